From an optimization exercise on the open Yosys and OpenROAD flow, aimed at small area, a short achievable clock period and few clock cycles per item; shortcuts taken in it are not production practice. The RTL was checked by simulation tests, not by an equivalence proof against the original design. Runs are listed by start time; runs that overlapped did not see each other's results, and the first one shown may already differ from the original design. Some runs may be left out. An edit can pass the tests and still lose a function that they never use. No activity file was given, so power comes from the tool's default toggle rates.

$ cat constraint.sdc
create_clock -name core_clock -period 10.0 [get_ports {Clock}]
set_input_delay 2.0000 -clock core_clock [delete_from_list [all_inputs] [get_ports {Clock}]]
set_output_delay 2.0000 -clock core_clock [all_outputs]
set_load 0.01 [all_outputs]
$ cat design.v
package idct_pkg;
	localparam int BLOCK_SIZE = 8;
	localparam int SRAM_LATENCY = 2;
	localparam int PASS1_SHIFT = 8;
	localparam int PASS2_SHIFT = 16;
	typedef logic [17:0] sram_addr_t;
	typedef logic [15:0] sram_data_t;
	typedef logic signed [15:0] sample_t;
	typedef logic signed [15:0] coeff_t;
	typedef logic signed [31:0] acc_t;
	typedef logic [7:0] pixel_t;
	typedef logic [5:0] buf_addr_t;
	typedef struct packed {
		buf_addr_t addr;
		acc_t data;
		logic en;
	} ram_wr_t;
	typedef struct packed {
		sram_addr_t sram_address;
		sram_data_t sram_write_data;
		logic sram_we_n;
	} sram_req_t;
	typedef enum logic [1:0] {IO_IDLE, IO_FETCH, IO_DRAIN, IO_WRITE} io_state_t;
	typedef enum logic [1:0] {SEQ_IDLE, SEQ_ROW, SEQ_COLUMN} seq_state_t;
	typedef enum logic {PASS_ROW, PASS_COLUMN} pass_t;
	function automatic coeff_t cos_table(input logic [2:0] k, input logic [2:0] n);
		case ({k, n})
			6'd0: cos_table = 16'sd2048;
			6'd1: cos_table = 16'sd2048;
			6'd2: cos_table = 16'sd2048;
			6'd3: cos_table = 16'sd2048;
			6'd4: cos_table = 16'sd2048;
			6'd5: cos_table = 16'sd2048;
			6'd6: cos_table = 16'sd2048;
			6'd7: cos_table = 16'sd2048;
			6'd8: cos_table = 16'sd2841;
			6'd9: cos_table = 16'sd2408;
			6'd10: cos_table = 16'sd1609;
			6'd11: cos_table = 16'sd565;
			6'd12: cos_table = -16'sd565;
			6'd13: cos_table = -16'sd1609;
			6'd14: cos_table = -16'sd2408;
			6'd15: cos_table = -16'sd2841;
			6'd16: cos_table = 16'sd2676;
			6'd17: cos_table = 16'sd1108;
			6'd18: cos_table = -16'sd1108;
			6'd19: cos_table = -16'sd2676;
			6'd20: cos_table = -16'sd2676;
			6'd21: cos_table = -16'sd1108;
			6'd22: cos_table = 16'sd1108;
			6'd23: cos_table = 16'sd2676;
			6'd24: cos_table = 16'sd2408;
			6'd25: cos_table = -16'sd565;
			6'd26: cos_table = -16'sd2841;
			6'd27: cos_table = -16'sd1609;
			6'd28: cos_table = 16'sd1609;
			6'd29: cos_table = 16'sd2841;
			6'd30: cos_table = 16'sd565;
			6'd31: cos_table = -16'sd2408;
			6'd32: cos_table = 16'sd2048;
			6'd33: cos_table = -16'sd2048;
			6'd34: cos_table = -16'sd2048;
			6'd35: cos_table = 16'sd2048;
			6'd36: cos_table = 16'sd2048;
			6'd37: cos_table = -16'sd2048;
			6'd38: cos_table = -16'sd2048;
			6'd39: cos_table = 16'sd2048;
			6'd40: cos_table = 16'sd1609;
			6'd41: cos_table = -16'sd2841;
			6'd42: cos_table = 16'sd565;
			6'd43: cos_table = 16'sd2408;
			6'd44: cos_table = -16'sd2408;
			6'd45: cos_table = -16'sd565;
			6'd46: cos_table = 16'sd2841;
			6'd47: cos_table = -16'sd1609;
			6'd48: cos_table = 16'sd1108;
			6'd49: cos_table = -16'sd2676;
			6'd50: cos_table = 16'sd2676;
			6'd51: cos_table = -16'sd1108;
			6'd52: cos_table = -16'sd1108;
			6'd53: cos_table = 16'sd2676;
			6'd54: cos_table = -16'sd2676;
			6'd55: cos_table = 16'sd1108;
			6'd56: cos_table = 16'sd565;
			6'd57: cos_table = -16'sd1609;
			6'd58: cos_table = 16'sd2408;
			6'd59: cos_table = -16'sd2841;
			6'd60: cos_table = 16'sd2841;
			6'd61: cos_table = -16'sd2408;
			6'd62: cos_table = 16'sd1609;
			6'd63: cos_table = -16'sd565;
			default: cos_table = 16'sd0;
		endcase
	endfunction
endpackage
`timescale 1ns/100ps
module block_ram #(
	parameter int WIDTH = 16,
	parameter int DEPTH = 64
) (
	input logic Clock,
	input idct_pkg::ram_wr_t wr,
	input idct_pkg::buf_addr_t rd_addr,
	output logic [WIDTH-1:0] rd_data
);
localparam int AW = $clog2(DEPTH);
logic [WIDTH-1:0] mem [DEPTH];
always_ff @(posedge Clock) begin
	if (wr.en) begin
		mem[wr.addr[AW-1:0]] <= wr.data[WIDTH-1:0];
	end
	rd_data <= mem[rd_addr[AW-1:0]];
end
endmodule
`timescale 1ns/100ps
module mac_unit (
	input logic Clock,
	input logic Resetn,
	input idct_pkg::acc_t op_a,
	input idct_pkg::coeff_t op_b,
	input logic mac_clear,
	input logic mac_enable,
	input idct_pkg::pass_t pass,
	output idct_pkg::acc_t mac_result
);
idct_pkg::acc_t accumulator;
idct_pkg::acc_t product;
idct_pkg::acc_t column_sum;
idct_pkg::pixel_t pixel;
assign product = op_a * {{16{op_b[15]}}, op_b};
always_ff @(posedge Clock or negedge Resetn) begin
	if (!Resetn) begin
		accumulator <= '0;
	end else if (mac_enable) begin
		accumulator <= (mac_clear ? 32'd0 : accumulator) + product;
	end
end
always_comb begin
	column_sum = $signed(accumulator) >>> idct_pkg::PASS2_SHIFT;
	if (column_sum[31]) begin
		pixel = 8'h00;
	end else if ($signed(column_sum) > 32'sd255) begin
		pixel = 8'hff;
	end else begin
		pixel = column_sum[7:0];
	end
	if (pass == idct_pkg::PASS_COLUMN) begin
		mac_result = {24'd0, pixel};
	end else begin
		mac_result = $signed(accumulator) >>> idct_pkg::PASS1_SHIFT;
	end
end
endmodule
`timescale 1ns/100ps
module sram_block_io #(
	parameter int ROW_PITCH = 320
) (
	input logic Clock,
	input logic Resetn,
	input logic start,
	input idct_pkg::sram_addr_t in_base,
	input idct_pkg::sram_addr_t out_base,
	input idct_pkg::sram_data_t sram_read_data,
	output idct_pkg::sram_req_t sram,
	output idct_pkg::ram_wr_t sample_wr,
	output idct_pkg::buf_addr_t pixel_rd_addr,
	input idct_pkg::sram_data_t pixel_rd_data,
	input logic write_start,
	output logic fetch_done,
	output logic busy,
	output logic finish
);
localparam idct_pkg::sram_addr_t COEFF_ROW_STEP = idct_pkg::sram_addr_t'(ROW_PITCH);
localparam idct_pkg::sram_addr_t PIXEL_ROW_STEP = idct_pkg::sram_addr_t'(ROW_PITCH / 2);
localparam idct_pkg::buf_addr_t LAST_WRITE_COUNT =
	idct_pkg::buf_addr_t'(idct_pkg::BLOCK_SIZE * idct_pkg::BLOCK_SIZE / 2 + 1);
idct_pkg::io_state_t state;
idct_pkg::buf_addr_t count;
idct_pkg::buf_addr_t pair_idx;
idct_pkg::sram_addr_t row_base;
idct_pkg::sram_addr_t out_base_r;
logic start_d;
logic start_edge;
logic [idct_pkg::SRAM_LATENCY:0] fetch_valid;
idct_pkg::buf_addr_t fetch_idx [idct_pkg::SRAM_LATENCY+1];
assign start_edge = start && !start_d;
assign pair_idx = count - 6'd1;
assign pixel_rd_addr = count;
always_ff @(posedge Clock or negedge Resetn) begin
	if (!Resetn) begin
		state <= idct_pkg::IO_IDLE;
		count <= '0;
		row_base <= '0;
		out_base_r <= '0;
		start_d <= 1'b0;
		busy <= 1'b0;
		finish <= 1'b0;
		sram <= {18'd0, 16'd0, 1'b1};
	end else begin
		start_d <= start;
		finish <= 1'b0;
		sram.sram_we_n <= 1'b1;
		case (state)
			idct_pkg::IO_IDLE: begin
				if (start_edge) begin
					busy <= 1'b1;
					row_base <= in_base;
					out_base_r <= out_base;
					count <= '0;
					state <= idct_pkg::IO_FETCH;
				end
			end
			idct_pkg::IO_FETCH: begin
				sram.sram_address <= row_base + idct_pkg::sram_addr_t'(count[2:0]);
				count <= count + 6'd1;
				if (count[2:0] == 3'd7) begin
					row_base <= row_base + COEFF_ROW_STEP;
				end
				if (&count) begin
					state <= idct_pkg::IO_DRAIN;
				end
			end
			idct_pkg::IO_DRAIN: begin
				if (write_start) begin
					row_base <= out_base_r;
					count <= '0;
					state <= idct_pkg::IO_WRITE;
				end
			end
			idct_pkg::IO_WRITE: begin
				count <= count + 6'd1;
				if (count == LAST_WRITE_COUNT) begin
					finish <= 1'b1;
					busy <= 1'b0;
					state <= idct_pkg::IO_IDLE;
				end else if (count != '0) begin
					sram.sram_address <= row_base + idct_pkg::sram_addr_t'(pair_idx[1:0]);
					sram.sram_write_data <= pixel_rd_data;
					sram.sram_we_n <= 1'b0;
					if (pair_idx[1:0] == 2'd3) begin
						row_base <= row_base + PIXEL_ROW_STEP;
					end
				end
			end
		endcase
	end
end
always_ff @(posedge Clock or negedge Resetn) begin
	if (!Resetn) begin
		fetch_valid <= '0;
		sample_wr <= '0;
		fetch_done <= 1'b0;
	end else begin
		fetch_valid <= {fetch_valid[idct_pkg::SRAM_LATENCY-1:0], state == idct_pkg::IO_FETCH};
		sample_wr.en <= fetch_valid[idct_pkg::SRAM_LATENCY];
		sample_wr.addr <= fetch_idx[idct_pkg::SRAM_LATENCY];
		sample_wr.data <= {{16{sram_read_data[15]}}, sram_read_data};
		fetch_done <= sample_wr.en && (&sample_wr.addr);
	end
end
always_ff @(posedge Clock) begin
	fetch_idx[0] <= count;
	for (int i = 1; i <= idct_pkg::SRAM_LATENCY; i++) begin
		fetch_idx[i] <= fetch_idx[i-1];
	end
end
endmodule
`timescale 1ns/100ps
module matrix_sequencer (
	input logic Clock,
	input logic Resetn,
	input logic fetch_done,
	output idct_pkg::buf_addr_t sample_rd_addr,
	output idct_pkg::buf_addr_t inter_rd_addr,
	input idct_pkg::sram_data_t sample_rd_data,
	input idct_pkg::acc_t inter_rd_data,
	output idct_pkg::ram_wr_t inter_wr,
	output idct_pkg::ram_wr_t pixel_wr,
	output idct_pkg::acc_t op_a,
	output idct_pkg::coeff_t op_b,
	output logic mac_clear,
	output logic mac_enable,
	output idct_pkg::pass_t pass,
	input idct_pkg::acc_t mac_result,
	output logic write_start
);
localparam int LAST_PHASE = idct_pkg::BLOCK_SIZE + 1;
idct_pkg::seq_state_t state;
logic [3:0] phase;
logic [2:0] row;
logic [2:0] col;
logic [2:0] k;
logic issue;
logic result_valid;
logic last_pixel;
idct_pkg::pixel_t pixel_hold;
assign k = phase[2:0];
assign issue = (state != idct_pkg::SEQ_IDLE) && (phase < 4'(idct_pkg::BLOCK_SIZE));
assign result_valid = (state != idct_pkg::SEQ_IDLE) && (phase == 4'(LAST_PHASE));
assign pass = (state == idct_pkg::SEQ_COLUMN) ? idct_pkg::PASS_COLUMN : idct_pkg::PASS_ROW;
assign sample_rd_addr = {row, k};
assign inter_rd_addr = {k, col};
always_comb begin
	if (pass == idct_pkg::PASS_COLUMN) begin
		op_a = inter_rd_data;
	end else begin
		op_a = {{16{sample_rd_data[15]}}, sample_rd_data};
	end
end
always_ff @(posedge Clock or negedge Resetn) begin
	if (!Resetn) begin
		state <= idct_pkg::SEQ_IDLE;
		phase <= '0;
		row <= '0;
		col <= '0;
	end else if (state == idct_pkg::SEQ_IDLE) begin
		phase <= '0;
		row <= '0;
		col <= '0;
		if (fetch_done) begin
			state <= idct_pkg::SEQ_ROW;
		end
	end else if (result_valid) begin
		phase <= '0;
		col <= col + 3'd1;
		if (col == 3'd7) begin
			row <= row + 3'd1;
			if (row == 3'd7 && state == idct_pkg::SEQ_ROW) begin
				state <= idct_pkg::SEQ_COLUMN;
			end else if (row == 3'd7) begin
				state <= idct_pkg::SEQ_IDLE;
			end
		end
	end else begin
		phase <= phase + 4'd1;
	end
end
always_ff @(posedge Clock) begin
	if (state == idct_pkg::SEQ_COLUMN) begin
		op_b <= idct_pkg::cos_table(k, row);
	end else begin
		op_b <= idct_pkg::cos_table(k, col);
	end
end
always_ff @(posedge Clock or negedge Resetn) begin
	if (!Resetn) begin
		mac_enable <= 1'b0;
		mac_clear <= 1'b0;
		inter_wr <= '0;
		pixel_wr <= '0;
		pixel_hold <= '0;
		last_pixel <= 1'b0;
		write_start <= 1'b0;
	end else begin
		mac_enable <= issue;
		mac_clear <= issue && (phase == 4'd0);
		inter_wr.en <= result_valid && (state == idct_pkg::SEQ_ROW);
		pixel_wr.en <= result_valid && (state == idct_pkg::SEQ_COLUMN) && col[0];
		last_pixel <= result_valid && (state == idct_pkg::SEQ_COLUMN) &&
			(row == 3'd7) && (col == 3'd7);
		write_start <= last_pixel;
		if (result_valid) begin
			inter_wr.addr <= {row, col};
			inter_wr.data <= mac_result;
			pixel_wr.addr <= {1'b0, row, col[2:1]};
			pixel_wr.data <= {16'd0, pixel_hold, mac_result[7:0]};
			if (!col[0]) begin
				pixel_hold <= mac_result[7:0];
			end
		end
	end
end
endmodule
`timescale 1ns/100ps
module idct_top #(
	parameter int ROW_PITCH = 320
) (
	input logic Clock,
	input logic Resetn,
	input logic start,
	input logic [17:0] in_base,
	input logic [17:0] out_base,
	input logic [15:0] sram_read_data,
	output logic [17:0] sram_address,
	output logic [15:0] sram_write_data,
	output logic sram_we_n,
	output logic busy,
	output logic finish
);
idct_pkg::sram_req_t sram;
idct_pkg::ram_wr_t sample_wr;
idct_pkg::ram_wr_t inter_wr;
idct_pkg::ram_wr_t pixel_wr;
idct_pkg::buf_addr_t sample_rd_addr;
idct_pkg::buf_addr_t inter_rd_addr;
idct_pkg::buf_addr_t pixel_rd_addr;
idct_pkg::sram_data_t sample_rd_data;
idct_pkg::sram_data_t pixel_rd_data;
idct_pkg::acc_t inter_rd_data;
idct_pkg::acc_t op_a;
idct_pkg::acc_t mac_result;
idct_pkg::coeff_t op_b;
idct_pkg::pass_t pass;
logic mac_clear;
logic mac_enable;
logic fetch_done;
logic write_start;
sram_block_io #(
	.ROW_PITCH(ROW_PITCH)
) sram_block_io_i (
	.Clock(Clock),
	.Resetn(Resetn),
	.start(start),
	.in_base(in_base),
	.out_base(out_base),
	.sram_read_data(sram_read_data),
	.sram(sram),
	.sample_wr(sample_wr),
	.pixel_rd_addr(pixel_rd_addr),
	.pixel_rd_data(pixel_rd_data),
	.write_start(write_start),
	.fetch_done(fetch_done),
	.busy(busy),
	.finish(finish)
);
matrix_sequencer matrix_sequencer_i (
	.Clock(Clock),
	.Resetn(Resetn),
	.fetch_done(fetch_done),
	.sample_rd_addr(sample_rd_addr),
	.inter_rd_addr(inter_rd_addr),
	.sample_rd_data(sample_rd_data),
	.inter_rd_data(inter_rd_data),
	.inter_wr(inter_wr),
	.pixel_wr(pixel_wr),
	.op_a(op_a),
	.op_b(op_b),
	.mac_clear(mac_clear),
	.mac_enable(mac_enable),
	.pass(pass),
	.mac_result(mac_result),
	.write_start(write_start)
);
mac_unit mac_unit_i (
	.Clock(Clock),
	.Resetn(Resetn),
	.op_a(op_a),
	.op_b(op_b),
	.mac_clear(mac_clear),
	.mac_enable(mac_enable),
	.pass(pass),
	.mac_result(mac_result)
);
assign sram_address = sram.sram_address;
assign sram_write_data = sram.sram_write_data;
assign sram_we_n = sram.sram_we_n;
block_ram #(
	.WIDTH(16),
	.DEPTH(64)
) sample_buf (
	.Clock(Clock),
	.wr(sample_wr),
	.rd_addr(sample_rd_addr),
	.rd_data(sample_rd_data)
);
block_ram #(
	.WIDTH(32),
	.DEPTH(64)
) inter_buf (
	.Clock(Clock),
	.wr(inter_wr),
	.rd_addr(inter_rd_addr),
	.rd_data(inter_rd_data)
);
block_ram #(
	.WIDTH(16),
	.DEPTH(32)
) pixel_buf (
	.Clock(Clock),
	.wr(pixel_wr),
	.rd_addr(pixel_rd_addr),
	.rd_data(pixel_rd_data)
);
endmodule
$ cat config.mk
export PLATFORM = sky130hd
export DESIGN_NAME = idct_top
export DESIGN_NICKNAME = idct_top
export VERILOG_FILES = /design/flow/design.v
export SDC_FILE = /design/flow/constraint.sdc
export NUM_CORES = 4
export LEC_CHECK = 0
export CAP_MARGIN = 20
export CORE_MARGIN = 2
export CORE_UTILIZATION = 40
export PLACE_DENSITY = 0.6
export SLEW_MARGIN = 20
export SYNTH_MEMORY_MAX_BITS = 8192
$ cat run.sh
#!/bin/bash
# synth_recipe.tcl (not shown) runs the flow's synth.tcl, then flattens the netlist and writes it again
# the make line also repeats each setting of config.mk as NAME=value (left out here)
make -C /OpenROAD-flow-scripts/flow DESIGN_CONFIG=/design/flow/config.mk WORK_HOME=/design/flow/orfs CLKGATE_MAP_FILE= SYNTH_SCRIPT=/design/flow/synth_recipe.tcl finish
==> metrics.csv, run 1 <==
stage,metric,value,unit
finish,area_occupied_by_multi_input_gates,0.0400,sq mm
yosys,main_combinational_cell_family_by_area_after_synthesis,multiplexers,
grt,global_route.overflow_total,0,
grt,grt_first_pass_wirelength,507000,microns
timing,worst_slew_margin_rel,0.212,
power,p_switching,6.51,mW
floorplan,placeableCoreArea,0.353,sq mm
setup_path,max_stage_delay,890,ps
yosys,synth_async_sr_flop_share,0.0609,
yosys,compound_gate_portion_of_the_synthesized_area,0.0171,
floorplan,rows,218,
grt,grt_max_degree,152,
power,peakVddDrop,0.160,mV
route,wl,350000,microns
cts,number_of_buffers_inserted_during_clock_tree_synthesis,338,
floorplan,y_dimension_of_the_die,599,microns
floorplan,io_pins,92,
finish,drive_above_1_share,0.249,
yosys,synth.net_count,7715,
power,combinationalPowerShare,0.058,
setup_path,worst_path_max_delay_cell,sky130_fd_sc_hd__nor2b_4,
yosys,syn-cell-area,0.142,sq mm
power,power.internal,23.1,mW
route,drt_drc_violations_left,0,
worst_hold_path,start_point_of_the_worst_min_delay_path,sram_block_io_i.fetch_idx[1][0]$_DFF_P_,
yosys,synth_edf_count,3072,
power,p_total,29.6,mW
cts,cts_num_sinks,3364,
setup_path,worst-endpoint-required,10750,ps
cts,ctsLongestPathBuffers,4,
yosys,postSynthRegisterBits,3364,
placed_design,pre_cts_slack,2230,ps
finish,layout-area-overhead-vs-synth,13.1,%
yosys,ys.flop_type,sky130_fd_sc_hd__edfxtp_1,
timing,rsz_0062_raised_after_global_routing,false,
timing,period_needed,7810,ps
cts,h_tree_levels,5,
timing,worst-slew-pin-transition,1180,ps
setup_path,critPathMaxFanout,39,
setup_path,worst_ep_arrival_time,8560,ps
cts,ctsResizeCount,0,
setup_path,r2r-start,matrix_sequencer_i.state[1]$_DFFE_PN0P_,
timing,slew_violations,0,
yosys,synth_sequential_area_ratio,0.699,
setup_path,setup.worst_path.start,matrix_sequencer_i.state[1]$_DFFE_PN0P_,
setup_path,crit_family,adder cells,
power,p_seq_frac,0.530,
cts,cts_root_buffer,sky130_fd_sc_hd__clkbuf_16,
timing,max_freq,128,MHz
floorplan,initial_utilization,0.402,
route,ant_nets,0,
setup_path,crit_path_end_kind,flip-flop,
floorplan,dieWidth,599,microns
worst_hold_path,hold_path.class,flip-flop to flip-flop,
timing,fin_worst_hold_slack,329,ps
route,viasPerCell,5.54,
cts,cts.repair_timing.setup_buffer_count,0,
setup_path,cp_num_buf_inv,4,
placed_design,hpwlAfterDp,204000,microns
cts,cts_tree,built,
job,drv_cap,0,
finish,nets,7982,
route,post_dr_wirelength_cell,28.1,microns
yosys,synth-xor-area-share,0.00566,
power,cellLeakagePower,46.4,nW
timing,tns,0,ps
yosys,synthesized_area_divided_by_synthesized_cell_count,19.7,sq um
floorplan,die-area,0.359,sq mm
cts,clk-insertion-delay-late,900,ps
power,p_clk_frac,0.412,
finish,layout.filler_cells,29538,
run_status,outcome,timing/DRC/antenna clean,
finish,largest_register_ffs,1536,
yosys,netlist_instances,7204,
yosys,synthAdderAreaFrac,0.0575,
grt,first_global_vias,71543,
grt,grt_antenna_before_repair,20,
yosys,synth_mux_area_frac,0.166,
power,power.density,185,mW/mm^2
grt,grt_usage,0.194,
timing,setup_viol,0,
finish,layout.area.seq,0.0992,sq mm
route,first_pass_iters,6,
placed_design,gp_congestion,0.852,
yosys,total_of_warnings_raised_by_yosys,7,
route,route.vias.total,69164,
yosys,yosys.area_share.simple,0.0320,
setup_path,worstSetupPathType,flip-flop to flip-flop,
timing,timing_hold_violations_final,0,
timing,post-route-period-util,0.781,
timing,clock_skew_after_layout,58.3,ps
cts,clk_pin_slew_worst_setup_hold_paths,70,ps
cts,cts_hold_buf,0,
setup_path,worstSetupStartpointType,flip-flop,
timing,postLayoutSetupSlackWorst,2190,ps
power,netSwitchingFraction,0.220,
finish,utilization,0.455,
placed_design,io_buffers,91,
setup_path,worst_path_most_repeated_cell,sky130_fd_sc_hd__fa_1,
yosys,synth.distinct_cells,76,
setup_path,path_cells,nor2b_4 -> buf_4 -> nand2_1 -> nand2_1 -> nand2_1 -> fa_1 -> inv_1 -> fa_1 -> fa_1 -> fa_1 -> fa_1 -> inv_1 -> fa_1 -> inv_1 -> ha_1 -> a21o_1 -> a211oi_1 -> o211ai_1 -> a211o_1 -> o211ai_1 -> nand2_1 -> xor2_1 -> mux2_2,
route,drt-initial-drc-count,7000,
-- worst register-to-register path, delay by kind of cell, from the launching register on --
| kind | cells | cell delay [ps] |
|---|---|---|
| xor+xnor | 1 | 150 |
| flops | 1 | 500 |
| fa+ha+maj | 7 | 3380 |
| compound gates | 5 | 1210 |
| mux | 1 | 260 |
| simple gates | 5 | 1750 |
| buf+inv | 4 | 460 |
-- per-layer routing --
metal / global-route usage / share of wire
met2: 0.318 / 0.49
met5: 0 / 0.000037
met4: 0.0515 / 0.026
met1: 0.272 / 0.42
met3: 0.0300 / 0.066
-- final timing paths --
path	endpoint	slack, ps	cells past startpoint
max in group asynchronous	sram_block_io_i.sample_wr[2]$_DFF_PN0_	6860	3
max	mac_unit_i.accumulator[29]$_DFFE_PN0P_	2190	23
min reg2reg	sram_block_io_i.fetch_idx[2][0]$_DFF_P_	330	0
min in group asynchronous	sram_block_io_i.sram[5]$_DFFE_PN0P_	1150	1
max reg2reg	mac_unit_i.accumulator[29]$_DFFE_PN0P_	2190	23
min	sram_block_io_i.fetch_idx[2][0]$_DFF_P_	330	0
-- metrics by stage --
step,std cells,instance area [sq um]
after floorplan,7204,142000
after global placement,11840,149000
after detailed placement,11849,149000
after CTS,12454,160000
after global routing,12474,160000
final,12480,160000
-- area by class of cell --
| cell class | instances | share of cell area |
|---|---|---|
| antenna | 14 | 0.000218 |
| clock buffer | 464 | 0.0587 |
| clock inverter | 141 | 0.00709 |
| inverter | 426 | 0.0100 |
| multi-input combinational | 3029 | 0.250 |
| sequential | 3364 | 0.619 |
| tap | 4730 | 0.0369 |
| timing repair buffer | 312 | 0.0185 |
-- Yosys cell counts (89+ instances only) --
| library cell | count | area (sq um) |
|---|---|---|
| sky130_fd_sc_hd__a21oi_1 | 103 | 515 |
| sky130_fd_sc_hd__and2_1 | 107 | 669 |
| sky130_fd_sc_hd__clkbuf_1 | 252 | 946 |
| sky130_fd_sc_hd__dfrtp_1 | 204 | 5100 |
| sky130_fd_sc_hd__edfxtp_1 | 3072 | 92200 |
| sky130_fd_sc_hd__fa_1 | 326 | 6530 |
| sky130_fd_sc_hd__ha_1 | 130 | 1630 |
| sky130_fd_sc_hd__inv_1 | 421 | 1580 |
| sky130_fd_sc_hd__mux2_2 | 89 | 1000 |
| sky130_fd_sc_hd__mux4_2 | 993 | 22400 |
| sky130_fd_sc_hd__nand2_1 | 400 | 1500 |
| sky130_fd_sc_hd__nor2_1 | 294 | 1100 |
| sky130_fd_sc_hd__o21ai_0 | 101 | 505 |
-- placed cells by master (no fill, tap or decap), types with 58 or more instances in the layout --
cell type,instances
sky130_fd_sc_hd__clkbuf_1,89
sky130_fd_sc_hd__mux4_2,993
sky130_fd_sc_hd__xnor2_1,58
sky130_fd_sc_hd__nor2_1,214
sky130_fd_sc_hd__a21oi_1,103
sky130_fd_sc_hd__dfrtp_1,154
sky130_fd_sc_hd__nor2b_1,62
sky130_fd_sc_hd__inv_1,420
sky130_fd_sc_hd__edfxtp_1,3072
sky130_fd_sc_hd__o21ai_0,100
sky130_fd_sc_hd__dfxtp_1,87
sky130_fd_sc_hd__buf_4,194
sky130_fd_sc_hd__clkdlybuf4s50_1,90
sky130_fd_sc_hd__fa_1,326
sky130_fd_sc_hd__clkbuf_16,350
sky130_fd_sc_hd__ha_1,130
sky130_fd_sc_hd__nand2_1,400
sky130_fd_sc_hd__and2_1,107
sky130_fd_sc_hd__nor2_4,63
sky130_fd_sc_hd__mux2_2,89
-- cells by family (layout without fill, tap and decap cells) --
group | after synthesis | count (layout)
other cells | 0 | 14
mux | 1101 | 1101
simple gates | 1003 | 1003
buf+inv | 811 | 1343
compound gates | 382 | 382
fa+ha+maj | 456 | 456
flops | 3364 | 3364
xor+xnor | 87 | 87
-- power groups by stage --
stage	clock, mW	combinational, mW	sequential, mW
6_report	12.2	1.72	15.7
5_1_grt	13.0	1.90	15.7
3_3_place_gp	0	1.70	16.0
3_5_place_dp	0	1.74	16.0
4_1_cts	12.4	1.74	15.7
2_1_floorplan	0	1.17	15.9
Testbench counts, summed over its fixed seeds: cycles 88,712, blocks 64.
==> run 2: changes to the inputs <==
==> design.v (replaced) <==
package idct_pkg;
	localparam int BLOCK_SIZE = 8;
	function automatic logic [2:0] cmag(input logic [2:0] k, input logic [1:0] n);
		case ({k, n})
			5'd0, 5'd1, 5'd2, 5'd3: cmag = 3'd0;
			5'd4: cmag = 3'd1;
			5'd5: cmag = 3'd2;
			5'd6: cmag = 3'd3;
			5'd7: cmag = 3'd4;
			5'd8: cmag = 3'd5;
			5'd9: cmag = 3'd6;
			5'd10: cmag = 3'd6;
			5'd11: cmag = 3'd5;
			5'd12: cmag = 3'd2;
			5'd13: cmag = 3'd4;
			5'd14: cmag = 3'd1;
			5'd15: cmag = 3'd3;
			5'd16, 5'd17, 5'd18, 5'd19: cmag = 3'd0;
			5'd20: cmag = 3'd3;
			5'd21: cmag = 3'd1;
			5'd22: cmag = 3'd4;
			5'd23: cmag = 3'd2;
			5'd24: cmag = 3'd6;
			5'd25: cmag = 3'd5;
			5'd26: cmag = 3'd5;
			5'd27: cmag = 3'd6;
			5'd28: cmag = 3'd4;
			5'd29: cmag = 3'd3;
			5'd30: cmag = 3'd2;
			default: cmag = 3'd1;
		endcase
	endfunction
	function automatic logic cneg(input logic [2:0] k, input logic [1:0] n);
		case ({k, n})
			5'd10, 5'd11: cneg = 1'b1;
			5'd13, 5'd14, 5'd15: cneg = 1'b1;
			5'd17, 5'd18: cneg = 1'b1;
			5'd21: cneg = 1'b1;
			5'd25, 5'd27: cneg = 1'b1;
			5'd29, 5'd31: cneg = 1'b1;
			default: cneg = 1'b0;
		endcase
	endfunction
endpackage
`timescale 1ns/100ps
module idct_addsub #(
	parameter int W = 32
) (
	input logic [W-1:0] a,
	input logic [W-1:0] b,
	input logic sub,
	output logic [W-1:0] y
);
logic [W:0] t;
assign t = {a, 1'b1} + {b ^ {W{sub}}, sub};
assign y = t[W:1];
endmodule
`timescale 1ns/100ps
module idct_mcm #(
	parameter int IW = 16,
	parameter int OW = 28
) (
	input logic signed [IW-1:0] x_in,
	output logic [6:0][OW-1:0] p
);
logic signed [OW-1:0] x;
logic signed [OW-1:0] x3, x5, x9, x11, x25, x45, x29, x21;
assign x = OW'(x_in);
assign x3 = x + (x <<< 1);
assign x5 = x + (x <<< 2);
assign x9 = x + (x <<< 3);
assign x11 = (x <<< 3) + x3;
assign x25 = (x5 <<< 2) + x5;
assign x45 = (x9 <<< 2) + x9;
assign x29 = (x <<< 5) - x3;
assign x21 = (x <<< 4) + x5;
assign p[0] = x <<< 11;
assign p[1] = (x11 <<< 8) + x25;
assign p[2] = ((x <<< 8) + x45) <<< 3;
assign p[3] = (x3 <<< 9) + (x <<< 6) + x9;
assign p[4] = (x5 <<< 7) - (x5 <<< 4) + x5;
assign p[5] = ((x5 <<< 7) + x29) <<< 2;
assign p[6] = ((x <<< 8) + x21) <<< 2;
endmodule
`timescale 1ns/100ps
module idct_top #(
	parameter int ROW_PITCH = 320
) (
	input logic Clock,
	input logic Resetn,
	input logic start,
	input logic [17:0] in_base,
	input logic [17:0] out_base,
	input logic [15:0] sram_read_data,
	output logic [17:0] sram_address,
	output logic [15:0] sram_write_data,
	output logic sram_we_n,
	output logic busy,
	output logic finish
);
localparam logic [17:0] PIX_PITCH = 18'(ROW_PITCH / 2);
logic start_d;
logic [6:0] cnt;           
logic [17:0] out_base_r;
always_ff @(posedge Clock or negedge Resetn) begin
	if (!Resetn) begin
		start_d <= 1'b0;
		busy <= 1'b0;
		finish <= 1'b0;
		cnt <= '0;
	end else begin
		start_d <= start;
		finish <= 1'b0;
		if (!busy) begin
			if (start && !start_d) begin
				busy <= 1'b1;
				cnt <= 7'd1;
			end
		end else begin
			cnt <= cnt + 7'd1;
			if (cnt == 7'd106) begin
				busy <= 1'b0;
				finish <= 1'b1;
			end
		end
	end
end
logic acc_v;       
logic hold_ld;     
logic drain_v;     
logic t_v;         
logic ring_v;      
logic wr_tap;      
logic [2:0] n1;    
logic [2:0] n2;    
logic [2:0] dr_c;  
logic [2:0] t_k, t_c;
logic [2:0] rg_k;
logic [4:0] wm;    
always_ff @(posedge Clock) begin
	n1 <= 3'(cnt - 7'd3);
	n2 <= n1;
	dr_c <= 3'(cnt - 7'd13);
	t_c <= dr_c;
	t_k <= 3'((cnt - 7'd14) >> 3);
	rg_k <= t_k;
	wm <= 5'(cnt - 7'd73);
end
always_ff @(posedge Clock or negedge Resetn) begin
	if (!Resetn) begin
		acc_v <= 1'b0;
		hold_ld <= 1'b0;
		drain_v <= 1'b0;
		t_v <= 1'b0;
		ring_v <= 1'b0;
		wr_tap <= 1'b0;
	end else begin
		acc_v <= busy && cnt >= 7'd4 && cnt <= 7'd67;
		hold_ld <= busy && cnt >= 7'd12 && cnt <= 7'd68 && cnt[2:0] == 3'd4;
		drain_v <= busy && cnt >= 7'd13 && cnt <= 7'd76;
		t_v <= drain_v;
		ring_v <= t_v;
		wr_tap <= busy && cnt >= 7'd73 && cnt <= 7'd104;
	end
end
logic [17:0] addr_delta;
logic rd_phase;
logic wr_phase;
assign rd_phase = busy && cnt <= 7'd63;
assign wr_phase = busy && cnt >= 7'd75 && cnt <= 7'd105;
always_comb begin
	if (rd_phase) begin
		addr_delta = (cnt[2:0] == 3'd0) ? 18'(ROW_PITCH - 7) : 18'd1;
	end else if (cnt[0] == 1'b1) begin
		addr_delta = PIX_PITCH;
	end else if (cnt[2:1] == 2'b01) begin
		addr_delta = PIX_PITCH - 18'd3;
	end else begin
		addr_delta = 18'd1 - PIX_PITCH;
	end
end
always_ff @(posedge Clock or negedge Resetn) begin
	if (!Resetn) begin
		sram_address <= '0;
		sram_we_n <= 1'b1;
		out_base_r <= '0;
	end else begin
		sram_we_n <= 1'b1;
		if (!busy) begin
			if (start && !start_d) begin
				sram_address <= in_base;
				out_base_r <= out_base;
			end
		end else begin
			if (cnt == 7'd74) begin
				sram_address <= out_base_r;
			end else if (rd_phase || wr_phase) begin
				sram_address <= sram_address + addr_delta;
			end
			if (cnt >= 7'd74 && cnt <= 7'd105) begin
				sram_we_n <= 1'b0;
			end
		end
	end
end
logic signed [15:0] s_reg;
logic [6:0][27:0] mp1;
logic [3:0][27:0] p1;
logic [3:0] p1_neg;
logic [3:0][29:0] ev;
logic [3:0][29:0] od;
logic [3:0][29:0] ev_h;
logic [3:0][29:0] od_h;
always_ff @(posedge Clock) begin
	s_reg <= sram_read_data;
end
idct_mcm #(.IW(16), .OW(28)) mcm1 (.x_in(s_reg), .p(mp1));
always_ff @(posedge Clock) begin
	for (int c = 0; c < 4; c++) begin
		p1[c] <= mp1[idct_pkg::cmag(n1, 2'(c))];
		p1_neg[c] <= idct_pkg::cneg(n1, 2'(c));
	end
end
for (genvar c = 0; c < 4; c++) begin : g_row
	logic [29:0] acc_in;
	logic [29:0] acc_out;
	logic first;
	assign first = (n2 == 3'd0) || (n2 == 3'd1);
	assign acc_in = first ? 30'd0 : (n2[0] ? od[c] : ev[c]);
	idct_addsub #(.W(30)) as_row (.a(acc_in), .b(30'($signed(p1[c]))), .sub(p1_neg[c]), .y(acc_out));
	always_ff @(posedge Clock) begin
		if (acc_v) begin
			if (n2[0]) begin
				od[c] <= acc_out;
			end else begin
				ev[c] <= acc_out;
			end
		end
		if (hold_ld) begin
			ev_h[c] <= ev[c];
			od_h[c] <= od[c];
		end
	end
end
logic [1:0] dr_i;
logic [30:0] dr_sum;
logic signed [22:0] t_reg;
assign dr_i = dr_c[2] ? ~dr_c[1:0] : dr_c[1:0];
idct_addsub #(.W(31)) as_drain (
	.a(31'($signed(ev_h[dr_i]))),
	.b(31'($signed(od_h[dr_i]))),
	.sub(dr_c[2]),
	.y(dr_sum)
);
always_ff @(posedge Clock) begin
	t_reg <= dr_sum[30:8];
end
logic [6:0][31:0] mp2;
logic [3:0][31:0] p2;
logic [3:0] p2_neg;
idct_mcm #(.IW(23), .OW(32)) mcm2 (.x_in(t_reg), .p(mp2));
always_ff @(posedge Clock) begin
	for (int r = 0; r < 4; r++) begin
		p2[r] <= mp2[idct_pkg::cmag(t_k, 2'(r))];
		p2_neg[r] <= idct_pkg::cneg(t_k, 2'(r));
	end
end
logic [7:0][3:0][31:0] re;
logic [7:0][3:0][31:0] ro;
for (genvar r = 0; r < 4; r++) begin : g_col
	logic [31:0] acc_in;
	logic [31:0] acc_out;
	logic first;
	assign first = (rg_k == 3'd0);
	assign acc_in = first ? 32'd0 : (rg_k[0] ? ro[7][r] : re[7][r]);
	idct_addsub #(.W(32)) as_col (.a(acc_in), .b(p2[r]), .sub(p2_neg[r]), .y(acc_out));
	always_ff @(posedge Clock) begin
		for (int i = 1; i < 8; i++) begin
			re[i][r] <= re[i-1][r];
			ro[i][r] <= ro[i-1][r];
		end
		if (ring_v && !rg_k[0]) begin
			re[0][r] <= acc_out;
		end else begin
			re[0][r] <= re[7][r];
		end
		if (ring_v && rg_k[0]) begin
			ro[0][r] <= acc_out;
		end else if (ring_v && first) begin
			ro[0][r] <= 32'd0;
		end else begin
			ro[0][r] <= ro[7][r];
		end
	end
end
logic [2:0] wr_r;
logic [1:0] wr_i;
logic [31:0] ev_e, ev_o, od_e, od_o;
logic [31:0] q_e, q_o;
assign wr_r = {wm[4:3], wm[0]};
assign wr_i = wr_r[2] ? ~wr_r[1:0] : wr_r[1:0];
assign ev_e = wm[0] ? re[2][wr_i] : re[1][wr_i];
assign od_e = wm[0] ? ro[2][wr_i] : ro[1][wr_i];
assign ev_o = wm[0] ? re[1][wr_i] : re[0][wr_i];
assign od_o = wm[0] ? ro[1][wr_i] : ro[0][wr_i];
idct_addsub #(.W(32)) as_qe (.a(ev_e), .b(od_e), .sub(wr_r[2]), .y(q_e));
idct_addsub #(.W(32)) as_qo (.a(ev_o), .b(od_o), .sub(wr_r[2]), .y(q_o));
function automatic logic [7:0] clip(input logic [31:0] q);
	if (q[31]) begin
		clip = 8'h00;
	end else if (|q[30:24]) begin
		clip = 8'hff;
	end else begin
		clip = q[23:16];
	end
endfunction
always_ff @(posedge Clock) begin
	if (wr_tap) begin
		sram_write_data <= {clip(q_e), clip(q_o)};
	end
end
endmodule
==> run 2 against run 1 <==
Net effect: sequential share of layout area fell by 19 points; routed wire length grew 13%; die area fell by 6.5%; design area decreased by 6.9%; synthesized cell count grew 80%; largest cell class is now multi-input gates; critical endpoint is now p2[61]$_DFF_P_.
==> metrics.csv, run 2 <==
stage,metric,value,unit,change
run_status,outcome,timing/DRC/antenna clean,,
yosys,post-synth-top-count-cell,sky130_fd_sc_hd__dfxtp_1,,
timing,rsz_0062_raised_after_global_routing,false,,
cts,cts_tree,built,,
grt,grt_max_degree,150,,-1.3%
floorplan,dieWidth,580,microns,-3.3%
route,viasPerCell,5.54,,about the same
placed_design,pre_cts_slack,1840,ps,-385 ps
yosys,netlist_instances,12960,,+80%
route,wl,397000,microns,+13%
route,first_pass_iters,8,,+2
placed_design,hpwlAfterDp,292000,microns,+43%
yosys,synth.net_count,14051,,+82%
timing,postLayoutSetupSlackWorst,1700,ps,-497 ps
yosys,synthesized_area_divided_by_synthesized_cell_count,10.2,sq um,-48%
yosys,postSynthRegisterBits,2898,,-14%
route,drt-initial-drc-count,8309,,+19%
yosys,yosysTopAreaCellShare,0.355,,-0.296
cts,number_of_buffers_inserted_during_clock_tree_synthesis,299,,-12%
yosys,syn-cell-area,0.133,sq mm,-6.5%
floorplan,initial_utilization,0.402,,-0.000470
timing,worst-slew-pin-transition,1300,ps,+120 ps
grt,grt_first_pass_wirelength,592000,microns,+17%
cts,ctsResizeCount,0,,unchanged
setup_path,cp_num_buf_inv,3,,-1
yosys,synth_top_cell_by_area,sky130_fd_sc_hd__dfxtp_1,,
yosys,synth.distinct_cells,96,,+26%
route,drt_drc_violations_left,0,,unchanged
grt,global_route.overflow_total,0,,unchanged
finish,layoutNonFillerInstCount,17634,,+41%
setup_path,worst_path_max_delay_cell,sky130_fd_sc_hd__a2111oi_0,,
setup_path,crit_path_end_kind,flip-flop,,
floorplan,placeableCoreArea,0.330,sq mm,-6.4%
timing,period_needed,8300,ps,+497 ps
cts,cts_hold_buf,0,,unchanged
finish,nets,14110,,+77%
placed_design,gp_congestion,0.995,,+17%
route,ant_nets,0,,unchanged
yosys,ys.flop_type,sky130_fd_sc_hd__dfxtp_1,,
timing,post-route-period-util,0.830,,+0.0497
yosys,top_cells_by_area_in_the_synthesized_netlist,"sky130_fd_sc_hd__dfxtp_1, sky130_fd_sc_hd__edfxtp_1, sky130_fd_sc_hd__ha_1",,
finish,layout.area.seq,0.0633,sq mm,-36%
setup_path,crit_family,compound AO/OA/AOI/OAI gates,,
yosys,synth.cells.most_frequent,"sky130_fd_sc_hd__dfxtp_1, sky130_fd_sc_hd__nand2_1, sky130_fd_sc_hd__nor2_1",,
floorplan,y_dimension_of_the_die,580,microns,-3.3%
finish,layout-area-overhead-vs-synth,12.6,%,
finish,layout.filler_cells,30942,,+4.8%
worst_hold_path,hold_path.class,flip-flop to flip-flop,,
finish,drive_above_1_share,0.0782,,-0.170
timing,max_freq,120,MHz,-6.0%
yosys,synth_edf_count,496,,-84%
floorplan,rows,211,,-3.2%
setup_path,worst_ep_arrival_time,9130,ps,+570 ps
setup_path,worst_path_most_repeated_cell,sky130_fd_sc_hd__a21oi_1,,
finish,area_occupied_by_multi_input_gates,0.0655,sq mm,+63%
timing,clock_skew_after_layout,98.4,ps,+40.1 ps
grt,grt_antenna_before_repair,9,,-55%
cts,ctsLongestPathBuffers,4,,unchanged
grt,grt_usage,0.228,,+0.0340
placed_design,io_buffers,91,,unchanged
route,post_dr_wirelength_cell,22.5,microns,-20%
route,route.vias.total,97630,,+41%
finish,utilization,0.452,,-0.00249
cts,clk-insertion-delay-late,960,ps,+60 ps
cts,clk_pin_slew_worst_setup_hold_paths,60,ps,about the same
job,drv_cap,0,,unchanged
setup_path,worstSetupPathType,flip-flop to flip-flop,,
floorplan,io_pins,92,,unchanged
setup_path,critPathMaxFanout,16,,-59%
yosys,synth_async_sr_flop_share,0.0183,,-0.0427
cts,h_tree_levels,5,,unchanged
placed_design,place.detailed.instances,17084,,+44%
setup_path,worstSetupStartpointType,flip-flop,,
setup_path,max_stage_delay,750,ps,-140 ps
cts,cts_root_buffer,sky130_fd_sc_hd__clkbuf_16,,
timing,tns,0,ps,unchanged
yosys,synth_sequential_area_ratio,0.477,,-0.222
finish,most_frequent_standard_cell_in_the_layout_excluding_fill_and_tap_cells,sky130_fd_sc_hd__dfxtp_1,,
timing,setup_viol,0,,unchanged
finish,layout_common_cells,"sky130_fd_sc_hd__dfxtp_1, sky130_fd_sc_hd__nand2_1, sky130_fd_sc_hd__nor2_1",,
timing,timing_hold_violations_final,0,,unchanged
grt,first_global_vias,93914,,+31%
yosys,total_of_warnings_raised_by_yosys,1,,-6
floorplan,die-area,0.336,sq mm,-6.5%
cts,cts_num_sinks,2898,,-14%
timing,slew_violations,0,,unchanged
setup_path,worst-endpoint-required,10830,ps,+80 ps
timing,worst_slew_margin_rel,0.128,,-0.0832
cts,cts.repair_timing.setup_buffer_count,0,,unchanged
-- run 2: stage by stage --
| stage | area (sq um) | hold slack, ps |
|---|---|---|
| 2_1_floorplan | 133000 | 310 |
| 3_3_place_gp | 139000 | 309 |
| 3_5_place_dp | 139000 | 312 |
| 4_1_cts | 149000 | 283 |
| 5_1_grt | 149000 | 282 |
| 6_report | 149000 | 269 |
-- run 2: layout make-up --
cell class,count,area share
Clock buffer,391,0.0557
Sequential cell,2898,0.424
Clock inverter,150,0.0139
Inverter,535,0.0136
Tap cell,4366,0.0366
Antenna cell,9,0.000151
Multi-Input combinational cell,8988,0.439
Timing Repair Buffer,297,0.0172
-- run 2: cell families (layout without fill, tap and decap cells) --
group / count (synthesis) / after routing / share of synthesized area
AOI/OAI and AO/OA: 3517 / 3517 / 0.172
and+or+nand+nor: 3011 / 3011 / 0.101
DFF: 2898 / 2898 / 0.477
buffers and inverters: 1074 / 1373 / 0.0304
adders and majority gates: 1043 / 1043 / 0.107
xor gates and xnor gates: 1022 / 1022 / 0.0677
muxes: 395 / 395 / 0.0442
other: 0 / 9 / 0
-- run 2: layer usage --
metal | track usage | share of wire
met1 | 0.308 | 0.44
met2 | 0.372 | 0.46
met3 | 0.0280 | 0.058
met4 | 0.0880 | 0.040
met5 | 0 | 0.000068
-- run 2: worst paths after layout --
path | from | end | slack [ps] | depth (start not counted)
max in group asynchronous | Resetn | hold_ld$_DFF_PN0_ | 8200 | 2
min in group asynchronous | Resetn | sram_address[3]$_DFFE_PN0P_ | 1210 | 2
setup reg to reg | t_reg[1]$_DFF_P_ | p2[61]$_DFF_P_ | 1700 | 32
hold reg to reg | re[610]$_DFF_P_ | re[738]$_DFF_P_ | 270 | 0
setup / recovery | t_reg[1]$_DFF_P_ | p2[61]$_DFF_P_ | 1700 | 32
hold / removal | re[610]$_DFF_P_ | re[738]$_DFF_P_ | 270 | 0
Testbench counts for the RTL of run 2, summed over its fixed seeds: cycles 6,856, blocks 64.
Power of run 2 is not shown: default switching activity piles up to over one toggle a cycle in this logic, so the estimate is an artifact.
==> run 3: changes to the inputs <==
==> design.v (replaced) <==
package idct_pkg;
	function automatic logic [1:0] lane(input logic [2:0] k, input logic [1:0] n);
		case ({k, n})
			5'd5, 5'd9, 5'd10, 5'd12, 5'd23, 5'd24, 5'd27, 5'd30: lane = 2'd1;
			5'd6, 5'd15, 5'd20, 5'd29: lane = 2'd2;
			5'd7, 5'd13, 5'd22, 5'd28: lane = 2'd3;
			default: lane = 2'd0;
		endcase
	endfunction
	function automatic logic cneg(input logic [2:0] k, input logic [1:0] n);
		case ({k, n})
			5'd10, 5'd11: cneg = 1'b1;
			5'd13, 5'd14, 5'd15: cneg = 1'b1;
			5'd17, 5'd18: cneg = 1'b1;
			5'd21: cneg = 1'b1;
			5'd25, 5'd27: cneg = 1'b1;
			5'd29, 5'd31: cneg = 1'b1;
			default: cneg = 1'b0;
		endcase
	endfunction
endpackage
`timescale 1ns/100ps
module idct_addsub #(
	parameter int W = 32
) (
	input logic [W-1:0] a,
	input logic [W-1:0] b,
	input logic sub,
	output logic [W-1:0] y
);
logic [W:0] t;
assign t = {a, 1'b1} + {b ^ {W{sub}}, sub};
assign y = t[W:1];
endmodule
`timescale 1ns/100ps
module idct_mcm #(
	parameter int IW = 16,
	parameter int OW = 28
) (
	input logic Clock,
	input logic signed [IW-1:0] x_in,
	input logic [2:0] k_in,
	output logic [3:0][OW-1:0] p
);
logic [OW-1:0] x;
logic [OW-1:0] x9_c, x11_c, x25_c, x35_c, x257_c;
logic [OW-1:0] xa, x9, x11, x25, x35, x257;
logic [2:0] ka;
assign x = OW'(x_in);
assign x9_c = (x << 3) + x;
assign x11_c = (x << 4) - (x << 2) - x;
assign x25_c = (x << 5) - (x << 3) + x;
assign x35_c = (x << 5) + (x << 2) - x;
assign x257_c = (x << 8) + x;
always_ff @(posedge Clock) begin
	xa <= x;
	x9 <= x9_c;
	x11 <= x11_c;
	x25 <= x25_c;
	x35 <= x35_c;
	x257 <= x257_c;
	ka <= k_in;
end
logic odd, zero4;
logic [OW-1:0] l0_a, l0_b, l1_a, l1_b;
logic [OW-1:0] l0, l1, l2, l3;
assign odd = ka[0];
assign zero4 = (ka[1:0] == 2'b00);
assign l0_a = zero4 ? (xa << 11) : (x11 << 8);
assign l0_b = odd ? x25 : (zero4 ? '0 : (x35 << 2));
idct_addsub #(.W(OW)) as_l0 (.a(l0_a), .b(l0_b), .sub(!odd && !zero4), .y(l0));
assign l1_a = odd ? (x257 << 3) : (x9 << 7);
assign l1_b = odd ? (x11 << 5) : (x11 << 2);
idct_addsub #(.W(OW)) as_l1 (.a(l1_a), .b(l1_b), .sub(!odd), .y(l1));
assign l2 = (x25 << 6) + x9;
assign l3 = (x9 << 6) - x11;
always_ff @(posedge Clock) begin
	p <= {l3, l2, l1, l0};
end
endmodule
`timescale 1ns/100ps
module idct_top #(
	parameter int ROW_PITCH = 320
) (
	input logic Clock,
	input logic Resetn,
	input logic start,
	input logic [17:0] in_base,
	input logic [17:0] out_base,
	input logic [15:0] sram_read_data,
	output logic [17:0] sram_address,
	output logic [15:0] sram_write_data,
	output logic sram_we_n,
	output logic busy,
	output logic finish
);
localparam logic [17:0] PIX_PITCH = 18'(ROW_PITCH / 2);
localparam logic [6:0] LAST = 7'd109;
logic start_d;
logic [6:0] cnt;           
logic [17:0] out_base_r;
logic go;
assign go = !busy && start && !start_d;
always_ff @(posedge Clock or negedge Resetn) begin
	if (!Resetn) begin
		start_d <= 1'b0;
		busy <= 1'b0;
		finish <= 1'b0;
		cnt <= '0;
	end else begin
		start_d <= start;
		finish <= 1'b0;
		if (go) begin
			busy <= 1'b1;
			cnt <= 7'd1;
		end else if (busy) begin
			cnt <= cnt + 7'd1;
			if (cnt == LAST) begin
				busy <= 1'b0;
				finish <= 1'b1;
			end
		end
	end
end
logic [2:0] ra_n;      
logic [2:0] rc_n;      
logic rc_first;
logic hold_ld;         
logic [2:0] dr_c;      
logic [2:0] ca_k;      
logic [2:0] cc_k;      
logic ring_v;
logic [4:0] wm;        
logic [1:0] wi;        
logic wsub;            
logic [17:0] addr_delta;
logic rd_step;         
logic wr_load;         
logic wr_step;         
logic we_next;         
always_ff @(posedge Clock) begin
	ra_n <= 3'(cnt - 7'd3);
	rc_n <= 3'(cnt - 7'd5);
	rc_first <= (3'(cnt - 7'd5) == 3'd0) || (3'(cnt - 7'd5) == 3'd1);
	dr_c <= 3'(cnt - 7'd14);
	ca_k <= 3'((cnt - 7'd15) >> 3);
	cc_k <= 3'((cnt - 7'd17) >> 3);
	wm <= 5'(cnt - 7'd75);
end
always_comb begin
	case ({wm[4:3], wm[0]})
		3'b000: wi = 2'd0;
		3'b001: wi = 2'd1;
		3'b010: wi = 2'd3;
		3'b011: wi = 2'd2;
		3'b100: wi = 2'd2;
		3'b101: wi = 2'd3;
		3'b110: wi = 2'd1;
		default: wi = 2'd0;
	endcase
	wsub = wm[3];
end
always_ff @(posedge Clock or negedge Resetn) begin
	if (!Resetn) begin
		hold_ld <= 1'b0;
		ring_v <= 1'b0;
		rd_step <= 1'b0;
		wr_load <= 1'b0;
		wr_step <= 1'b0;
		we_next <= 1'b0;
		addr_delta <= '0;
	end else begin
		hold_ld <= busy && cnt >= 7'd13 && cnt <= 7'd69 && cnt[2:0] == 3'd5;
		ring_v <= busy && cnt >= 7'd17 && cnt <= 7'd80;
		rd_step <= (go || busy) && cnt <= 7'd62 || go;
		wr_load <= busy && cnt == 7'd76;
		wr_step <= busy && cnt >= 7'd77 && cnt <= 7'd107;
		we_next <= busy && cnt >= 7'd76 && cnt <= 7'd107;
		if (go || (busy && cnt <= 7'd62)) begin
			addr_delta <= (go || cnt[2:0] != 3'd7) ? 18'd1 : 18'(ROW_PITCH - 7);
		end else begin
			if (cnt[0] == 1'b1) begin
				addr_delta <= PIX_PITCH;
			end else if (cnt[2:0] == 3'd4) begin
				addr_delta <= (cnt[4:3] == 2'b11) ? (18'd0 - 18'd3 * PIX_PITCH - 18'd3) :
					(18'd3 * PIX_PITCH - 18'd3);
			end else begin
				addr_delta <= 18'd1 - PIX_PITCH;
			end
		end
	end
end
always_ff @(posedge Clock or negedge Resetn) begin
	if (!Resetn) begin
		sram_address <= '0;
		sram_we_n <= 1'b1;
		out_base_r <= '0;
	end else begin
		sram_we_n <= !(busy && we_next);
		if (go) begin
			sram_address <= in_base;
			out_base_r <= out_base;
		end else if (wr_load) begin
			sram_address <= out_base_r;
		end else if (busy && (rd_step || wr_step)) begin
			sram_address <= sram_address + addr_delta;
		end
	end
end
logic signed [15:0] s_reg;
logic [3:0][27:0] lp1;
always_ff @(posedge Clock) begin
	s_reg <= sram_read_data;
end
idct_mcm #(.IW(16), .OW(28)) mcm1 (.Clock(Clock), .x_in(s_reg), .k_in(ra_n), .p(lp1));
logic [3:0][29:0] acc1;    
logic [3:0][29:0] acc2;    
logic [3:0][29:0] ev_h;
logic [3:0][29:0] od_h;
for (genvar c = 0; c < 4; c++) begin : g_row
	logic [29:0] a_in;
	logic [29:0] a_out;
	logic [27:0] sel;
	assign sel = lp1[idct_pkg::lane(rc_n, 2'(c))];
	assign a_in = rc_first ? 30'd0 : acc2[c];
	idct_addsub #(.W(30)) as_row (
		.a(a_in),
		.b(30'($signed(sel))),
		.sub(idct_pkg::cneg(rc_n, 2'(c))),
		.y(a_out)
	);
	always_ff @(posedge Clock) begin
		acc1[c] <= a_out;
		acc2[c] <= acc1[c];
		if (hold_ld) begin
			ev_h[c] <= acc2[c];
			od_h[c] <= acc1[c];
		end
	end
end
logic [1:0] dr_i;
logic [30:0] dr_sum;
logic signed [22:0] t_reg;
assign dr_i = dr_c[2] ? ~dr_c[1:0] : dr_c[1:0];
idct_addsub #(.W(31)) as_drain (
	.a(31'($signed(ev_h[dr_i]))),
	.b(31'($signed(od_h[dr_i]))),
	.sub(dr_c[2]),
	.y(dr_sum)
);
always_ff @(posedge Clock) begin
	t_reg <= dr_sum[30:8];
end
logic [3:0][31:0] lp2;
idct_mcm #(.IW(23), .OW(32)) mcm2 (.Clock(Clock), .x_in(t_reg), .k_in(ca_k), .p(lp2));
logic [15:0][3:0][31:0] ring;
for (genvar r = 0; r < 4; r++) begin : g_col
	logic [31:0] a_in;
	logic [31:0] a_out;
	assign a_in = (cc_k[2:1] == 2'b00) ? 32'd0 : ring[15][r];
	idct_addsub #(.W(32)) as_col (
		.a(a_in),
		.b(lp2[idct_pkg::lane(cc_k, 2'(r))]),
		.sub(idct_pkg::cneg(cc_k, 2'(r))),
		.y(a_out)
	);
	always_ff @(posedge Clock) begin
		for (int i = 1; i < 16; i++) begin
			ring[i][r] <= ring[i-1][r];
		end
		ring[0][r] <= ring_v ? a_out : ring[15][r];
	end
end
logic [31:0] ae, be, ao, bo;
logic [31:0] q_e, q_o;
logic [15:0] qh_e, qh_o;
assign ae = wm[0] ? ring[2][wi] : ring[1][wi];
assign be = wm[0] ? ring[10][wi] : ring[9][wi];
assign ao = wm[0] ? ring[1][wi] : ring[0][wi];
assign bo = wm[0] ? ring[9][wi] : ring[8][wi];
idct_addsub #(.W(32)) as_qe (.a(ae), .b(be), .sub(wsub), .y(q_e));
idct_addsub #(.W(32)) as_qo (.a(ao), .b(bo), .sub(wsub), .y(q_o));
always_ff @(posedge Clock) begin
	qh_e <= q_e[31:16];
	qh_o <= q_o[31:16];
end
function automatic logic [7:0] clip(input logic [15:0] q);
	if (q[15]) begin
		clip = 8'h00;
	end else if (|q[14:8]) begin
		clip = 8'hff;
	end else begin
		clip = q[7:0];
	end
endfunction
always_ff @(posedge Clock) begin
	sram_write_data <= {clip(qh_e), clip(qh_o)};
end
endmodule
--- a/config.mk
+++ b/config.mk
@@ -9,5 +9,6 @@
 export CORE_MARGIN = 2
 export CORE_UTILIZATION = 40
 export PLACE_DENSITY = 0.6
+export SETUP_SLACK_MARGIN = 5
 export SLEW_MARGIN = 20
 export SYNTH_MEMORY_MAX_BITS = 8192
==> run 3 against run 2 <==
Net effect: still clean; fmax increased by 65%; register-to-register slack better by 3300 ps; non-clock buffer count increased by 3; critical path depth decreased by 11; die area decreased by 2.9%; routed wire length down 12%; critical endpoint is now qh_e[14]$_DFF_P_.
==> metrics.csv, run 3 <==
stage,metric,value,unit,change
setup_path,worstSetupPathType,flip-flop to flip-flop,,
yosys,syn-cell-area,0.129,sq mm,-3.0%
yosys,synth.distinct_cells,101,,+5.2%
placed_design,pre_cts_slack,3600,ps,+1750 ps
yosys,synth.net_count,12869,,-8.4%
finish,layout_common_cells,"sky130_fd_sc_hd__dfxtp_1, sky130_fd_sc_hd__nand2_1, sky130_fd_sc_hd__ha_1",,
floorplan,y_dimension_of_the_die,571,microns,-1.5%
cts,cts_tree,built,,
timing,worst_slew_margin_rel,0.260,,+0.131
grt,grt_antenna_before_repair,5,,-4
floorplan,initial_utilization,0.401,,about the same
finish,largest_register_ffs,2048,,
grt,grt_max_degree,90,,-40%
yosys,ys.flop_type,sky130_fd_sc_hd__dfxtp_1,,
finish,utilization,0.462,,+0.00974
floorplan,die-area,0.326,sq mm,-2.9%
floorplan,rows,208,,-1.4%
timing,clock_skew_after_layout,97.6,ps,-0.714 ps
timing,tns,0,ps,unchanged
setup_path,worst_ep_arrival_time,5920,ps,-3210 ps
job,drv_cap,0,,unchanged
yosys,synthesized_area_divided_by_synthesized_cell_count,10.8,sq um,+5.4%
timing,setup_viol,0,,unchanged
route,viasPerCell,5.20,,-6.2%
timing,slew_violations,0,,unchanged
route,first_pass_iters,6,,-2
cts,h_tree_levels,5,,unchanged
setup_path,path_cells,buf_4 -> buf_6 -> buf_16 -> nand3_1 -> o21ai_0 -> a21oi_1 -> a21oi_1 -> xnor2_1 -> ha_2 -> a21o_1 -> a311oi_4 -> nand2_1 -> o211ai_1 -> buf_4 -> a211oi_2 -> a31oi_4 -> o21bai_4 -> a211oi_1 -> o21bai_1 -> a21oi_1 -> xnor2_1,,
yosys,postSynthRegisterBits,3190,,+10%
timing,period_needed,5050,ps,-3260 ps
yosys,top_cells_by_area_in_the_synthesized_netlist,"sky130_fd_sc_hd__dfxtp_1, sky130_fd_sc_hd__ha_1, sky130_fd_sc_hd__edfxtp_1",,
yosys,total_of_warnings_raised_by_yosys,3,,+2
timing,postLayoutSetupSlackWorst,4950,ps,+3260 ps
yosys,synth_async_sr_flop_share,0.0191,,+0.000834
setup_path,cp_num_buf_inv,4,,+1
yosys,synth_top_cell_by_area,sky130_fd_sc_hd__dfxtp_1,,
route,drt-initial-drc-count,6180,,-26%
route,post_dr_wirelength_cell,20.8,microns,-7.5%
setup_path,crit_path_end_kind,flip-flop,,
setup_path,worst-endpoint-required,10870,ps,+40 ps
setup_path,worst_path_max_delay_cell,sky130_fd_sc_hd__dfxtp_4,,
yosys,synth_sequential_area_ratio,0.518,,+0.0404
setup_path,max_stage_delay,490,ps,-260 ps
grt,grt_usage,0.204,,-0.0239
finish,layout.filler_cells,29402,,-5.0%
cts,clk-insertion-delay-late,960,ps,about the same
route,wl,347000,microns,-12%
route,drt_drc_violations_left,0,,unchanged
yosys,netlist_instances,11932,,-7.9%
floorplan,io_pins,92,,unchanged
timing,rsz_0062_raised_after_global_routing,true,,
cts,cts_hold_buf,0,,unchanged
cts,cts_root_buffer,sky130_fd_sc_hd__clkbuf_16,,
finish,drive_above_1_share,0.110,,+0.0319
floorplan,placeableCoreArea,0.320,sq mm,-2.9%
yosys,synth_edf_count,240,,-52%
floorplan,dieWidth,571,microns,-1.5%
cts,clk_pin_slew_worst_setup_hold_paths,70,ps,about the same
grt,first_global_vias,83744,,-11%
grt,grt_first_pass_wirelength,515000,microns,-13%
cts,ctsLongestPathBuffers,4,,unchanged
placed_design,io_buffers,91,,unchanged
timing,post-route-period-util,0.505,,-0.326
placed_design,hpwlAfterDp,245000,microns,-16%
yosys,post-synth-top-count-cell,sky130_fd_sc_hd__dfxtp_1,,
timing,timing_hold_violations_final,0,,unchanged
setup_path,crit_family,compound AO/OA/AOI/OAI gates,,
yosys,synth.cells.most_frequent,"sky130_fd_sc_hd__dfxtp_1, sky130_fd_sc_hd__nand2_1, sky130_fd_sc_hd__ha_1",,
run_status,outcome,timing/DRC/antenna clean,,
finish,most_frequent_standard_cell_in_the_layout_excluding_fill_and_tap_cells,sky130_fd_sc_hd__dfxtp_1,,
setup_path,worst_path_most_repeated_cell,sky130_fd_sc_hd__a21oi_1,,
setup_path,worstSetupStartpointType,flip-flop,,
route,ant_nets,0,,unchanged
yosys,yosysTopAreaCellShare,0.450,,+0.0949
setup_path,critPathMaxFanout,76,,+60
placed_design,gp_congestion,0.910,,-8.5%
finish,nets,13044,,-7.6%
route,route.vias.total,86679,,-11%
timing,worst-slew-pin-transition,1100,ps,-201 ps
cts,number_of_buffers_inserted_during_clock_tree_synthesis,323,,+8.0%
cts,cts_num_sinks,3190,,+10%
finish,layout-area-overhead-vs-synth,15.1,%,
worst_hold_path,hold_path.class,flip-flop to flip-flop,,
timing,max_freq,198,MHz,+65%
grt,global_route.overflow_total,0,,unchanged
## run 3: changes by cell type after synthesis, sizes merged, moves of 104 or more
cell    previous run  this run
a22o             135        22
edfxtp           496       240
mux2              50       178
o21ai            837       677
ha               881       777
xor2             436       227
nor2b             89       360
nor2             984       637
a21oi            872       693
clkbuf           461       347
o211ai           211        77
dfxtp           2349      2889
## run 3: logic make-up after synthesis
family                   share of synthesized area
buffers and inverters                       0.0270
AND/OR/NAND/NOR                              0.101
adder cells (fa/ha/maj)                     0.0919
XOR/XNOR                                    0.0570
multiplexers                                0.0707
flip-flops                                   0.518
AO/OA/AOI/OAI                                0.134
## run 3: timing repair
item                       4_1_cts  5_1_grt
gates cloned                    13       13
gates resized for setup        140      128
setup endpoints to repair      173       70
pin swaps                       11       31
setup buffers                   36       57
## run 3: worst register-to-register path: stages (launching register included)
cell	delay [ps]
sky130_fd_sc_hd__dfxtp_4	490
sky130_fd_sc_hd__buf_4	180
sky130_fd_sc_hd__buf_6	310
sky130_fd_sc_hd__buf_16	380
sky130_fd_sc_hd__nand3_1	240
sky130_fd_sc_hd__o21ai_0	100
sky130_fd_sc_hd__a21oi_1	100
sky130_fd_sc_hd__a21oi_1	190
sky130_fd_sc_hd__xnor2_1	190
sky130_fd_sc_hd__ha_2	350
sky130_fd_sc_hd__a21o_1	200
sky130_fd_sc_hd__a311oi_4	420
sky130_fd_sc_hd__nand2_1	150
sky130_fd_sc_hd__o211ai_1	230
sky130_fd_sc_hd__buf_4	210
sky130_fd_sc_hd__a211oi_2	110
sky130_fd_sc_hd__a31oi_4	290
sky130_fd_sc_hd__o21bai_4	130
sky130_fd_sc_hd__a211oi_1	270
sky130_fd_sc_hd__o21bai_1	110
sky130_fd_sc_hd__a21oi_1	180
sky130_fd_sc_hd__xnor2_1	130
## run 3: layout make-up
| class | count | area (sq um) | share of cell area |
|---|---|---|---|
| repair inverters | 1 | 11.3 | 0.0000761 |
| clock buffers | 443 | 9320 | 0.0630 |
| inverters | 456 | 1770 | 0.0120 |
| multi-input cells | 7835 | 59500 | 0.402 |
| repair buffers | 300 | 3580 | 0.0242 |
| clock inverters | 147 | 1820 | 0.0123 |
| well taps | 4305 | 5390 | 0.0364 |
| flip-flops and latches | 3190 | 66600 | 0.450 |
| diodes | 6 | 15.0 | 0.000101 |
## run 3: path summary, 6_finish.rpt
kind,cells after the start,from,slack (ps),end
hold / removal,0,ring[805]$_DFF_P_,270,ring[933]$_DFF_P_
setup reg to reg,21,wm[0]$_DFF_P_,4950,qh_e[14]$_DFF_P_
setup / recovery,21,wm[0]$_DFF_P_,4950,qh_e[14]$_DFF_P_
min in group asynchronous,2,Resetn,1250,out_base_r[7]$_DFFE_PN0P_
max in group asynchronous,2,Resetn,8110,ring_v$_DFF_PN0_
hold reg to reg,0,ring[805]$_DFF_P_,270,ring[933]$_DFF_P_
## run 3: stage by stage
stage / hold WS [ps] / area (sq um) / cells
final: 273 / 148000 / 16683
after global routing: 277 / 148000 / 16679
after CTS: 269 / 147000 / 16607
after detailed placement: 312 / 134000 / 15968
after global placement: 310 / 134000 / 15968
after floorplan: 310 / 129000 / 11932
## run 3: per-layer routing
layer  up-vias  global-route usage  part of all wire
li1      42358                   -                 -
met3       562              0.0269             0.046
met5         -                   0          0.000040
met4         2              0.0673             0.035
met1     41634               0.263              0.44
met2      2123               0.353              0.48
Testbench counts for the RTL of run 3, summed over its fixed seeds: cycles 7,048, blocks 64.
Power of run 3 is left out for the same reason.
==> run 4: changes to the inputs <==
==> design.v (replaced) <==
package idct_pkg;
	function automatic logic [1:0] lane(input logic [2:0] k, input logic [1:0] n);
		case ({k, n})
			5'd5, 5'd9, 5'd10, 5'd12, 5'd23, 5'd24, 5'd27, 5'd30: lane = 2'd1;
			5'd6, 5'd15, 5'd20, 5'd29: lane = 2'd2;
			5'd7, 5'd13, 5'd22, 5'd28: lane = 2'd3;
			default: lane = 2'd0;
		endcase
	endfunction
	function automatic logic cneg(input logic [2:0] k, input logic [1:0] n);
		case ({k, n})
			5'd10, 5'd11: cneg = 1'b1;
			5'd13, 5'd14, 5'd15: cneg = 1'b1;
			5'd17, 5'd18: cneg = 1'b1;
			5'd21: cneg = 1'b1;
			5'd25, 5'd27: cneg = 1'b1;
			5'd29, 5'd31: cneg = 1'b1;
			default: cneg = 1'b0;
		endcase
	endfunction
endpackage
`timescale 1ns/100ps
module idct_addsub #(
	parameter int W = 32
) (
	input logic [W-1:0] a,
	input logic [W-1:0] b,
	input logic sub,
	output logic [W-1:0] y
);
logic [W:0] t;
assign t = {a, 1'b1} + {b ^ {W{sub}}, sub};
assign y = t[W:1];
endmodule
`timescale 1ns/100ps
module idct_mcm #(
	parameter int IW = 16,
	parameter int OW = 28
) (
	input logic Clock,
	input logic signed [IW-1:0] x_in,
	input logic odd_in,      
	input logic zero4_in,    
	output logic [3:0][OW-1:0] p
);
localparam int W9 = IW + 4;
localparam int W11 = IW + 4;
localparam int W25 = IW + 5;
localparam int W35 = IW + 6;
localparam int W257 = (IW + 9 < OW) ? IW + 9 : OW;
logic signed [IW-1:0] xa;
logic signed [W9-1:0] x9;
logic signed [W11-1:0] x11;
logic signed [W25-1:0] x25;
logic signed [W35-1:0] x35;
logic signed [W257-1:0] x257;
logic odd, zero4, even26;
always_ff @(posedge Clock) begin
	xa <= x_in;
	x9 <= (W9'(x_in) <<< 3) + W9'(x_in);
	x11 <= (W11'(x_in) <<< 4) - (W11'(x_in) <<< 2) - W11'(x_in);
	x25 <= (W25'(x_in) <<< 5) - (W25'(x_in) <<< 3) + W25'(x_in);
	x35 <= (W35'(x_in) <<< 5) + (W35'(x_in) <<< 2) - W35'(x_in);
	x257 <= (W257'(x_in) <<< 8) + W257'(x_in);
	odd <= odd_in;
	zero4 <= zero4_in;
	even26 <= !odd_in && !zero4_in;
end
logic [OW-1:0] ex, e9, e11, e25, e35, e257;
assign ex = OW'(xa);
assign e9 = OW'(x9);
assign e11 = OW'(x11);
assign e25 = OW'(x25);
assign e35 = OW'(x35);
assign e257 = OW'(x257);
logic [OW-1:0] l0_a, l0_b, l1_a, l1_b;
logic [OW-1:0] l0, l1, l2, l3;
assign l0_a = zero4 ? (ex << 11) : (e11 << 8);
assign l0_b = odd ? e25 : (zero4 ? '0 : (e35 << 2));
idct_addsub #(.W(OW)) as_l0 (.a(l0_a), .b(l0_b), .sub(even26), .y(l0));
assign l1_a = odd ? (e257 << 3) : (e9 << 7);
assign l1_b = odd ? (e11 << 5) : (e11 << 2);
idct_addsub #(.W(OW)) as_l1 (.a(l1_a), .b(l1_b), .sub(!odd), .y(l1));
assign l2 = (e25 << 6) + e9;
assign l3 = (e9 << 6) - e11;
always_ff @(posedge Clock) begin
	p <= {l3, l2, l1, l0};
end
endmodule
`timescale 1ns/100ps
module idct_top #(
	parameter int ROW_PITCH = 320
) (
	input logic Clock,
	input logic Resetn,
	input logic start,
	input logic [17:0] in_base,
	input logic [17:0] out_base,
	input logic [15:0] sram_read_data,
	output logic [17:0] sram_address,
	output logic [15:0] sram_write_data,
	output logic sram_we_n,
	output logic busy,
	output logic finish
);
localparam logic [17:0] PIX_PITCH = 18'(ROW_PITCH / 2);
localparam logic [6:0] LAST = 7'd110;
logic start_d;
logic [6:0] cnt;           
logic [17:0] out_base_r;
logic go;
assign go = !busy && start && !start_d;
always_ff @(posedge Clock or negedge Resetn) begin
	if (!Resetn) begin
		start_d <= 1'b0;
		busy <= 1'b0;
		finish <= 1'b0;
		cnt <= '0;
	end else begin
		start_d <= start;
		finish <= 1'b0;
		if (go) begin
			busy <= 1'b1;
			cnt <= 7'd1;
		end else if (busy) begin
			cnt <= cnt + 7'd1;
			if (cnt == LAST) begin
				busy <= 1'b0;
				finish <= 1'b1;
			end
		end
	end
end
logic [2:0] n_mcm1, n_cnt, dr_n, k_ring, k_mcm2;
logic [4:0] m_tap;
assign n_mcm1 = 3'(cnt - 7'd3);          
assign n_cnt = 3'(cnt - 7'd5);           
assign dr_n = 3'(cnt - 7'd14);           
assign k_mcm2 = 3'((cnt - 7'd15) >> 3);  
assign k_ring = 3'((cnt - 7'd17) >> 3);  
assign m_tap = 5'(cnt - 7'd75);          
logic ra_odd, ra_zero4;       
logic ca_odd, ca_zero4;       
logic [3:0][1:0] r_sel;       
logic [3:0] r_neg;
logic r_first;
logic [3:0][1:0] r_sel_d;
logic [3:0] r_neg_d;
logic r_first_d;
logic hold_ld;                
logic [1:0] dr_i;             
logic dr_sub;
logic [3:0][1:0] c_sel;       
logic [3:0] c_neg;
logic c_first;
logic ring_v;
logic [3:0][1:0] c_sel_d;
logic [3:0] c_neg_d;
logic c_first_d;
logic ring_v_d;
logic tp_odd;                 
logic [1:0] tp_i;             
logic tp_sub;                 
logic tp_odd_d;
logic [1:0] tp_i_d;
logic tp_sub_d;
logic [17:0] addr_delta;
logic rd_step;                
logic wr_load;                
logic wr_step;                
logic we_next;                
function automatic logic [1:0] row_index(input logic [4:0] m);
	case ({m[4:3], m[0]})
		3'b000: row_index = 2'd0;
		3'b001: row_index = 2'd1;
		3'b010: row_index = 2'd3;
		3'b011: row_index = 2'd2;
		3'b100: row_index = 2'd2;
		3'b101: row_index = 2'd3;
		3'b110: row_index = 2'd1;
		default: row_index = 2'd0;
	endcase
endfunction
always_ff @(posedge Clock) begin
	ra_odd <= n_mcm1[0];
	ra_zero4 <= (n_mcm1[1:0] == 2'b00);
	ca_odd <= k_mcm2[0];
	ca_zero4 <= (k_mcm2[1:0] == 2'b00);
	for (int c = 0; c < 4; c++) begin
		r_sel[c] <= idct_pkg::lane(n_cnt, 2'(c));
		r_neg[c] <= idct_pkg::cneg(n_cnt, 2'(c));
		c_sel[c] <= idct_pkg::lane(k_ring, 2'(c));
		c_neg[c] <= idct_pkg::cneg(k_ring, 2'(c));
	end
	r_first <= (n_cnt == 3'd0) || (n_cnt == 3'd1);
	r_sel_d <= r_sel;
	r_neg_d <= r_neg;
	r_first_d <= r_first;
	dr_i <= dr_n[2] ? ~dr_n[1:0] : dr_n[1:0];
	dr_sub <= dr_n[2];
	c_sel_d <= c_sel;
	c_neg_d <= c_neg;
	c_first_d <= c_first;
	ring_v_d <= ring_v;
	tp_odd <= m_tap[0];
	tp_i <= row_index(m_tap);
	tp_sub <= m_tap[3];
	tp_odd_d <= tp_odd;
	tp_i_d <= tp_i;
	tp_sub_d <= tp_sub;
end
always_ff @(posedge Clock or negedge Resetn) begin
	if (!Resetn) begin
		hold_ld <= 1'b0;
		ring_v <= 1'b0;
		c_first <= 1'b0;
		rd_step <= 1'b0;
		wr_load <= 1'b0;
		wr_step <= 1'b0;
		we_next <= 1'b0;
		addr_delta <= '0;
	end else begin
		hold_ld <= busy && cnt >= 7'd13 && cnt <= 7'd69 && cnt[2:0] == 3'd5;
		ring_v <= busy && cnt >= 7'd17 && cnt <= 7'd80;
		c_first <= busy && cnt >= 7'd17 && cnt <= 7'd32;
		rd_step <= go || (busy && cnt <= 7'd62);
		wr_load <= busy && cnt == 7'd77;
		wr_step <= busy && cnt >= 7'd78 && cnt <= 7'd108;
		we_next <= busy && cnt >= 7'd77 && cnt <= 7'd108;
		if (go || (busy && cnt <= 7'd62)) begin
			addr_delta <= (go || cnt[2:0] != 3'd7) ? 18'd1 : 18'(ROW_PITCH - 7);
		end else begin
			if (cnt[0] == 1'b0) begin
				addr_delta <= PIX_PITCH;
			end else if (cnt[2:0] == 3'd5) begin
				addr_delta <= (cnt[4:3] == 2'b11) ? (18'd0 - 18'd3 * PIX_PITCH - 18'd3) :
					(18'd3 * PIX_PITCH - 18'd3);
			end else begin
				addr_delta <= 18'd1 - PIX_PITCH;
			end
		end
	end
end
always_ff @(posedge Clock or negedge Resetn) begin
	if (!Resetn) begin
		sram_address <= '0;
		sram_we_n <= 1'b1;
		out_base_r <= '0;
	end else begin
		sram_we_n <= !(busy && we_next);
		if (go) begin
			sram_address <= in_base;
			out_base_r <= out_base;
		end else if (wr_load) begin
			sram_address <= out_base_r;
		end else if (busy && (rd_step || wr_step)) begin
			sram_address <= sram_address + addr_delta;
		end
	end
end
logic signed [15:0] s_reg;
logic [3:0][27:0] lp1;
logic [3:0][12:0] lp1_hi_d;
always_ff @(posedge Clock) begin
	s_reg <= sram_read_data;
	for (int l = 0; l < 4; l++) begin
		lp1_hi_d[l] <= lp1[l][27:15];
	end
end
idct_mcm #(.IW(16), .OW(28)) mcm1 (
	.Clock(Clock),
	.x_in(s_reg),
	.odd_in(ra_odd),
	.zero4_in(ra_zero4),
	.p(lp1)
);
logic [3:0][29:0] acc1;    
logic [3:0][29:0] acc2;    
logic [3:0][29:0] ev_h;
logic [3:0][29:0] od_h;
for (genvar c = 0; c < 4; c++) begin : g_row
	logic [14:0] lo_a, lo_b;
	logic [15:0] lo_s;
	logic [14:0] hi_a, hi_b, hi_s;
	logic cy;
	assign lo_a = r_first ? 15'd0 : acc2[c][14:0];
	assign lo_b = lp1[r_sel[c]][14:0] ^ {15{r_neg[c]}};
	assign lo_s = {1'b0, lo_a} + {1'b0, lo_b} + 16'(r_neg[c]);
	assign hi_a = r_first_d ? 15'd0 : acc1[c][29:15];
	assign hi_b = 15'($signed(lp1_hi_d[r_sel_d[c]])) ^ {15{r_neg_d[c]}};
	assign hi_s = hi_a + hi_b + 15'(cy);
	always_ff @(posedge Clock) begin
		acc1[c] <= {acc2[c][29:15], lo_s[14:0]};
		cy <= lo_s[15];
		acc2[c] <= {hi_s, acc1[c][14:0]};
		if (hold_ld) begin
			ev_h[c] <= acc2[c];
			od_h[c] <= {hi_s, acc1[c][14:0]};
		end
	end
end
logic [30:0] dr_sum;
logic signed [22:0] t_reg;
idct_addsub #(.W(31)) as_drain (
	.a(31'($signed(ev_h[dr_i]))),
	.b(31'($signed(od_h[dr_i]))),
	.sub(dr_sub),
	.y(dr_sum)
);
always_ff @(posedge Clock) begin
	t_reg <= dr_sum[30:8];
end
logic [3:0][31:0] lp2;
logic [3:0][15:0] lp2_hi_d;
idct_mcm #(.IW(23), .OW(32)) mcm2 (
	.Clock(Clock),
	.x_in(t_reg),
	.odd_in(ca_odd),
	.zero4_in(ca_zero4),
	.p(lp2)
);
always_ff @(posedge Clock) begin
	for (int l = 0; l < 4; l++) begin
		lp2_hi_d[l] <= lp2[l][31:16];
	end
end
logic [15:0][3:0][31:0] ring;
for (genvar r = 0; r < 4; r++) begin : g_col
	logic [15:0] lo_a, lo_b;
	logic [16:0] lo_s;
	logic [15:0] hi_a, hi_b, hi_s;
	logic lo_cin, hi_cy;
	assign lo_a = c_first ? 16'd0 : ring[15][r][15:0];
	assign lo_b = ring_v ? (lp2[c_sel[r]][15:0] ^ {16{c_neg[r]}}) : 16'd0;
	assign lo_cin = ring_v && c_neg[r];
	assign lo_s = {1'b0, lo_a} + {1'b0, lo_b} + 17'(lo_cin);
	assign hi_a = c_first_d ? 16'd0 : ring[0][r][31:16];
	assign hi_b = ring_v_d ? (lp2_hi_d[c_sel_d[r]] ^ {16{c_neg_d[r]}}) : 16'd0;
	assign hi_s = hi_a + hi_b + 16'(hi_cy);
	always_ff @(posedge Clock) begin
		for (int i = 2; i < 16; i++) begin
			ring[i][r] <= ring[i-1][r];
		end
		ring[0][r] <= {ring[15][r][31:16], lo_s[15:0]};
		hi_cy <= lo_s[16];
		ring[1][r] <= {hi_s, ring[0][r][15:0]};
	end
end
logic [15:0] ae_l, be_l, ao_l, bo_l;
logic [15:0] ae_h, be_h, ao_h, bo_h;
logic [16:0] ce, co;
logic cy_e, cy_o;
logic [15:0] qh_e, qh_o;
assign ae_l = tp_odd ? ring[2][tp_i][15:0] : ring[1][tp_i][15:0];
assign be_l = tp_odd ? ring[10][tp_i][15:0] : ring[9][tp_i][15:0];
assign ao_l = tp_odd ? ring[1][tp_i][15:0] : ring[0][tp_i][15:0];
assign bo_l = tp_odd ? ring[9][tp_i][15:0] : ring[8][tp_i][15:0];
assign ce = {1'b0, ae_l} + {1'b0, be_l ^ {16{tp_sub}}} + 17'(tp_sub);
assign co = {1'b0, ao_l} + {1'b0, bo_l ^ {16{tp_sub}}} + 17'(tp_sub);
assign ae_h = tp_odd_d ? ring[3][tp_i_d][31:16] : ring[2][tp_i_d][31:16];
assign be_h = tp_odd_d ? ring[11][tp_i_d][31:16] : ring[10][tp_i_d][31:16];
assign ao_h = tp_odd_d ? ring[2][tp_i_d][31:16] : ring[1][tp_i_d][31:16];
assign bo_h = tp_odd_d ? ring[10][tp_i_d][31:16] : ring[9][tp_i_d][31:16];
always_ff @(posedge Clock) begin
	cy_e <= ce[16];
	cy_o <= co[16];
	qh_e <= ae_h + (be_h ^ {16{tp_sub_d}}) + 16'(cy_e);
	qh_o <= ao_h + (bo_h ^ {16{tp_sub_d}}) + 16'(cy_o);
end
function automatic logic [7:0] clip(input logic [15:0] q);
	if (q[15]) begin
		clip = 8'h00;
	end else if (|q[14:8]) begin
		clip = 8'hff;
	end else begin
		clip = q[7:0];
	end
endfunction
always_ff @(posedge Clock) begin
	sram_write_data <= {clip(qh_e), clip(qh_o)};
end
endmodule
==> flow/run.sh (new file) <==
#!/bin/bash
# Standard layout, with timing repair aimed at a tighter period than the
# clock's (the constraints are unchanged).
set -euo pipefail
bash standard.sh SETUP_SLACK_MARGIN=6.7 finish > orfs_flow.log 2>&1
==> standard.sh (new file) <==
#!/bin/bash
# synth_recipe.tcl (not shown) runs the flow's synth.tcl, then flattens the netlist and writes it again
# the make line also repeats each setting of config.mk as NAME=value (left out here)
make -C /OpenROAD-flow-scripts/flow DESIGN_CONFIG=/design/flow/config.mk WORK_HOME=/design/flow/orfs CLKGATE_MAP_FILE= SYNTH_SCRIPT=/design/flow/synth_recipe.tcl "${@:-finish}"
removed: run.sh
==> run 4 against run 3 <==
Net effect: still clean; fmax up 31%; first-iteration DRC count down 35%; via count down 9.6%; design area up 6.1%; core utilization up 3.8 points; register-to-register slack better by 1200 ps; non-clock buffer count up 538; global-route usage down 1.5 points; routed wire length down 10%; clock skew down 23 ps; die area down 1.8%; area after synthesis down 1.8%; critical endpoint unchanged; highest routed layer is now met4.
==> metrics.csv, run 4 <==
stage,metric,value,unit,change
setup_path,worst-endpoint-required,10850,ps,-20 ps
finish,utilization,0.499,,+0.0375
floorplan,rows,206,,-0.96%
floorplan,dieWidth,566,microns,-0.91%
job,drv_cap,0,,unchanged
cts,ctsLongestPathBuffers,4,,unchanged
route,ant_nets,0,,unchanged
setup_path,worst_path_max_delay_cell,sky130_fd_sc_hd__or4b_4,,
route,first_pass_iters,5,,-1
finish,most_frequent_standard_cell_in_the_layout_excluding_fill_and_tap_cells,sky130_fd_sc_hd__dfxtp_1,,
grt,use_met2,0.328,,-0.0251
setup_path,crit_family,compound AO/OA/AOI/OAI gates,,
timing,slew_violations,0,,unchanged
yosys,syn-cell-area,0.126,sq mm,-1.8%
setup_path,worst_path_most_repeated_cell,sky130_fd_sc_hd__o21ai_2,,
finish,largest_register_ffs,2048,,unchanged
grt,first_global_vias,81882,,-2.2%
setup_path,reg2regPathDepth,17,,-19%
yosys,total_of_warnings_raised_by_yosys,3,,unchanged
timing,setup_viol,0,,unchanged
yosys,synth_edf_count,240,,unchanged
yosys,top_cells_by_area_in_the_synthesized_netlist,"sky130_fd_sc_hd__dfxtp_1, sky130_fd_sc_hd__mux4_2, sky130_fd_sc_hd__ha_1",,
placed_design,io_buffers,91,,unchanged
worst_hold_path,worst_hold_depth,0,,unchanged
timing,clock_skew_after_layout,74.8,ps,-22.9 ps
cts,cts_root_buffer,sky130_fd_sc_hd__clkbuf_16,,
timing,postLayoutSetupSlackWorst,6160,ps,+1210 ps
worst_hold_path,hold_path.class,flip-flop to flip-flop,,
timing,rsz_0062_raised_after_global_routing,true,,
route,post_dr_wirelength_cell,20.1,microns,-3.7%
route,wl,313000,microns,-10%
grt,grt_usage,0.190,,-0.0148
yosys,synth.distinct_cells,88,,-13%
route,viasPerCell,5.02,,-3.3%
yosys,ys.flop_type,sky130_fd_sc_hd__dfxtp_1,,
grt,global_route.overflow_total,0,,unchanged
cts,cts_hold_buf,0,,unchanged
yosys,synth_sequential_area_ratio,0.553,,+0.0355
route,route.vias.total,78316,,-9.6%
route,drt-initial-drc-count,3989,,-35%
grt,gr-max-usage-layer,met2,,
timing,tns,0,ps,unchanged
floorplan,die-area,0.320,sq mm,-1.8%
grt,grt_antenna_before_repair,9,,+4
finish,layout_common_cells,"sky130_fd_sc_hd__dfxtp_1, sky130_fd_sc_hd__ha_1, sky130_fd_sc_hd__buf_4",,
floorplan,initial_utilization,0.402,,about the same
finish,layout-area-overhead-vs-synth,24.4,%,
grt,grt_max_degree,177,,+97%
yosys,postSynthRegisterBits,3353,,+5.1%
setup_path,cp_num_buf_inv,3,,-1
yosys,synth_async_sr_flop_share,0.0185,,-0.000631
cts,number_of_buffers_inserted_during_clock_tree_synthesis,338,,+4.6%
floorplan,y_dimension_of_the_die,566,microns,-0.91%
timing,timing_hold_violations_final,0,,unchanged
setup_path,path_cells,buf_12 -> buf_16 -> buf_4 -> mux4_2 -> mux2i_1 -> xnor2_1 -> ha_1 -> nor2b_2 -> o21ai_2 -> a21boi_2 -> o21ai_2 -> a21boi_2 -> o21ai_2 -> a21oi_2 -> o41ai_4 -> or4b_4 -> o211ai_1,,
yosys,synth.cells.most_frequent,"sky130_fd_sc_hd__dfxtp_1, sky130_fd_sc_hd__ha_1, sky130_fd_sc_hd__xnor2_1",,
setup_path,crit_path_end_kind,flip-flop,,
grt,grt.met1_usage,0.243,,-0.0194
placed_design,pre_cts_slack,4720,ps,+1120 ps
yosys,synthesized_area_divided_by_synthesized_cell_count,12.3,sq um,+14%
setup_path,cp_num_cells,17,,-19%
yosys,netlist_instances,10254,,-14%
yosys,synth.net_count,11204,,-13%
grt,globalRouteMet3Util,0.0239,,-0.00308
cts,cts_tree,built,,
route,drt_drc_violations_left,0,,unchanged
grt,grt_first_pass_wirelength,477000,microns,-7.3%
timing,fin_worst_hold_slack,270,ps,-3.33 ps
yosys,synth_top_cell_by_area,sky130_fd_sc_hd__dfxtp_1,,
cts,clk_pin_slew_worst_setup_hold_paths,60,ps,about the same
yosys,post-synth-top-count-cell,sky130_fd_sc_hd__dfxtp_1,,
cts,cts_num_sinks,3353,,+5.1%
setup_path,max_stage_delay,510,ps,+20 ps
finish,nets,12089,,-7.3%
setup_path,worst_ep_arrival_time,4690,ps,-1230 ps
cts,clk-insertion-delay-late,940,ps,-20 ps
timing,worst-slew-pin-transition,1080,ps,-18.3 ps
setup_path,worstSetupStartpointType,flip-flop,,
run_status,outcome,timing/DRC/antenna clean,,
floorplan,io_pins,92,,unchanged
yosys,yosysTopAreaCellShare,0.484,,+0.0340
setup_path,worstSetupPathType,flip-flop to flip-flop,,
placed_design,gp_congestion,0.892,,-2.0%
setup_path,critPathMaxFanout,5,,-93%
timing,post-route-period-util,0.384,,-0.121
timing,worst_slew_margin_rel,0.278,,+0.0183
floorplan,placeableCoreArea,0.314,sq mm,-1.8%
timing,max_freq,260,MHz,+31%
cts,h_tree_levels,5,,unchanged
finish,drive_above_1_share,0.259,,+0.149
placed_design,hpwlAfterDp,213000,microns,-13%
timing,period_needed,3840,ps,-1210 ps
[run 4: cell types whose count changed after synthesis, moves of 92 or more]
| cell | delta |
|---|---|
| sky130_fd_sc_hd__a211oi_1 | -150 |
| sky130_fd_sc_hd__a21o_1 | -94 |
| sky130_fd_sc_hd__a21oi_1 | -230 |
| sky130_fd_sc_hd__a31oi_1 | -100 |
| sky130_fd_sc_hd__and2_1 | +129 |
| sky130_fd_sc_hd__clkbuf_1 | -140 |
| sky130_fd_sc_hd__dfxtp_1 | +162 |
| sky130_fd_sc_hd__mux2_2 | -92 |
| sky130_fd_sc_hd__mux2i_1 | -157 |
| sky130_fd_sc_hd__mux4_2 | +270 |
| sky130_fd_sc_hd__nand2_1 | -544 |
| sky130_fd_sc_hd__nor2_1 | -184 |
| sky130_fd_sc_hd__o21ai_0 | -283 |
| sky130_fd_sc_hd__xor2_1 | +126 |
[run 4: kinds of logic (layout without fill, tap and decap cells)]
| kind of cell | Yosys count | after routing | share of synthesized area |
|---|---|---|---|
| muxes | 651 | 651 | 0.0995 |
| DFF | 3353 | 3353 | 0.553 |
| and+or+nand+nor | 1987 | 1989 | 0.0784 |
| other | 0 | 8 | 0 |
| AOI/OAI and AO/OA | 1652 | 1652 | 0.0845 |
| adders and majority gates | 895 | 895 | 0.0967 |
| buffers and inverters | 792 | 1958 | 0.0237 |
| xor gates and xnor gates | 924 | 924 | 0.0641 |
[run 4: area by class of cell]
class	instances	area [sq um]
Clock inverter	175	2630
Timing Repair Buffer	838	8400
Tap cell	4160	5200
Multi-Input combinational cell	6111	59000
Antenna cell	8	20.0
Inverter	497	2020
Sequential cell	3353	70200
Fill cell	26882	157000
Clock buffer	448	9580
[run 4: final timing paths]
path | slack, ps | from | end
setup / recovery | 6160 | tp_i_d[0]$_DFF_P_ | qh_e[14]$_DFF_P_
hold / removal | 270 | ring[924]$_DFF_P_ | ring[1052]$_DFF_P_
setup reg to reg | 6160 | tp_i_d[0]$_DFF_P_ | qh_e[14]$_DFF_P_
hold reg to reg | 270 | ring[924]$_DFF_P_ | ring[1052]$_DFF_P_
max in group asynchronous | 8120 | Resetn | hold_ld$_DFF_PN0_
min in group asynchronous | 1180 | Resetn | out_base_r[9]$_DFFE_PN0P_
[run 4: through the flow]
step,cell area [sq um],cells
floorplan,128000,10254
global placement,132000,14260
detailed placement,132000,14260
CTS,153000,15346
global route,157000,15586
finish,157000,15590
[run 4: layer usage]
| metal | vias to the layer above | routed length, microns |
|---|---|---|
| met5 | - | 0 |
| met4 | 0 | 11300 |
| met3 | 593 | 11500 |
| met2 | 1580 | 152000 |
| met1 | 38441 | 137000 |
| li1 | 37702 | - |
[run 4: timing repair]
action,in CTS,in global routing
gates cloned,26,4
endpoints found under the setup margin,445,284
setup buffers,437,232
pin swaps,396,406
resized for setup,1056,506
[run 4: worst reg2reg max path, delay by kind of cell, from the launching register on]
family | cells | cell delay (ps)
AO/OA/AOI/OAI | 8 | 1320
XOR/XNOR | 1 | 150
adder cells (fa/ha/maj) | 1 | 270
buffers and inverters | 3 | 330
flip-flops | 1 | 390
multiplexers | 2 | 660
AND/OR/NAND/NOR | 2 | 670
Testbench counts for the RTL of run 4, summed over its fixed seeds: cycles 7,112, blocks 64.
Power of run 4 is left out for the same reason.
==> run 5: changes to the inputs <==
==> flow/run.sh (replaced) <==
#!/bin/bash
# Standard layout, with timing repair aimed at a tighter period than the
# clock's (the constraints are unchanged).
set -euo pipefail
bash standard.sh SETUP_SLACK_MARGIN=6.0 finish > orfs_flow.log 2>&1
==> run 5 against run 4 <==
Net effect: clock skew rose by 0.60 ps; first-iteration DRC count increased by 10%; final cell count decreased by 3.5%; routed wire length is 6.5% lower; sequential cell count unchanged; critical endpoint is now t_reg[22]$_DFF_P_; non-clock buffer count fell by 523; design area down 6.9%.
==> metrics.csv, run 5 <==
stage,metric,value,unit,change
timing,tns,0,ps,unchanged
finish,layout-area-overhead-vs-synth,15.9,%,
timing,slew_violations,0,,unchanged
yosys,synth.cells.most_frequent,"sky130_fd_sc_hd__dfxtp_1, sky130_fd_sc_hd__ha_1, sky130_fd_sc_hd__xnor2_1",,
setup_path,worst-endpoint-required,10820,ps,-30 ps
yosys,top_cells_by_area_in_the_synthesized_netlist,"sky130_fd_sc_hd__dfxtp_1, sky130_fd_sc_hd__mux4_2, sky130_fd_sc_hd__ha_1",,
route,route.vias.total,75276,,-3.9%
timing,clock_skew_after_layout,75.4,ps,+0.603 ps
grt,grt_max_degree,169,,-4.5%
floorplan,placeableCoreArea,0.314,sq mm,unchanged
timing,worst-slew-pin-transition,1110,ps,+22.3 ps
finish,most_frequent_standard_cell_in_the_layout_excluding_fill_and_tap_cells,sky130_fd_sc_hd__dfxtp_1,,
timing,setup_viol,0,,unchanged
cts,cts_num_sinks,3353,,unchanged
floorplan,io_pins,92,,unchanged
yosys,yosysTopAreaCellShare,0.484,,unchanged
grt,grt_antenna_before_repair,13,,+4
route,ant_nets,0,,unchanged
yosys,synthesized_area_divided_by_synthesized_cell_count,12.3,sq um,unchanged
cts,number_of_buffers_inserted_during_clock_tree_synthesis,335,,-0.89%
cts,clk-insertion-delay-late,920,ps,-20 ps
yosys,synth_async_sr_flop_share,0.0185,,unchanged
placed_design,gp_congestion,0.922,,+3.4%
yosys,syn-cell-area,0.126,sq mm,unchanged
timing,worst_slew_margin_rel,0.260,,-0.0176
yosys,synth.distinct_cells,88,,unchanged
yosys,synth_sequential_area_ratio,0.553,,unchanged
route,drt-initial-drc-count,4388,,+10%
finish,layout.filler_cells,27962,,+4.0%
cts,cts_root_buffer,sky130_fd_sc_hd__clkbuf_16,,
route,wl,292000,microns,-6.5%
route,first_pass_iters,5,,unchanged
worst_hold_path,hold_path.class,flip-flop to flip-flop,,
timing,period_needed,3920,ps,+75.3 ps
yosys,compound_gate_portion_of_the_synthesized_area,0.0845,,unchanged
grt,grt_usage,0.178,,-0.0116
setup_path,critPathMaxFanout,6,,+1
yosys,synth_mux_area_frac,0.0995,,unchanged
yosys,main_combinational_cell_family_by_area_after_synthesis,multiplexers,,
yosys,synth-xor-area-share,0.0641,,unchanged
timing,max_freq,255,MHz,-1.9%
route,post_dr_wirelength_cell,19.4,microns,-3.2%
route,drt_drc_violations_left,0,,unchanged
placed_design,io_buffers,91,,unchanged
yosys,ys.flop_type,sky130_fd_sc_hd__dfxtp_1,,
finish,largest_register_ffs,2048,,unchanged
grt,first_global_vias,78003,,-4.7%
floorplan,rows,206,,unchanged
yosys,synth_top_cell_by_area,sky130_fd_sc_hd__dfxtp_1,,
grt,global_route.overflow_total,0,,unchanged
floorplan,y_dimension_of_the_die,566,microns,unchanged
yosys,total_of_warnings_raised_by_yosys,3,,unchanged
yosys,post-synth-top-count-cell,sky130_fd_sc_hd__dfxtp_1,,
finish,layout_common_cells,"sky130_fd_sc_hd__dfxtp_1, sky130_fd_sc_hd__ha_1, sky130_fd_sc_hd__xnor2_1",,
floorplan,dieWidth,566,microns,unchanged
cts,h_tree_levels,5,,unchanged
yosys,synthAdderAreaFrac,0.0967,,unchanged
route,viasPerCell,5.00,,-0.43%
yosys,postSynthRegisterBits,3353,,unchanged
floorplan,initial_utilization,0.402,,unchanged
setup_path,worstSetupPathType,flip-flop to flip-flop,,
yosys,synth.net_count,11204,,unchanged
setup_path,worstSetupStartpointType,flip-flop,,
cts,cts_tree,built,,
timing,post-route-period-util,0.392,,+0.00753
run_status,outcome,timing/DRC/antenna clean,,
cts,clk_pin_slew_worst_setup_hold_paths,60,ps,about the same
yosys,yosys.area_share.simple,0.0784,,unchanged
finish,drive_above_1_share,0.153,,-0.106
cts,ctsLongestPathBuffers,4,,unchanged
floorplan,die-area,0.320,sq mm,unchanged
yosys,netlist_instances,10254,,unchanged
finish,nets,11561,,-4.4%
setup_path,worst_ep_arrival_time,4740,ps,+50 ps
job,drv_cap,0,,unchanged
yosys,synth_edf_count,240,,unchanged
placed_design,hpwlAfterDp,212000,microns,-0.39%
timing,rsz_0062_raised_after_global_routing,true,,
timing,timing_hold_violations_final,0,,unchanged
setup_path,crit_path_end_kind,flip-flop,,
grt,grt_first_pass_wirelength,450000,microns,-5.6%
## run 5: cell counts after synthesis
Identical to the previous run, type by type.
## run 5: logic make-up after synthesis
family                     Yosys count
buffers and inverters              792
AOI/OAI and AO/OA                 1652
DFF                               3353
muxes                              651
adders and majority gates          895
and+or+nand+nor                   1987
xor gates and xnor gates           924
## run 5: area by class of cell
| cell class | instances | area, sq um | area share |
|---|---|---|---|
| clock buffer | 455 | 9580 | 0.0655 |
| antenna | 7 | 17.5 | 0.000120 |
| clock inverter | 153 | 1940 | 0.0132 |
| multi-input combinational | 6109 | 54400 | 0.372 |
| timing repair buffer | 315 | 3160 | 0.0216 |
| sequential | 3353 | 70100 | 0.479 |
| tap | 4160 | 5200 | 0.0356 |
| inverter | 497 | 1940 | 0.0133 |
## run 5: per-stage QoR
| step | area (sq um) | cells | hold WS, ps | setup slack [ps] | utilization |
|---|---|---|---|---|---|
| final | 146000 | 15049 | 280 | 6080 | 0.465 |
| after global routing | 146000 | 15045 | 280 | 5850 | 0.465 |
| after CTS | 145000 | 14973 | 285 | 5880 | 0.461 |
| after detailed placement | 132000 | 14265 | 312 | 4330 | 0.419 |
| after global placement | 132000 | 14264 | 310 | 4320 | 0.419 |
| after floorplan | 126000 | 10254 | 310 | 6000 | - |
## run 5: worst max-delay path: stages, from the launching register on
cell	delay, ps
sky130_fd_sc_hd__dfxtp_4	410
sky130_fd_sc_hd__buf_4	130
sky130_fd_sc_hd__mux4_2	520
sky130_fd_sc_hd__xor2_1	160
sky130_fd_sc_hd__ha_1	310
sky130_fd_sc_hd__a21o_1	170
sky130_fd_sc_hd__a21o_1	190
sky130_fd_sc_hd__a2111oi_2	570
sky130_fd_sc_hd__o21ai_4	140
sky130_fd_sc_hd__a21oi_4	260
sky130_fd_sc_hd__o31ai_4	120
sky130_fd_sc_hd__nand3_1	160
sky130_fd_sc_hd__nand2_1	120
sky130_fd_sc_hd__a2111oi_2	350
sky130_fd_sc_hd__mux2_2	230
## run 5: per-layer routing
metal	wire length [microns]	vias up	GRT usage
met1	131000	36640	0.232
met2	140000	1470	0.303
li1	-	36623	-
met4	9980	0	0.0610
met3	10600	543	0.0232
met5	0	-	0
## run 5: path summary, 6_finish.rpt
path	slack, ps	from	cells past startpoint	end
setup / recovery	6080	dr_i[0]$_DFF_P_	14	t_reg[22]$_DFF_P_
setup reg to reg	6080	dr_i[0]$_DFF_P_	14	t_reg[22]$_DFF_P_
max in group asynchronous	8040	Resetn	1	busy$_DFF_PN0_
hold reg to reg	280	ring[932]$_DFF_P_	0	ring[1060]$_DFF_P_
min in group asynchronous	1230	Resetn	1	out_base_r[15]$_DFFE_PN0P_
hold / removal	280	ring[932]$_DFF_P_	0	ring[1060]$_DFF_P_
## run 5: repair_timing
action,CTS,global route
gates cloned,3,3
hold buffers,0,0
setup buffers,97,66
gates resized for setup,264,174
setup endpoints to repair,274,126
pin swaps,18,59
Power of run 5 is left out for the same reason.
==> run 6: changes to the inputs <==
==> flow/run.sh (replaced) <==
#!/bin/bash
# Standard layout, with timing repair aimed at a tighter period than the
# clock's (the constraints are unchanged), and a clock tree of larger sink
# clusters driven by smaller buffers, without dummy loads.
set -euo pipefail
bash standard.sh SETUP_SLACK_MARGIN=6.0 \
  "CTS_ARGS=-sink_clustering_enable -repair_clock_nets -dont_use_dummy_load -sink_clustering_size 24 -buf_list sky130_fd_sc_hd__clkbuf_8" \
  finish > orfs_flow.log 2>&1
==> run 6 against run 5 <==
Net effect: clock-buffer cell count rose by 83; die area did not move; final cell count fell by 0.51%; first-iteration DRC count rose by 0.73%; synthesized cell count did not move; non-clock buffer count fell by 8; via count rose by 0.64%; clock skew rose by 27 ps.
==> metrics.csv, run 6 <==
stage,metric,value,unit,change
yosys,synth.cells.most_frequent,"sky130_fd_sc_hd__dfxtp_1, sky130_fd_sc_hd__ha_1, sky130_fd_sc_hd__xnor2_1",,
floorplan,initial_utilization,0.402,,unchanged
timing,tns,0,ps,unchanged
floorplan,io_pins,92,,unchanged
placed_design,io_buffers,91,,unchanged
floorplan,dieWidth,566,microns,unchanged
job,drv_cap,0,,unchanged
cts,cts_num_sinks,3353,,unchanged
route,first_pass_iters,6,,+1
setup_path,setup.worst_path.start,mcm2.odd$_DFF_P_,,
setup_path,worst-endpoint-required,10960,ps,+140 ps
setup_path,worstSetupPathType,flip-flop to flip-flop,,
route,wl,293000,microns,+0.15%
timing,worst_slew_margin_rel,0.256,,-0.00475
grt,grt_usage,0.179,,+0.000521
setup_path,r2r-start,mcm2.odd$_DFF_P_,,
timing,clock_skew_after_layout,102,ps,+26.8 ps
setup_path,max_stage_delay,660,ps,+90 ps
floorplan,rows,206,,unchanged
yosys,synth.net_count,11204,,unchanged
cts,cts_root_buffer,sky130_fd_sc_hd__clkbuf_8,,
timing,setup_viol,0,,unchanged
route,drt_drc_violations_left,0,,unchanged
cts,h_tree_levels,6,,+1
yosys,top_cells_by_area_in_the_synthesized_netlist,"sky130_fd_sc_hd__dfxtp_1, sky130_fd_sc_hd__mux4_2, sky130_fd_sc_hd__ha_1",,
finish,layout-area-overhead-vs-synth,12.5,%,
floorplan,die-area,0.320,sq mm,unchanged
grt,first_global_vias,79079,,+1.4%
timing,post-route-period-util,0.390,,-0.00197
yosys,syn-cell-area,0.126,sq mm,unchanged
placed_design,gp_congestion,0.922,,unchanged
yosys,synth_top_cell_by_area,sky130_fd_sc_hd__dfxtp_1,,
placed_design,hpwlAfterDp,212000,microns,unchanged
grt,global_route.overflow_total,0,,unchanged
floorplan,y_dimension_of_the_die,566,microns,unchanged
setup_path,path_cells,buf_16 -> mux2_2 -> ha_1 -> o21ai_0 -> nand2b_1 -> o2111ai_1 -> or4_1 -> a31oi_4 -> a31oi_1 -> nor2b_1 -> nor2_1 -> o211a_1,,
timing,period_needed,3900,ps,-19.7 ps
finish,final_cell_area_excluding_filler_cells,0.142,sq mm,-2.9%
timing,rsz_0062_raised_after_global_routing,true,,
cts,clk_pin_slew_worst_setup_hold_paths,60,ps,about the same
route,viasPerCell,5.06,,+1.1%
floorplan,placeableCoreArea,0.314,sq mm,unchanged
yosys,synth.distinct_cells,88,,unchanged
route,ant_nets,0,,unchanged
cts,cts_hold_buf,0,,unchanged
yosys,total_of_warnings_raised_by_yosys,3,,unchanged
route,route.vias.total,75756,,+0.64%
timing,timing_hold_violations_final,0,,unchanged
setup_path,crit_end,mcm2.p[61]$_DFF_P_,,
timing,slew_violations,0,,unchanged
yosys,synth_edf_count,240,,unchanged
grt,grt_max_degree,169,,unchanged
finish,utilization,0.452,,-0.0134
finish,layout_common_cells,"sky130_fd_sc_hd__dfxtp_1, sky130_fd_sc_hd__ha_1, sky130_fd_sc_hd__xnor2_1",,
grt,grt_first_pass_wirelength,451000,microns,+0.28%
yosys,ys.flop_type,sky130_fd_sc_hd__dfxtp_1,,
timing,max_freq,257,MHz,+0.50%
yosys,netlist_instances,10254,,unchanged
route,post_dr_wirelength_cell,19.5,microns,+0.66%
timing,worst-slew-pin-transition,1110,ps,+7.10 ps
yosys,postSynthRegisterBits,3353,,unchanged
worst_hold_path,hold_path.class,flip-flop to flip-flop,,
setup_path,worstSetupStartpointType,flip-flop,,
setup_path,worst_path_max_delay_cell,sky130_fd_sc_hd__or4_1,,
setup_path,crit_path_end_kind,flip-flop,,
setup_path,timing.reg2reg.setup_slack,6100,ps,+20 ps
finish,most_frequent_standard_cell_in_the_layout_excluding_fill_and_tap_cells,sky130_fd_sc_hd__dfxtp_1,,
cts,cts_tree,built,,
setup_path,worst_ep_arrival_time,4850,ps,+110 ps
setup_path,critPathMaxFanout,46,,+40
cts,number_of_buffers_inserted_during_clock_tree_synthesis,538,,+61%
grt,grt_antenna_before_repair,15,,+2
finish,largest_register_ffs,2048,,unchanged
setup_path,reg2regPathDepth,12,,-2
placed_design,placedInstanceArea,0.132,sq mm,unchanged
finish,nets,11756,,+1.7%
yosys,synthesized_area_divided_by_synthesized_cell_count,12.3,sq um,unchanged
yosys,post-synth-top-count-cell,sky130_fd_sc_hd__dfxtp_1,,
cts,clk-insertion-delay-late,1100,ps,+180 ps
setup_path,timing.rr.end,mcm2.p[61]$_DFF_P_,,
finish,drive_above_1_share,0.152,,-0.000653
cts,ctsLongestPathBuffers,4,,unchanged
finish,layout.filler_cells,28454,,+1.8%
run_status,outcome,timing/DRC/antenna clean,,
route,drt-initial-drc-count,4420,,+0.73%
yosys,synth_async_sr_flop_share,0.0185,,unchanged
yosys,synth_sequential_area_ratio,0.553,,unchanged
yosys,yosysTopAreaCellShare,0.484,,unchanged
==> run 6: cell counts after synthesis <==
Identical to the previous run, type by type.
==> run 6: critical path, delay by kind of cell, from the launching register on <==
family | cells | cell delay, ps
AND/OR/NAND/NOR | 4 | 1210
buffers and inverters | 1 | 270
AO/OA/AOI/OAI | 5 | 1000
multiplexers | 1 | 360
adder cells (fa/ha/maj) | 1 | 340
flip-flops | 1 | 620
==> run 6: worst min path at each step <==
stage                             startpoint                   to  slack (ps)  cells past startpoint
after global placement     ring[914]$_DFF_P_   ring[1042]$_DFF_P_         310                      0
after CTS                 ring[1073]$_DFF_P_   ring[1201]$_DFF_P_         230                      0
after floorplan           mcm1.p[15]$_DFF_P_  lp1_hi_d[0]$_DFF_P_         310                      0
after detailed placement  ring[1575]$_DFF_P_   ring[1703]$_DFF_P_         310                      0
after global routing      ring[1937]$_DFF_P_     ring[17]$_DFF_P_         260                      0
final                     ring[1073]$_DFF_P_   ring[1201]$_DFF_P_         230                      0
==> run 6: kinds of logic (layout without fill, tap and decap cells) <==
family,count (synthesis),count (layout),synth area share
buf+inv,792,1342,0.0237
compound gates,1652,1652,0.0845
other cells,0,9,0
fa+ha+maj,895,895,0.0967
simple gates,1987,1987,0.0784
mux,651,651,0.0995
flops,3353,3353,0.553
xor+xnor,924,924,0.0641
==> run 6: routing by layer <==
layer / share of wire / GRT usage
met3: 0.041 / 0.0268
met1: 0.44 / 0.229
met4: 0.037 / 0.0692
met5: 0 / 0
met2: 0.48 / 0.303
==> run 6: through the flow <==
step,setup WS (ps),cells,hold WS (ps)
after floorplan,6000,10254,310
after global placement,4320,14264,310
after detailed placement,4330,14265,312
after CTS,5870,14898,225
after global routing,5910,14968,262
final,6100,14973,231
==> run 6: layout make-up <==
type,count,area [sq um],share of cell area
tap,4160,5200,0.0366
inverter,497,1940,0.0136
multi-input combinational,6109,54400,0.383
sequential,3353,70100,0.493
timing repair buffer,307,3060,0.0215
clock buffer,538,7400,0.0521
antenna,9,22.5,0.000159
==> run 6: what timing repair did <==
item                                    in CTS  in global routing
pin swaps                                   17                 53
cloned                                       3                  2
endpoints found under the setup margin     301                123
hold endpoints to repair                     0                  0
resized for setup                          303                164
setup buffers                               92                 64
Power of run 6 is left out for the same reason.
==> run 7: changes to the inputs <==
==> flow/run.sh (replaced) <==
#!/bin/bash
# Standard layout, with timing repair aimed at a tighter period than the
# clock's (the constraints are unchanged).
set -euo pipefail
bash standard.sh SETUP_SLACK_MARGIN=6.0 finish > orfs_flow.log 2>&1
--- a/config.mk
+++ b/config.mk
@@ -7,8 +7,8 @@
 export LEC_CHECK = 0
 export CAP_MARGIN = 20
 export CORE_MARGIN = 2
-export CORE_UTILIZATION = 40
-export PLACE_DENSITY = 0.6
+export CORE_UTILIZATION = 55
+export PLACE_DENSITY = 0.7
 export SETUP_SLACK_MARGIN = 5
 export SLEW_MARGIN = 20
 export SYNTH_MEMORY_MAX_BITS = 8192
==> run 7 against run 6 <==
Net effect: global-route usage is 6.2 points higher; still clean; clock-buffer cell count is 98 lower; critical endpoint is now sram_address[10]; area after synthesis stayed put.
==> metrics.csv, run 7 <==
stage,metric,value,unit,change
run_status,outcome,timing/DRC/antenna clean,,
yosys,ys.flop_type,sky130_fd_sc_hd__dfxtp_1,,
grt,grt_antenna_before_repair,16,,+1
yosys,syn-cell-area,0.126,sq mm,unchanged
yosys,synth_edf_count,240,,unchanged
cts,clk-insertion-delay-late,960,ps,-140 ps
timing,period_needed,3920,ps,+19.8 ps
yosys,synth_top_cell_by_area,sky130_fd_sc_hd__dfxtp_1,,
route,first_pass_iters,6,,unchanged
floorplan,dieWidth,483,microns,-15%
placed_design,pre_cts_slack,4610,ps,+274 ps
finish,layout-area-overhead-vs-synth,14.3,%,
timing,tns,0,ps,unchanged
cts,number_of_buffers_inserted_during_clock_tree_synthesis,339,,-37%
setup_path,worstSetupPathType,flip-flop to output port,,
finish,nets,11538,,-1.9%
cts,cts_root_buffer,sky130_fd_sc_hd__clkbuf_16,,
finish,layout.filler_cells,17163,,-40%
cts,clk_pin_slew_worst_setup_hold_paths,60,ps,about the same
setup_path,crit_family,buffers and inverters,,
timing,max_freq,255,MHz,-0.50%
setup_path,worst_path_max_delay_cell,sky130_fd_sc_hd__clkdlybuf4s50_1,,
yosys,synth_sequential_area_ratio,0.553,,unchanged
route,viasPerCell,5.49,,+8.4%
yosys,synth_async_sr_flop_share,0.0185,,unchanged
setup_path,reg2regPathDepth,15,,+3
setup_path,worstSetupStartpointType,flip-flop,,
setup_path,path_cells,clkdlybuf4s50_1,,
timing,postLayoutSetupSlackWorst,6080,ps,-19.8 ps
placed_design,place.detailed.instances,13112,,-8.1%
floorplan,rows,175,,-15%
grt,grt_max_degree,176,,+4.1%
timing,slew_violations,0,,unchanged
timing,post-route-period-util,0.392,,+0.00198
setup_path,max_stage_delay,560,ps,-100 ps
setup_path,worst_ep_arrival_time,1920,ps,-2930 ps
placed_design,placedInstanceArea,0.130,sq mm,-1.1%
cts,cts_tree,built,,
finish,most_frequent_standard_cell_in_the_layout_excluding_fill_and_tap_cells,sky130_fd_sc_hd__dfxtp_1,,
timing,timing_hold_violations_final,0,,unchanged
setup_path,worst-endpoint-required,8000,ps,-2960 ps
finish,final_cell_area_excluding_filler_cells,0.144,sq mm,+1.5%
setup_path,cp_num_cells,1,,-11
yosys,synth.distinct_cells,88,,unchanged
route,drt_drc_violations_left,0,,unchanged
route,wl,285000,microns,-2.5%
finish,layout_common_cells,"sky130_fd_sc_hd__dfxtp_1, sky130_fd_sc_hd__ha_1, sky130_fd_sc_hd__xnor2_1",,
setup_path,critPathMaxFanout,3,,-93%
yosys,yosysTopAreaCellShare,0.484,,unchanged
grt,grt_usage,0.240,,+0.0616
yosys,postSynthRegisterBits,3353,,unchanged
placed_design,hpwlAfterDp,204000,microns,-3.7%
grt,grt_first_pass_wirelength,442000,microns,-2.1%
timing,setup_viol,0,,unchanged
yosys,total_of_warnings_raised_by_yosys,3,,unchanged
worst_hold_path,worst_hold_depth,0,,unchanged
grt,global_route.overflow_total,0,,unchanged
route,ant_nets,0,,unchanged
timing,worst_slew_margin_rel,0.237,,-0.0183
cts,h_tree_levels,5,,-1
timing,clock_skew_after_layout,72.2,ps,-29.9 ps
finish,area_occupied_by_multi_input_gates,0.0545,sq mm,+0.23%
placed_design,io_buffers,91,,unchanged
worst_hold_path,hold_path.class,flip-flop to flip-flop,,
placed_design,gp_congestion,0.941,,+2.0%
route,drt-initial-drc-count,4817,,+9.0%
finish,drive_above_1_share,0.150,,-0.00230
finish,largest_register_ffs,2048,,unchanged
finish,layoutNonFillerInstCount,13849,,-7.5%
yosys,synth.cells.most_frequent,"sky130_fd_sc_hd__dfxtp_1, sky130_fd_sc_hd__ha_1, sky130_fd_sc_hd__xnor2_1",,
cts,cts_num_sinks,3353,,unchanged
yosys,netlist_instances,10254,,unchanged
floorplan,die-area,0.233,sq mm,-27%
finish,layout.area.seq,0.0701,sq mm,about the same
setup_path,crit_path_end_kind,output port,,
timing,rsz_0062_raised_after_global_routing,true,,
route,post_dr_wirelength_cell,20.6,microns,+5.4%
job,drv_cap,0,,unchanged
route,route.vias.total,75965,,+0.28%
floorplan,io_pins,92,,unchanged
setup_path,cp_num_buf_inv,1,,unchanged
yosys,post-synth-top-count-cell,sky130_fd_sc_hd__dfxtp_1,,
floorplan,initial_utilization,0.554,,+0.153
floorplan,y_dimension_of_the_die,483,microns,-15%
yosys,synthesized_area_divided_by_synthesized_cell_count,12.3,sq um,unchanged
cts,ctsLongestPathBuffers,4,,unchanged
floorplan,placeableCoreArea,0.228,sq mm,-28%
yosys,synth.net_count,11204,,unchanged
yosys,top_cells_by_area_in_the_synthesized_netlist,"sky130_fd_sc_hd__dfxtp_1, sky130_fd_sc_hd__mux4_2, sky130_fd_sc_hd__ha_1",,
grt,first_global_vias,78353,,-0.92%
timing,worst-slew-pin-transition,1140,ps,+31.5 ps
## run 7: layer usage
layer,up-vias,share of wire,global-route usage
li1,36532,-,-
met3,568,0.042,0.0335
met5,-,0,0
met4,0,0.037,0.0904
met2,1766,0.48,0.405
met1,37099,0.44,0.314
## run 7: cells by family after synthesis
logic type / count (synthesis) / share of synthesized area
AOI/OAI and AO/OA: 1652 / 0.0845
xor gates and xnor gates: 924 / 0.0641
adders and majority gates: 895 / 0.0967
buffers and inverters: 792 / 0.0237
DFF: 3353 / 0.553
muxes: 651 / 0.0995
and+or+nand+nor: 1987 / 0.0784
## run 7: area by class of cell
| type | count | area share |
|---|---|---|
| Inverter | 497 | 0.0134 |
| Clock inverter | 149 | 0.0114 |
| Antenna cell | 4 | 0.0000694 |
| Multi-Input combinational cell | 6109 | 0.378 |
| Timing Repair Buffer | 288 | 0.0206 |
| Clock buffer | 440 | 0.0650 |
| Tap cell | 3009 | 0.0261 |
| Sequential cell | 3353 | 0.486 |
## run 7: what timing repair did
action	4_1_cts	5_1_grt
pin swaps	22	65
setup buffers	79	55
endpoints found under the setup margin	259	132
hold buffers	0	0
gates cloned	4	6
resized for setup	252	204
## run 7: final timing paths
path / startpoint / to / slack (ps)
setup / recovery: sram_address[10]$_DFFE_PN0P_ / sram_address[10] / 6080
hold / removal: ring[564]$_DFF_P_ / ring[692]$_DFF_P_ / 280
setup reg to reg: r_sel_d[4]$_DFF_P_ / od_h[89]$_DFFE_PP_ / 6110
hold reg to reg: ring[564]$_DFF_P_ / ring[692]$_DFF_P_ / 280
max in group asynchronous: Resetn / hold_ld$_DFF_PN0_ / 8140
min in group asynchronous: Resetn / sram_address[12]$_DFFE_PN0P_ / 1220
## run 7: metrics by stage
stage,hold WS (ps),util
final,284,0.634
after global routing,288,0.634
after CTS,286,0.628
after detailed placement,312,0.572
after global placement,310,0.572
after floorplan,310,-
Power of run 7 is left out for the same reason.
==> run 8: changes to the inputs <==
--- a/design.v
+++ b/design.v
@@ -48,15 +48,13 @@
 localparam int W25 = IW + 5;
 localparam int W35 = IW + 6;
 localparam int W257 = (IW + 9 < OW) ? IW + 9 : OW;
-logic signed [IW-1:0] xa;
 logic signed [W9-1:0] x9;
 logic signed [W11-1:0] x11;
 logic signed [W25-1:0] x25;
 logic signed [W35-1:0] x35;
 logic signed [W257-1:0] x257;
-logic odd, zero4, even26;
+logic odd, zero4;
 always_ff @(posedge Clock) begin
-	xa <= x_in;
 	x9 <= (W9'(x_in) <<< 3) + W9'(x_in);
 	x11 <= (W11'(x_in) <<< 4) - (W11'(x_in) <<< 2) - W11'(x_in);
 	x25 <= (W25'(x_in) <<< 5) - (W25'(x_in) <<< 3) + W25'(x_in);
@@ -64,10 +62,8 @@
 	x257 <= (W257'(x_in) <<< 8) + W257'(x_in);
 	odd <= odd_in;
 	zero4 <= zero4_in;
-	even26 <= !odd_in && !zero4_in;
 end
-logic [OW-1:0] ex, e9, e11, e25, e35, e257;
-assign ex = OW'(xa);
+logic [OW-1:0] e9, e11, e25, e35, e257;
 assign e9 = OW'(x9);
 assign e11 = OW'(x11);
 assign e25 = OW'(x25);
@@ -75,9 +71,9 @@
 assign e257 = OW'(x257);
 logic [OW-1:0] l0_a, l0_b, l1_a, l1_b;
 logic [OW-1:0] l0, l1, l2, l3;
-assign l0_a = zero4 ? (ex << 11) : (e11 << 8);
-assign l0_b = odd ? e25 : (zero4 ? '0 : (e35 << 2));
-idct_addsub #(.W(OW)) as_l0 (.a(l0_a), .b(l0_b), .sub(even26), .y(l0));
+assign l0_a = zero4 ? (e11 << 10) : (e11 << 8);
+assign l0_b = odd ? e25 : (zero4 ? (e9 << 10) : (e35 << 2));
+idct_addsub #(.W(OW)) as_l0 (.a(l0_a), .b(l0_b), .sub(!odd), .y(l0));
 assign l1_a = odd ? (e257 << 3) : (e9 << 7);
 assign l1_b = odd ? (e11 << 5) : (e11 << 2);
 idct_addsub #(.W(OW)) as_l1 (.a(l1_a), .b(l1_b), .sub(!odd), .y(l1));
==> flow/run.sh (replaced) <==
#!/bin/bash
# Standard layout, with timing repair aimed at a tighter period than the
# clock's (the constraints are unchanged), and a clock tree of larger sink
# clusters driven by smaller buffers, without dummy loads.
set -euo pipefail
bash standard.sh SETUP_SLACK_MARGIN=6.0 \
  "CTS_ARGS=-sink_clustering_enable -repair_clock_nets -dont_use_dummy_load -sink_clustering_size 24 -buf_list sky130_fd_sc_hd__clkbuf_8" \
  finish > orfs_flow.log 2>&1
--- a/config.mk
+++ b/config.mk
@@ -7,8 +7,8 @@
 export LEC_CHECK = 0
 export CAP_MARGIN = 20
 export CORE_MARGIN = 2
-export CORE_UTILIZATION = 55
-export PLACE_DENSITY = 0.7
+export CORE_UTILIZATION = 40
+export PLACE_DENSITY = 0.6
 export SETUP_SLACK_MARGIN = 5
 export SLEW_MARGIN = 20
 export SYNTH_MEMORY_MAX_BITS = 8192
==> run 8 against run 7 <==
Net effect: via count shrank 4.0%; sequential cell count shrank 23; fmax grew 0.24%; still clean; core utilization shrank 18 points; die area grew 35%; worst hold slack lost 53 ps; routed wire length shrank 1.0%; sequential share of layout area grew 1.3 points; largest cell class unchanged.
==> metrics.csv, run 8 <==
stage,metric,value,unit,change
run_status,outcome,timing/DRC/antenna clean,,
route,route.vias.total,72920,,-4.0%
cts,ctsLongestPathBuffers,4,,unchanged
yosys,post-synth-top-count-cell,sky130_fd_sc_hd__dfxtp_1,,
setup_path,worst_path_max_delay_cell,sky130_fd_sc_hd__mux4_2,,
setup_path,worstSetupPathType,flip-flop to flip-flop,,
cts,clk-insertion-delay-late,1140,ps,+180 ps
cts,h_tree_levels,6,,+1
timing,worst-slew-pin-transition,1250,ps,+108 ps
route,drt-initial-drc-count,3522,,-27%
setup_path,crit_path_end_kind,flip-flop,,
grt,grt_max_degree,182,,+3.4%
yosys,synth.distinct_cells,99,,+13%
route,first_pass_iters,6,,unchanged
setup_path,path_cells,buf_12 -> mux4_2 -> xnor2_1 -> ha_1 -> and3_1 -> a221oi_4 -> o211ai_1 -> a21oi_2 -> o21ai_2 -> a221o_1 -> a221oi_4 -> a211oi_1 -> nor2_1 -> nor3_1 -> nor2_1,,
setup_path,worstSetupStartpointType,flip-flop,,
yosys,synth.net_count,10908,,-2.6%
finish,layout_common_cells,"sky130_fd_sc_hd__dfxtp_1, sky130_fd_sc_hd__ha_1, sky130_fd_sc_hd__xnor2_1",,
yosys,yosysTopAreaCellShare,0.488,,+0.00430
timing,worst_slew_margin_rel,0.165,,-0.0720
finish,layout.filler_cells,27875,,+62%
grt,grt_antenna_before_repair,9,,-7
grt,grt_usage,0.176,,-0.0637
floorplan,dieWidth,561,microns,+16%
yosys,netlist_instances,9958,,-2.9%
setup_path,crit_family,compound AO/OA/AOI/OAI gates,,
yosys,syn-cell-area,0.124,sq mm,-1.6%
yosys,synth.cells.most_frequent,"sky130_fd_sc_hd__dfxtp_1, sky130_fd_sc_hd__ha_1, sky130_fd_sc_hd__xnor2_1",,
route,detailroute.wirelength.met2,135000,microns,-2.0%
yosys,synth_sequential_area_ratio,0.559,,+0.00545
timing,timing_hold_violations_final,0,,unchanged
timing,tns,0,ps,unchanged
yosys,total_of_warnings_raised_by_yosys,3,,unchanged
floorplan,io_pins,92,,unchanged
finish,most_frequent_standard_cell_in_the_layout_excluding_fill_and_tap_cells,sky130_fd_sc_hd__dfxtp_1,,
worst_hold_path,hold_path.class,flip-flop to flip-flop,,
yosys,synthesized_area_divided_by_synthesized_cell_count,12.5,sq um,+1.3%
cts,cts_num_sinks,3330,,-0.69%
floorplan,rows,204,,+17%
route,top_signal_layer_used,met4,,
grt,grt_first_pass_wirelength,436000,microns,-1.2%
route,wl,283000,microns,-1.0%
yosys,ys.flop_type,sky130_fd_sc_hd__dfxtp_1,,
cts,cts_hold_buf,0,,unchanged
placed_design,gp_congestion,0.864,,-8.2%
finish,layout-area-overhead-vs-synth,12.5,%,
setup_path,worst-endpoint-required,10990,ps,+2990 ps
route,met3_wirelength,10900,microns,-8.2%
grt,global_route.overflow_total,0,,unchanged
finish,area_occupied_by_multi_input_gates,0.0526,sq mm,-3.5%
cts,clk_pin_slew_worst_setup_hold_paths,60,ps,about the same
route,drt-met1-wl,127000,microns,+1.0%
timing,period_needed,3910,ps,-9.52 ps
yosys,synth_edf_count,240,,unchanged
job,drv_cap,0,,unchanged
route,viasPerCell,4.99,,-9.1%
placed_design,io_buffers,91,,unchanged
grt,first_global_vias,76737,,-2.1%
floorplan,initial_utilization,0.402,,-0.152
timing,setup_viol,0,,unchanged
setup_path,worst_ep_arrival_time,4900,ps,+2980 ps
finish,largest_register_ffs,2048,,unchanged
finish,nets,11444,,-0.81%
yosys,synth-xor-area-share,0.0604,,-0.00367
timing,rsz_0062_raised_after_global_routing,true,,
yosys,synthAdderAreaFrac,0.0983,,+0.00160
yosys,top_cells_by_area_in_the_synthesized_netlist,"sky130_fd_sc_hd__dfxtp_1, sky130_fd_sc_hd__mux4_2, sky130_fd_sc_hd__ha_1",,
finish,utilization,0.452,,-0.181
timing,max_freq,256,MHz,+0.24%
floorplan,placeableCoreArea,0.309,sq mm,+36%
yosys,main_combinational_cell_family_by_area_after_synthesis,multiplexers,,
finish,drive_above_1_share,0.158,,+0.00826
cts,cts_root_buffer,sky130_fd_sc_hd__clkbuf_8,,
route,drt_drc_violations_left,0,,unchanged
route,ant_nets,0,,unchanged
floorplan,y_dimension_of_the_die,561,microns,+16%
setup_path,critPathMaxFanout,5,,+2
timing,fin_worst_hold_slack,230,ps,-53.5 ps
cts,cts_tree,built,,
yosys,compound_gate_portion_of_the_synthesized_area,0.0781,,-0.00641
timing,post-route-period-util,0.391,,-0.000952
setup_path,max_stage_delay,490,ps,-70 ps
timing,slew_violations,0,,unchanged
setup_path,cp_num_buf_inv,1,,unchanged
yosys,synth_mux_area_frac,0.107,,+0.00742
finish,layout.area.seq,0.0696,sq mm,-0.65%
route,post_dr_wirelength_cell,19.3,microns,-6.3%
yosys,postSynthRegisterBits,3330,,-0.69%
yosys,yosys.area_share.simple,0.0733,,-0.00506
placed_design,placedInstanceArea,0.130,sq mm,-0.55%
yosys,synth_top_cell_by_area,sky130_fd_sc_hd__dfxtp_1,,
timing,clock_skew_after_layout,113,ps,+40.7 ps
floorplan,die-area,0.315,sq mm,+35%
yosys,synth_async_sr_flop_share,0.0186,,+0.000128
finish,final_cell_area_excluding_filler_cells,0.140,sq mm,-3.2%
cts,number_of_buffers_inserted_during_clock_tree_synthesis,534,,+58%
placed_design,hpwlAfterDp,203000,microns,-0.65%
## run 8: cell families after synthesis
kind of cell | after synthesis
AND/OR/NAND/NOR | 1826
adder cells (fa/ha/maj) | 895
buffers and inverters | 801
flip-flops | 3330
XOR/XNOR | 856
multiplexers | 716
AO/OA/AOI/OAI | 1534
## run 8: worst reg2reg max path: stages (launching register included)
cell and delay, ps:
sky130_fd_sc_hd__dfxtp_4 410, sky130_fd_sc_hd__buf_12 120, sky130_fd_sc_hd__mux4_2 490, sky130_fd_sc_hd__xnor2_1 140
sky130_fd_sc_hd__ha_1 310, sky130_fd_sc_hd__and3_1 220, sky130_fd_sc_hd__a221oi_4 310, sky130_fd_sc_hd__o211ai_1 250
sky130_fd_sc_hd__a21oi_2 270, sky130_fd_sc_hd__o21ai_2 110, sky130_fd_sc_hd__a221o_1 410, sky130_fd_sc_hd__a221oi_4 300
sky130_fd_sc_hd__a211oi_1 120, sky130_fd_sc_hd__nor2_1 180, sky130_fd_sc_hd__nor3_1 60, sky130_fd_sc_hd__nor2_1 80
## run 8: layer usage
layer	vias to the layer above	GRT usage
li1	35448	-
met1	35358	0.227
met2	1535	0.298
met3	579	0.0260
met4	0	0.0679
met5	-	0
## run 8: timing repair
action	4_1_cts	5_1_grt
setup buffers	81	63
pin swaps	14	46
cloned	6	3
resized for setup	267	189
setup endpoints to repair	251	117
## run 8: per-stage QoR
stage               std cells  worst slack [ps]
floorplan                9958              6000
global placement        13924              4980
detailed placement      13924              4970
CTS                     14545              5920
global route            14614              5890
finish                  14627              6090
## run 8: final cells by class
class	count	area share
Multi-Input combinational cell	5827	0.377
Tap cell	4120	0.0369
Sequential cell	3330	0.498
Antenna cell	15	0.000269
Timing Repair Buffer	284	0.0208
Clock buffer	534	0.0526
Inverter	517	0.0143
## run 8: path summary, 6_finish.rpt
| check | startpoint | endpoint | slack, ps | cells after the start |
|---|---|---|---|---|
| max reg2reg | dr_i[0]$_DFF_P_ | t_reg[22]$_DFF_P_ | 6090 | 15 |
| min reg2reg | ring[1517]$_DFF_P_ | ring[1645]$_DFF_P_ | 230 | 0 |
| max | dr_i[0]$_DFF_P_ | t_reg[22]$_DFF_P_ | 6090 | 15 |
| max in group asynchronous | Resetn | busy$_DFF_PN0_ | 8350 | 1 |
| min | ring[1517]$_DFF_P_ | ring[1645]$_DFF_P_ | 230 | 0 |
| min in group asynchronous | Resetn | out_base_r[2]$_DFFE_PN0P_ | 1000 | 1 |
Testbench counts for the RTL of run 8, summed over its fixed seeds: cycles 7,112, blocks 64.
Power of run 8 is left out for the same reason.
==> run 9: changes to the inputs <==
==> flow/run.sh (replaced) <==
#!/bin/bash
# Standard layout, with timing repair aimed at a tighter period than the
# clock's (the constraints are unchanged), and a clock tree of larger sink
# clusters driven by smaller buffers, without dummy loads.
set -euo pipefail
bash standard.sh SETUP_SLACK_MARGIN=6.0 \
  "CTS_ARGS=-sink_clustering_enable -repair_clock_nets -dont_use_dummy_load -sink_clustering_size 40 -buf_list {sky130_fd_sc_hd__clkbuf_4 sky130_fd_sc_hd__clkbuf_8}" \
  finish > orfs_flow.log 2>&1
==> run 9 against run 8 <==
Net effect: clock skew hardly changed; design area up 0.11%; clock-buffer cell count stayed put; routed wire length increased by 0.29%; area after synthesis is the same; non-clock buffer count is 6 higher; setup slack better by 3.7 ps; global-route usage about the same; die area is the same; register-to-register slack about the same; critical path depth unchanged; critical path type unchanged; largest cell class unchanged; highest routed layer unchanged.
==> metrics.csv, run 9 <==
stage,metric,value,unit,change
timing,timing_hold_violations_final,0,,unchanged
yosys,yosysTopAreaCellShare,0.488,,unchanged
finish,nets,11450,,+0.052%
route,route.vias.total,73004,,+0.12%
yosys,synth_edf_count,240,,unchanged
route,drt_drc_violations_left,0,,unchanged
yosys,synth_sequential_area_ratio,0.559,,unchanged
yosys,synthesized_area_divided_by_synthesized_cell_count,12.5,sq um,unchanged
grt,grt_max_degree,182,,unchanged
cts,clk-insertion-delay-late,1140,ps,about the same
placed_design,hpwlAfterDp,203000,microns,unchanged
cts,cts_root_buffer,sky130_fd_sc_hd__clkbuf_8,,
finish,layout_common_cells,"sky130_fd_sc_hd__dfxtp_1, sky130_fd_sc_hd__ha_1, sky130_fd_sc_hd__xnor2_1",,
finish,largest_register_ffs,2048,,unchanged
finish,layout-area-overhead-vs-synth,12.6,%,
cts,number_of_buffers_inserted_during_clock_tree_synthesis,534,,unchanged
yosys,total_of_warnings_raised_by_yosys,3,,unchanged
yosys,synth-xor-area-share,0.0604,,unchanged
route,drt-initial-drc-count,3520,,-0.057%
timing,slew_violations,0,,unchanged
route,viasPerCell,4.99,,+0.10%
floorplan,die-area,0.315,sq mm,unchanged
finish,most_frequent_standard_cell_in_the_layout_excluding_fill_and_tap_cells,sky130_fd_sc_hd__dfxtp_1,,
setup_path,worstSetupPathType,flip-flop to flip-flop,,
yosys,top_cells_by_area_in_the_synthesized_netlist,"sky130_fd_sc_hd__dfxtp_1, sky130_fd_sc_hd__mux4_2, sky130_fd_sc_hd__ha_1",,
yosys,synth.distinct_cells,99,,unchanged
timing,worst_slew_margin_rel,0.196,,+0.0310
setup_path,crit_path_end_kind,flip-flop,,
yosys,main_combinational_cell_family_by_area_after_synthesis,multiplexers,,
cts,cts_tree,built,,
yosys,compound_gate_portion_of_the_synthesized_area,0.0781,,unchanged
floorplan,placeableCoreArea,0.309,sq mm,unchanged
timing,max_freq,256,MHz,about the same
floorplan,io_pins,92,,unchanged
floorplan,rows,204,,unchanged
grt,grt_first_pass_wirelength,436000,microns,about the same
timing,tns,0,ps,unchanged
worst_hold_path,worst_hold_depth,0,,unchanged
yosys,ys.flop_type,sky130_fd_sc_hd__dfxtp_1,,
placed_design,io_buffers,91,,unchanged
yosys,synth.cells.most_frequent,"sky130_fd_sc_hd__dfxtp_1, sky130_fd_sc_hd__ha_1, sky130_fd_sc_hd__xnor2_1",,
setup_path,critPathMaxFanout,3,,-2
grt,first_global_vias,76738,,+0.0013%
yosys,yosys.area_share.simple,0.0733,,unchanged
grt,grt_antenna_before_repair,9,,unchanged
setup_path,reg2regPathDepth,15,,unchanged
cts,ctsLongestPathBuffers,4,,unchanged
timing,post-route-period-util,0.390,,about the same
finish,drive_above_1_share,0.159,,+0.000862
yosys,synth.net_count,10908,,unchanged
job,drv_cap,0,,unchanged
yosys,synth_mux_area_frac,0.107,,unchanged
floorplan,y_dimension_of_the_die,561,microns,unchanged
setup_path,worst_ep_arrival_time,4670,ps,-230 ps
cts,cts_hold_buf,0,,unchanged
worst_hold_path,hold_path.class,flip-flop to flip-flop,,
yosys,syn-cell-area,0.124,sq mm,unchanged
timing,setup_viol,0,,unchanged
route,wl,283000,microns,+0.29%
run_status,outcome,timing/DRC/antenna clean,,
yosys,netlist_instances,9958,,unchanged
timing,period_needed,3900,ps,-3.73 ps
route,ant_nets,0,,unchanged
timing,rsz_0062_raised_after_global_routing,true,,
cts,cts_num_sinks,3330,,unchanged
grt,global_route.overflow_total,0,,unchanged
timing,worst-slew-pin-transition,1210,ps,-46.6 ps
placed_design,gp_congestion,0.864,,unchanged
timing,clock_skew_after_layout,113,ps,+0.398 ps
yosys,synth_async_sr_flop_share,0.0186,,unchanged
yosys,postSynthRegisterBits,3330,,unchanged
floorplan,dieWidth,561,microns,unchanged
route,first_pass_iters,7,,+1
yosys,synthAdderAreaFrac,0.0983,,unchanged
setup_path,worstSetupStartpointType,flip-flop,,
route,post_dr_wirelength_cell,19.4,microns,+0.27%
cts,clk_pin_slew_worst_setup_hold_paths,60,ps,about the same
cts,h_tree_levels,6,,unchanged
yosys,post-synth-top-count-cell,sky130_fd_sc_hd__dfxtp_1,,
grt,grt_usage,0.176,,about the same
yosys,synth_top_cell_by_area,sky130_fd_sc_hd__dfxtp_1,,
setup_path,worst-endpoint-required,10770,ps,-220 ps
floorplan,initial_utilization,0.402,,unchanged
## run 9: cell counts after synthesis
No cell type changed its count.
## run 9: routing by layer
layer  track usage  up-vias  part of all wire
met3        0.0260      574             0.038
met5             0        -                 0
li1              -    35446                 -
met4        0.0676        0             0.036
met1         0.227    35446              0.45
met2         0.298     1538              0.48
## run 9: timing repair
| action | in CTS | in global routing |
|---|---|---|
| gates cloned | 6 | 5 |
| gates resized for setup | 267 | 196 |
| pin swaps | 16 | 48 |
| endpoints found under the hold margin | 0 | 0 |
| setup buffers | 80 | 68 |
| endpoints found under the setup margin | 250 | 116 |
## run 9: worst max-delay path: stages, from the launching register on
cell and delay, ps:
sky130_fd_sc_hd__dfxtp_4 350, sky130_fd_sc_hd__buf_4 130, sky130_fd_sc_hd__mux4_2 520, sky130_fd_sc_hd__xor2_2 210, sky130_fd_sc_hd__ha_1 260, sky130_fd_sc_hd__nor2b_1 120
sky130_fd_sc_hd__o21ai_0 260, sky130_fd_sc_hd__a21boi_0 180, sky130_fd_sc_hd__o21ai_0 270, sky130_fd_sc_hd__a21boi_1 140, sky130_fd_sc_hd__o21ai_1 200, sky130_fd_sc_hd__a21boi_0 150
sky130_fd_sc_hd__o21ai_0 280, sky130_fd_sc_hd__a21oi_2 130, sky130_fd_sc_hd__mux2_2 240, sky130_fd_sc_hd__o2111ai_1 140
## run 9: final cells by class
class | count | area, sq um
well taps | 4120 | 5150
repair buffers | 290 | 3000
inverters | 517 | 2000
clock buffers | 534 | 7350
fillers | 27867 | 169000
multi-input cells | 5827 | 52700
diodes | 11 | 27.5
flip-flops and latches | 3330 | 69600
## run 9: through the flow
step / instance area, sq um / util / setup slack, ps / instances / hold slack [ps]
finish: 140000 / 0.453 / 6100 / 14629 / 225
global route: 140000 / 0.453 / 5840 / 14620 / 253
CTS: 138000 / 0.448 / 5930 / 14544 / 238
detailed placement: 130000 / 0.420 / 4970 / 13924 / 312
global placement: 130000 / 0.420 / 4980 / 13924 / 310
floorplan: 124000 / - / 6000 / 9958 / 310
## run 9: worst paths after layout
kind	start	endpoint	slack (ps)
max in group asynchronous	Resetn	busy$_DFF_PN0_	8350
worst max register to register	r_sel_d[6]$_DFF_P_	od_h[118]$_DFFE_PP_	6100
min in group asynchronous	Resetn	out_base_r[2]$_DFFE_PN0P_	1000
worst min register to register	ring[492]$_DFF_P_	ring[620]$_DFF_P_	230
worst max-delay path	r_sel_d[6]$_DFF_P_	od_h[118]$_DFFE_PP_	6100
worst min-delay path	ring[492]$_DFF_P_	ring[620]$_DFF_P_	230
## run 9: kinds of logic (layout without fill, tap and decap cells)
group	after synthesis	after routing
adders and majority gates	895	895
buffers and inverters	801	1341
muxes	716	716
and+or+nand+nor	1826	1826
DFF	3330	3330
AOI/OAI and AO/OA	1534	1534
other	0	11
xor gates and xnor gates	856	856
Power of run 9 is left out for the same reason.
==> run 10: changes to the inputs <==
--- a/design.v
+++ b/design.v
@@ -100,7 +100,7 @@
 	output logic finish
 );
 localparam logic [17:0] PIX_PITCH = 18'(ROW_PITCH / 2);
-localparam logic [6:0] LAST = 7'd110;
+localparam logic [6:0] LAST = 7'd109;
 logic start_d;
 logic [6:0] cnt;           
 logic [17:0] out_base_r;
@@ -220,15 +220,15 @@
 		ring_v <= busy && cnt >= 7'd17 && cnt <= 7'd80;
 		c_first <= busy && cnt >= 7'd17 && cnt <= 7'd32;
 		rd_step <= go || (busy && cnt <= 7'd62);
-		wr_load <= busy && cnt == 7'd77;
-		wr_step <= busy && cnt >= 7'd78 && cnt <= 7'd108;
-		we_next <= busy && cnt >= 7'd77 && cnt <= 7'd108;
+		wr_load <= busy && cnt == 7'd76;
+		wr_step <= busy && cnt >= 7'd77 && cnt <= 7'd107;
+		we_next <= busy && cnt >= 7'd76 && cnt <= 7'd107;
 		if (go || (busy && cnt <= 7'd62)) begin
 			addr_delta <= (go || cnt[2:0] != 3'd7) ? 18'd1 : 18'(ROW_PITCH - 7);
 		end else begin
-			if (cnt[0] == 1'b0) begin
+			if (cnt[0] == 1'b1) begin
 				addr_delta <= PIX_PITCH;
-			end else if (cnt[2:0] == 3'd5) begin
+			end else if (cnt[2:0] == 3'd4) begin
 				addr_delta <= (cnt[4:3] == 2'b11) ? (18'd0 - 18'd3 * PIX_PITCH - 18'd3) :
 					(18'd3 * PIX_PITCH - 18'd3);
 			end else begin
@@ -307,7 +307,7 @@
 	t_reg <= dr_sum[30:8];
 end
 logic [3:0][31:0] lp2;
-logic [3:0][15:0] lp2_hi_d;
+logic [3:0][7:0] lp2_hi_d;
 idct_mcm #(.IW(23), .OW(32)) mcm2 (
 	.Clock(Clock),
 	.x_in(t_reg),
@@ -317,51 +317,54 @@
 );
 always_ff @(posedge Clock) begin
 	for (int l = 0; l < 4; l++) begin
-		lp2_hi_d[l] <= lp2[l][31:16];
+		lp2_hi_d[l] <= lp2[l][31:24];
 	end
 end
 logic [15:0][3:0][31:0] ring;
 for (genvar r = 0; r < 4; r++) begin : g_col
-	logic [15:0] lo_a, lo_b;
-	logic [16:0] lo_s;
-	logic [15:0] hi_a, hi_b, hi_s;
+	logic [23:0] lo_a, lo_b;
+	logic [24:0] lo_s;
+	logic [7:0] hi_a, hi_b, hi_s;
 	logic lo_cin, hi_cy;
-	assign lo_a = c_first ? 16'd0 : ring[15][r][15:0];
-	assign lo_b = ring_v ? (lp2[c_sel[r]][15:0] ^ {16{c_neg[r]}}) : 16'd0;
+	assign lo_a = c_first ? 24'd0 : ring[15][r][23:0];
+	assign lo_b = ring_v ? (lp2[c_sel[r]][23:0] ^ {24{c_neg[r]}}) : 24'd0;
 	assign lo_cin = ring_v && c_neg[r];
-	assign lo_s = {1'b0, lo_a} + {1'b0, lo_b} + 17'(lo_cin);
-	assign hi_a = c_first_d ? 16'd0 : ring[0][r][31:16];
-	assign hi_b = ring_v_d ? (lp2_hi_d[c_sel_d[r]] ^ {16{c_neg_d[r]}}) : 16'd0;
-	assign hi_s = hi_a + hi_b + 16'(hi_cy);
+	assign lo_s = {1'b0, lo_a} + {1'b0, lo_b} + 25'(lo_cin);
+	assign hi_a = c_first_d ? 8'd0 : ring[0][r][31:24];
+	assign hi_b = ring_v_d ? (lp2_hi_d[c_sel_d[r]] ^ {8{c_neg_d[r]}}) : 8'd0;
+	assign hi_s = hi_a + hi_b + 8'(hi_cy);
 	always_ff @(posedge Clock) begin
 		for (int i = 2; i < 16; i++) begin
 			ring[i][r] <= ring[i-1][r];
 		end
-		ring[0][r] <= {ring[15][r][31:16], lo_s[15:0]};
-		hi_cy <= lo_s[16];
-		ring[1][r] <= {hi_s, ring[0][r][15:0]};
+		ring[0][r] <= {ring[15][r][31:24], lo_s[23:0]};
+		hi_cy <= lo_s[24];
+		ring[1][r] <= {hi_s, ring[0][r][23:0]};
 	end
 end
-logic [15:0] ae_l, be_l, ao_l, bo_l;
-logic [15:0] ae_h, be_h, ao_h, bo_h;
-logic [16:0] ce, co;
+logic [23:0] ae_l, be_l, ao_l, bo_l;
+logic [7:0] ae_h, be_h, ao_h, bo_h;
+logic [24:0] ce, co;
 logic cy_e, cy_o;
-logic [15:0] qh_e, qh_o;
-assign ae_l = tp_odd ? ring[2][tp_i][15:0] : ring[1][tp_i][15:0];
-assign be_l = tp_odd ? ring[10][tp_i][15:0] : ring[9][tp_i][15:0];
-assign ao_l = tp_odd ? ring[1][tp_i][15:0] : ring[0][tp_i][15:0];
-assign bo_l = tp_odd ? ring[9][tp_i][15:0] : ring[8][tp_i][15:0];
-assign ce = {1'b0, ae_l} + {1'b0, be_l ^ {16{tp_sub}}} + 17'(tp_sub);
-assign co = {1'b0, ao_l} + {1'b0, bo_l ^ {16{tp_sub}}} + 17'(tp_sub);
-assign ae_h = tp_odd_d ? ring[3][tp_i_d][31:16] : ring[2][tp_i_d][31:16];
-assign be_h = tp_odd_d ? ring[11][tp_i_d][31:16] : ring[10][tp_i_d][31:16];
-assign ao_h = tp_odd_d ? ring[2][tp_i_d][31:16] : ring[1][tp_i_d][31:16];
-assign bo_h = tp_odd_d ? ring[10][tp_i_d][31:16] : ring[9][tp_i_d][31:16];
+logic [7:0] qm_e, qm_o;
+logic [7:0] qh_e, qh_o;
+assign ae_l = tp_odd ? ring[2][tp_i][23:0] : ring[1][tp_i][23:0];
+assign be_l = tp_odd ? ring[10][tp_i][23:0] : ring[9][tp_i][23:0];
+assign ao_l = tp_odd ? ring[1][tp_i][23:0] : ring[0][tp_i][23:0];
+assign bo_l = tp_odd ? ring[9][tp_i][23:0] : ring[8][tp_i][23:0];
+assign ce = {1'b0, ae_l} + {1'b0, be_l ^ {24{tp_sub}}} + 25'(tp_sub);
+assign co = {1'b0, ao_l} + {1'b0, bo_l ^ {24{tp_sub}}} + 25'(tp_sub);
+assign ae_h = tp_odd_d ? ring[3][tp_i_d][31:24] : ring[2][tp_i_d][31:24];
+assign be_h = tp_odd_d ? ring[11][tp_i_d][31:24] : ring[10][tp_i_d][31:24];
+assign ao_h = tp_odd_d ? ring[2][tp_i_d][31:24] : ring[1][tp_i_d][31:24];
+assign bo_h = tp_odd_d ? ring[10][tp_i_d][31:24] : ring[9][tp_i_d][31:24];
+assign qh_e = ae_h + (be_h ^ {8{tp_sub_d}}) + 8'(cy_e);
+assign qh_o = ao_h + (bo_h ^ {8{tp_sub_d}}) + 8'(cy_o);
 always_ff @(posedge Clock) begin
-	cy_e <= ce[16];
-	cy_o <= co[16];
-	qh_e <= ae_h + (be_h ^ {16{tp_sub_d}}) + 16'(cy_e);
-	qh_o <= ao_h + (bo_h ^ {16{tp_sub_d}}) + 16'(cy_o);
+	cy_e <= ce[24];
+	cy_o <= co[24];
+	qm_e <= ce[23:16];
+	qm_o <= co[23:16];
 end
 function automatic logic [7:0] clip(input logic [15:0] q);
 	if (q[15]) begin
@@ -373,6 +376,6 @@
 	end
 endfunction
 always_ff @(posedge Clock) begin
-	sram_write_data <= {clip(qh_e), clip(qh_o)};
+	sram_write_data <= {clip({qh_e, qm_e}), clip({qh_o, qm_o})};
 end
 endmodule
==> run 10 against run 9 <==
Net effect: die area rose by 0.51%; setup slack got worse by 160 ps; sequential cell count fell by 47; critical endpoint is now qm_e[7]$_DFF_P_; non-clock buffer count rose by 53; design area rose by 1.0%; first-iteration DRC count rose by 16%.
==> metrics.csv, run 10 <==
stage,metric,value,unit,change
yosys,syn-cell-area,0.125,sq mm,+0.51%
grt,grt.met1_usage,0.246,,+0.0184
setup_path,crit_path_end_kind,flip-flop,,
cts,clk-insertion-delay-late,1160,ps,+20 ps
setup_path,critPathMaxFanout,6,,+3
grt,grt_first_pass_wirelength,457000,microns,+4.8%
yosys,total_of_warnings_raised_by_yosys,3,,unchanged
finish,layout-area-overhead-vs-synth,13.2,%,
worst_hold_path,hold_path.class,flip-flop to flip-flop,,
yosys,ys.flop_type,sky130_fd_sc_hd__dfxtp_1,,
cts,ctsLongestPathBuffers,4,,unchanged
route,ant_nets,0,,unchanged
job,drv_cap,0,,unchanged
timing,max_freq,246,MHz,-4.0%
grt,grt_usage,0.184,,+0.00809
yosys,synth.net_count,11166,,+2.4%
route,drt_drc_violations_left,0,,unchanged
setup_path,worstSetupStartpointType,flip-flop,,
finish,layout_common_cells,"sky130_fd_sc_hd__dfxtp_1, sky130_fd_sc_hd__ha_1, sky130_fd_sc_hd__nand2_1",,
grt,use_met2,0.310,,+0.0116
floorplan,rows,205,,+0.49%
yosys,synth_top_cell_by_area,sky130_fd_sc_hd__dfxtp_1,,
timing,worst_slew_margin_rel,0.295,,+0.0987
timing,rsz_0062_raised_after_global_routing,true,,
finish,largest_register_ffs,2048,,unchanged
grt,gr-max-usage-layer,met2,,
route,viasPerCell,5.08,,+1.8%
yosys,synth.cells.most_frequent,"sky130_fd_sc_hd__dfxtp_1, sky130_fd_sc_hd__ha_1, sky130_fd_sc_hd__nand2_1",,
yosys,synthesized_area_divided_by_synthesized_cell_count,12.2,sq um,-2.0%
floorplan,placeableCoreArea,0.311,sq mm,+0.74%
floorplan,initial_utilization,0.401,,-0.000925
route,wl,299000,microns,+5.4%
floorplan,die-area,0.317,sq mm,+0.51%
route,post_dr_wirelength_cell,20.0,microns,+3.1%
run_status,outcome,timing/DRC/antenna clean,,
cts,h_tree_levels,6,,unchanged
setup_path,worst-endpoint-required,11030,ps,+260 ps
grt,global_route.overflow_total,0,,unchanged
yosys,netlist_instances,10217,,+2.6%
cts,clk_pin_slew_worst_setup_hold_paths,60,ps,about the same
yosys,synth_async_sr_flop_share,0.0189,,+0.000267
floorplan,dieWidth,563,microns,+0.25%
timing,slew_violations,0,,unchanged
route,drt-initial-drc-count,4093,,+16%
finish,layout.filler_cells,27991,,+0.44%
timing,post-route-period-util,0.407,,+0.0164
timing,tns,0,ps,unchanged
finish,most_frequent_standard_cell_in_the_layout_excluding_fill_and_tap_cells,sky130_fd_sc_hd__dfxtp_1,,
route,route.vias.total,75965,,+4.1%
finish,drive_above_1_share,0.157,,-0.00269
grt,grt_antenna_before_repair,9,,unchanged
yosys,synth_edf_count,240,,unchanged
cts,cts_num_sinks,3283,,-1.4%
timing,worst-slew-pin-transition,1060,ps,-148 ps
grt,globalRouteMet3Util,0.0266,,+0.000645
grt,grt_max_degree,169,,-7.1%
finish,nets,11751,,+2.6%
timing,setup_viol,0,,unchanged
cts,cts_tree,built,,
yosys,top_cells_by_area_in_the_synthesized_netlist,"sky130_fd_sc_hd__dfxtp_1, sky130_fd_sc_hd__mux4_2, sky130_fd_sc_hd__ha_1",,
placed_design,hpwlAfterDp,214000,microns,+5.3%
yosys,postSynthRegisterBits,3283,,-1.4%
route,first_pass_iters,6,,-1
floorplan,io_pins,92,,unchanged
timing,clock_skew_after_layout,149,ps,+35.3 ps
yosys,post-synth-top-count-cell,sky130_fd_sc_hd__dfxtp_1,,
placed_design,io_buffers,91,,unchanged
setup_path,worstSetupPathType,flip-flop to flip-flop,,
floorplan,y_dimension_of_the_die,563,microns,+0.25%
yosys,yosysTopAreaCellShare,0.478,,-0.0100
placed_design,gp_congestion,0.889,,+2.9%
timing,timing_hold_violations_final,0,,unchanged
setup_path,worst_ep_arrival_time,5100,ps,+430 ps
yosys,synth.distinct_cells,92,,-7.1%
cts,number_of_buffers_inserted_during_clock_tree_synthesis,531,,-0.56%
grt,first_global_vias,79166,,+3.2%
cts,cts_root_buffer,sky130_fd_sc_hd__clkbuf_8,,
yosys,synth_sequential_area_ratio,0.548,,-0.0104
timing,period_needed,4070,ps,+163 ps
## run 10: changes by cell type in the layout (fill, tap and decap cells not counted), sizes merged, moves of 25 or more
| cell | change |
|---|---|
| a21boi | -25 |
| a21oi | -29 |
| and3 | +28 |
| buf | +54 |
| dfxtp | -47 |
| inv | -59 |
| mux2 | -35 |
| nand2 | +170 |
| nand3 | +32 |
| nor3 | +32 |
| o21bai | -26 |
| xnor2 | -30 |
| xor2 | +38 |
## run 10: per-layer routing
layer | wire length (microns) | share of wire | vias up
met5 | 24 | 0.000080 | -
met4 | 8140 | 0.027 | 4
met3 | 12200 | 0.041 | 525
met2 | 141000 | 0.47 | 1660
met1 | 137000 | 0.46 | 37058
li1 | - | - | 36718
## run 10: worst paths after layout
| kind | cells past startpoint | end | slack, ps | startpoint |
|---|---|---|---|---|
| worst max register to register | 18 | qm_e[7]$_DFF_P_ | 5930 | tp_i[0]$_SDFF_PN0_ |
| worst min register to register | 0 | ring[772]$_DFF_P_ | 250 | ring[644]$_DFF_P_ |
| min in group asynchronous | 1 | out_base_r[3]$_DFFE_PN0P_ | 1040 | Resetn |
| max in group asynchronous | 1 | c_first$_DFF_PN0_ | 8280 | Resetn |
| worst max-delay path | 18 | qm_e[7]$_DFF_P_ | 5930 | tp_i[0]$_SDFF_PN0_ |
| worst min-delay path | 0 | ring[772]$_DFF_P_ | 250 | ring[644]$_DFF_P_ |
## run 10: logic make-up after synthesis
logic type      synth area share
mux                        0.103
fa+ha+maj                 0.0977
simple gates              0.0853
buf+inv                   0.0228
xor+xnor                  0.0606
compound gates            0.0825
flops                      0.548
## run 10: layout make-up
type                       count  area (sq um)  area share
antenna                        6          15.0    0.000106
clock buffer                 531          7310      0.0517
inverter                     461          1800      0.0127
multi-input combinational   6182         54600       0.387
sequential                  3283         68600       0.486
tap                         4140          5180      0.0367
timing repair buffer         343          3730      0.0264
## run 10: critical path, stage by stage (launching register included)
cell,delay [ps]
sky130_fd_sc_hd__dfxtp_4,360
sky130_fd_sc_hd__buf_12,130
sky130_fd_sc_hd__buf_12,120
sky130_fd_sc_hd__buf_16,140
sky130_fd_sc_hd__mux4_2,490
sky130_fd_sc_hd__mux2i_1,180
sky130_fd_sc_hd__xnor2_1,90
sky130_fd_sc_hd__ha_2,450
sky130_fd_sc_hd__nand2_2,110
sky130_fd_sc_hd__buf_6,130
sky130_fd_sc_hd__o211ai_1,120
sky130_fd_sc_hd__nor4_2,90
sky130_fd_sc_hd__buf_4,180
sky130_fd_sc_hd__nor3_4,290
sky130_fd_sc_hd__and3b_2,280
sky130_fd_sc_hd__nor2_4,60
sky130_fd_sc_hd__a211oi_4,370
sky130_fd_sc_hd__a311o_1,270
sky130_fd_sc_hd__xor2_1,160
## run 10: timing repair
| item | 4_1_cts | 5_1_grt |
|---|---|---|
| cloned | 12 | 2 |
| resized for setup | 285 | 165 |
| endpoints found under the hold margin | 0 | 0 |
| setup buffers | 112 | 79 |
| pin swaps | 41 | 53 |
| setup endpoints to repair | 270 | 120 |
| hold buffers | 0 | 0 |
## run 10: metrics by stage
| stage | utilization | std cells | hold slack (ps) | setup slack [ps] | cell area, sq um |
|---|---|---|---|---|---|
| floorplan | - | 10217 | 310 | 6000 | 125000 |
| finish | 0.454 | 14946 | 253 | 5930 | 141000 |
| global placement | 0.419 | 14204 | 310 | 3750 | 130000 |
| CTS | 0.450 | 14859 | 258 | 5920 | 140000 |
| detailed placement | 0.419 | 14204 | 312 | 3720 | 130000 |
| global route | 0.454 | 14942 | 257 | 5790 | 141000 |
Testbench counts for the RTL of run 10, summed over its fixed seeds: cycles 7,048, blocks 64.
Power of run 10 is left out for the same reason.
==> run 11: changes to the inputs <==
==> flow/run.sh (replaced) <==
#!/bin/bash
# Standard layout, with timing repair aimed at a tighter period than the
# clock's (the constraints are unchanged), and a clock tree of larger sink
# clusters driven by smaller buffers, without dummy loads.
set -euo pipefail
bash standard.sh SETUP_SLACK_MARGIN=6.2 \
  "CTS_ARGS=-sink_clustering_enable -repair_clock_nets -dont_use_dummy_load -sink_clustering_size 64 -buf_list {sky130_fd_sc_hd__clkbuf_4 sky130_fd_sc_hd__clkbuf_8}" \
  finish > orfs_flow.log 2>&1
==> run 11 against run 10 <==
Net effect: still clean; first-iteration DRC count rose by 3.4%; via count grew 0.92%; clock-buffer cell count decreased by 2; critical path type unchanged; largest cell class unchanged.
==> metrics.csv, run 11 <==
stage,metric,value,unit,change
run_status,outcome,timing/DRC/antenna clean,,
floorplan,dieWidth,563,microns,unchanged
timing,rsz_0062_raised_after_global_routing,true,,
setup_path,worst_ep_arrival_time,4920,ps,-180 ps
yosys,postSynthRegisterBits,3283,,unchanged
cts,cts_hold_buf,0,,unchanged
yosys,syn-cell-area,0.125,sq mm,unchanged
job,drv_cap,0,,unchanged
timing,setup_viol,0,,unchanged
route,drt-initial-drc-count,4234,,+3.4%
grt,grt_usage,0.188,,+0.00390
finish,layout.filler_cells,27889,,-0.36%
route,post_dr_wirelength_cell,20.3,microns,+1.7%
placed_design,gp_congestion,0.893,,+0.42%
yosys,post-synth-top-count-cell,sky130_fd_sc_hd__dfxtp_1,,
route,viasPerCell,5.10,,+0.26%
floorplan,initial_utilization,0.401,,unchanged
floorplan,io_pins,92,,unchanged
yosys,synthesized_area_divided_by_synthesized_cell_count,12.2,sq um,unchanged
finish,area_occupied_by_multi_input_gates,0.0551,sq mm,+0.82%
route,route.vias.total,76667,,+0.92%
yosys,synth.distinct_cells,92,,unchanged
finish,most_frequent_standard_cell_in_the_layout_excluding_fill_and_tap_cells,sky130_fd_sc_hd__dfxtp_1,,
finish,drive_above_1_share,0.174,,+0.0175
yosys,synth_edf_count,240,,unchanged
cts,ctsLongestPathBuffers,4,,unchanged
placed_design,hpwlAfterDp,215000,microns,+0.40%
cts,cts_tree,built,,
cts,number_of_buffers_inserted_during_clock_tree_synthesis,529,,-0.38%
yosys,top_cells_by_area_in_the_synthesized_netlist,"sky130_fd_sc_hd__dfxtp_1, sky130_fd_sc_hd__mux4_2, sky130_fd_sc_hd__ha_1",,
route,drt_drc_violations_left,0,,unchanged
finish,layout-area-overhead-vs-synth,14.4,%,
floorplan,placeableCoreArea,0.311,sq mm,unchanged
cts,clk_pin_slew_worst_setup_hold_paths,60,ps,about the same
grt,global_route.overflow_total,0,,unchanged
yosys,synth_async_sr_flop_share,0.0189,,unchanged
cts,h_tree_levels,6,,unchanged
floorplan,rows,205,,unchanged
setup_path,crit_path_end_kind,flip-flop,,
yosys,ys.flop_type,sky130_fd_sc_hd__dfxtp_1,,
cts,cts_num_sinks,3283,,unchanged
cts,clk-insertion-delay-late,1140,ps,-20 ps
finish,layout.area.seq,0.0687,sq mm,about the same
yosys,synth.cells.most_frequent,"sky130_fd_sc_hd__dfxtp_1, sky130_fd_sc_hd__ha_1, sky130_fd_sc_hd__nand2_1",,
grt,grt_first_pass_wirelength,466000,microns,+2.0%
setup_path,worst-endpoint-required,10960,ps,-70 ps
timing,post-route-period-util,0.396,,-0.0106
setup_path,worstSetupPathType,flip-flop to flip-flop,,
timing,tns,0,ps,unchanged
timing,max_freq,252,MHz,+2.7%
timing,worst_slew_margin_rel,0.258,,-0.0371
route,ant_nets,0,,unchanged
yosys,synth_sequential_area_ratio,0.548,,unchanged
finish,largest_register_ffs,2048,,unchanged
floorplan,y_dimension_of_the_die,563,microns,unchanged
route,first_pass_iters,5,,-1
placed_design,io_buffers,91,,unchanged
grt,grt_max_degree,170,,+0.59%
timing,clock_skew_after_layout,171,ps,+22.0 ps
yosys,total_of_warnings_raised_by_yosys,3,,unchanged
yosys,netlist_instances,10217,,unchanged
yosys,synth.net_count,11166,,unchanged
setup_path,critPathMaxFanout,7,,+1
finish,layout_common_cells,"sky130_fd_sc_hd__dfxtp_1, sky130_fd_sc_hd__ha_1, sky130_fd_sc_hd__nand2_1",,
floorplan,die-area,0.317,sq mm,unchanged
grt,first_global_vias,80040,,+1.1%
cts,cts_root_buffer,sky130_fd_sc_hd__clkbuf_8,,
finish,nets,11851,,+0.85%
timing,timing_hold_violations_final,0,,unchanged
setup_path,worstSetupStartpointType,flip-flop,,
timing,worst-slew-pin-transition,1110,ps,+54.1 ps
yosys,synth_top_cell_by_area,sky130_fd_sc_hd__dfxtp_1,,
worst_hold_path,hold_path.class,flip-flop to flip-flop,,
grt,grt_antenna_before_repair,14,,+5
yosys,yosysTopAreaCellShare,0.478,,unchanged
route,wl,306000,microns,+2.4%
timing,slew_violations,0,,unchanged
timing,period_needed,3960,ps,-106 ps
run 11: cell counts after synthesis:
No cell type changed its count.
run 11: kinds of logic after synthesis:
group / after synthesis / synth area share
adder cells (fa/ha/maj): 894 / 0.0977
XOR/XNOR: 864 / 0.0606
buffers and inverters: 752 / 0.0228
multiplexers: 683 / 0.103
flip-flops: 3283 / 0.548
AND/OR/NAND/NOR: 2148 / 0.0853
AO/OA/AOI/OAI: 1593 / 0.0825
run 11: worst max-delay path, cell delays in order (launching register included):
cell                        delay [ps]
sky130_fd_sc_hd__dfxtp_4           410
sky130_fd_sc_hd__buf_12            160
sky130_fd_sc_hd__buf_4             120
sky130_fd_sc_hd__mux4_2            500
sky130_fd_sc_hd__mux2i_1           180
sky130_fd_sc_hd__xnor2_1           170
sky130_fd_sc_hd__ha_1              290
sky130_fd_sc_hd__nand2_2           130
sky130_fd_sc_hd__o2111ai_4         130
sky130_fd_sc_hd__o41ai_4           590
sky130_fd_sc_hd__nor3_4            140
sky130_fd_sc_hd__and3b_2           270
sky130_fd_sc_hd__nor2_4            180
sky130_fd_sc_hd__a211oi_4          120
sky130_fd_sc_hd__a311o_1           320
sky130_fd_sc_hd__a21o_1            160
run 11: repair_timing:
action | CTS | global route
gates resized for setup | 455 | 208
pin swaps | 59 | 89
setup buffers | 168 | 115
hold endpoints to repair | 0 | 0
cloned | 19 | 6
endpoints found under the setup margin | 342 | 152
run 11: area by class of cell:
class | instances | share of cell area
tap | 4140 | 0.0363
clock buffer | 529 | 0.0510
multi-input combinational | 6182 | 0.386
sequential | 3283 | 0.481
inverter | 461 | 0.0128
timing repair buffer | 445 | 0.0334
antenna | 5 | 0.0000876
run 11: per-stage QoR:
stage | setup slack (ps) | cell area, sq um | hold slack (ps) | utilization | instances
floorplan | 6210 | 125000 | 310 | - | 10217
global placement | 4270 | 130000 | 309 | 0.419 | 14203
detailed placement | 4180 | 130000 | 312 | 0.419 | 14203
CTS | 5980 | 141000 | 251 | 0.453 | 14919
global route | 5870 | 143000 | 240 | 0.459 | 15041
finish | 6040 | 143000 | 229 | 0.459 | 15045
run 11: worst paths after layout:
| kind | endpoint | from | cells after the start | slack, ps |
|---|---|---|---|---|
| min reg2reg | ring[704]$_DFF_P_ | ring[576]$_DFF_P_ | 0 | 230 |
| max in group asynchronous | hold_ld$_DFF_PN0_ | Resetn | 1 | 8270 |
| max reg2reg | cy_e$_DFF_P_ | tp_i[0]$_SDFF_PN0_ | 15 | 6040 |
| min | ring[704]$_DFF_P_ | ring[576]$_DFF_P_ | 0 | 230 |
| max | cy_e$_DFF_P_ | tp_i[0]$_SDFF_PN0_ | 15 | 6040 |
| min in group asynchronous | out_base_r[1]$_DFFE_PN0P_ | Resetn | 1 | 1080 |
run 11: routing by layer:
layer,routed length [microns],part of all wire,track usage,vias up
met5,13,0.000043,0,-
met4,9060,0.030,0.0635,2
met3,12700,0.041,0.0273,556
met2,145000,0.48,0.315,1646
met1,139000,0.45,0.249,37528
li1,-,-,-,36935
Power of run 11 is left out for the same reason.
==> run 12: changes to the inputs <==
==> flow/run.sh (replaced) <==
#!/bin/bash
# Standard layout, with timing repair aimed at a tighter period than the
# clock's (the constraints are unchanged), and a clock tree of larger sink
# clusters driven by smaller buffers, without dummy loads.
set -euo pipefail
bash standard.sh SETUP_SLACK_MARGIN=6.0 \
  "CTS_ARGS=-sink_clustering_enable -repair_clock_nets -dont_use_dummy_load -sink_clustering_size 40 -buf_list {sky130_fd_sc_hd__clkbuf_4 sky130_fd_sc_hd__clkbuf_8}" \
  finish > orfs_flow.log 2>&1
--- a/config.mk
+++ b/config.mk
@@ -5,6 +5,7 @@
 export SDC_FILE = /design/flow/constraint.sdc
 export NUM_CORES = 4
 export LEC_CHECK = 0
+export ABC_AREA = 1
 export CAP_MARGIN = 20
 export CORE_MARGIN = 2
 export CORE_UTILIZATION = 40
==> run 12 against run 11 <==
Net effect: still clean on timing, DRC and antenna; first-iteration DRC count rose by 97%; design area grew 0.69%; area after synthesis is 4.5% higher; die area up 4.5%; routed wire length rose by 23%; sequential cell count unchanged; sequential share of layout area down 0.44 points; global-route usage rose by 3.1 points; clock skew decreased by 32 ps.
==> metrics.csv, run 12 <==
stage,metric,value,unit,change
run_status,outcome,timing/DRC/antenna clean,,
grt,first_global_vias,94182,,+18%
timing,timing_hold_violations_final,0,,unchanged
floorplan,placeableCoreArea,0.324,sq mm,+4.2%
setup_path,worst_path_max_delay_cell,sky130_fd_sc_hd__dfrtp_2,,
finish,largest_register_ffs,2048,,unchanged
route,viasPerCell,5.13,,+0.61%
setup_path,crit_path_end_kind,output port,,
job,drv_cap,0,,unchanged
worst_hold_path,hold_path.class,flip-flop to flip-flop,,
route,post_dr_wirelength_cell,19.8,microns,-2.8%
yosys,synth_top_cell_by_area,sky130_fd_sc_hd__dfxtp_1,,
yosys,synth.net_count,15328,,+37%
timing,tns,0,ps,unchanged
setup_path,worst-endpoint-required,8000,ps,-2960 ps
timing,worst-slew-pin-transition,1010,ps,-100 ps
cts,number_of_buffers_inserted_during_clock_tree_synthesis,528,,-0.19%
placed_design,io_buffers,91,,unchanged
timing,setup_viol,0,,unchanged
placed_design,pre_cts_slack,5500,ps,+1320 ps
timing,slew_violations,0,,unchanged
yosys,ys.flop_type,sky130_fd_sc_hd__dfxtp_1,,
cts,ctsLongestPathBuffers,4,,unchanged
setup_path,crit_family,flip-flops,,
floorplan,io_pins,92,,unchanged
floorplan,dieWidth,575,microns,+2.2%
yosys,total_of_warnings_raised_by_yosys,3,,unchanged
cts,clk_pin_slew_worst_setup_hold_paths,60,ps,about the same
cts,h_tree_levels,6,,unchanged
cts,cts_root_buffer,sky130_fd_sc_hd__clkbuf_8,,
finish,drive_above_1_share,0.0558,,-0.118
yosys,synth.cells.most_frequent,"sky130_fd_sc_hd__dfxtp_1, sky130_fd_sc_hd__nand2_1, sky130_fd_sc_hd__nor2_1",,
timing,period_needed,3840,ps,-123 ps
finish,layout-area-overhead-vs-synth,10.2,%,
cts,clk-insertion-delay-late,1140,ps,about the same
timing,post-route-period-util,0.384,,-0.0123
finish,layout.filler_cells,31528,,+13%
yosys,synth_async_sr_flop_share,0.0189,,unchanged
grt,global_route.overflow_total,0,,unchanged
placed_design,hpwlAfterDp,283000,microns,+32%
setup_path,worst_ep_arrival_time,1840,ps,-3080 ps
yosys,netlist_instances,14379,,+41%
yosys,syn-cell-area,0.130,sq mm,+4.5%
route,wl,376000,microns,+23%
yosys,postSynthRegisterBits,3283,,unchanged
finish,most_frequent_standard_cell_in_the_layout_excluding_fill_and_tap_cells,sky130_fd_sc_hd__dfxtp_1,,
yosys,synth_sequential_area_ratio,0.525,,-0.0237
setup_path,cp_num_buf_inv,1,,-1
yosys,top_cells_by_area_in_the_synthesized_netlist,"sky130_fd_sc_hd__dfxtp_1, sky130_fd_sc_hd__ha_1, sky130_fd_sc_hd__nand2_1",,
route,ant_nets,0,,unchanged
setup_path,path_cells,dlygate4sd2_1,,
yosys,synthesized_area_divided_by_synthesized_cell_count,9.07,sq um,-26%
finish,layout_common_cells,"sky130_fd_sc_hd__dfxtp_1, sky130_fd_sc_hd__nand2_1, sky130_fd_sc_hd__nor2_1",,
floorplan,die-area,0.331,sq mm,+4.5%
cts,cts_num_sinks,3283,,unchanged
setup_path,worstSetupPathType,flip-flop to output port,,
timing,postLayoutSetupSlackWorst,6160,ps,+123 ps
grt,grt_max_degree,165,,-2.9%
yosys,synth_edf_count,240,,unchanged
timing,rsz_0062_raised_after_global_routing,true,,
route,route.vias.total,97473,,+27%
setup_path,max_stage_delay,440,ps,-150 ps
yosys,yosysTopAreaCellShare,0.457,,-0.0206
timing,clock_skew_after_layout,138,ps,-32.3 ps
yosys,synth.distinct_cells,71,,-23%
timing,worst_slew_margin_rel,0.326,,+0.0678
setup_path,critPathMaxFanout,3,,-4
grt,grt_first_pass_wirelength,564000,microns,+21%
route,drt-initial-drc-count,8342,,+97%
timing,max_freq,261,MHz,+3.2%
yosys,post-synth-top-count-cell,sky130_fd_sc_hd__dfxtp_1,,
timing,fin_worst_hold_slack,220,ps,-9.86 ps
route,first_pass_iters,8,,+3
floorplan,initial_utilization,0.402,,+0.00111
placed_design,gp_congestion,0.967,,+8.4%
finish,nets,15626,,+32%
grt,grt_antenna_before_repair,11,,-3
floorplan,rows,209,,+2.0%
route,drt_drc_violations_left,0,,unchanged
floorplan,y_dimension_of_the_die,575,microns,+2.2%
grt,grt_usage,0.220,,+0.0315
setup_path,worstSetupStartpointType,flip-flop,,
cts,cts_tree,built,,
[run 12: cell count changes after synthesis, moves of 143 or more]
| cell | previous run | this run |
|---|---|---|
| sky130_fd_sc_hd__clkbuf_1 | 199 | 373 |
| sky130_fd_sc_hd__o22ai_1 | 12 | 345 |
| sky130_fd_sc_hd__mux4_2 | 470 | 0 |
| sky130_fd_sc_hd__o21ai_0 | 363 | 1317 |
| sky130_fd_sc_hd__and2_1 | 149 | 6 |
| sky130_fd_sc_hd__nor2b_1 | 333 | 0 |
| sky130_fd_sc_hd__nor2_1 | 455 | 1617 |
| sky130_fd_sc_hd__xor2_1 | 348 | 724 |
| sky130_fd_sc_hd__a21oi_1 | 436 | 990 |
| sky130_fd_sc_hd__xnor2_1 | 516 | 176 |
| sky130_fd_sc_hd__nand3_1 | 118 | 290 |
| sky130_fd_sc_hd__inv_1 | 457 | 1262 |
| sky130_fd_sc_hd__nand2_1 | 589 | 2134 |
[run 12: per-stage QoR]
step | cells | utilization | cell area, sq um
after floorplan | 14379 | - | 130000
after global placement | 18445 | 0.419 | 136000
after detailed placement | 18445 | 0.419 | 136000
after CTS | 18987 | 0.442 | 143000
after global routing | 19004 | 0.443 | 144000
final | 19012 | 0.443 | 144000
[run 12: worst paths after layout]
kind,start,end,slack (ps),cells after the start
setup / recovery,sram_address[2]$_DFFE_PN0P_,sram_address[2],6160,1
hold reg to reg,ring[1887]$_DFF_P_,ring[2015]$_DFF_P_,220,0
hold / removal,ring[1887]$_DFF_P_,ring[2015]$_DFF_P_,220,0
min in group asynchronous,Resetn,out_base_r[7]$_DFFE_PN0P_,990,1
max in group asynchronous,Resetn,c_first$_DFF_PN0_,8330,1
setup reg to reg,c_sel[3]$_SDFF_PN0_,ring[50]$_DFF_P_,6170,18
[run 12: routing by layer]
layer / vias up / GRT usage / routed length (microns)
met5: - / 0 / 299
met4: 6 / 0.0805 / 14000
met3: 676 / 0.0292 / 21200
met2: 3130 / 0.362 / 172000
met1: 45647 / 0.294 / 168000
li1: 48014 / - / -
[run 12: area by class of cell]
type	count	area (sq um)	share of cell area
diodes	12	30.0	0.000209
clock buffers	528	7270	0.0505
inverters	1294	4940	0.0343
multi-input cells	9351	55500	0.386
flip-flops and latches	3283	68500	0.476
well taps	4325	5410	0.0376
repair buffers	214	2080	0.0144
repair inverters	5	33.8	0.000235
[run 12: logic make-up (layout without fill, tap and decap cells)]
group           count (synthesis)  after routing  synth area share
fa+ha+maj                     894            894            0.0934
mux                             1              1         0.0000767
flops                        3283           3283             0.525
simple gates                 4320           4320             0.132
buf+inv                      1745           2041            0.0508
other cells                     0             12                 0
compound gates               3234           3234             0.138
xor+xnor                      902            902            0.0607
[run 12: what timing repair did]
item                                    CTS  global route
pin swaps                                 3             0
gates resized for setup                  81            78
setup buffers                            11             9
gates cloned                              3             4
hold buffers                              0             0
endpoints found under the setup margin   98           120
[run 12: worst reg2reg max path, stage by stage (launching register included)]
cell	delay (ps)
sky130_fd_sc_hd__dfxtp_1	300
sky130_fd_sc_hd__buf_4	280
sky130_fd_sc_hd__inv_1	170
sky130_fd_sc_hd__buf_4	240
sky130_fd_sc_hd__o21ai_0	250
sky130_fd_sc_hd__o21ai_0	110
sky130_fd_sc_hd__a21oi_1	240
sky130_fd_sc_hd__fa_2	330
sky130_fd_sc_hd__inv_1	70
sky130_fd_sc_hd__fa_1	410
sky130_fd_sc_hd__nand3b_1	170
sky130_fd_sc_hd__nand2_1	150
sky130_fd_sc_hd__a21oi_4	100
sky130_fd_sc_hd__o21ai_1	230
sky130_fd_sc_hd__a21boi_2	130
sky130_fd_sc_hd__o21ai_1	250
sky130_fd_sc_hd__and2_1	170
sky130_fd_sc_hd__o21bai_1	60
sky130_fd_sc_hd__nand2_1	80
Power of run 12 is left out for the same reason.
==> run 13: changes to the inputs <==
==> design.v: back to that of run 8 <==
==> flow/run.sh (replaced) <==
#!/bin/bash
# Standard layout, with timing repair aimed at a tighter period than the
# clock's (the constraints are unchanged), and a clock tree of larger sink
# clusters driven by smaller buffers, without dummy loads.
set -euo pipefail
bash standard.sh SETUP_SLACK_MARGIN=6.0 \
  "CTS_ARGS=-sink_clustering_enable -repair_clock_nets -dont_use_dummy_load -sink_clustering_size 30 -sink_clustering_max_diameter 100 -buf_list sky130_fd_sc_hd__clkbuf_16" \
  finish > orfs_flow.log 2>&1
--- a/config.mk
+++ b/config.mk
@@ -5,7 +5,6 @@
 export SDC_FILE = /design/flow/constraint.sdc
 export NUM_CORES = 4
 export LEC_CHECK = 0
-export ABC_AREA = 1
 export CAP_MARGIN = 20
 export CORE_MARGIN = 2
 export CORE_UTILIZATION = 40
==> run 13 against run 12 <==
Net effect: clock skew fell by 56 ps; area after synthesis fell by 4.8%; first-iteration DRC count fell by 52%; non-clock buffer count rose by 77; fmax fell by 1.4%; core utilization fell by 0.24 points; largest cell class unchanged.
==> metrics.csv, run 13 <==
stage,metric,value,unit,change
floorplan,placeableCoreArea,0.309,sq mm,-4.8%
grt,grt_max_degree,182,,+10%
setup_path,timing.reg2reg.setup_slack,6110,ps,-60 ps
yosys,synth_mux_area_frac,0.107,,+0.107
worst_hold_path,start_point_of_the_worst_min_delay_path,ring[1448]$_DFF_P_,,
timing,worst_slew_margin_rel,0.207,,-0.119
timing,worst-slew-pin-transition,1190,ps,+179 ps
grt,global_route.overflow_total,0,,unchanged
finish,area_occupied_by_multi_input_gates,0.0526,sq mm,-5.2%
finish,drive_above_1_share,0.127,,+0.0714
timing,period_needed,3890,ps,+54.5 ps
floorplan,die-area,0.315,sq mm,-4.8%
route,route.vias.total,70945,,-27%
yosys,synth_edf_count,240,,unchanged
route,met3_wirelength,9250,microns,-56%
yosys,main_combinational_cell_family_by_area_after_synthesis,multiplexers,,
grt,first_global_vias,72980,,-23%
yosys,synth.net_count,10908,,-29%
finish,layout-area-overhead-vs-synth,9.66,%,
yosys,syn-cell-area,0.124,sq mm,-4.8%
cts,cts_tree,built,,
yosys,synth.cells.most_frequent,"sky130_fd_sc_hd__dfxtp_1, sky130_fd_sc_hd__ha_1, sky130_fd_sc_hd__xnor2_1",,
run_status,outcome,timing/DRC/antenna clean,,
cts,h_tree_levels,4,,-2
floorplan,y_dimension_of_the_die,561,microns,-2.4%
route,drt_drc_violations_left,0,,unchanged
yosys,synth.distinct_cells,99,,+39%
floorplan,io_pins,92,,unchanged
setup_path,crit_path_end_kind,flip-flop,,
worst_hold_path,worst_hold_depth,0,,unchanged
route,detailroute.wirelength.met2,133000,microns,-23%
yosys,ys.flop_type,sky130_fd_sc_hd__dfxtp_1,,
timing,max_freq,257,MHz,-1.4%
finish,final_cell_area_excluding_filler_cells,0.136,sq mm,-5.3%
setup_path,worstSetupPathType,flip-flop to flip-flop,,
timing,timing_hold_violations_final,0,,unchanged
route,first_pass_iters,5,,-3
setup_path,worstSetupStartpointType,flip-flop,,
route,viasPerCell,4.98,,-2.9%
yosys,yosysTopAreaCellShare,0.488,,+0.0306
yosys,synth-xor-area-share,0.0604,,-0.000246
cts,cts_hold_buf,0,,unchanged
setup_path,r2r-start,t_reg[4]$_DFF_P_,,
yosys,synth_top_cell_by_area,sky130_fd_sc_hd__dfxtp_1,,
finish,layout_common_cells,"sky130_fd_sc_hd__dfxtp_1, sky130_fd_sc_hd__ha_1, sky130_fd_sc_hd__xnor2_1",,
yosys,post-synth-top-count-cell,sky130_fd_sc_hd__dfxtp_1,,
route,top_signal_layer_used,met4,,
finish,largest_register_ffs,2048,,unchanged
timing,tns,0,ps,unchanged
cts,ctsLongestPathBuffers,4,,unchanged
setup_path,reg2regPathDepth,13,,-5
cts,cts_root_buffer,sky130_fd_sc_hd__clkbuf_16,,
grt,grt_usage,0.172,,-0.0473
route,drt-initial-drc-count,4011,,-52%
grt,grt_first_pass_wirelength,426000,microns,-25%
cts,cts_num_sinks,3330,,+1.4%
yosys,synth_async_sr_flop_share,0.0186,,-0.000267
floorplan,dieWidth,561,microns,-2.4%
setup_path,critPathMaxFanout,9,,+6
route,drt-met1-wl,127000,microns,-25%
placed_design,gp_congestion,0.864,,-11%
floorplan,initial_utilization,0.402,,about the same
finish,nets,11069,,-29%
route,post_dr_wirelength_cell,19.4,microns,-1.6%
route,ant_nets,0,,unchanged
yosys,synthesized_area_divided_by_synthesized_cell_count,12.5,sq um,+37%
finish,utilization,0.441,,-0.00241
route,wl,277000,microns,-26%
finish,layout.filler_cells,28089,,-11%
yosys,total_of_warnings_raised_by_yosys,3,,unchanged
timing,setup_viol,0,,unchanged
timing,clock_skew_after_layout,82.5,ps,-55.8 ps
floorplan,rows,204,,-2.4%
yosys,synth_sequential_area_ratio,0.559,,+0.0340
placed_design,hpwlAfterDp,203000,microns,-28%
placed_design,placedInstanceArea,0.130,sq mm,-4.6%
worst_hold_path,hold_path.class,flip-flop to flip-flop,,
setup_path,worst_ep_arrival_time,4610,ps,+2770 ps
placed_design,io_buffers,91,,unchanged
timing,post-route-period-util,0.389,,+0.00545
yosys,yosys.area_share.simple,0.0733,,-0.0587
finish,layout.area.seq,0.0696,sq mm,+1.6%
yosys,compound_gate_portion_of_the_synthesized_area,0.0781,,-0.0604
timing,slew_violations,0,,unchanged
cts,clk_pin_slew_worst_setup_hold_paths,100,ps,+40 ps
yosys,top_cells_by_area_in_the_synthesized_netlist,"sky130_fd_sc_hd__dfxtp_1, sky130_fd_sc_hd__mux4_2, sky130_fd_sc_hd__ha_1",,
finish,most_frequent_standard_cell_in_the_layout_excluding_fill_and_tap_cells,sky130_fd_sc_hd__dfxtp_1,,
setup_path,worst-endpoint-required,10720,ps,+2720 ps
yosys,synthAdderAreaFrac,0.0983,,+0.00481
job,drv_cap,0,,unchanged
timing,rsz_0062_raised_after_global_routing,true,,
cts,number_of_buffers_inserted_during_clock_tree_synthesis,152,,-71%
setup_path,timing.rr.end,mcm2.x35[28]$_DFF_P_,,
grt,grt_antenna_before_repair,11,,unchanged
yosys,netlist_instances,9958,,-31%
worst_hold_path,whs_endpoint,ring[1576]$_DFF_P_,,
yosys,postSynthRegisterBits,3330,,+1.4%
cts,clk-insertion-delay-late,880,ps,-260 ps
## run 13: kinds of logic (layout without fill, tap and decap cells)
group           count (synthesis)  after routing
buf+inv                       801            960
compound gates               1534           1534
simple gates                 1826           1826
xor+xnor                      856            856
fa+ha+maj                     895            895
flops                        3330           3330
other cells                     0              7
mux                           716            716
## run 13: per-layer routing
metal,GRT usage,vias up
met3,0.0187,405
met5,0,-
met2,0.298,1136
met1,0.229,34720
li1,-,34684
met4,0.0484,0
## run 13: layout make-up
class / instances / share of cell area
Inverter: 517 / 0.0147
Antenna cell: 7 / 0.000129
Sequential cell: 3330 / 0.511
Tap cell: 4120 / 0.0378
Timing Repair Buffer: 291 / 0.0218
Clock buffer: 152 / 0.0279
Multi-Input combinational cell: 5827 / 0.387
## run 13: worst max path at each step
stage / start / endpoint / slack [ps] / cells after the start
2_1_floorplan: c_sel[6]$_SDFF_PN0_ / g_col[3].hi_cy$_DFF_P_ / 6000 / 19
6_report: t_reg[4]$_DFF_P_ / mcm2.x35[28]$_DFF_P_ / 6110 / 13
3_5_place_dp: tp_i_d[0]$_DFF_P_ / qh_e[15]$_DFF_P_ / 4970 / 15
4_1_cts: c_sel_d[2]$_DFF_P_ / ring[191]$_DFF_P_ / 5940 / 17
5_1_grt: c_sel_d[2]$_DFF_P_ / ring[191]$_DFF_P_ / 5850 / 17
3_3_place_gp: c_sel_d[2]$_DFF_P_ / ring[191]$_DFF_P_ / 4980 / 15
## run 13: metrics by stage
step	instances	hold slack, ps	setup WS [ps]
floorplan	9958	310	6000
global placement	13924	310	4980
detailed placement	13924	312	4970
CTS	14169	251	5940
global route	14238	254	5850
finish	14244	253	6110
## run 13: what timing repair did
action,4_1_cts,5_1_grt
gates cloned,6,2
setup buffers,87,65
gates resized for setup,229,194
pin swaps,21,65
endpoints found under the setup margin,223,117
## run 13: critical path, cell delays in order (launching register included)
cell and delay, ps:
sky130_fd_sc_hd__dfxtp_2 560, sky130_fd_sc_hd__clkinvlp_4 360, sky130_fd_sc_hd__fa_1 580, sky130_fd_sc_hd__inv_1 50
sky130_fd_sc_hd__ha_1 320, sky130_fd_sc_hd__o21ai_0 80, sky130_fd_sc_hd__a21oi_1 220, sky130_fd_sc_hd__o21ai_2 140
sky130_fd_sc_hd__o31a_1 380, sky130_fd_sc_hd__o31ai_2 350, sky130_fd_sc_hd__a21oi_2 130, sky130_fd_sc_hd__o32ai_2 370
sky130_fd_sc_hd__or4_1 160, sky130_fd_sc_hd__o21ai_0 80
Testbench counts for the RTL of run 13, summed over its fixed seeds: cycles 7,112, blocks 64.
Power of run 13 is left out for the same reason.
==> run 14: changes to the inputs <==
==> flow/run.sh (replaced) <==
#!/bin/bash
# Standard layout, with timing repair aimed at a tighter period than the
# clock's (the constraints are unchanged), and a clock tree of larger sink
# clusters driven by smaller buffers, without dummy loads.
set -euo pipefail
bash standard.sh SETUP_SLACK_MARGIN=6.0 \
  "CTS_ARGS=-sink_clustering_enable -repair_clock_nets -dont_use_dummy_load -sink_clustering_size 16 -sink_clustering_max_diameter 60 -buf_list sky130_fd_sc_hd__clkbuf_8" \
  finish > orfs_flow.log 2>&1
==> run 14 against run 13 <==
Net effect: still clean; worst hold slack got worse by 80 ps; clock skew is 59 ps higher; area after synthesis stayed put; final cell count rose by 0.96%; fmax about the same; die area is the same; critical path depth stayed put; routed wire length increased by 0.76%; register-to-register slack is essentially flat; critical endpoint is now mcm2.x35[26]$_DFF_P_.
==> metrics.csv, run 14 <==
stage,metric,value,unit,change
finish,drive_above_1_share,0.138,,+0.0106
yosys,ys.flop_type,sky130_fd_sc_hd__dfxtp_1,,
yosys,synth_sequential_area_ratio,0.559,,unchanged
worst_hold_path,worst_hold_depth,0,,unchanged
timing,max_freq,257,MHz,about the same
setup_path,worst_path_max_delay_cell,sky130_fd_sc_hd__fa_1,,
placed_design,pre_cts_slack,4970,ps,unchanged
yosys,top_cells_by_area_in_the_synthesized_netlist,"sky130_fd_sc_hd__dfxtp_1, sky130_fd_sc_hd__mux4_2, sky130_fd_sc_hd__ha_1",,
yosys,syn-cell-area,0.124,sq mm,unchanged
timing,period_needed,3900,ps,+2.84 ps
yosys,total_of_warnings_raised_by_yosys,3,,unchanged
yosys,synth_async_sr_flop_share,0.0186,,unchanged
yosys,synth.distinct_cells,99,,unchanged
floorplan,dieWidth,561,microns,unchanged
grt,grt_usage,0.174,,+0.00121
floorplan,placeableCoreArea,0.309,sq mm,unchanged
cts,cts_tree,built,,
route,drt-initial-drc-count,3755,,-6.4%
route,route.vias.total,71618,,+0.95%
setup_path,reg2regPathDepth,13,,unchanged
yosys,synth_top_cell_by_area,sky130_fd_sc_hd__dfxtp_1,,
job,drv_cap,0,,unchanged
floorplan,die-area,0.315,sq mm,unchanged
yosys,synthesized_area_divided_by_synthesized_cell_count,12.5,sq um,unchanged
floorplan,io_pins,92,,unchanged
finish,layout_common_cells,"sky130_fd_sc_hd__dfxtp_1, sky130_fd_sc_hd__ha_1, sky130_fd_sc_hd__xnor2_1",,
timing,tns,0,ps,unchanged
grt,first_global_vias,74367,,+1.9%
worst_hold_path,hold_path.class,flip-flop to flip-flop,,
yosys,synth.net_count,10908,,unchanged
floorplan,y_dimension_of_the_die,561,microns,unchanged
finish,largest_register_ffs,2048,,unchanged
timing,slew_violations,0,,unchanged
timing,worst-slew-pin-transition,1150,ps,-41.4 ps
route,ant_nets,0,,unchanged
route,post_dr_wirelength_cell,19.4,microns,-0.20%
finish,layout.area.seq,0.0696,sq mm,about the same
yosys,netlist_instances,9958,,unchanged
run_status,outcome,timing/DRC/antenna clean,,
timing,fin_worst_hold_slack,173,ps,-79.8 ps
finish,nets,11201,,+1.2%
route,wl,279000,microns,+0.76%
route,first_pass_iters,5,,unchanged
grt,global_route.overflow_total,0,,unchanged
setup_path,crit_path_end_kind,flip-flop,,
timing,timing_hold_violations_final,0,,unchanged
setup_path,worst_ep_arrival_time,4740,ps,+130 ps
grt,grt_first_pass_wirelength,429000,microns,+0.77%
setup_path,path_cells,clkinvlp_4 -> fa_1 -> inv_1 -> ha_1 -> o21ai_0 -> a21oi_1 -> o21ai_2 -> o31a_1 -> o31ai_2 -> a21oi_2 -> o32ai_2 -> nor2_1 -> xnor2_1,,
yosys,yosysTopAreaCellShare,0.488,,unchanged
timing,postLayoutSetupSlackWorst,6100,ps,-2.84 ps
cts,clk-insertion-delay-late,1030,ps,+150 ps
timing,worst_slew_margin_rel,0.234,,+0.0276
setup_path,worstSetupStartpointType,flip-flop,,
timing,setup_viol,0,,unchanged
setup_path,max_stage_delay,590,ps,about the same
finish,most_frequent_standard_cell_in_the_layout_excluding_fill_and_tap_cells,sky130_fd_sc_hd__dfxtp_1,,
floorplan,rows,204,,unchanged
yosys,postSynthRegisterBits,3330,,unchanged
placed_design,gp_congestion,0.864,,unchanged
grt,grt_max_degree,182,,unchanged
route,viasPerCell,4.98,,about the same
timing,post-route-period-util,0.390,,about the same
placed_design,hpwlAfterDp,203000,microns,unchanged
route,drt_drc_violations_left,0,,unchanged
cts,h_tree_levels,5,,+1
setup_path,worstSetupPathType,flip-flop to flip-flop,,
floorplan,initial_utilization,0.402,,unchanged
finish,utilization,0.441,,about the same
placed_design,io_buffers,91,,unchanged
cts,clk_pin_slew_worst_setup_hold_paths,90,ps,about the same
setup_path,worst-endpoint-required,10840,ps,+120 ps
cts,ctsLongestPathBuffers,4,,unchanged
setup_path,critPathMaxFanout,9,,unchanged
yosys,post-synth-top-count-cell,sky130_fd_sc_hd__dfxtp_1,,
grt,grt_antenna_before_repair,10,,-1
timing,rsz_0062_raised_after_global_routing,true,,
yosys,synth.cells.most_frequent,"sky130_fd_sc_hd__dfxtp_1, sky130_fd_sc_hd__ha_1, sky130_fd_sc_hd__xnor2_1",,
cts,number_of_buffers_inserted_during_clock_tree_synthesis,285,,+88%
finish,layout.filler_cells,28157,,+0.24%
finish,layout-area-overhead-vs-synth,9.73,%,about the same
cts,cts_hold_buf,0,,unchanged
timing,clock_skew_after_layout,142,ps,+59.0 ps
cts,cts_num_sinks,3330,,unchanged
cts,cts_root_buffer,sky130_fd_sc_hd__clkbuf_8,,
yosys,synth_edf_count,240,,unchanged
finish,area_occupied_by_multi_input_gates,0.0526,sq mm,about the same
[run 14: cell counts after synthesis]
No cell type changed its count.
[run 14: worst max-delay path, delay by kind of cell, from the launching register on]
family,cells,cell delay (ps)
AOI/OAI and AO/OA,7,1710
adders and majority gates,2,910
DFF,1,550
buffers and inverters,2,410
xor gates and xnor gates,1,130
and+or+nand+nor,1,100
[run 14: worst paths after layout]
kind,end,slack [ps],startpoint
max,mcm2.x35[26]$_DFF_P_,6100,t_reg[4]$_DFF_P_
min,ring[1704]$_DFF_P_,170,ring[1576]$_DFF_P_
max reg2reg,mcm2.x35[26]$_DFF_P_,6100,t_reg[4]$_DFF_P_
min reg2reg,ring[1704]$_DFF_P_,170,ring[1576]$_DFF_P_
max in group asynchronous,busy$_DFF_PN0_,8180,Resetn
min in group asynchronous,out_base_r[2]$_DFFE_PN0P_,1120,Resetn
[run 14: cells by family after synthesis]
| logic type | share of synthesized area |
|---|---|
| DFF | 0.559 |
| and+or+nand+nor | 0.0733 |
| AOI/OAI and AO/OA | 0.0781 |
| adders and majority gates | 0.0983 |
| xor gates and xnor gates | 0.0604 |
| buffers and inverters | 0.0244 |
| muxes | 0.107 |
[run 14: metrics by stage]
stage	cell area, sq um	std cells
after floorplan	124000	9958
after global placement	130000	13924
after detailed placement	130000	13924
after CTS	135000	14289
after global routing	136000	14370
final	136000	14381
[run 14: timing repair]
item	CTS	global route
gates resized for setup	241	191
endpoints found under the setup margin	245	118
pin swaps	14	48
setup buffers	75	74
cloned	5	5
[run 14: layout make-up]
class / count / area share
diodes: 12 / 0.000220
well taps: 4120 / 0.0378
multi-input cells: 5827 / 0.386
flip-flops and latches: 3330 / 0.511
inverters: 517 / 0.0147
repair buffers: 290 / 0.0217
clock buffers: 285 / 0.0288
[run 14: routing by layer]
layer	global-route usage	share of wire	vias to the layer above
met5	0	0	-
met2	0.296	0.48	1264
met4	0.0615	0.035	0
li1	-	-	34943
met3	0.0192	0.032	512
met1	0.228	0.46	34899
Power of run 14 is left out for the same reason.
==> run 15: changes to the inputs <==
--- a/config.mk
+++ b/config.mk
@@ -7,8 +7,8 @@
 export LEC_CHECK = 0
 export CAP_MARGIN = 20
 export CORE_MARGIN = 2
-export CORE_UTILIZATION = 40
-export PLACE_DENSITY = 0.6
+export CORE_UTILIZATION = 55
+export PLACE_DENSITY = 0.7
 export SETUP_SLACK_MARGIN = 5
 export SLEW_MARGIN = 20
 export SYNTH_MEMORY_MAX_BITS = 8192
==> run 15 against run 14 <==
Net effect: clock-buffer cell count is 2 lower; critical path depth fell by 12; highest routed layer unchanged; setup slack improved by 2.4 ps; clock skew decreased by 27 ps; critical endpoint is now sram_address[13]; sequential share of layout area is 0.57 points higher; fmax barely moved; global-route usage is 5.6 points higher; synthesized cell count is the same; largest cell class unchanged; sequential cell count did not move.
==> metrics.csv, run 15 <==
stage,metric,value,unit,change
placed_design,placedInstanceArea,0.128,sq mm,-1.1%
cts,h_tree_levels,5,,unchanged
cts,cts_hold_buf,0,,unchanged
yosys,main_combinational_cell_family_by_area_after_synthesis,multiplexers,,
placed_design,gp_congestion,0.920,,+6.5%
timing,max_freq,257,MHz,about the same
run_status,outcome,timing/DRC/antenna clean,,
setup_path,r2r-start,r_sel_d[6]$_DFF_P_,,
route,drt-initial-drc-count,4064,,+8.2%
setup_path,critPathMaxFanout,2,,-7
timing,clock_skew_after_layout,115,ps,-26.5 ps
route,route.vias.total,72020,,+0.56%
finish,final_cell_area_excluding_filler_cells,0.135,sq mm,-1.1%
route,wl,266000,microns,-4.7%
yosys,yosysTopAreaCellShare,0.488,,unchanged
grt,grt_usage,0.230,,+0.0561
finish,largest_register_ffs,2048,,unchanged
grt,grt_max_degree,169,,-7.1%
cts,ctsLongestPathBuffers,4,,unchanged
setup_path,crit_family,buffers and inverters,,
setup_path,setup.worst_path.start,sram_address[13]$_DFFE_PN0P_,,
yosys,postSynthRegisterBits,3330,,unchanged
setup_path,worst_ep_arrival_time,1890,ps,-2850 ps
worst_hold_path,start_point_of_the_worst_min_delay_path,ring[468]$_DFF_P_,,
cts,cts_tree,built,,
cts,cts_num_sinks,3330,,unchanged
setup_path,crit_path_end_kind,output port,,
finish,layout.filler_cells,17814,,-37%
yosys,synth.cells.most_frequent,"sky130_fd_sc_hd__dfxtp_1, sky130_fd_sc_hd__ha_1, sky130_fd_sc_hd__xnor2_1",,
floorplan,initial_utilization,0.553,,+0.151
yosys,ys.flop_type,sky130_fd_sc_hd__dfxtp_1,,
finish,layout.area.seq,0.0696,sq mm,about the same
yosys,top_cells_by_area_in_the_synthesized_netlist,"sky130_fd_sc_hd__dfxtp_1, sky130_fd_sc_hd__mux4_2, sky130_fd_sc_hd__ha_1",,
route,viasPerCell,5.44,,+9.2%
timing,rsz_0062_raised_after_global_routing,true,,
timing,tns,0,ps,unchanged
timing,slew_violations,0,,unchanged
finish,drive_above_1_share,0.137,,-0.000293
placed_design,io_buffers,91,,unchanged
floorplan,placeableCoreArea,0.225,sq mm,-27%
setup_path,max_stage_delay,540,ps,-50 ps
timing,period_needed,3890,ps,-2.41 ps
finish,area_occupied_by_multi_input_gates,0.0526,sq mm,about the same
grt,grt_first_pass_wirelength,415000,microns,-3.2%
floorplan,io_pins,92,,unchanged
worst_hold_path,hold_path.class,flip-flop to flip-flop,,
yosys,total_of_warnings_raised_by_yosys,3,,unchanged
setup_path,worst-endpoint-required,8000,ps,-2840 ps
cts,clk-insertion-delay-late,1070,ps,+40 ps
yosys,synth-xor-area-share,0.0604,,unchanged
setup_path,cp_num_buf_inv,1,,-1
yosys,synth_sequential_area_ratio,0.559,,unchanged
floorplan,dieWidth,479,microns,-15%
timing,worst-slew-pin-transition,1050,ps,-97.7 ps
yosys,compound_gate_portion_of_the_synthesized_area,0.0781,,unchanged
floorplan,die-area,0.230,sq mm,-27%
finish,layout_common_cells,"sky130_fd_sc_hd__dfxtp_1, sky130_fd_sc_hd__ha_1, sky130_fd_sc_hd__xnor2_1",,
yosys,synthesized_area_divided_by_synthesized_cell_count,12.5,sq um,unchanged
yosys,synth.net_count,10908,,unchanged
floorplan,rows,174,,-15%
route,ant_nets,0,,unchanged
yosys,synth_top_cell_by_area,sky130_fd_sc_hd__dfxtp_1,,
route,post_dr_wirelength_cell,20.1,microns,+3.4%
placed_design,hpwlAfterDp,194000,microns,-4.3%
grt,grt_antenna_before_repair,10,,unchanged
cts,cts_root_buffer,sky130_fd_sc_hd__clkbuf_8,,
finish,nets,11201,,unchanged
route,drt_drc_violations_left,0,,unchanged
yosys,synth.distinct_cells,99,,unchanged
timing,post-route-period-util,0.389,,about the same
floorplan,y_dimension_of_the_die,479,microns,-15%
yosys,syn-cell-area,0.124,sq mm,unchanged
timing,worst_slew_margin_rel,0.298,,+0.0642
yosys,post-synth-top-count-cell,sky130_fd_sc_hd__dfxtp_1,,
yosys,synth_async_sr_flop_share,0.0186,,unchanged
yosys,synthAdderAreaFrac,0.0983,,unchanged
cts,clk_pin_slew_worst_setup_hold_paths,90,ps,about the same
route,first_pass_iters,7,,+2
setup_path,path_cells,clkdlybuf4s50_1,,
grt,global_route.overflow_total,0,,unchanged
setup_path,worst_path_max_delay_cell,sky130_fd_sc_hd__clkdlybuf4s50_1,,
timing,setup_viol,0,,unchanged
timing,timing_hold_violations_final,0,,unchanged
job,drv_cap,0,,unchanged
finish,most_frequent_standard_cell_in_the_layout_excluding_fill_and_tap_cells,sky130_fd_sc_hd__dfxtp_1,,
finish,layout-area-overhead-vs-synth,8.55,%,
yosys,yosys.area_share.simple,0.0733,,unchanged
setup_path,worstSetupPathType,flip-flop to output port,,
cts,number_of_buffers_inserted_during_clock_tree_synthesis,283,,-0.70%
yosys,netlist_instances,9958,,unchanged
yosys,synth_edf_count,240,,unchanged
setup_path,worstSetupStartpointType,flip-flop,,
yosys,synth_mux_area_frac,0.107,,unchanged
grt,first_global_vias,74219,,-0.20%
==> run 15: cell counts after synthesis <==
Identical to the previous run, type by type.
==> run 15: worst paths after layout <==
check | endpoint | slack, ps | depth (start not counted)
max | sram_address[13] | 6110 | 1
min | ring[596]$_DFF_P_ | 250 | 0
max reg2reg | od_h[119]$_DFFE_PP_ | 6120 | 16
min reg2reg | ring[596]$_DFF_P_ | 250 | 0
max in group asynchronous | hold_ld$_DFF_PN0_ | 8230 | 2
min in group asynchronous | cnt[2]$_DFFE_PN0P_ | 1180 | 2
==> run 15: metrics by stage <==
stage	util	cells	setup slack [ps]	hold slack [ps]
after detailed placement	0.570	12796	4850	312
after global placement	0.570	12795	4920	310
after floorplan	-	9958	6000	310
final	0.600	13247	6110	248
after CTS	0.594	13163	5870	248
after global routing	0.600	13247	5960	270
==> run 15: kinds of logic (layout without fill, tap and decap cells) <==
kind of cell / Yosys count / count (layout)
AO/OA/AOI/OAI: 1534 / 1534
other: 0 / 6
adder cells (fa/ha/maj): 895 / 895
buffers and inverters: 801 / 1092
multiplexers: 716 / 716
XOR/XNOR: 856 / 856
AND/OR/NAND/NOR: 1826 / 1826
flip-flops: 3330 / 3330
==> run 15: repair_timing <==
item	4_1_cts	5_1_grt
cloned	6	4
setup buffers	78	74
pin swaps	20	76
setup endpoints to repair	269	116
gates resized for setup	257	191
==> run 15: layout make-up <==
type / instances / area share
timing repair buffer: 291 / 0.0219
timing repair inverter: 1 / 0.0000371
multi-input combinational: 5827 / 0.390
antenna: 6 / 0.000111
clock buffer: 283 / 0.0289
inverter: 517 / 0.0148
tap: 2992 / 0.0278
sequential: 3330 / 0.516
==> run 15: layer usage <==
metal / part of all wire / track usage
met1: 0.44 / 0.304
met2: 0.48 / 0.392
met3: 0.037 / 0.0260
met4: 0.037 / 0.0810
met5: 0 / 0
Power of run 15 is left out for the same reason.

[static timing again, ports no longer ideal]
The flow's constraints put no driver on any port. The routed layouts listed below were extracted and timed again, unchanged, in two steps.
Step 1, drivers: a clkbuf_16 drives Clock and a buf_2 each remaining input, both assumed.
Step 2, shift: input delay + t, output delay - t, t = (earliest + latest rising clock arrival at the registers) / 2. This alone moves slack from input paths to output paths.
Three values: no drivers, after step 1, after step 2; two values: the first two.
| run | shift t [ns] | slack for setup (ns) | hold WS [ns] | worst setup path after step 2 | worst register clock-pin slew, ns |
|---|---|---|---|---|---|
| run 1 | 0.966 | 2.194 / 2.194 / 2.194 | 0.329 / 0.329 / 0.329 | register to register | 0.07 / 0.07 |
| run 2 | 1.003 | 1.697 / 1.697 / 1.697 | 0.269 / 0.269 / 0.269 | register to register | 0.08 / 0.08 |
| run 3 | 1.004 | 4.953 / 4.953 / 4.953 | 0.273 / 0.273 / 0.273 | register to register | 0.07 / 0.07 |
| run 4 | 0.998 | 6.158 / 6.158 / 5.968 | 0.270 / 0.270 / 0.270 | input to register | 0.07 / 0.07 |
| run 5 | 0.981 | 6.083 / 6.031 / 5.880 | 0.280 / 0.280 / 0.280 | input to register | 0.07 / 0.07 |
| run 6 | 1.159 | 6.102 / 6.069 / 5.861 | 0.231 / 0.231 / 0.231 | input to register | 0.07 / 0.07 |
| run 7 | 1.024 | 6.083 / 5.991 / 5.667 | 0.284 / 0.284 / 0.284 | input to register | 0.07 / 0.07 |
| run 8 | 1.183 | 6.092 / 6.043 / 5.910 | 0.230 / 0.230 / 0.230 | input to register | 0.07 / 0.07 |
| run 9 | 1.181 | 6.096 / 6.046 / 5.927 | 0.225 / 0.225 / 0.225 | input to register | 0.07 / 0.07 |
| run 10 | 1.170 | 5.932 / 5.932 / 5.641 | 0.253 / 0.253 / 0.253 | input to register | 0.07 / 0.07 |
| run 11 | 1.151 | 6.039 / 6.039 / 5.402 | 0.229 / 0.229 / 0.229 | input to register | 0.07 / 0.07 |
| run 12 | 1.175 | 6.161 / 6.068 / 5.742 | 0.220 / 0.220 / 0.220 | input to register | 0.07 / 0.07 |
| run 13 | 0.919 | 6.107 / 6.011 / 5.940 | 0.253 / 0.253 / 0.253 | input to register | 0.11 / 0.11 |
| run 14 | 1.047 | 6.104 / 6.052 / 5.917 | 0.173 / 0.173 / 0.173 | input to register | 0.11 / 0.11 |
| run 15 | 1.103 | 6.106 / 6.020 / 6.029 | 0.248 / 0.248 / 0.248 | input to register | 0.10 / 0.10 |
After both steps every run listed still meets setup and hold. The setup slack of run 11, which loses most, moves by 0.000 ns with the drivers and by -0.637 ns with both steps.
